This is an optimization exercise on Yosys and OpenROAD, whose aim is a short achievable clock period and few clock cycles, not a production implementation. Where RTL was checked, it was by simulation tests only, not by an equivalence proof against the original. Order is by start time. A run may have started before the one above it ended, and the first run may already hold edits. Some runs may be left out. An edit can pass the tests and still lose a function that they never use. For runs 4, 5, 11 and 19, only the layout was checked, not whether the RTL still works. The clock port is modelled as an ideal driver; clocking choices that lean on that would not hold on a real chip.

===== config.mk =====
export PLATFORM = sky130hd
export DESIGN_NAME = cpuTop
export DESIGN_NICKNAME = cpuTop
export VERILOG_FILES = /design/flow/design.v
export SDC_FILE = /design/flow/constraint.sdc
export NUM_CORES = 4
export LEC_CHECK = 0
export CAP_MARGIN = 20
export CORE_MARGIN = 2
export CORE_UTILIZATION = 40
export PLACE_DENSITY = 0.6
export SLEW_MARGIN = 20

===== constraint.sdc =====
create_clock -name core_clock -period 8.0 [get_ports {clk}]
set_input_delay 1.6000 -clock core_clock [delete_from_list [all_inputs] [get_ports {clk}]]
set_output_delay 1.6000 -clock core_clock [all_outputs]
set_load 0.01 [all_outputs]

===== design.v =====
package cpuPkg;
    localparam int DataWidth    = 16;
    localparam int RegAddrWidth = 4;
    localparam logic [3:0] OpAdd   = 4'h8;
    localparam logic [3:0] OpSub   = 4'hC;
    localparam logic [3:0] OpNand  = 4'hB;
    localparam logic [3:0] OpOr    = 4'hF;
    localparam logic [3:0] OpAddi  = 4'h9;
    localparam logic [3:0] OpAddiu = 4'hA;
    localparam logic [3:0] OpSubi  = 4'hD;
    localparam logic [3:0] OpOri   = 4'h6;
    localparam logic [3:0] OpNandi = 4'h7;
    localparam logic [3:0] OpShift = 4'h0;
    localparam logic [3:0] ShiftLeft       = 4'd1;
    localparam logic [3:0] ShiftRightLogic = 4'd2;
    localparam logic [3:0] ShiftRightArith = 4'd3;
    localparam logic [3:0] OpBeq   = 4'h4;
    localparam logic [3:0] OpBne   = 4'h5;
    localparam logic [3:0] OpJump  = 4'h3;
    localparam logic [2:0] AluAdd  = 3'd0;
    localparam logic [2:0] AluSub  = 3'd1;
    localparam logic [2:0] AluSll  = 3'd2;
    localparam logic [2:0] AluSrl  = 3'd3;
    localparam logic [2:0] AluSra  = 3'd4;
    localparam logic [2:0] AluNand = 3'd5;
    localparam logic [2:0] AluOr   = 3'd6;
    localparam logic [1:0] ImmReg  = 2'd0;
    localparam logic [1:0] ImmSext = 2'd1;
    localparam logic [1:0] ImmZext = 2'd2;
    typedef union packed {
        struct packed {
            logic [3:0]              opcode;
            logic [RegAddrWidth-1:0] ra;
            logic [RegAddrWidth-1:0] rb;
            logic [RegAddrWidth-1:0] rc;
        } rView;
        struct packed {
            logic [3:0]              opcode;
            logic [RegAddrWidth-1:0] ra;
            logic [7:0]              imm8;
        } iView;
        struct packed {
            logic [3:0]  opcode;
            logic [11:0] imm12;
        } jView;
    } instrWord;
endpackage
import cpuPkg::*;
module controlFsm (
    input  logic       clk,
    input  logic       rst,
    input  cpuPkg::instrWord   instr,
    output cpuPkg::instrWord   curInstr,
    output logic       instrReq,
    output logic       operandLatch,
    output logic       resultLatch,
    output logic       regWrEn,
    output logic       srcSel,
    output logic [1:0] immSel,
    output logic [2:0] aluOp,
    output logic       pcAdvance,
    output logic       branchEn,
    output logic       branchNe,
    output logic       jumpEn
);
    localparam logic [2:0] SFetch    = 3'd0;
    localparam logic [2:0] SDecode   = 3'd1;
    localparam logic [2:0] SExec     = 3'd2;
    localparam logic [2:0] SWrite    = 3'd3;
    localparam logic [2:0] SRedirect = 3'd4;
    logic [2:0] state;
    logic [2:0] nextState;
    logic       known;
    logic       isFlow;
    logic       isBranch;
    always_ff @(posedge clk) begin
        if (state == SFetch) begin
            curInstr <= instr;
        end
    end
    always_comb begin
        aluOp  = AluAdd;
        immSel = ImmReg;
        srcSel = 1'b0;
        known  = 1'b1;
        isFlow = 1'b0;
        case (curInstr.rView.opcode)
            OpAdd:   begin srcSel = 1'b1; aluOp = AluAdd;  end
            OpSub:   begin srcSel = 1'b1; aluOp = AluSub;  end
            OpOr:    begin srcSel = 1'b1; aluOp = AluOr;   end
            OpNand:  begin srcSel = 1'b1; aluOp = AluNand; end
            OpAddi:  begin aluOp = AluAdd;  immSel = ImmSext; end
            OpAddiu: begin aluOp = AluAdd;  immSel = ImmZext; end
            OpSubi:  begin aluOp = AluSub;  immSel = ImmSext; end
            OpOri:   begin aluOp = AluOr;   immSel = ImmSext; end
            OpNandi: begin aluOp = AluNand; immSel = ImmSext; end
            OpShift: begin
                case (curInstr.rView.rc)
                    ShiftLeft:       aluOp = AluSll;
                    ShiftRightLogic: aluOp = AluSrl;
                    ShiftRightArith: aluOp = AluSra;
                    default:         known = 1'b0;
                endcase
            end
            OpBeq, OpBne: begin
                aluOp  = AluSub;
                isFlow = 1'b1;
            end
            OpJump:  isFlow = 1'b1;
            default: known = 1'b0;
        endcase
    end
    assign isBranch = (curInstr.iView.opcode == OpBeq) || (curInstr.iView.opcode == OpBne);
    always_comb begin
        case (state)
            SFetch:    nextState = SDecode;
            SDecode: begin
                if (!known) begin
                    nextState = SFetch;
                end else if (isFlow) begin
                    nextState = SRedirect;
                end else begin
                    nextState = SExec;
                end
            end
            SExec:     nextState = SWrite;
            SWrite:    nextState = SFetch;
            SRedirect: nextState = SFetch;
            default:   nextState = SFetch;
        endcase
    end
    always_ff @(posedge clk) begin
        if (rst) begin
            state <= SFetch;
        end else begin
            state <= nextState;
        end
    end
    assign instrReq     = (state == SFetch);
    assign pcAdvance    = (state == SFetch);
    assign operandLatch = (state == SDecode);
    assign resultLatch  = (state == SExec);
    assign regWrEn      = (state == SWrite);
    assign branchEn     = (state == SRedirect) && isBranch;
    assign branchNe     = (state == SRedirect) && (curInstr.iView.opcode == OpBne);
    assign jumpEn       = (state == SRedirect) && (curInstr.jView.opcode == OpJump);
endmodule
import cpuPkg::*;
module regFile (
    input  logic                 clk,
    input  logic                 rst,
    input  cpuPkg::instrWord             curInstr,
    input  logic                 srcSel,
    input  logic                 wrEn,
    input  logic [DataWidth-1:0] wrData,
    output logic [DataWidth-1:0] rdData1,
    output logic [DataWidth-1:0] rdData2
);
    logic [DataWidth-1:0]    regs [2**RegAddrWidth];
    logic [RegAddrWidth-1:0] rdAddr1;
    logic [RegAddrWidth-1:0] rdAddr2;
    logic [RegAddrWidth-1:0] wrAddr;
    assign rdAddr1 = srcSel ? curInstr.rView.rb : curInstr.rView.ra;
    assign rdAddr2 = srcSel ? curInstr.rView.rc : curInstr.rView.rb;
    assign wrAddr  = curInstr.rView.ra;
    always_ff @(posedge clk) begin
        if (rst) begin
            for (int i = 0; i < 2**RegAddrWidth; i++) begin
                regs[i] <= '0;
            end
        end else if (wrEn && (wrAddr != '0)) begin
            regs[wrAddr] <= wrData;
        end
    end
    assign rdData1 = (rdAddr1 == '0) ? '0 : regs[rdAddr1];
    assign rdData2 = (rdAddr2 == '0) ? '0 : regs[rdAddr2];
endmodule
import cpuPkg::*;
module pcUnit #(
    parameter logic [DataWidth-1:0] resetPc = '0
) (
    input  logic                 clk,
    input  logic                 rst,
    input  cpuPkg::instrWord             curInstr,
    input  logic                 pcAdvance,
    input  logic                 branchEn,
    input  logic                 branchNe,
    input  logic                 jumpEn,
    input  logic                 zero,
    output logic [DataWidth-1:0] pc
);
    logic [DataWidth-1:0] branchOff;
    logic [DataWidth-1:0] jumpOff;
    logic [DataWidth-1:0] target;
    logic                 taken;
    assign branchOff = {{(DataWidth-RegAddrWidth-1){curInstr.rView.rc[RegAddrWidth-1]}},
                        curInstr.rView.rc, 1'b0};
    assign jumpOff   = {{(DataWidth-13){curInstr.jView.imm12[11]}},
                        curInstr.jView.imm12, 1'b0};
    assign target = pc + (jumpEn ? jumpOff : branchOff);
    assign taken = jumpEn || (branchEn && (zero ^ branchNe));
    always_ff @(posedge clk) begin
        if (rst) begin
            pc <= resetPc;
        end else if (pcAdvance) begin
            pc <= pc + DataWidth'(2);
        end else if (taken) begin
            pc <= target;
        end
    end
endmodule
import cpuPkg::*;
module execUnit (
    input  logic                 clk,
    input  logic                 rst,
    input  cpuPkg::instrWord             curInstr,
    input  logic [DataWidth-1:0] rdData1,
    input  logic [DataWidth-1:0] rdData2,
    input  logic                 operandLatch,
    input  logic                 resultLatch,
    input  logic [1:0]           immSel,
    input  logic [2:0]           aluOp,
    output logic [DataWidth-1:0] aluResult,
    output logic                 zero
);
    logic [DataWidth-1:0]    opA;
    logic [DataWidth-1:0]    opB;
    logic [DataWidth-1:0]    immSext;
    logic [DataWidth-1:0]    immZext;
    logic [DataWidth-1:0]    aluB;
    logic [DataWidth-1:0]    aluOut;
    logic [RegAddrWidth-1:0] shamt;
    always_ff @(posedge clk) begin
        if (rst) begin
            opA       <= '0;
            opB       <= '0;
            aluResult <= '0;
        end else begin
            if (operandLatch) begin
                opA <= rdData1;
                opB <= rdData2;
            end
            if (resultLatch) begin
                aluResult <= aluOut;
            end
        end
    end
    assign immSext = {{(DataWidth-8){curInstr.iView.imm8[7]}}, curInstr.iView.imm8};
    assign immZext = {{(DataWidth-8){1'b0}}, curInstr.iView.imm8};
    always_comb begin
        case (immSel)
            ImmSext: aluB = immSext;
            ImmZext: aluB = immZext;
            default: aluB = opB;
        endcase
    end
    assign shamt = curInstr.rView.rb;
    always_comb begin
        case (aluOp)
            AluAdd:  aluOut = opA + aluB;
            AluSub:  aluOut = opA - aluB;
            AluSll:  aluOut = opA << shamt;
            AluSrl:  aluOut = opA >> shamt;
            AluSra:  aluOut = $signed(opA) >>> shamt;
            AluNand: aluOut = ~(opA & aluB);
            AluOr:   aluOut = opA | aluB;
            default: aluOut = '0;
        endcase
    end
    assign zero = (aluOut == '0);
endmodule
import cpuPkg::*;
module cpuTop #(
    parameter logic [DataWidth-1:0] resetPc = '0
) (
    input  logic                    clk,
    input  logic                    rst,
    output logic [DataWidth-1:0]    pc,
    output logic                    instrReq,
    input  cpuPkg::instrWord                instr,
    output logic                    regWrEn,
    output logic [RegAddrWidth-1:0] regWrAddr,
    output logic [DataWidth-1:0]    regWrData
);
    cpuPkg::instrWord             curInstr;
    logic                 operandLatch;
    logic                 resultLatch;
    logic                 srcSel;
    logic [1:0]           immSel;
    logic [2:0]           aluOp;
    logic                 pcAdvance;
    logic                 branchEn;
    logic                 branchNe;
    logic                 jumpEn;
    logic [DataWidth-1:0] rdData1;
    logic [DataWidth-1:0] rdData2;
    logic [DataWidth-1:0] aluResult;
    logic                 zero;
    assign regWrAddr = curInstr.rView.ra;
    assign regWrData = aluResult;
    controlFsm u_ctrl (
        .clk          (clk),
        .rst          (rst),
        .instr        (instr),
        .curInstr     (curInstr),
        .instrReq     (instrReq),
        .operandLatch (operandLatch),
        .resultLatch  (resultLatch),
        .regWrEn      (regWrEn),
        .srcSel       (srcSel),
        .immSel       (immSel),
        .aluOp        (aluOp),
        .pcAdvance    (pcAdvance),
        .branchEn     (branchEn),
        .branchNe     (branchNe),
        .jumpEn       (jumpEn)
    );
    regFile u_regs (
        .clk      (clk),
        .rst      (rst),
        .curInstr (curInstr),
        .srcSel   (srcSel),
        .wrEn     (regWrEn),
        .wrData   (aluResult),
        .rdData1  (rdData1),
        .rdData2  (rdData2)
    );
    pcUnit #(
        .resetPc (resetPc)
    ) u_pc (
        .clk       (clk),
        .rst       (rst),
        .curInstr  (curInstr),
        .pcAdvance (pcAdvance),
        .branchEn  (branchEn),
        .branchNe  (branchNe),
        .jumpEn    (jumpEn),
        .zero      (zero),
        .pc        (pc)
    );
    execUnit u_exec (
        .clk          (clk),
        .rst          (rst),
        .curInstr     (curInstr),
        .rdData1      (rdData1),
        .rdData2      (rdData2),
        .operandLatch (operandLatch),
        .resultLatch  (resultLatch),
        .immSel       (immSel),
        .aluOp        (aluOp),
        .aluResult    (aluResult),
        .zero         (zero)
    );
endmodule

===== run.sh =====
#!/bin/bash
# synth_recipe.tcl (not shown) runs the flow's synth.tcl, then flattens the netlist and writes it again
# the make line also repeats each setting of config.mk as NAME=value (left out here)
make -C /OpenROAD-flow-scripts/flow DESIGN_CONFIG=/design/flow/config.mk WORK_HOME=/design/flow/orfs CLKGATE_MAP_FILE= SYNTH_SCRIPT=/design/flow/synth_recipe.tcl finish

==> flow_metrics.env, run 1 <==
export IMPL_arrival_ns=7.82
export IMPL_multi_input_area_mm2=0.01159
export IMPL_holdPathEnd="u_exec.aluResult[10]"
export IMPL_fillerInstances=5184
export IMPL_synthSimpleGateAreaFrac_pct=28.61
export IMPL_slowest_stage="and3_1"
export IMPL_max_freq_ghz=0.1353
export IMPL_row_count=85
export IMPL_maxCapViolCount=0
export IMPL_vias=19550
export IMPL_cts_resized=0
export IMPL_hold_buffers=0
export IMPL_firstDrtPassIters=8
export IMPL_hold_violations=0
export IMPL_clock_sinks=338
export IMPL_drt_initial_drc_count=2199
export IMPL_endpoint_kind="flop"
export IMPL_grt_max_degree=130
export IMPL_clkTransAtPathRegs_ns=0.06
export IMPL_stdcell_count=3166
export IMPL_cp_required_ns=8.43
export IMPL_min_from="u_exec.aluResult[10]"
export IMPL_grt_pass1_vias=18410
export IMPL_synth_compound_area_share_pct=15.04
export IMPL_start_util_pct=40.60
export IMPL_tns_ns=0
export IMPL_ys_seq_area_share_pct=43.26
export IMPL_slew_headroom_pct=30.04
export IMPL_path_cells="nand2_1, or3_1, ha_1, buf_4, nand2_1, o21ai_0, or4_1, nor2_1, a21oi_1, xnor2_1, ha_1, and3_1, and3_1, a21o_1, or3_1, a311oi_2, nand3_1, or4_1, o21bai_1, and3_1, mux2_1"
export IMPL_n_antenna_cell=0
export IMPL_synthArstFlopShare_pct=0
export IMPL_final_setup_viol_count=0
export IMPL_clock_skew_ns=0.02962
export IMPL_num_io_pins=56
export IMPL_gp_congestion=0.9584
export IMPL_grt_ovfl_total=0
export IMPL_antenna_found_initial=0
export IMPL_synthAdderAreaFrac_pct=2.122
export IMPL_synth_cells=2488
export IMPL_period_share_pct=92.41
export IMPL_synth_mux_area_fraction_pct=4.991
export IMPL_vias_per_cell=6.175
export IMPL_r2r_start="u_ctrl.curInstr[15]"
export IMPL_grt_total_usage_pct=27.02
export IMPL_min_period_ns=7.392
export IMPL_layout_drive_gt1_share_pct=8.785
export IMPL_dpl_cell_count=3098
export IMPL_htree_levels=2
export IMPL_dpl_hpwl_um=50630
export IMPL_critPathLaunchType="flop"
export IMPL_finalWirelength_um=78300
export IMPL_cts_tree="done"
export IMPL_crit_type="flop to flop"
export IMPL_regArea_mm2=0.009489
export IMPL_avgSynthCellArea_um2=8.816
export IMPL_rr_worst_depth=21
export IMPL_ys_flop_type="edfxtp_1"
export IMPL_worstMarginPinSlew_ns=1.048
export IMPL_synth_warnings=4
export IMPL_slew_viol_final=0
export IMPL_rsz0062_at_grt="no"
export IMPL_worst_r2r_setup_slack_ns=0.61
export IMPL_cp_num_buf_inv=1
export IMPL_hold_class="flop to flop"
export IMPL_wl_per_cell_um=24.73
export IMPL_synth_edf_count=272
export IMPL_timing_rr_end="u_pc.pc[7]"
export IMPL_crit_family="simple AND/OR/NAND/NOR gates"
export IMPL_drcViolationCount=0
export IMPL_synth_distinct_cells=95
export IMPL_synth_xor_area_share_pct=1.198
export IMPL_critPathLaunch="u_ctrl.curInstr[15]"
export IMPL_ant_nets=0
export IMPL_synth_area_mm2=0.02193
export IMPL_io_buffers=54
export IMPL_cts_root_buf="clkbuf_16"
export IMPL_dieArea_mm2=0.05672
export IMPL_fin_nets=2497
export IMPL_worstSkewPairLatency_ns=0.56
export IMPL_synth_comb_area_leader="simple AND/OR/NAND/NOR gates"
export IMPL_status="timing/DRC/antenna clean"
export IMPL_fp_coreArea_mm2=0.05403
export IMPL_synth_seq_cells=338
export IMPL_cp_max_fo=20
export IMPL_cpPeakStageDelay_ns=0.80
export IMPL_die_y_um=238.2
export IMPL_areaGrowthSynthToFinish_pct=11.12
export IMPL_cts_inserted_buffers=39
export IMPL_max_clock_path_buffers=3
export IMPL_hold_depth=2
export IMPL_utilization_pct=45.12
export IMPL_fp_dieW_um=238.2
export IMPL_grt_pass1_wl_um=117600
export IMPL_post_cts_buffers=0
export IMPL_cpMostUsedCell="and3_1"
-- state kept, by name, summed over array words and instances (netlist names) --
| name | cells |
|---|---|
| u_exec.opB | 16 |
| u_pc.pc | 15 |
| u_exec.aluResult | 16 |
| u_ctrl.curInstr | 16 |
| u_ctrl.state | 3 |
| u_regs.regs | 256 |
| u_exec.opA | 16 |
-- routing by layer --
layer	share of wire (%)	up-vias	track usage (%)	wire (um)
met3	8.9	141	3.505	6962
met1	43	9561	38.29	33360
met2	46	1019	43.36	35820
met5	0	-	0	0
met4	2.8	0	7.614	2159
li1	-	8829	-	-
-- worst max path at each step --
stage | to | slack (ns) | depth (start not counted)
6_report | u_pc.pc[7] | 0.61 | 21
4_1_cts | u_pc.pc[7] | 0.65 | 21
3_3_place_gp | u_pc.pc[3] | 0.83 | 21
3_5_place_dp | u_pc.pc[7] | 0.68 | 21
5_1_grt | u_pc.pc[7] | 0.08 | 21
2_1_floorplan | u_pc.pc[10] | 1.86 | 25
-- cell usage in the layout, fill, tap and decap left out, drive strengths merged, types with 8 or more instances in the layout --
cell | Yosys | final
a31oi | 42 | 42
nand3 | 145 | 145
inv | 32 | 33
and2 | 249 | 249
o22ai | 9 | 9
or3 | 13 | 13
a21oi | 81 | 81
clkbuf | 177 | 51
nand2b | 17 | 17
buf | 41 | 63
xnor2 | 16 | 16
clkdlybuf4s50 | 0 | 53
nor2 | 133 | 133
and3 | 75 | 75
a21o | 8 | 8
conb | 1 | 17
a211oi | 29 | 29
a311oi | 99 | 99
mux2i | 25 | 25
a41o | 8 | 8
mux4 | 22 | 22
nand4 | 8 | 8
dfxtp | 66 | 66
nor2b | 25 | 25
nand2 | 565 | 565
or2 | 23 | 23
o21ai | 56 | 56
clkinv | 0 | 10
xor2 | 14 | 14
edfxtp | 272 | 272
ha | 34 | 34
mux2 | 27 | 27
a22oi | 31 | 31
nor3 | 23 | 23
o211ai | 12 | 12
-- synthesized netlist by cell type (14+ instances only) --
library cell  count  area (um2)
a211oi_1         26       195.2
a21oi_1          81       405.4
a22oi_1          31       232.7
a311oi_1         98       858.3
a31oi_1          42       262.8
and2_1          248        1551
and3_1           75       469.2
buf_1            14       52.55
buf_2            15       75.07
clkbuf_1        176       660.6
dfxtp_1          66        1321
edfxtp_1        272        8168
ha_1             34       425.4
inv_1            30       112.6
mux2i_1          25       250.2
mux4_2           22       495.5
nand2_1         565        2121
nand2b_1         17       106.4
nand3_1         145       725.7
nor2_1          133       499.2
nor2b_1          25       156.4
nor3_1           23       115.1
o21ai_0          50       250.2
or2_2            21       131.4
xnor2_1          16       140.1
xor2_1           14       122.6
-- cell type report --
| type | count | share of cell area [%] |
|---|---|---|
| flip-flops and latches | 338 | 38.93 |
| clock inverters | 17 | 0.8162 |
| repair buffers | 116 | 4.271 |
| multi-input cells | 1916 | 47.56 |
| clock buffers | 51 | 4.358 |
| well taps | 696 | 3.573 |
| inverters | 32 | 0.4928 |
-- through the flow --
step / hold WS, ns / setup WS [ns] / instance area [um2]
CTS: 0.5219 / 0.6531 / 24370
floorplan: 0.4785 / 1.865 / 21990
finish: 0.5186 / 0.6076 / 24370
global route: 0.5319 / 0.08006 / 24370
global placement: 0.5110 / 0.8327 / 23110
detailed placement: 0.5132 / 0.6806 / 23110
-- logic make-up (layout without fill, tap and decap cells) --
group	Yosys count	in the layout
fa+ha+maj	36	36
flops	338	338
mux	74	74
compound gates	454	454
other cells	1	17
xor+xnor	30	30
simple gates	1305	1305
buf+inv	250	216
-- worst reg2reg max path: stages, from the launching register on --
cell,delay [ns]
edfxtp_1,0.66
nand2_1,0.18
or3_1,0.37
ha_1,0.51
buf_4,0.29
nand2_1,0.08
o21ai_0,0.20
or4_1,0.53
nor2_1,0.30
a21oi_1,0.14
xnor2_1,0.23
ha_1,0.32
and3_1,0.22
and3_1,0.19
a21o_1,0.19
or3_1,0.35
a311oi_2,0.30
nand3_1,0.14
or4_1,0.62
o21bai_1,0.26
and3_1,0.80
mux2_1,0.39
Testbench counts, summed over its fixed seeds: cycles 90,799.
Power of run 1 is not shown: the default activity estimate is doubtful for this run.
==> run 2: changes to the inputs <==
==> design.v (replaced) <==
package cpuPkg;
    localparam int DataWidth    = 16;
    localparam int RegAddrWidth = 4;
    localparam logic [3:0] OpAdd   = 4'h8;
    localparam logic [3:0] OpSub   = 4'hC;
    localparam logic [3:0] OpNand  = 4'hB;
    localparam logic [3:0] OpOr    = 4'hF;
    localparam logic [3:0] OpAddi  = 4'h9;
    localparam logic [3:0] OpAddiu = 4'hA;
    localparam logic [3:0] OpSubi  = 4'hD;
    localparam logic [3:0] OpOri   = 4'h6;
    localparam logic [3:0] OpNandi = 4'h7;
    localparam logic [3:0] OpShift = 4'h0;
    localparam logic [3:0] ShiftLeft       = 4'd1;
    localparam logic [3:0] ShiftRightLogic = 4'd2;
    localparam logic [3:0] ShiftRightArith = 4'd3;
    localparam logic [3:0] OpBeq   = 4'h4;
    localparam logic [3:0] OpBne   = 4'h5;
    localparam logic [3:0] OpJump  = 4'h3;
    localparam logic [2:0] AluAdd  = 3'd0;
    localparam logic [2:0] AluSub  = 3'd1;
    localparam logic [2:0] AluSll  = 3'd2;
    localparam logic [2:0] AluSrl  = 3'd3;
    localparam logic [2:0] AluSra  = 3'd4;
    localparam logic [2:0] AluNand = 3'd5;
    localparam logic [2:0] AluOr   = 3'd6;
    localparam logic [1:0] ImmReg  = 2'd0;
    localparam logic [1:0] ImmSext = 2'd1;
    localparam logic [1:0] ImmZext = 2'd2;
    typedef union packed {
        struct packed {
            logic [3:0]              opcode;
            logic [RegAddrWidth-1:0] ra;
            logic [RegAddrWidth-1:0] rb;
            logic [RegAddrWidth-1:0] rc;
        } rView;
        struct packed {
            logic [3:0]              opcode;
            logic [RegAddrWidth-1:0] ra;
            logic [7:0]              imm8;
        } iView;
        struct packed {
            logic [3:0]  opcode;
            logic [11:0] imm12;
        } jView;
    } instrWord;
endpackage
import cpuPkg::*;
module cpuTop #(
    parameter logic [DataWidth-1:0] resetPc = '0
) (
    input  logic                    clk,
    input  logic                    rst,
    output logic [DataWidth-1:0]    pc,
    output logic                    instrReq,
    input  cpuPkg::instrWord                instr,
    output logic                    regWrEn,
    output logic [RegAddrWidth-1:0] regWrAddr,
    output logic [DataWidth-1:0]    regWrData
);
    logic [15:0] pcR;
    logic        reqR;
    logic [15:0] regs [16];
    logic        eWr;         
    logic        eBr;         
    logic        eBne;
    logic        eJmp;        
    logic [3:0]  eRa;
    logic [15:0] opA, opB;
    logic        fwdA, fwdB;
    logic [3:0]  eShamt;
    logic [11:0] eImm12;
    logic        eAdd, eSub, eNand, eOr, eSll, eSrl, eSra;
    logic        wrEnR;
    logic [3:0]  wrAddrR;
    logic [15:0] wrDataR;
    assign pc        = pcR;
    assign instrReq  = reqR;
    assign regWrEn   = wrEnR;
    assign regWrAddr = wrAddrR;
    assign regWrData = wrDataR;
    logic [15:0] iw;
    logic [3:0]  op, fa, fb, fc;
    assign iw = instr;
    assign op = iw[15:12];
    assign fa = iw[11:8];
    assign fb = iw[7:4];
    assign fc = iw[3:0];
    logic isR, isImm, isShift, isBr, isJmp, isWr;
    logic dAdd, dSub, dNand, dOr, dSll, dSrl, dSra;
    always_comb begin
        isR = 1'b0; isImm = 1'b0; isShift = 1'b0; isBr = 1'b0; isJmp = 1'b0;
        dAdd = 1'b0; dSub = 1'b0; dNand = 1'b0; dOr = 1'b0;
        dSll = 1'b0; dSrl = 1'b0; dSra = 1'b0;
        case (op)
            OpAdd:   begin isR = 1'b1;   dAdd  = 1'b1; end
            OpSub:   begin isR = 1'b1;   dSub  = 1'b1; end
            OpNand:  begin isR = 1'b1;   dNand = 1'b1; end
            OpOr:    begin isR = 1'b1;   dOr   = 1'b1; end
            OpAddi:  begin isImm = 1'b1; dAdd  = 1'b1; end
            OpAddiu: begin isImm = 1'b1; dAdd  = 1'b1; end
            OpSubi:  begin isImm = 1'b1; dSub  = 1'b1; end
            OpOri:   begin isImm = 1'b1; dOr   = 1'b1; end
            OpNandi: begin isImm = 1'b1; dNand = 1'b1; end
            OpShift: begin
                case (fc)
                    ShiftLeft:       begin isShift = 1'b1; dSll = 1'b1; end
                    ShiftRightLogic: begin isShift = 1'b1; dSrl = 1'b1; end
                    ShiftRightArith: begin isShift = 1'b1; dSra = 1'b1; end
                    default: ;
                endcase
            end
            OpBeq, OpBne: isBr = 1'b1;
            OpJump:  isJmp = 1'b1;
            default: ;
        endcase
        isWr = isR | isImm | isShift;
    end
    logic [15:0] rdA, rdB, rdC;
    assign rdA = regs[fa];
    assign rdB = regs[fb];
    assign rdC = regs[fc];
    logic [15:0] immVal;
    assign immVal = {{8{iw[7] & (op != OpAddiu)}}, iw[7:0]};
    logic [3:0] srcA, srcB;
    assign srcA = isR ? fb : fa;
    assign srcB = isR ? fc : fb;
    logic eWrNz;
    assign eWrNz = eWr && (eRa != 4'd0);
    logic [15:0] aV, bV, sum, res;
    logic        taken;
    assign aV  = fwdA ? wrDataR : opA;
    assign bV  = fwdB ? wrDataR : opB;
    assign sum = aV + (bV ^ {16{eSub}}) + {15'd0, eSub};
    always_comb begin
        res = '0;
        if (eAdd | eSub) res = res | sum;
        if (eNand)       res = res | ~(aV & bV);
        if (eOr)         res = res | (aV | bV);
        if (eSll)        res = res | (aV << eShamt);
        if (eSrl)        res = res | (aV >> eShamt);
        if (eSra)        res = res | 16'($signed(aV) >>> eShamt);
    end
    assign taken = (aV == bV) ^ eBne;
    always_ff @(posedge clk) begin
        if (rst) begin
            pcR     <= resetPc;
            reqR    <= 1'b1;
            eWr     <= 1'b0;
            eBr     <= 1'b0;
            eJmp    <= 1'b0;
            wrEnR   <= 1'b0;
        end else begin
            if (reqR) begin
                pcR  <= pcR + 16'd2;
                reqR <= !(isBr || isJmp);
            end else begin
                reqR <= 1'b1;
                if (eJmp) begin
                    pcR <= pcR + {{3{eImm12[11]}}, eImm12, 1'b0};
                end else if (eBr && taken) begin
                    pcR <= pcR + {{11{eImm12[3]}}, eImm12[3:0], 1'b0};
                end
            end
            eWr   <= reqR && isWr;
            eBr   <= reqR && isBr;
            eJmp  <= reqR && isJmp;
            wrEnR <= eWr;
        end
    end
    always_ff @(posedge clk) begin
        eRa    <= fa;
        eBne   <= op[0];
        eShamt <= fb;
        eImm12 <= iw[11:0];
        eAdd   <= dAdd;
        eSub   <= dSub;
        eNand  <= dNand;
        eOr    <= dOr;
        eSll   <= dSll;
        eSrl   <= dSrl;
        eSra   <= dSra;
        opA    <= isR ? rdB : rdA;
        opB    <= isR ? rdC : (isBr ? rdB : immVal);
        fwdA   <= eWrNz && (srcA == eRa);
        fwdB   <= eWrNz && (isR || isBr) && (srcB == eRa);
        wrAddrR <= eRa;
        wrDataR <= res;
    end
    assign regs[0] = '0;
    for (genvar j = 1; j < 16; j++) begin : g_rf
        always_ff @(posedge clk) begin
            if (rst) begin
                regs[j] <= '0;
            end else if (eWr && (eRa == j[3:0])) begin
                regs[j] <= res;
            end
        end
    end
endmodule
==> flow_metrics.env, run 2 <==
export IMPL_status="timing/DRC/antenna clean"
export IMPL_start_util_pct=40.35
export IMPL_hold_violations=0
export IMPL_clock_sinks=334
export IMPL_cts_tree="done"
export IMPL_fp_dieW_um=228.5
export IMPL_synth_warnings=2
export IMPL_cts_root_buf="clkbuf_16"
export IMPL_postPlaceCellArea_mm2=0.02147
export IMPL_maxCapViolCount=0
export IMPL_worst_r2r_setup_slack_ns=3.35
export IMPL_clkTransAtPathRegs_ns=0.06
export IMPL_layout_drive_gt1_share_pct=12.05
export IMPL_rr_worst_depth=13
export IMPL_htree_levels=2
export IMPL_dieArea_mm2=0.05222
export IMPL_synth_top_area_cell="dfxtp_1"
export IMPL_cts_inserted_buffers=38
export IMPL_worstSkewPairLatency_ns=0.59
export IMPL_antenna_found_initial=0
export IMPL_dpl_hpwl_um=57070
export IMPL_rsz0062_at_grt="no"
export IMPL_post_cts_buffers=0
export IMPL_r2r_start="fwdB"
export IMPL_synth_commonest_cells="nor2_1 (360), dfxtp_1 (334), a22oi_1 (233)"
export IMPL_grt_pass1_wl_um=132700
export IMPL_synth_distinct_cells=91
export IMPL_n_antenna_cell=0
export IMPL_io_buffers=54
export IMPL_synth_seq_cells=334
export IMPL_synth_cells=2399
export IMPL_synth_area_mm2=0.02016
export IMPL_drcViolationCount=0
export IMPL_grt_pass1_vias=19650
export IMPL_utilization_pct=45.73
export IMPL_drt_initial_drc_count=4001
export IMPL_die_y_um=228.5
export IMPL_met2_length_um=37690
export IMPL_layout_setup_ws_ns=3.347
export IMPL_layout_commonest_cell="nor2_1"
export IMPL_wl_met3_um=10930
export IMPL_synth_most_common_cell="nor2_1"
export IMPL_clock_skew_ns=0.03474
export IMPL_worstMarginPinSlew_ns=1.305
export IMPL_gp_congestion=0.9624
export IMPL_grt_max_degree=109
export IMPL_timing_rr_end="regs[1][12]"
export IMPL_max_clock_path_buffers=3
export IMPL_hold_depth=2
export IMPL_slew_viol_final=0
export IMPL_dp_slack_ns=3.395
export IMPL_ant_nets=0
export IMPL_final_cell_mix="nor2_1 (345), dfxtp_1 (332), a22oi_1 (233)"
export IMPL_fin_nets=2458
export IMPL_largest_reg_flops=240
export IMPL_synthArstFlopShare_pct=0
export IMPL_fp_coreArea_mm2=0.04997
export IMPL_max_freq_ghz=0.2149
export IMPL_firstDrtPassIters=10
export IMPL_period_share_pct=58.17
export IMPL_num_io_pins=56
export IMPL_ys_flop_type="dfxtp_1"
export IMPL_top_layer="met4"
export IMPL_crit_type="flop to flop"
export IMPL_min_period_ns=4.653
export IMPL_design_area_mm2=0.02285
export IMPL_hold_class="flop to flop"
export IMPL_cp_required_ns=8.39
export IMPL_final_setup_viol_count=0
export IMPL_hold_buffers=0
export IMPL_arrival_ns=5.05
export IMPL_vias_per_cell=6.799
export IMPL_vias=20930
export IMPL_slew_headroom_pct=12.70
export IMPL_grt_total_usage_pct=33.74
export IMPL_wl_met1_um=36240
export IMPL_wl_per_cell_um=29.50
export IMPL_grt_ovfl_total=0
export IMPL_cts_resized=0
export IMPL_areaGrowthSynthToFinish_pct=13.32
export IMPL_holdPathEnd="pcR[14]"
export IMPL_min_from="pcR[14]"
export IMPL_tns_ns=0
export IMPL_synth_area_top_cells="dfxtp_1 (33%), a22oi_1 (8.7%), a211oi_1 (7.1%), nor2_1 (6.7%), ha_1 (3.7%)"
export IMPL_cp_max_fo=23
export IMPL_critPathLaunchType="flop"
export IMPL_endpoint_kind="flop"
export IMPL_avgSynthCellArea_um2=8.405
export IMPL_synth_top_cell_area_share_pct=33.16
export IMPL_finalWirelength_um=90810
export IMPL_fillerInstances=4916
export IMPL_row_count=82
export IMPL_ys_seq_area_share_pct=33.16
export IMPL_synth_edf_count=0
export IMPL_regMostFlops="regs"
## run 2: how the worst max path moves through the flow
stage	start	to	slack [ns]
detailed placement	instr[4]	opB[8]	3.40
finish	fwdB	regs[1][12]	3.35
global placement	fwdB	regs[14][12]	3.50
CTS	fwdB	regs[13][12]	3.41
floorplan	fwdB	regs[10][12]	3.98
global route	fwdB	regs[13][12]	3.16
## run 2: through the flow
step	hold WS, ns	instances
final	0.5140	3078
after global routing	0.5500	3078
after CTS	0.5191	3078
after detailed placement	0.5063	3010
after global placement	0.5018	3009
after floorplan	0.3290	2399
## run 2: kinds of logic after synthesis
family	after synthesis	synth area share (%)
AOI/OAI and AO/OA	860	32.29
xor gates and xnor gates	57	2.550
adders and majority gates	62	3.922
buffers and inverters	260	5.411
DFF	334	33.16
muxes	100	6.125
other	1	0.01860
and+or+nand+nor	725	16.53
## run 2: layer usage
layer	global-route usage, %	up-vias
li1	-	9120
met1	44.60	9859
met2	49.54	1507
met3	9.057	441
met4	19.02	0
met5	0	-
## run 2: final cells by class
type | instances | area (um2) | area share [%]
Multi-Input combinational cell | 1805 | 12570 | 54.99
Inverter | 66 | 252.7 | 1.106
Clock inverter | 19 | 279.0 | 1.221
Timing Repair Buffer | 133 | 1149 | 5.027
Clock buffer | 49 | 1074 | 4.698
Tap cell | 672 | 840.8 | 3.680
Sequential cell | 334 | 6689 | 29.27
## run 2: worst max-delay path, cell delays in order (launching register included)
cell and delay [ns]:
dfxtp_1 0.30, buf_4 0.35, mux2_2 0.46, mux2i_4 0.23
nor2_1 0.09, fa_1 0.47, a21o_1 0.18, a21oi_1 0.34
and4b_4 0.28, nor4b_4 0.34, o211a_1 0.31, mux2i_1 0.12
a21oi_2 0.80, a211oi_1 0.16
Testbench counts for the RTL of run 2, summed over its fixed seeds: cycles 29,223.
Power of run 2 is not shown: the default activity estimate is doubtful for this run.
==> run 3: changes to the inputs <==
--- a/config.mk
+++ b/config.mk
@@ -11,2 +11,3 @@
 export PLACE_DENSITY = 0.6
+export SETUP_SLACK_MARGIN = 5
 export SLEW_MARGIN = 20
==> flow_metrics.env, run 3 <==
export IMPL_status="timing/DRC/antenna clean"
export IMPL_grt_max_degree=114
export IMPL_max_clock_path_buffers=3
export IMPL_largest_reg_flops=240
export IMPL_multi_input_area_mm2=0.01386
export IMPL_cts_inserted_buffers=38
export IMPL_min_period_ns=3.618
export IMPL_max_freq_ghz=0.2764
export IMPL_die_y_um=228.5
export IMPL_num_io_pins=56
export IMPL_synthArstFlopShare_pct=0
export IMPL_worstSkewPairLatency_ns=0.58
export IMPL_cts_root_buf="clkbuf_16"
export IMPL_firstDrtPassIters=10
export IMPL_synth_seq_cells=334
export IMPL_maxCapViolCount=0
export IMPL_vias=22200
export IMPL_grt_pass1_wl_um=139100
export IMPL_worstMarginPinSlew_ns=1.168
export IMPL_ys_flop_type="dfxtp_1"
export IMPL_dpl_hpwl_um=55960
export IMPL_ys_seq_area_share_pct=33.16
export IMPL_final_setup_viol_count=0
export IMPL_drt_initial_drc_count=4391
export IMPL_avgSynthCellArea_um2=8.405
export IMPL_antenna_found_initial=0
export IMPL_areaGrowthSynthToFinish_pct=28.10
export IMPL_finalWirelength_um=97070
export IMPL_fp_coreArea_mm2=0.04997
export IMPL_final_cell_mix="nor2_1 (325), dfxtp_1 (312), a22oi_1 (233)"
export IMPL_io_buffers=54
export IMPL_start_util_pct=40.35
export IMPL_n_antenna_cell=0
export IMPL_critPathLaunchType="flop"
export IMPL_drcViolationCount=0
export IMPL_tns_ns=0
export IMPL_synth_top_area_cell="dfxtp_1"
export IMPL_synth_edf_count=0
export IMPL_crit_type="flop to flop"
export IMPL_rsz0062_at_grt="yes"
export IMPL_dieArea_mm2=0.05222
export IMPL_htree_levels=2
export IMPL_synth_area_mm2=0.02016
export IMPL_cts_tree="done"
export IMPL_clock_sinks=334
export IMPL_hold_class="flop to flop"
export IMPL_slew_headroom_pct=22.06
export IMPL_worst_r2r_setup_slack_ns=4.38
export IMPL_vias_per_cell=6.924
export IMPL_gp_congestion=0.9771
export IMPL_grt_total_usage_pct=35.30
export IMPL_layout_drive_gt1_share_pct=23.99
export IMPL_grt_pass1_vias=20680
export IMPL_synth_distinct_cells=91
export IMPL_endpoint_kind="flop"
export IMPL_synth_commonest_cells="nor2_1 (360), dfxtp_1 (334), a22oi_1 (233)"
export IMPL_regArea_mm2=0.006729
export IMPL_cp_max_fo=8
export IMPL_hold_violations=0
export IMPL_wl_per_cell_um=30.28
export IMPL_arrival_ns=4.11
export IMPL_fin_nets=2585
export IMPL_regMostFlops="regs"
export IMPL_ant_nets=0
export IMPL_layout_commonest_cell="nor2_1"
export IMPL_grt_ovfl_total=0
export IMPL_period_share_pct=45.23
export IMPL_synth_warnings=2
export IMPL_slew_viol_final=0
export IMPL_fillerInstances=4554
export IMPL_row_count=82
export IMPL_fp_dieW_um=228.5
export IMPL_synth_most_common_cell="nor2_1"
export IMPL_clkTransAtPathRegs_ns=0.06
export IMPL_synth_area_top_cells="dfxtp_1 (33%), a22oi_1 (8.7%), a211oi_1 (7.1%), nor2_1 (6.7%), ha_1 (3.7%)"
export IMPL_clock_skew_ns=0.02566
export IMPL_synth_cells=2399
export IMPL_cp_required_ns=8.49
export IMPL_synth_top_cell_area_share_pct=33.16
==> run 3: cell type report <==
cell class | count | share of cell area (%)
multi-input cells | 1809 | 53.66
clock inverters | 17 | 0.9592
repair buffers | 256 | 10.89
well taps | 672 | 3.255
flip-flops and latches | 334 | 26.05
clock buffers | 52 | 4.200
inverters | 66 | 0.9785
==> run 3: per-stage QoR <==
| stage | instance area (um2) | instances | setup WS (ns) | utilization [%] | hold WS, ns |
|---|---|---|---|---|---|
| 2_1_floorplan | 20530 | 2399 | 4.700 | - | 0.3290 |
| 3_3_place_gp | 21590 | 3008 | 3.524 | 43.21 | 0.4978 |
| 3_5_place_dp | 21600 | 3008 | 3.341 | 43.23 | 0.5020 |
| 4_1_cts | 24920 | 3171 | 4.442 | 49.88 | 0.5119 |
| 5_1_grt | 25830 | 3206 | 4.327 | 51.69 | 0.5427 |
| 6_report | 25830 | 3206 | 4.382 | 51.69 | 0.5166 |
==> run 3: timing repair <==
item                                    CTS  global route
hold buffers                              0             0
pin swaps                                53            54
endpoints found under the setup margin  342           283
setup buffers                            83            30
gates resized for setup                 266           143
gates cloned                             11             5
==> run 3: kinds of logic (layout without fill, tap and decap cells) <==
| kind of cell | after synthesis | count (layout) | synth area share [%] |
|---|---|---|---|
| AO/OA/AOI/OAI | 860 | 862 | 32.29 |
| XOR/XNOR | 57 | 57 | 2.550 |
| adder cells (fa/ha/maj) | 62 | 62 | 3.922 |
| buffers and inverters | 260 | 391 | 5.411 |
| flip-flops | 334 | 334 | 33.16 |
| multiplexers | 100 | 100 | 6.125 |
| other | 1 | 1 | 0.01860 |
| AND/OR/NAND/NOR | 725 | 727 | 16.53 |
==> run 3: metal layers <==
metal / track usage [%] / wire [um]
met1: 45.12 / 36840
met2: 52.87 / 40340
met3: 11.10 / 12720
met4: 19.14 / 7174
met5: 0 / 0
==> run 3: path summary, 6_finish.rpt <==
check | cells after the start | startpoint | to
setup reg to reg | 15 | fwdB | regs[1][12]
hold / removal | 2 | regs[12][13] | regs[12][13]
setup / recovery | 15 | fwdB | regs[1][12]
hold reg to reg | 2 | regs[12][13] | regs[12][13]
==> run 3: critical path, stage by stage (launching register included) <==
cell and delay [ns]:
dfxtp_4 0.36, buf_12 0.14, buf_4 0.13, buf_12 0.13
buf_12 0.13, mux2i_4 0.20, xnor2_2 0.24, ha_4 0.27
a21oi_4 0.22, and4b_4 0.25, nor4b_4 0.29, o211a_1 0.28
mux2i_2 0.29, a21oi_4 0.15, buf_12 0.23, a211oi_2 0.22
Power of run 3 is not shown: the default activity estimate is doubtful for this run.
==> run 4: changes to the inputs <==
--- a/design.v
+++ b/design.v
@@ -47,2 +47,158 @@
 endpackage
+module regRead (
+    input  logic [255:0] regsFlat,
+    input  logic [3:0]   fa,
+    input  logic [3:0]   fb,
+    input  logic [3:0]   fc,
+    input  logic         wNz,
+    input  logic [3:0]   wrAddr,
+    input  logic [15:0]  wrData,
+    output logic [15:0]  rdA,
+    output logic [15:0]  rdB,
+    output logic [15:0]  rdC
+);
+    logic [15:0] regs [16];
+    for (genvar j = 0; j < 16; j++) begin : g_r
+        assign regs[j] = regsFlat[16*j +: 16];
+    end
+    assign rdA = (wNz && fa == wrAddr) ? wrData : regs[fa];
+    assign rdB = (wNz && fb == wrAddr) ? wrData : regs[fb];
+    assign rdC = (wNz && fc == wrAddr) ? wrData : regs[fc];
+endmodule
+import cpuPkg::*;
+module pcUnit (
+    input  logic [15:0]  pcR,
+    input  logic         reqR,
+    input  logic [15:0]  iw,
+    input  logic [255:0] eqEffFlat,   
+    input  logic         eNz,         
+    input  logic [3:0]   eRa,
+    input  logic         eBr,
+    input  logic         eBne,
+    input  logic [3:0]   eOff,
+    input  logic         eFwdA,
+    input  logic         eFwdB,
+    input  logic [15:0]  wrData,
+    input  logic [15:0]  rdAr,
+    input  logic [15:0]  rdBr,
+    output logic [15:0]  pcD,
+    output logic         reqD,
+    output logic         brWaitD
+);
+    logic [3:0] op, fa, fb, fc;
+    assign op = iw[15:12];
+    assign fa = iw[11:8];
+    assign fb = iw[7:4];
+    assign fc = iw[3:0];
+    logic isBr, isJmp;
+    assign isBr  = (op == OpBeq) || (op == OpBne);
+    assign isJmp = (op == OpJump);
+    logic [14:0] pcInc, jt, btF, btE;
+    ksAdd #(.W(15)) u_inc (.a(pcR[15:1]), .b(15'd0), .ci(1'b1), .s(pcInc));
+    ksAdd #(.W(15)) u_jt  (.a(pcR[15:1]), .b({{3{iw[11]}}, iw[11:0]}), .ci(1'b1), .s(jt));
+    ksAdd #(.W(15)) u_btf (.a(pcR[15:1]), .b({{11{fc[3]}}, fc}), .ci(1'b1), .s(btF));
+    ksAdd #(.W(15)) u_bte (.a(pcR[15:1]), .b({{11{eOff[3]}}, eOff}), .ci(1'b0), .s(btE));
+    logic brStatic, brHaz, brWait, eqF, takenF;
+    assign brStatic = (fa == fb) || (fc == 4'd0);
+    assign brHaz    = eNz && ((fa == eRa) || (fb == eRa));
+    assign brWait   = isBr && !brStatic && brHaz;
+    always_comb begin
+        eqF = 1'b0;
+        for (int i = 0; i < 16; i++) begin
+            for (int j = 0; j < 16; j++) begin
+                if (i != j) eqF = eqF | ((fa == i[3:0]) & (fb == j[3:0]) & eqEffFlat[16*i+j]);
+            end
+        end
+        if (fa == fb) eqF = 1'b1;
+    end
+    assign takenF = isBr && !brWait && (eqF ^ op[0]) && !(fc == 4'd0);
+    logic eqE, takenE;
+    always_comb begin
+        if (eFwdA)      eqE = (wrData == rdBr);
+        else if (eFwdB) eqE = (rdAr == wrData);
+        else            eqE = (rdAr == rdBr);
+    end
+    assign takenE = eBr && (eqE ^ eBne);
+    always_comb begin
+        if (reqR) begin
+            if (isJmp)       pcD = {jt, 1'b0};
+            else if (takenF) pcD = {btF, 1'b0};
+            else             pcD = {pcInc, 1'b0};
+        end else if (takenE) begin
+            pcD = {btE, 1'b0};
+        end else begin
+            pcD = pcR;
+        end
+    end
+    assign reqD    = !(reqR && brWait);
+    assign brWaitD = reqR && brWait;
+endmodule
+module aluUnit (
+    input  logic [15:0] wrData,
+    input  logic [15:0] rdAr,
+    input  logic [15:0] rdBr,
+    input  logic [15:0] rdCr,
+    input  logic [15:0] immR,
+    input  logic        aSelW,
+    input  logic        aSelA,
+    input  logic        aSelB,
+    input  logic        bSelW,
+    input  logic        bSelC,
+    input  logic        bSelI,
+    input  logic        eSub,
+    input  logic        eArith,
+    input  logic        eNand,
+    input  logic        eOr,
+    input  logic        eSll,
+    input  logic        eSrl,
+    input  logic        eSra,
+    input  logic [3:0]  eShamt,
+    output logic [15:0] res
+);
+    logic [15:0] aV, bV, bX, sum, logicRes;
+    assign aV = ({16{aSelW}} & wrData) | ({16{aSelA}} & rdAr) | ({16{aSelB}} & rdBr);
+    assign bV = ({16{bSelW}} & wrData) | ({16{bSelC}} & rdCr) | ({16{bSelI}} & immR);
+    assign bX = bV ^ {16{eSub}};
+    ksAdd #(.W(16)) u_add (.a(aV), .b(bX), .ci(eSub), .s(sum));
+    always_comb begin
+        logicRes = '0;
+        if (eNand) logicRes = logicRes | ~(aV & bV);
+        if (eOr)   logicRes = logicRes | (aV | bV);
+        if (eSll)  logicRes = logicRes | (aV << eShamt);
+        if (eSrl)  logicRes = logicRes | (aV >> eShamt);
+        if (eSra)  logicRes = logicRes | 16'($signed(aV) >>> eShamt);
+    end
+    assign res = eArith ? sum : logicRes;
+endmodule
+module ksAdd #(
+    parameter int W = 16
+) (
+    input  logic [W-1:0] a,
+    input  logic [W-1:0] b,
+    input  logic         ci,
+    output logic [W-1:0] s
+);
+    localparam int L = $clog2(W);
+    logic [W-1:0] g [L+1];
+    logic [W-1:0] p [L+1];
+    logic [W-1:0] c;
+    always_comb begin
+        g[0] = a & b;
+        p[0] = a ^ b;
+        g[0][0] = g[0][0] | (p[0][0] & ci);
+        for (int l = 1; l <= L; l++) begin
+            for (int i = 0; i < W; i++) begin
+                if (i >= (1 << (l - 1))) begin
+                    g[l][i] = g[l-1][i] | (p[l-1][i] & g[l-1][i - (1 << (l - 1))]);
+                    p[l][i] = p[l-1][i] & p[l-1][i - (1 << (l - 1))];
+                end else begin
+                    g[l][i] = g[l-1][i];
+                    p[l][i] = p[l-1][i];
+                end
+            end
+        end
+        c = {g[L][W-2:0], ci};
+        s = p[0] ^ c;
+    end
+endmodule
 import cpuPkg::*;
@@ -63,2 +219,3 @@
     logic [15:0] regs [16];
+    logic        eqm [16][16];    
     logic        eWr;         
@@ -66,9 +223,9 @@
     logic        eBne;
-    logic        eJmp;        
     logic [3:0]  eRa;
-    logic [15:0] opA, opB;
-    logic        fwdA, fwdB;
+    logic [15:0] rdAr, rdBr, rdCr, immR;
+    logic        aSelW, aSelA, aSelB;
+    logic        bSelW, bSelC, bSelI;
     logic [3:0]  eShamt;
-    logic [11:0] eImm12;
-    logic        eAdd, eSub, eNand, eOr, eSll, eSrl, eSra;
+    logic [3:0]  eOff;
+    logic        eSub, eArith, eNand, eOr, eSll, eSrl, eSra;
     logic        wrEnR;
@@ -88,16 +245,16 @@
     assign fc = iw[3:0];
-    logic isR, isImm, isShift, isBr, isJmp, isWr;
-    logic dAdd, dSub, dNand, dOr, dSll, dSrl, dSra;
+    logic isR, isImm, isShift, isBr, isWr;
+    logic dSub, dArith, dNand, dOr, dSll, dSrl, dSra;
     always_comb begin
-        isR = 1'b0; isImm = 1'b0; isShift = 1'b0; isBr = 1'b0; isJmp = 1'b0;
-        dAdd = 1'b0; dSub = 1'b0; dNand = 1'b0; dOr = 1'b0;
+        isR = 1'b0; isImm = 1'b0; isShift = 1'b0; isBr = 1'b0;
+        dSub = 1'b0; dArith = 1'b0; dNand = 1'b0; dOr = 1'b0;
         dSll = 1'b0; dSrl = 1'b0; dSra = 1'b0;
         case (op)
-            OpAdd:   begin isR = 1'b1;   dAdd  = 1'b1; end
-            OpSub:   begin isR = 1'b1;   dSub  = 1'b1; end
+            OpAdd:   begin isR = 1'b1;   dArith = 1'b1; end
+            OpSub:   begin isR = 1'b1;   dArith = 1'b1; dSub = 1'b1; end
             OpNand:  begin isR = 1'b1;   dNand = 1'b1; end
             OpOr:    begin isR = 1'b1;   dOr   = 1'b1; end
-            OpAddi:  begin isImm = 1'b1; dAdd  = 1'b1; end
-            OpAddiu: begin isImm = 1'b1; dAdd  = 1'b1; end
-            OpSubi:  begin isImm = 1'b1; dSub  = 1'b1; end
+            OpAddi:  begin isImm = 1'b1; dArith = 1'b1; end
+            OpAddiu: begin isImm = 1'b1; dArith = 1'b1; end
+            OpSubi:  begin isImm = 1'b1; dArith = 1'b1; dSub = 1'b1; end
             OpOri:   begin isImm = 1'b1; dOr   = 1'b1; end
@@ -113,3 +270,2 @@
             OpBeq, OpBne: isBr = 1'b1;
-            OpJump:  isJmp = 1'b1;
             default: ;
@@ -118,28 +274,92 @@
     end
-    logic [15:0] rdA, rdB, rdC;
-    assign rdA = regs[fa];
-    assign rdB = regs[fb];
-    assign rdC = regs[fc];
-    logic [15:0] immVal;
-    assign immVal = {{8{iw[7] & (op != OpAddiu)}}, iw[7:0]};
-    logic [3:0] srcA, srcB;
-    assign srcA = isR ? fb : fa;
-    assign srcB = isR ? fc : fb;
-    logic eWrNz;
-    assign eWrNz = eWr && (eRa != 4'd0);
-    logic [15:0] aV, bV, sum, res;
-    logic        taken;
-    assign aV  = fwdA ? wrDataR : opA;
-    assign bV  = fwdB ? wrDataR : opB;
-    assign sum = aV + (bV ^ {16{eSub}}) + {15'd0, eSub};
-    always_comb begin
-        res = '0;
-        if (eAdd | eSub) res = res | sum;
-        if (eNand)       res = res | ~(aV & bV);
-        if (eOr)         res = res | (aV | bV);
-        if (eSll)        res = res | (aV << eShamt);
-        if (eSrl)        res = res | (aV >> eShamt);
-        if (eSra)        res = res | 16'($signed(aV) >>> eShamt);
+    logic         wNz;
+    logic [255:0] regsFlat;
+    logic [15:0]  rdA, rdB, rdC;
+    assign wNz = wrEnR && (wrAddrR != 4'd0);
+    for (genvar j = 0; j < 16; j++) begin : g_flat
+        assign regsFlat[16*j +: 16] = regs[j];
+    end
+    regRead u_rd (
+        .regsFlat (regsFlat),
+        .fa       (fa),
+        .fb       (fb),
+        .fc       (fc),
+        .wNz      (wNz),
+        .wrAddr   (wrAddrR),
+        .wrData   (wrDataR),
+        .rdA      (rdA),
+        .rdB      (rdB),
+        .rdC      (rdC)
+    );
+    logic eNz, f1a, f1b, f1c;
+    assign eNz = eWr && (eRa != 4'd0);
+    assign f1a = eNz && (fa == eRa);
+    assign f1b = eNz && (fb == eRa);
+    assign f1c = eNz && (fc == eRa);
+    logic [15:0]  eqW;
+    logic [255:0] eqEffFlat;
+    for (genvar j = 0; j < 16; j++) begin : g_eqw
+        assign eqW[j] = (wrDataR == regs[j]);
+    end
+    always_comb begin
+        for (int i = 0; i < 16; i++) begin
+            for (int j = 0; j < 16; j++) begin
+                if (i == j) begin
+                    eqEffFlat[16*i+j] = 1'b1;
+                end else if (wNz && wrAddrR == i[3:0]) begin
+                    eqEffFlat[16*i+j] = eqW[j];
+                end else if (wNz && wrAddrR == j[3:0]) begin
+                    eqEffFlat[16*i+j] = eqW[i];
+                end else if (i < j) begin
+                    eqEffFlat[16*i+j] = eqm[i][j];
+                end else begin
+                    eqEffFlat[16*i+j] = eqm[j][i];
+                end
+            end
+        end
     end
-    assign taken = (aV == bV) ^ eBne;
+    logic [15:0] pcD;
+    logic        reqD, brWaitD;
+    pcUnit u_pc (
+        .pcR       (pcR),
+        .reqR      (reqR),
+        .iw        (iw),
+        .eqEffFlat (eqEffFlat),
+        .eNz       (eNz),
+        .eRa       (eRa),
+        .eBr       (eBr),
+        .eBne      (eBne),
+        .eOff      (eOff),
+        .eFwdA     (aSelW),
+        .eFwdB     (bSelW),
+        .wrData    (wrDataR),
+        .rdAr      (rdAr),
+        .rdBr      (rdBr),
+        .pcD       (pcD),
+        .reqD      (reqD),
+        .brWaitD   (brWaitD)
+    );
+    logic [15:0] res;
+    aluUnit u_alu (
+        .wrData (wrDataR),
+        .rdAr   (rdAr),
+        .rdBr   (rdBr),
+        .rdCr   (rdCr),
+        .immR   (immR),
+        .aSelW  (aSelW),
+        .aSelA  (aSelA),
+        .aSelB  (aSelB),
+        .bSelW  (bSelW),
+        .bSelC  (bSelC),
+        .bSelI  (bSelI),
+        .eSub   (eSub),
+        .eArith (eArith),
+        .eNand  (eNand),
+        .eOr    (eOr),
+        .eSll   (eSll),
+        .eSrl   (eSrl),
+        .eSra   (eSra),
+        .eShamt (eShamt),
+        .res    (res)
+    );
     always_ff @(posedge clk) begin
@@ -150,19 +370,8 @@
             eBr     <= 1'b0;
-            eJmp    <= 1'b0;
             wrEnR   <= 1'b0;
         end else begin
-            if (reqR) begin
-                pcR  <= pcR + 16'd2;
-                reqR <= !(isBr || isJmp);
-            end else begin
-                reqR <= 1'b1;
-                if (eJmp) begin
-                    pcR <= pcR + {{3{eImm12[11]}}, eImm12, 1'b0};
-                end else if (eBr && taken) begin
-                    pcR <= pcR + {{11{eImm12[3]}}, eImm12[3:0], 1'b0};
-                end
-            end
+            pcR   <= pcD;
+            reqR  <= reqD;
             eWr   <= reqR && isWr;
-            eBr   <= reqR && isBr;
-            eJmp  <= reqR && isJmp;
+            eBr   <= brWaitD;
             wrEnR <= eWr;
@@ -171,17 +380,23 @@
     always_ff @(posedge clk) begin
-        eRa    <= fa;
-        eBne   <= op[0];
-        eShamt <= fb;
-        eImm12 <= iw[11:0];
-        eAdd   <= dAdd;
-        eSub   <= dSub;
-        eNand  <= dNand;
-        eOr    <= dOr;
-        eSll   <= dSll;
-        eSrl   <= dSrl;
-        eSra   <= dSra;
-        opA    <= isR ? rdB : rdA;
-        opB    <= isR ? rdC : (isBr ? rdB : immVal);
-        fwdA   <= eWrNz && (srcA == eRa);
-        fwdB   <= eWrNz && (isR || isBr) && (srcB == eRa);
+        eRa     <= fa;
+        eBne    <= op[0];
+        eShamt  <= fb;
+        eOff    <= fc;
+        eSub    <= dSub;
+        eArith  <= dArith;
+        eNand   <= dNand;
+        eOr     <= dOr;
+        eSll    <= dSll;
+        eSrl    <= dSrl;
+        eSra    <= dSra;
+        rdAr    <= rdA;
+        rdBr    <= rdB;
+        rdCr    <= rdC;
+        immR    <= {{8{iw[7] & (op != OpAddiu)}}, iw[7:0]};
+        aSelW   <= isR ? f1b : f1a;
+        aSelB   <= isR & !f1b;
+        aSelA   <= !isR & !f1a;
+        bSelW   <= (isR & f1c) | (isBr & f1b);
+        bSelC   <= isR & !f1c;
+        bSelI   <= !isR;
         wrAddrR <= eRa;
@@ -189,2 +404,15 @@
     end
+    for (genvar i = 0; i < 16; i++) begin : g_eqi
+        for (genvar j = i + 1; j < 16; j++) begin : g_eqj
+            always_ff @(posedge clk) begin
+                if (rst) begin
+                    eqm[i][j] <= 1'b1;
+                end else if (wNz && wrAddrR == i[3:0]) begin
+                    eqm[i][j] <= eqW[j];
+                end else if (wNz && wrAddrR == j[3:0]) begin
+                    eqm[i][j] <= eqW[i];
+                end
+            end
+        end
+    end
     assign regs[0] = '0;
@@ -194,4 +422,4 @@
                 regs[j] <= '0;
-            end else if (eWr && (eRa == j[3:0])) begin
-                regs[j] <= res;
+            end else if (wrEnR && (wrAddrR == j[3:0])) begin
+                regs[j] <= wrDataR;
             end
==> flow/run.sh (new file) <==
#!/bin/bash
# Standard layout without the full-adder extraction step of synthesis (so the
# hand-written prefix adders keep their structure), and with the timing repair
# aiming at a tighter setup margin.
set -euo pipefail
bash standard.sh ADDER_MAP_FILE= SETUP_SLACK_MARGIN=5.5 finish > make_finish.log 2>&1
==> standard.sh (new file) <==
#!/bin/bash
# synth_recipe.tcl (not shown) runs the flow's synth.tcl, then flattens the netlist and writes it again
# the make line also repeats each setting of config.mk as NAME=value (left out here)
make -C /OpenROAD-flow-scripts/flow DESIGN_CONFIG=/design/flow/config.mk WORK_HOME=/design/flow/orfs CLKGATE_MAP_FILE= SYNTH_SCRIPT=/design/flow/synth_recipe.tcl "${@:-finish}"
--- a/config.mk
+++ b/config.mk
@@ -11,3 +11,4 @@
 export PLACE_DENSITY = 0.6
-export SETUP_SLACK_MARGIN = 5
 export SLEW_MARGIN = 20
+export SYNTH_HIERARCHICAL = 1
+export SYNTH_MINIMUM_KEEP_SIZE = 0
removed: run.sh
==> flow_metrics.env, run 4 <==
export IMPL_start_util_pct=40.22
export IMPL_cts_root_buf="clkbuf_16"
export IMPL_crit_family="compound AO/OA/AOI/OAI gates"
export IMPL_dp_slack_ns=1.993
export IMPL_io_buffers=55
export IMPL_rsz0062_at_grt="yes"
export IMPL_cpPeakStageDelay_ns=0.75
export IMPL_holdPathEnd="wrAddrR[2]"
export IMPL_slew_headroom_pct=26.38
export IMPL_layout_drive_gt1_share_pct=29.45
export IMPL_maxCapViolCount=0
export IMPL_fp_coreArea_mm2=0.09628
export IMPL_worst_r2r_setup_slack_ns=3.07
export IMPL_grt_pass1_vias=43880
export IMPL_max_clock_path_buffers=3
export IMPL_worstSkewPairLatency_ns=0.74
export IMPL_slowest_stage="o21ai_1"
export IMPL_htree_levels=2
export IMPL_synth_warnings=19
export IMPL_min_period_ns=4.934
export IMPL_finalWirelength_um=269700
export IMPL_min_from="eRa[2]"
export IMPL_cts_tree="done"
export IMPL_hold_buffers=0
export IMPL_vias_per_cell=7.222
export IMPL_cp_num_buf_inv=2
export IMPL_max_freq_ghz=0.2027
export IMPL_die_y_um=315.1
export IMPL_top_regs="regs x240, eqm x120"
export IMPL_grt_max_degree=128
export IMPL_clock_sinks=475
export IMPL_cp_max_fo=14
export IMPL_grt_total_usage_pct=51.12
export IMPL_grt_pass1_wl_um=358400
export IMPL_arrival_ns=5.54
export IMPL_dieArea_mm2=0.09931
export IMPL_layout_setup_ws_ns=3.066
export IMPL_fillerInstances=8885
export IMPL_gp_congestion=1.111
export IMPL_cts_inserted_buffers=60
export IMPL_critPathLaunchType="flop"
export IMPL_drcViolationCount=0
export IMPL_clkTransAtPathRegs_ns=0.06
export IMPL_areaGrowthSynthToFinish_pct=38.63
export IMPL_use_met2_pct=70.94
export IMPL_final_cell_mix="nand2_1 (721), buf_4 (439), dfxtp_1 (421)"
export IMPL_drt_initial_drc_count=8597
export IMPL_num_io_pins=56
export IMPL_crit_type="flop to flop"
export IMPL_dpl_hpwl_um=164500
export IMPL_grtUsageMet1_pct=60.82
export IMPL_worstMarginPinSlew_ns=1.100
export IMPL_tns_ns=0
export IMPL_vias=49400
export IMPL_r2r_start="wrAddrR[3]"
export IMPL_slew_viol_final=0
export IMPL_synth_cells=5085
export IMPL_largest_reg_flops=240
export IMPL_clock_skew_ns=0.04613
export IMPL_dpl_cell_count=6187
export IMPL_layout_commonest_cell="nand2_1"
export IMPL_stdcell_count=6840
export IMPL_path_cells="nand3b_1, o21ai_1, o221ai_1, or3b_2, a21oi_1, o21ai_0, nand4_1, a2111oi_4, nand4_1, buf_6, o21ai_4, nand4b_4, buf_12, a221oi_2, o22ai_1, nor2b_1"
export IMPL_period_share_pct=61.67
export IMPL_final_setup_viol_count=0
export IMPL_rr_worst_depth=16
export IMPL_cpMostUsedCell="nand4_1"
export IMPL_hold_depth=0
export IMPL_use_met3_pct=20.72
export IMPL_antenna_found_initial=12
export IMPL_design_area_mm2=0.05368
export IMPL_synth_area_mm2=0.03872
export IMPL_timing_rr_end="pcR[8]"
export IMPL_endpoint_kind="flop"
export IMPL_hold_class="flop to flop"
export IMPL_postPlaceCellArea_mm2=0.04073
export IMPL_firstDrtPassIters=12
export IMPL_regMostFlops="regs"
export IMPL_cp_required_ns=8.60
export IMPL_hold_violations=0
export IMPL_fin_nets=5524
export IMPL_avgSynthCellArea_um2=7.615
export IMPL_fp_dieW_um=315.1
export IMPL_grt_ovfl_total=0
export IMPL_status="timing/DRC/antenna clean"
export IMPL_row_count=114
export IMPL_ant_nets=0
export IMPL_wl_per_cell_um=39.43
export IMPL_top_usage_layer="met2"
run 4: what timing repair did:
action / in CTS / in global routing
setup buffers: 333 / 140
cloned: 47 / 13
resized for setup: 1004 / 279
setup endpoints to repair: 447 / 156
pin swaps: 174 / 174
run 4: per-stage QoR:
stage          hold WS (ns)  utilization [%]
3_5_place_dp         0.4926            42.30
2_1_floorplan        0.4377                -
3_3_place_gp         0.4820            42.29
5_1_grt              0.5056            55.74
6_report             0.4894            55.75
4_1_cts              0.4955            52.87
run 4: worst register-to-register path, cell delays in order (launching register included):
cell,delay [ns]
dfxtp_4,0.42
nand3b_1,0.42
o21ai_1,0.75
o221ai_1,0.31
or3b_2,0.27
a21oi_1,0.10
o21ai_0,0.20
nand4_1,0.19
a2111oi_4,0.64
nand4_1,0.22
buf_6,0.21
o21ai_4,0.17
nand4b_4,0.16
buf_12,0.18
a221oi_2,0.29
o22ai_1,0.15
nor2b_1,0.15
run 4: worst max path at each step:
stage                            from      end  slack [ns]  cells past startpoint
after floorplan              instr[5]   pcR[1]        3.84                     14
after global placement       instr[6]   pcR[8]        1.90                     13
after detailed placement     instr[6]   pcR[9]        1.99                     13
after CTS                  wrDataR[2]  pcR[13]        3.51                     20
after global routing      regs[2][11]   pcR[8]        3.10                     20
final                      wrAddrR[3]   pcR[8]        3.07                     16
run 4: area by class of cell:
| cell class | instances | area (um2) | area share (%) |
|---|---|---|---|
| Sequential cell | 475 | 9677 | 18.03 |
| Antenna cell | 9 | 22.52 | 0.04196 |
| Clock inverter | 29 | 369.1 | 0.6876 |
| Inverter | 63 | 274.0 | 0.5105 |
| Tap cell | 1276 | 1597 | 2.974 |
| Clock buffer | 82 | 1714 | 3.193 |
| Timing Repair Buffer | 735 | 8612 | 16.04 |
| Multi-Input combinational cell | 4171 | 31420 | 58.52 |
run 4: per-layer routing:
| metal | vias up | routed length (um) |
|---|---|---|
| li1 | 19700 | - |
| met1 | 23700 | 94840 |
| met2 | 4493 | 104700 |
| met3 | 1501 | 40010 |
| met4 | 2 | 30160 |
| met5 | - | 12 |
Power of run 4 is not shown: the default activity estimate is doubtful for this run.
==> run 5: changes to the inputs <==
==> run.sh (new file) <==
#!/bin/bash
# synth_recipe.tcl (not shown) runs the flow's synth.tcl, then flattens the netlist and writes it again
# the make line also repeats each setting of config.mk as NAME=value (left out here)
make -C /OpenROAD-flow-scripts/flow DESIGN_CONFIG=/design/flow/config.mk WORK_HOME=/design/flow/orfs CLKGATE_MAP_FILE= SYNTH_SCRIPT=/design/flow/synth_recipe.tcl finish
--- a/config.mk
+++ b/config.mk
@@ -11,2 +11,3 @@
 export PLACE_DENSITY = 0.6
+export SETUP_SLACK_MARGIN = 5
 export SLEW_MARGIN = 20
removed: flow/run.sh
removed: standard.sh
==> flow_metrics.env, run 5 <==
export IMPL_ant_nets=0
export IMPL_cp_num_buf_inv=2
export IMPL_cts_root_buf="clkbuf_16"
export IMPL_cpPeakStageDelay_ns=0.74
export IMPL_clock_sinks=475
export IMPL_worstSkewPairLatency_ns=0.72
export IMPL_slew_viol_final=0
export IMPL_crit_family="simple AND/OR/NAND/NOR gates"
export IMPL_hold_buffers=0
export IMPL_regMostFlops="regs"
export IMPL_utilization_pct=53.55
export IMPL_vias_per_cell=7.121
export IMPL_htree_levels=2
export IMPL_row_count=113
export IMPL_slew_headroom_pct=23.19
export IMPL_antenna_found_initial=20
export IMPL_hold_class="flop to flop"
export IMPL_critPathLaunchType="flop"
export IMPL_areaGrowthSynthToFinish_pct=32.12
export IMPL_clkTransAtPathRegs_ns=0.06
export IMPL_io_buffers=55
export IMPL_hold_violations=0
export IMPL_grt_ovfl_total=0
export IMPL_fin_nets=5425
export IMPL_status="timing/DRC/antenna clean"
export IMPL_drt_initial_drc_count=8379
export IMPL_slowest_stage="dfxtp_1"
export IMPL_top_regs="regs x240, eqm x120"
export IMPL_max_clock_path_buffers=3
export IMPL_fillerInstances=8948
export IMPL_grt_pass1_wl_um=330300
export IMPL_timing_hold_ws_ns=0.4795
export IMPL_largest_reg_flops=240
export IMPL_min_period_ns=4.601
export IMPL_worstMarginPinSlew_ns=1.151
export IMPL_grt_pass1_vias=41030
export IMPL_wl_per_cell_um=37.92
export IMPL_fp_coreArea_mm2=0.09529
export IMPL_final_setup_viol_count=0
export IMPL_synth_warnings=19
export IMPL_dpl_hpwl_um=161200
export IMPL_tns_ns=0
export IMPL_grt_total_usage_pct=46.85
export IMPL_arrival_ns=5.16
export IMPL_die_y_um=314.7
export IMPL_avgSynthCellArea_um2=7.660
export IMPL_layout_drive_gt1_share_pct=26.17
export IMPL_clock_skew_ns=0.03821
export IMPL_drcViolationCount=0
export IMPL_dieArea_mm2=0.09906
export IMPL_finalWirelength_um=252300
export IMPL_path_cells="xor2_1, nor4_1, and4_4, nand2_1, a31oi_1, mux2_2, a221oi_1, a21boi_2, o31ai_2, nor4b_2, nand4_1, buf_6, o21ai_4, buf_4, and2b_4, a221oi_2, o22ai_1, nor2b_1"
export IMPL_start_util_pct=40.53
export IMPL_firstDrtPassIters=12
export IMPL_synth_cells=5042
export IMPL_vias=47390
export IMPL_max_freq_ghz=0.2174
export IMPL_crit_type="flop to flop"
export IMPL_cp_required_ns=8.56
export IMPL_cp_max_fo=8
export IMPL_endpoint_kind="flop"
export IMPL_grt_max_degree=153
export IMPL_final_cell_mix="nand2_1 (745), dfxtp_1 (425), a21oi_1 (389)"
export IMPL_num_io_pins=56
export IMPL_rsz0062_at_grt="yes"
export IMPL_dpl_cell_count=6101
export IMPL_stdcell_count=6655
export IMPL_gp_congestion=1.113
export IMPL_layout_commonest_cell="nand2_1"
export IMPL_period_share_pct=57.51
export IMPL_cts_tree="done"
export IMPL_cts_inserted_buffers=57
export IMPL_fp_dieW_um=314.7
export IMPL_synth_area_mm2=0.03862
export IMPL_maxCapViolCount=0
## run 5: area by class of cell
cell class / instances / area [um2] / area share [%]
Antenna cell: 10 / 25.02 / 0.04904
Clock buffer: 83 / 1675 / 3.283
Clock inverter: 25 / 305.3 / 0.5983
Inverter: 67 / 271.5 / 0.5321
Multi-Input combinational cell: 4091 / 30050 / 58.88
Sequential cell: 475 / 9647 / 18.91
Tap cell: 1265 / 1583 / 3.102
Timing Repair Buffer: 638 / 7470 / 14.64
Timing Repair inverter: 1 / 5.005 / 0.009808
## run 5: worst paths after layout
path,start,to,slack [ns],cells after the start
setup / recovery,regs[9][9],pcR[8],3.40,18
hold / removal,eWr,wrEnR,0.48,1
setup reg to reg,regs[9][9],pcR[8],3.40,18
hold reg to reg,eWr,wrEnR,0.48,1
## run 5: through the flow
stage | instance area, um2 | setup WS [ns]
after floorplan | 39040 | 3.842
after global placement | 40160 | 1.942
after detailed placement | 40160 | 1.984
after CTS | 47680 | 3.680
after global routing | 51010 | 3.336
final | 51030 | 3.399
## run 5: timing repair
item                                   4_1_cts  5_1_grt
cloned                                      32       26
endpoints found under the hold margin        0        0
setup endpoints to repair                  185      105
resized for setup                          747      321
pin swaps                                  110      136
setup buffers                              231      147
## run 5: routing by layer
metal / up-vias / global-route usage (%) / wire length (um)
met4: 22 / 25.84 / 20020
met1: 22730 / 61.33 / 94620
met3: 1128 / 19.37 / 40790
met2: 4161 / 64.47 / 96360
li1: 19350 / - / -
met5: - / 0.09671 / 533
Power of run 5 is not shown: the default activity estimate is doubtful for this run.
==> run 6: changes to the inputs <==
==> design.v (replaced) <==
package cpuPkg;
    localparam int DataWidth    = 16;
    localparam int RegAddrWidth = 4;
    localparam logic [3:0] OpAdd   = 4'h8;
    localparam logic [3:0] OpSub   = 4'hC;
    localparam logic [3:0] OpNand  = 4'hB;
    localparam logic [3:0] OpOr    = 4'hF;
    localparam logic [3:0] OpAddi  = 4'h9;
    localparam logic [3:0] OpAddiu = 4'hA;
    localparam logic [3:0] OpSubi  = 4'hD;
    localparam logic [3:0] OpOri   = 4'h6;
    localparam logic [3:0] OpNandi = 4'h7;
    localparam logic [3:0] OpShift = 4'h0;
    localparam logic [3:0] ShiftLeft       = 4'd1;
    localparam logic [3:0] ShiftRightLogic = 4'd2;
    localparam logic [3:0] ShiftRightArith = 4'd3;
    localparam logic [3:0] OpBeq   = 4'h4;
    localparam logic [3:0] OpBne   = 4'h5;
    localparam logic [3:0] OpJump  = 4'h3;
    localparam logic [2:0] AluAdd  = 3'd0;
    localparam logic [2:0] AluSub  = 3'd1;
    localparam logic [2:0] AluSll  = 3'd2;
    localparam logic [2:0] AluSrl  = 3'd3;
    localparam logic [2:0] AluSra  = 3'd4;
    localparam logic [2:0] AluNand = 3'd5;
    localparam logic [2:0] AluOr   = 3'd6;
    localparam logic [1:0] ImmReg  = 2'd0;
    localparam logic [1:0] ImmSext = 2'd1;
    localparam logic [1:0] ImmZext = 2'd2;
    typedef union packed {
        struct packed {
            logic [3:0]              opcode;
            logic [RegAddrWidth-1:0] ra;
            logic [RegAddrWidth-1:0] rb;
            logic [RegAddrWidth-1:0] rc;
        } rView;
        struct packed {
            logic [3:0]              opcode;
            logic [RegAddrWidth-1:0] ra;
            logic [7:0]              imm8;
        } iView;
        struct packed {
            logic [3:0]  opcode;
            logic [11:0] imm12;
        } jView;
    } instrWord;
endpackage
module regRead (
    input  logic [255:0] regsFlat,
    input  logic [3:0]   fa,
    input  logic [3:0]   fb,
    input  logic [3:0]   fc,
    output logic [15:0]  rdA,
    output logic [15:0]  rdB,
    output logic [15:0]  rdC
);
    logic [15:0] regs [16];
    for (genvar j = 0; j < 16; j++) begin : g_r
        assign regs[j] = regsFlat[16*j +: 16];
    end
    assign rdA = regs[fa];
    assign rdB = regs[fb];
    assign rdC = regs[fc];
endmodule
module opSel (
    input  logic        selW,
    input  logic        selA,
    input  logic        selB,
    input  logic        selC,
    input  logic        selI,
    input  logic [15:0] res,
    input  logic [15:0] rdA,
    input  logic [15:0] rdB,
    input  logic [15:0] rdC,
    input  logic [15:0] imm,
    output logic [15:0] d
);
    assign d = ({16{selW}} & res) | ({16{selA}} & rdA) | ({16{selB}} & rdB)
             | ({16{selC}} & rdC) | ({16{selI}} & imm);
endmodule
import cpuPkg::*;
module pcUnit #(
    parameter logic [15:0] resetPc = '0
) (
    input  logic         rst,
    input  logic [15:0]  pcR,
    input  logic         reqR,
    input  logic [15:0]  iw,
    input  logic         eBr,
    input  logic         eBne,
    input  logic [3:0]   eOff,
    input  logic [15:0]  opA,
    input  logic [15:0]  opB,
    output logic [15:0]  pcD,
    output logic         reqD,
    output logic         brWaitD
);
    logic [3:0] op, fa, fb, fc;
    assign op = iw[15:12];
    assign fa = iw[11:8];
    assign fb = iw[7:4];
    assign fc = iw[3:0];
    logic isBr, isJmp;
    assign isBr  = (op == OpBeq) || (op == OpBne);
    assign isJmp = (op == OpJump);
    logic [14:0] pcInc, jt, btF, btE;
    ksAdd #(.W(15)) u_inc (.a(pcR[15:1]), .b(15'd0), .ci(1'b1), .s(pcInc));
    ksAdd #(.W(15)) u_jt  (.a(pcR[15:1]), .b({{3{iw[11]}}, iw[11:0]}), .ci(1'b1), .s(jt));
    ksAdd #(.W(15)) u_btf (.a(pcR[15:1]), .b({{11{fc[3]}}, fc}), .ci(1'b1), .s(btF));
    ksAdd #(.W(15)) u_bte (.a(pcR[15:1]), .b({{11{eOff[3]}}, eOff}), .ci(1'b0), .s(btE));
    logic brStatic, takenF, brWait;
    assign brStatic = (fa == fb) || (fc == 4'd0);
    assign takenF   = isBr && (fa == fb) && !op[0] && (fc != 4'd0);
    assign brWait   = isBr && !brStatic;
    logic eqE, takenE;
    assign eqE = (opA == opB);
    assign takenE = eBr && (eqE ^ eBne);
    logic selR, selJ, selB, selI, selE, selH;
    assign selR = rst;
    assign selJ = !rst && reqR && isJmp;
    assign selB = !rst && reqR && takenF;
    assign selI = !rst && reqR && !isJmp && !takenF;
    assign selE = !rst && !reqR && takenE;
    assign selH = !rst && !reqR && !takenE;
    pcMux u_mux (
        .selR (selR), .selJ (selJ), .selB (selB), .selI (selI), .selE (selE), .selH (selH),
        .rstV (resetPc[15:1]), .jt (jt), .btF (btF), .pcInc (pcInc), .btE (btE), .pcH (pcR[15:1]),
        .pcD  (pcD[15:1])
    );
    assign pcD[0]  = 1'b0;
    assign reqD    = rst || !(reqR && brWait);
    assign brWaitD = !rst && reqR && brWait;
endmodule
module pcMux (
    input  logic        selR,
    input  logic        selJ,
    input  logic        selB,
    input  logic        selI,
    input  logic        selE,
    input  logic        selH,
    input  logic [14:0] rstV,
    input  logic [14:0] jt,
    input  logic [14:0] btF,
    input  logic [14:0] pcInc,
    input  logic [14:0] btE,
    input  logic [14:0] pcH,
    output logic [14:0] pcD
);
    assign pcD = ({15{selR}} & rstV) | ({15{selJ}} & jt) | ({15{selB}} & btF)
               | ({15{selI}} & pcInc) | ({15{selE}} & btE) | ({15{selH}} & pcH);
endmodule
module aluUnit (
    input  logic [15:0] opA,
    input  logic [15:0] opB,
    input  logic        eSub,
    input  logic        eArith,
    input  logic        eNand,
    input  logic        eOr,
    input  logic        eSll,
    input  logic        eSrl,
    input  logic        eSra,
    input  logic [3:0]  eShamt,
    output logic [15:0] res
);
    logic [15:0] bX, sum, logicRes;
    assign bX = opB ^ {16{eSub}};
    ksAdd #(.W(16)) u_add (.a(opA), .b(bX), .ci(eSub), .s(sum));
    always_comb begin
        logicRes = '0;
        if (eNand) logicRes = logicRes | ~(opA & opB);
        if (eOr)   logicRes = logicRes | (opA | opB);
        if (eSll)  logicRes = logicRes | (opA << eShamt);
        if (eSrl)  logicRes = logicRes | (opA >> eShamt);
        if (eSra)  logicRes = logicRes | 16'($signed(opA) >>> eShamt);
    end
    assign res = eArith ? sum : logicRes;
endmodule
module ksAdd #(
    parameter int W = 16
) (
    input  logic [W-1:0] a,
    input  logic [W-1:0] b,
    input  logic         ci,
    output logic [W-1:0] s
);
    localparam int L = (W > 8) ? 4 : (W > 4) ? 3 : (W > 2) ? 2 : 1;
    logic [W-1:0] g [L+1];
    logic [W-1:0] p [L+1];
    logic [W-1:0] p0;
    for (genvar i = 0; i < W; i++) begin : g_pg
        if (i == 0) begin : g_first
            addCell0 u_c (.a(a[i]), .b(b[i]), .ci(ci), .g(g[0][i]), .p(p0[i]));
        end else begin : g_rest
            addPg u_c (.a(a[i]), .b(b[i]), .g(g[0][i]), .p(p0[i]));
        end
    end
    assign p[0] = p0;
    for (genvar l = 1; l <= L; l++) begin : g_l
        for (genvar i = 0; i < W; i++) begin : g_i
            if (i >= (1 << (l - 1))) begin : g_comb
                if (l % 2 == 1) begin : g_odd
                    pfxTrueIn u_c (.gh(g[l-1][i]), .ph(p[l-1][i]),
                                   .gl(g[l-1][i - (1 << (l - 1))]), .pl(p[l-1][i - (1 << (l - 1))]),
                                   .gn(g[l][i]), .pn(p[l][i]));
                end else begin : g_even
                    pfxInvIn u_c (.ghn(g[l-1][i]), .phn(p[l-1][i]),
                                  .gln(g[l-1][i - (1 << (l - 1))]), .pln(p[l-1][i - (1 << (l - 1))]),
                                  .g(g[l][i]), .p(p[l][i]));
                end
            end else begin : g_pass
                pfxInv u_g (.a(g[l-1][i]), .y(g[l][i]));
                pfxInv u_p (.a(p[l-1][i]), .y(p[l][i]));
            end
        end
    end
    for (genvar i = 0; i < W; i++) begin : g_s
        if (i == 0) begin : g_s0
            addSum u_c (.p(p0[i]), .c(ci), .s(s[i]));
        end else if (L % 2 == 0) begin : g_st
            addSum u_c (.p(p0[i]), .c(g[L][i-1]), .s(s[i]));
        end else begin : g_sn
            addSumN u_c (.p(p0[i]), .cn(g[L][i-1]), .s(s[i]));
        end
    end
endmodule
module addCell0 (input logic a, input logic b, input logic ci, output logic g, output logic p);
    assign g = (a & b) | ((a | b) & ci);
    assign p = a ^ b;
endmodule
module addPg (input logic a, input logic b, output logic g, output logic p);
    assign g = a & b;
    assign p = a ^ b;
endmodule
module pfxTrueIn (input logic gh, input logic ph, input logic gl, input logic pl,
                  output logic gn, output logic pn);
    assign gn = ~(gh | (ph & gl));
    assign pn = ~(ph & pl);
endmodule
module pfxInvIn (input logic ghn, input logic phn, input logic gln, input logic pln,
                 output logic g, output logic p);
    assign g = ~(ghn & (phn | gln));
    assign p = ~(phn | pln);
endmodule
module pfxInv (input logic a, output logic y);
    assign y = ~a;
endmodule
module addSum (input logic p, input logic c, output logic s);
    assign s = p ^ c;
endmodule
module addSumN (input logic p, input logic cn, output logic s);
    assign s = ~(p ^ cn);
endmodule
import cpuPkg::*;
module cpuTop #(
    parameter logic [DataWidth-1:0] resetPc = '0
) (
    input  logic                    clk,
    input  logic                    rst,
    output logic [DataWidth-1:0]    pc,
    output logic                    instrReq,
    input  cpuPkg::instrWord                instr,
    output logic                    regWrEn,
    output logic [RegAddrWidth-1:0] regWrAddr,
    output logic [DataWidth-1:0]    regWrData
);
    logic [15:0] pcR;
    logic        reqR;
    logic [15:0] regs [16];
    logic [15:0] rfZero;
    logic        eWr;         
    logic        eBr;         
    logic        eBne;
    logic [3:0]  eRa;
    logic [15:0] opA, opB;        
    logic [3:0]  eShamt;
    logic [3:0]  eOff;
    logic        eSub, eArith, eNand, eOr, eSll, eSrl, eSra;
    logic        wrEnR;
    logic [3:0]  wrAddrR;
    logic [15:0] wrDataR;
    assign pc        = pcR;
    assign instrReq  = reqR;
    assign regWrEn   = wrEnR;
    assign regWrAddr = wrAddrR;
    assign regWrData = wrDataR;
    logic [15:0] iw;
    logic [3:0]  op, fa, fb, fc;
    assign iw = instr;
    assign op = iw[15:12];
    assign fa = iw[11:8];
    assign fb = iw[7:4];
    assign fc = iw[3:0];
    logic isR, isImm, isShift, isBr, isWr;
    logic dSub, dArith, dNand, dOr, dSll, dSrl, dSra;
    always_comb begin
        isR = 1'b0; isImm = 1'b0; isShift = 1'b0; isBr = 1'b0;
        dSub = 1'b0; dArith = 1'b0; dNand = 1'b0; dOr = 1'b0;
        dSll = 1'b0; dSrl = 1'b0; dSra = 1'b0;
        case (op)
            OpAdd:   begin isR = 1'b1;   dArith = 1'b1; end
            OpSub:   begin isR = 1'b1;   dArith = 1'b1; dSub = 1'b1; end
            OpNand:  begin isR = 1'b1;   dNand = 1'b1; end
            OpOr:    begin isR = 1'b1;   dOr   = 1'b1; end
            OpAddi:  begin isImm = 1'b1; dArith = 1'b1; end
            OpAddiu: begin isImm = 1'b1; dArith = 1'b1; end
            OpSubi:  begin isImm = 1'b1; dArith = 1'b1; dSub = 1'b1; end
            OpOri:   begin isImm = 1'b1; dOr   = 1'b1; end
            OpNandi: begin isImm = 1'b1; dNand = 1'b1; end
            OpShift: begin
                case (fc)
                    ShiftLeft:       begin isShift = 1'b1; dSll = 1'b1; end
                    ShiftRightLogic: begin isShift = 1'b1; dSrl = 1'b1; end
                    ShiftRightArith: begin isShift = 1'b1; dSra = 1'b1; end
                    default: ;
                endcase
            end
            OpBeq, OpBne: isBr = 1'b1;
            default: ;
        endcase
        isWr = isR | isImm | isShift;
    end
    logic [255:0] regsFlat;
    logic [15:0]  rdA, rdB, rdC;
    assign regsFlat[15:0] = '0;
    for (genvar j = 1; j < 16; j++) begin : g_flat
        assign regsFlat[16*j +: 16] = rfZero[j] ? 16'd0 : regs[j];
    end
    regRead u_rd (
        .regsFlat (regsFlat),
        .fa       (fa),
        .fb       (fb),
        .fc       (fc),
        .rdA      (rdA),
        .rdB      (rdB),
        .rdC      (rdC)
    );
    logic eNz, f1a, f1b, f1c;
    assign eNz = eWr && (eRa != 4'd0);
    assign f1a = eNz && (fa == eRa);
    assign f1b = eNz && (fb == eRa);
    assign f1c = eNz && (fc == eRa);
    logic        fwdA, fwdB;
    logic [15:0] immVal, opAD, opBD;
    assign fwdA   = isR ? f1b : f1a;
    assign fwdB   = (isR && f1c) || (isBr && f1b);
    assign immVal = {{8{iw[7] & (op != OpAddiu)}}, iw[7:0]};
    opSel u_opa (
        .selW (fwdA),
        .selA (!isR && !fwdA),
        .selB (isR && !fwdA),
        .selC (1'b0),
        .selI (1'b0),
        .res  (res),
        .rdA  (rdA),
        .rdB  (rdB),
        .rdC  (rdC),
        .imm  (immVal),
        .d    (opAD)
    );
    opSel u_opb (
        .selW (fwdB),
        .selA (1'b0),
        .selB (isBr && !fwdB),
        .selC (isR && !fwdB),
        .selI (!isR && !isBr),
        .res  (res),
        .rdA  (rdA),
        .rdB  (rdB),
        .rdC  (rdC),
        .imm  (immVal),
        .d    (opBD)
    );
    logic [15:0] pcD;
    logic        reqD, brWaitD;
    pcUnit #(
        .resetPc (resetPc)
    ) u_pc (
        .rst       (rst),
        .pcR       (pcR),
        .reqR      (reqR),
        .iw        (iw),
        .eBr       (eBr),
        .eBne      (eBne),
        .eOff      (eOff),
        .opA       (opA),
        .opB       (opB),
        .pcD       (pcD),
        .reqD      (reqD),
        .brWaitD   (brWaitD)
    );
    logic [15:0] res;
    aluUnit u_alu (
        .opA    (opA),
        .opB    (opB),
        .eSub   (eSub),
        .eArith (eArith),
        .eNand  (eNand),
        .eOr    (eOr),
        .eSll   (eSll),
        .eSrl   (eSrl),
        .eSra   (eSra),
        .eShamt (eShamt),
        .res    (res)
    );
    always_ff @(posedge clk) begin
        pcR  <= pcD;
        reqR <= reqD;
        eBr  <= brWaitD;
        if (rst) begin
            eWr     <= 1'b0;
            wrEnR   <= 1'b0;
        end else begin
            eWr   <= reqR && isWr;
            wrEnR <= eWr;
        end
    end
    always_ff @(posedge clk) begin
        eRa     <= fa;
        eBne    <= op[0];
        eShamt  <= fb;
        eOff    <= fc;
        eSub    <= dSub;
        eArith  <= dArith;
        eNand   <= dNand;
        eOr     <= dOr;
        eSll    <= dSll;
        eSrl    <= dSrl;
        eSra    <= dSra;
        opA     <= opAD;
        opB     <= opBD;
        wrAddrR <= eRa;
        wrDataR <= res;
    end
    assign regs[0]   = '0;
    for (genvar j = 1; j < 16; j++) begin : g_rf
        always_ff @(posedge clk) begin
            if (eWr && (eRa == j[3:0])) begin
                regs[j] <= res;
            end
        end
        always_ff @(posedge clk) begin
            if (rst) begin
                rfZero[j] <= 1'b1;
            end else if (eWr && (eRa == j[3:0])) begin
                rfZero[j] <= 1'b0;
            end
        end
    end
    assign rfZero[0] = 1'b1;
endmodule
==> flow/run.sh (new file) <==
#!/bin/bash
# The standard layout (standard.sh) with these changes:
#  - no full-adder extraction in synthesis (ADDER_MAP_FILE empty), so the
#    hand-built prefix adders keep their structure;
#  - timing repair may swap cells across footprints (MATCH_CELL_FOOTPRINT 0);
#  - timing repair aims at a setup margin of 5.5 ns;
#  - ports are buffered with buf_8 cells.
# make's full output goes to make_finish.log; ORFS's per-step logs stay under orfs/logs.
set -euo pipefail
bash standard.sh ADDER_MAP_FILE= MATCH_CELL_FOOTPRINT=0 SETUP_SLACK_MARGIN=5.5 \
    "BUFFER_PORTS_ARGS=-buffer_cell sky130_fd_sc_hd__buf_8" finish > make_finish.log 2>&1
==> standard.sh (new file) <==
#!/bin/bash
# synth_recipe.tcl (not shown) runs the flow's synth.tcl, then flattens the netlist and writes it again
# the make line also repeats each setting of config.mk as NAME=value (left out here)
make -C /OpenROAD-flow-scripts/flow DESIGN_CONFIG=/design/flow/config.mk WORK_HOME=/design/flow/orfs CLKGATE_MAP_FILE= SYNTH_SCRIPT=/design/flow/synth_recipe.tcl "${@:-finish}"
--- a/config.mk
+++ b/config.mk
@@ -11,3 +11,2 @@
 export PLACE_DENSITY = 0.6
-export SETUP_SLACK_MARGIN = 5
 export SLEW_MARGIN = 20
removed: run.sh
==> flow_metrics.env, run 6 <==
export IMPL_status="timing/DRC/antenna clean"
export IMPL_grt_pass1_wl_um=189900
export IMPL_final_setup_viol_count=0
export IMPL_firstDrtPassIters=11
export IMPL_dp_slack_ns=3.504
export IMPL_critPathLaunch="instr[5]"
export IMPL_start_util_pct=40.43
export IMPL_max_clock_path_buffers=3
export IMPL_hold_buffers=0
export IMPL_layout_drive_gt1_share_pct=35.44
export IMPL_worstSkewPairLatency_ns=0.59
export IMPL_rsz0062_at_grt="yes"
export IMPL_ant_nets=0
export IMPL_timing_rr_end="opB[3]"
export IMPL_gp_congestion=1.023
export IMPL_hold_violations=0
export IMPL_cp_max_fo=7
export IMPL_grt_ovfl_total=0
export IMPL_avgSynthCellArea_um2=9.157
export IMPL_dpl_cell_count=3792
export IMPL_fin_nets=3207
export IMPL_clkTransAtPathRegs_ns=0.06
export IMPL_layout_setup_ws_ns=4.973
export IMPL_maxCapViolCount=0
export IMPL_vias=26690
export IMPL_clock_sinks=347
export IMPL_io_buffers=55
export IMPL_vias_per_cell=6.527
export IMPL_htree_levels=2
export IMPL_hold_depth=0
export IMPL_period_share_pct=37.83
export IMPL_arrival_ns=3.47
export IMPL_layout_commonest_cell="nor2b_1"
export IMPL_cts_root_buf="clkbuf_16"
export IMPL_slew_headroom_pct=27.92
export IMPL_crit_type="primary input to flop"
export IMPL_grt_pass1_vias=25720
export IMPL_critPathLaunchType="primary input"
export IMPL_regMostFlops="regs"
export IMPL_utilization_pct=54.13
export IMPL_cts_tree="done"
export IMPL_dieArea_mm2=0.06865
export IMPL_clock_skew_ns=0.02313
export IMPL_fp_coreArea_mm2=0.06586
export IMPL_stdcell_count=4089
export IMPL_largest_reg_flops=240
export IMPL_antenna_found_initial=6
export IMPL_drt_initial_drc_count=4393
export IMPL_worstMarginPinSlew_ns=1.080
export IMPL_synth_cells=2908
export IMPL_tns_ns=0
export IMPL_drcViolationCount=0
export IMPL_hold_class="flop to flop"
export IMPL_num_io_pins=56
export IMPL_min_period_ns=3.027
export IMPL_cts_inserted_buffers=41
export IMPL_grt_max_degree=36
export IMPL_cp_required_ns=8.45
export IMPL_fp_dieW_um=262.0
export IMPL_dpl_hpwl_um=84350
export IMPL_grt_total_usage_pct=38.73
export IMPL_synth_area_mm2=0.02663
export IMPL_min_from="eRa[1]"
export IMPL_finalWirelength_um=136800
export IMPL_slew_viol_final=0
export IMPL_worst_r2r_setup_slack_ns=5.06
export IMPL_endpoint_kind="flop"
export IMPL_row_count=94
export IMPL_rr_worst_depth=7
export IMPL_synth_warnings=20
export IMPL_max_freq_ghz=0.3304
export IMPL_wl_per_cell_um=33.46
export IMPL_final_cell_mix="nor2b_1 (264), edfxtp_1 (240), nand2_1 (198)"
export IMPL_die_y_um=262.0
export IMPL_areaGrowthSynthToFinish_pct=33.88
export IMPL_r2r_start="rfZero[2]"
export IMPL_holdPathEnd="wrAddrR[1]"
## run 6: what timing repair did
item,CTS,global route
setup endpoints to repair,379,335
gates resized for setup,391,161
gates cloned,44,7
pin swaps,82,83
setup buffers,142,25
## run 6: worst max-delay path by stage
stage                    to  slack (ns)  cells after the start
detailed placement   opB[0]        3.50                      8
CTS                 opB[15]        5.08                      9
floorplan           opB[15]        4.91                      9
global placement     opB[2]        3.63                      8
finish               opB[9]        4.97                      9
global route        opB[15]        4.98                      9
## run 6: through the flow
step,instance area (um2),hold WS [ns]
6_report,35650,0.5382
5_1_grt,35640,0.5521
4_1_cts,34390,0.6365
3_5_place_dp,28990,0.6306
2_1_floorplan,27970,0.3258
3_3_place_gp,28940,0.6337
## run 6: final cells by class
type                       instances  area (um2)
inverter                         115       451.7
timing repair inverter             1       7.507
fill                            5852       30210
tap                              864        1081
antenna                            3       7.507
clock inverter                    16       140.1
clock buffer                      60        1160
timing repair buffer             304        4333
multi-input combinational       2379       18980
sequential                       347        9484
## run 6: worst max-delay path, cell delays in order
cell     delay (ns)
buf_16         0.13
nor2b_4        0.13
buf_8          0.14
buf_4          0.14
and3_4         0.21
a221o_1        0.36
o32a_1         0.39
a22oi_2        0.25
nand2_1        0.10
## run 6: routing by layer
layer  wire [um]  track usage, %  up-vias
li1            -               -    11180
met1       51100           48.44    12950
met2       58600           59.51     1944
met3       16400           11.54      607
met4       10700           22.30        4
met5          24               0        -
Testbench counts for the RTL of run 6, summed over its fixed seeds: cycles 25,372.
Power of run 6 is not shown: the default activity estimate is doubtful for this run.
==> run 7: changes to the inputs <==
--- a/design.v
+++ b/design.v
@@ -47,34 +47,92 @@
 endpackage
+module rdBit (
+    input  logic [15:0] sel,
+    input  logic [15:0] d,
+    output logic        q
+);
+    assign q = |(sel & d);
+endmodule
+module opBit (
+    input  logic sW,
+    input  logic sX,
+    input  logic sY,
+    input  logic w,
+    input  logic x,
+    input  logic y,
+    output logic q
+);
+    logic nw, nx, ny;
+    nand2c u_w (.a(sW), .b(w), .y(nw));
+    nand2c u_x (.a(sX), .b(x), .y(nx));
+    nand2c u_y (.a(sY), .b(y), .y(ny));
+    nand3c u_q (.a(nw), .b(nx), .c(ny), .y(q));
+endmodule
+module nand2c (input logic a, input logic b, output logic y);
+    assign y = ~(a & b);
+endmodule
+module nand3c (input logic a, input logic b, input logic c, output logic y);
+    assign y = ~(a & b & c);
+endmodule
+module nand4c (input logic a, input logic b, input logic c, input logic d, output logic y);
+    assign y = ~(a & b & c & d);
+endmodule
+module opSel (
+    input  logic        sW,
+    input  logic        sX,
+    input  logic        sY,
+    input  logic [15:0] w,
+    input  logic [15:0] x,
+    input  logic [15:0] y,
+    output logic [15:0] q
+);
+    for (genvar i = 0; i < 16; i++) begin : g_b
+        opBit u_b (.sW(sW), .sX(sX), .sY(sY), .w(w[i]), .x(x[i]), .y(y[i]), .q(q[i]));
+    end
+endmodule
 module regRead (
     input  logic [255:0] regsFlat,
-    input  logic [3:0]   fa,
-    input  logic [3:0]   fb,
-    input  logic [3:0]   fc,
-    output logic [15:0]  rdA,
-    output logic [15:0]  rdB,
-    output logic [15:0]  rdC
+    input  logic [15:0]  sel,
+    output logic [15:0]  rd
 );
-    logic [15:0] regs [16];
-    for (genvar j = 0; j < 16; j++) begin : g_r
-        assign regs[j] = regsFlat[16*j +: 16];
+    for (genvar i = 0; i < 16; i++) begin : g_b
+        logic [15:0] col;
+        for (genvar j = 0; j < 16; j++) begin : g_c
+            assign col[j] = regsFlat[16*j + i];
+        end
+        rdBit u_b (.sel(sel), .d(col), .q(rd[i]));
     end
-    assign rdA = regs[fa];
-    assign rdB = regs[fb];
-    assign rdC = regs[fc];
 endmodule
-module opSel (
-    input  logic        selW,
-    input  logic        selA,
-    input  logic        selB,
-    input  logic        selC,
-    input  logic        selI,
-    input  logic [15:0] res,
-    input  logic [15:0] rdA,
-    input  logic [15:0] rdB,
-    input  logic [15:0] rdC,
-    input  logic [15:0] imm,
-    output logic [15:0] d
+module opBit4 (
+    input  logic sW,
+    input  logic sX,
+    input  logic sY,
+    input  logic sZ,
+    input  logic w,
+    input  logic x,
+    input  logic y,
+    input  logic z,
+    output logic q
 );
-    assign d = ({16{selW}} & res) | ({16{selA}} & rdA) | ({16{selB}} & rdB)
-             | ({16{selC}} & rdC) | ({16{selI}} & imm);
+    logic nw, nx, ny, nz;
+    nand2c u_w (.a(sW), .b(w), .y(nw));
+    nand2c u_x (.a(sX), .b(x), .y(nx));
+    nand2c u_y (.a(sY), .b(y), .y(ny));
+    nand2c u_z (.a(sZ), .b(z), .y(nz));
+    nand4c u_q (.a(nw), .b(nx), .c(ny), .d(nz), .y(q));
+endmodule
+module opSel4 (
+    input  logic        sW,
+    input  logic        sX,
+    input  logic        sY,
+    input  logic        sZ,
+    input  logic [15:0] w,
+    input  logic [15:0] x,
+    input  logic [15:0] y,
+    input  logic [15:0] z,
+    output logic [15:0] q
+);
+    for (genvar i = 0; i < 16; i++) begin : g_b
+        opBit4 u_b (.sW(sW), .sX(sX), .sY(sY), .sZ(sZ), .w(w[i]), .x(x[i]), .y(y[i]), .z(z[i]),
+                    .q(q[i]));
+    end
 endmodule
@@ -268,3 +326,2 @@
     logic [15:0] regs [16];
-    logic [15:0] rfZero;
     logic        eWr;         
@@ -321,17 +378,21 @@
     end
+    logic         wNz;
     logic [255:0] regsFlat;
+    logic [15:0]  selA, selB, selC;
     logic [15:0]  rdA, rdB, rdC;
+    assign wNz = wrEnR && (wrAddrR != 4'd0);
     assign regsFlat[15:0] = '0;
     for (genvar j = 1; j < 16; j++) begin : g_flat
-        assign regsFlat[16*j +: 16] = rfZero[j] ? 16'd0 : regs[j];
+        assign regsFlat[16*j +: 16] = (wNz && wrAddrR == j[3:0]) ? wrDataR : regs[j];
     end
-    regRead u_rd (
-        .regsFlat (regsFlat),
-        .fa       (fa),
-        .fb       (fb),
-        .fc       (fc),
-        .rdA      (rdA),
-        .rdB      (rdB),
-        .rdC      (rdC)
-    );
+    always_comb begin
+        for (int j = 0; j < 16; j++) begin
+            selA[j] = (fa == j[3:0]);
+            selB[j] = (fb == j[3:0]);
+            selC[j] = (fc == j[3:0]);
+        end
+    end
+    regRead u_rda (.regsFlat(regsFlat), .sel(selA), .rd(rdA));
+    regRead u_rdb (.regsFlat(regsFlat), .sel(selB), .rd(rdB));
+    regRead u_rdc (.regsFlat(regsFlat), .sel(selC), .rd(rdC));
     logic eNz, f1a, f1b, f1c;
@@ -347,26 +408,10 @@
     opSel u_opa (
-        .selW (fwdA),
-        .selA (!isR && !fwdA),
-        .selB (isR && !fwdA),
-        .selC (1'b0),
-        .selI (1'b0),
-        .res  (res),
-        .rdA  (rdA),
-        .rdB  (rdB),
-        .rdC  (rdC),
-        .imm  (immVal),
-        .d    (opAD)
+        .sW (fwdA), .sX (isR && !fwdA), .sY (!isR && !fwdA),
+        .w  (res),  .x  (rdB),          .y  (rdA),
+        .q  (opAD)
     );
-    opSel u_opb (
-        .selW (fwdB),
-        .selA (1'b0),
-        .selB (isBr && !fwdB),
-        .selC (isR && !fwdB),
-        .selI (!isR && !isBr),
-        .res  (res),
-        .rdA  (rdA),
-        .rdB  (rdB),
-        .rdC  (rdC),
-        .imm  (immVal),
-        .d    (opBD)
+    opSel4 u_opb (
+        .sW (fwdB), .sX (isR && !fwdB), .sY (isBr && !fwdB), .sZ (!isR && !isBr && !fwdB),
+        .w  (res),  .x  (rdC),          .y  (rdB),           .z  (immVal),
+        .q  (opBD)
     );
@@ -433,14 +478,9 @@
     end
-    assign regs[0]   = '0;
+    assign regs[0] = '0;
     for (genvar j = 1; j < 16; j++) begin : g_rf
         always_ff @(posedge clk) begin
-            if (eWr && (eRa == j[3:0])) begin
-                regs[j] <= res;
-            end
-        end
-        always_ff @(posedge clk) begin
             if (rst) begin
-                rfZero[j] <= 1'b1;
-            end else if (eWr && (eRa == j[3:0])) begin
-                rfZero[j] <= 1'b0;
+                regs[j] <= '0;
+            end else if (wrEnR && (wrAddrR == j[3:0])) begin
+                regs[j] <= wrDataR;
             end
@@ -448,3 +488,2 @@
     end
-    assign rfZero[0] = 1'b1;
 endmodule
==> flow_metrics.env, run 7 <==
export IMPL_status="timing/DRC/antenna clean"
export IMPL_final_cell_mix="dfxtp_1 (278), nor2b_1 (246), mux2_2 (236)"
export IMPL_dp_slack_ns=3.884
export IMPL_hold_class="flop to flop"
export IMPL_largest_reg_flops=240
export IMPL_path_cells="buf_16, buf_4, nand2b_4, nor2_4, a22o_1, a221oi_4, nand4_1, nand2_1, nand3_2"
export IMPL_synth_area_mm2=0.02512
export IMPL_timing_hold_ws_ns=0.4834
export IMPL_worstMarginPinSlew_ns=0.8036
export IMPL_vias_per_cell=6.259
export IMPL_crit_family="simple AND/OR/NAND/NOR gates"
export IMPL_drcViolationCount=0
export IMPL_endpoint_kind="flop"
export IMPL_slowest_stage="nand4_1"
export IMPL_fillerInstances=5425
export IMPL_dieArea_mm2=0.06482
export IMPL_synth_warnings=17
export IMPL_arrival_ns=3.24
export IMPL_grtUsageMet1_pct=39.66
export IMPL_avgSynthCellArea_um2=9.293
export IMPL_final_setup_viol_count=0
export IMPL_use_met2_pct=48.50
export IMPL_drt_initial_drc_count=2514
export IMPL_regArea_mm2=0.006799
export IMPL_multi_input_area_mm2=0.02020
export IMPL_row_count=91
export IMPL_cpPeakStageDelay_ns=0.31
export IMPL_fin_nets=3070
export IMPL_io_buffers=55
export IMPL_clkTransAtPathRegs_ns=0.06
export IMPL_num_io_pins=56
export IMPL_antenna_found_initial=3
export IMPL_hold_buffers=0
export IMPL_grt_max_degree=89
export IMPL_dpl_hpwl_um=65370
export IMPL_clock_skew_ns=0.02406
export IMPL_start_util_pct=40.55
export IMPL_max_freq_ghz=0.3585
export IMPL_htree_levels=2
export IMPL_cp_required_ns=8.45
export IMPL_grt_total_usage_pct=30.95
export IMPL_worstSkewPairLatency_ns=0.59
export IMPL_period_share_pct=34.87
export IMPL_ant_nets=0
export IMPL_gp_congestion=0.9415
export IMPL_firstDrtPassIters=8
export IMPL_critPathLaunchType="primary input"
export IMPL_cp_num_buf_inv=2
export IMPL_regMostFlops="regs"
export IMPL_slew_headroom_pct=46.36
export IMPL_clock_sinks=332
export IMPL_fp_coreArea_mm2=0.06194
export IMPL_fp_dieW_um=254.6
export IMPL_die_y_um=254.6
export IMPL_vias=24540
export IMPL_rsz0062_at_grt="yes"
export IMPL_cts_inserted_buffers=41
export IMPL_top_usage_layer="met2"
export IMPL_crit_type="primary input to flop"
export IMPL_wl_per_cell_um=27.11
export IMPL_synth_cells=2703
export IMPL_tns_ns=0
export IMPL_min_period_ns=2.789
export IMPL_cts_tree="done"
export IMPL_layout_setup_ws_ns=5.211
export IMPL_max_clock_path_buffers=3
export IMPL_areaGrowthSynthToFinish_pct=34.22
export IMPL_cts_root_buf="clkbuf_16"
export IMPL_slew_viol_final=0
export IMPL_grt_pass1_wl_um=150000
export IMPL_hold_violations=0
export IMPL_cp_max_fo=16
export IMPL_layout_drive_gt1_share_pct=46.09
export IMPL_finalWirelength_um=106300
export IMPL_layout_commonest_cell="dfxtp_1"
export IMPL_use_met3_pct=6.001
export IMPL_grt_ovfl_total=0
export IMPL_maxCapViolCount=0
export IMPL_grt_pass1_vias=23340
-- run 7: worst reg2reg max path, cell delays in order (launching register included) --
cell      delay [ns]
dfxtp_4         0.37
buf_6           0.10
nand3b_1        0.14
or3_4           0.45
buf_12          0.18
buf_6           0.12
mux2_4          0.32
a22o_1          0.24
a221oi_2        0.23
nand4_1         0.22
nand2_1         0.13
nand4_1         0.09
-- run 7: path summary, 6_finish.rpt --
| check | start | to | slack (ns) | cells past startpoint |
|---|---|---|---|---|
| worst max-delay path | instr[11] | opA[8] | 5.21 | 9 |
| worst min-delay path | eRa[3] | wrAddrR[3] | 0.48 | 0 |
| worst max register to register | wrEnR | opB[9] | 5.28 | 11 |
| worst min register to register | eRa[3] | wrAddrR[3] | 0.48 | 0 |
-- run 7: layer usage --
metal / share of wire (%) / routed length (um)
met5: 0 / 0
met4: 6.3 / 6743
met3: 8.7 / 9244
met2: 45 / 47380
met1: 40 / 42930
-- run 7: per-stage QoR --
stage | utilization (%) | cell area [um2] | instances
final | 54.43 | 33710 | 3921
after global routing | 54.42 | 33700 | 3918
after CTS | 51.98 | 32190 | 3844
after detailed placement | 44.91 | 27820 | 3611
after global placement | 44.88 | 27800 | 3609
after floorplan | - | 26290 | 2801
-- run 7: layout make-up --
type	count	area share, %
timing repair inverter	1	0.02227
clock buffer	61	3.689
timing repair buffer	327	11.77
sequential	332	20.17
multi-input combinational	2259	59.91
clock inverter	11	0.3006
antenna	3	0.02227
tap	837	3.106
inverter	90	1.013
-- run 7: what timing repair did --
action / 4_1_cts / 5_1_grt
setup endpoints to repair: 279 / 181
setup buffers: 147 / 69
gates cloned: 14 / 5
resized for setup: 267 / 166
pin swaps: 93 / 123
Testbench counts for the RTL of run 7, summed over its fixed seeds: cycles 25,372.
Power of run 7 is not shown: the default activity estimate is doubtful for this run.
==> run 8: changes to the inputs <==
--- a/design.v
+++ b/design.v
@@ -52,3 +52,16 @@
 );
-    assign q = |(sel & d);
+    logic [7:0] t;
+    logic [1:0] h;
+    for (genvar k = 0; k < 8; k++) begin : g_t
+        aoi22c u_t (.a1(sel[2*k]), .a2(d[2*k]), .b1(sel[2*k+1]), .b2(d[2*k+1]), .y(t[k]));
+    end
+    nand4c u_h0 (.a(t[0]), .b(t[1]), .c(t[2]), .d(t[3]), .y(h[0]));
+    nand4c u_h1 (.a(t[4]), .b(t[5]), .c(t[6]), .d(t[7]), .y(h[1]));
+    or2c   u_q  (.a(h[0]), .b(h[1]), .y(q));
+endmodule
+module aoi22c (input logic a1, input logic a2, input logic b1, input logic b2, output logic y);
+    assign y = ~((a1 & a2) | (b1 & b2));
+endmodule
+module or2c (input logic a, input logic b, output logic y);
+    assign y = a | b;
 endmodule
@@ -337,2 +350,4 @@
     logic [15:0] wrDataR;
+    logic [15:0] wbData;
+    logic [15:0] wSel;
     assign pc        = pcR;
@@ -378,3 +393,2 @@
     end
-    logic         wNz;
     logic [255:0] regsFlat;
@@ -382,6 +396,5 @@
     logic [15:0]  rdA, rdB, rdC;
-    assign wNz = wrEnR && (wrAddrR != 4'd0);
     assign regsFlat[15:0] = '0;
     for (genvar j = 1; j < 16; j++) begin : g_flat
-        assign regsFlat[16*j +: 16] = (wNz && wrAddrR == j[3:0]) ? wrDataR : regs[j];
+        assign regsFlat[16*j +: 16] = wSel[j] ? wbData : regs[j];
     end
@@ -462,2 +475,7 @@
     always_ff @(posedge clk) begin
+        for (int j = 0; j < 16; j++) begin
+            wSel[j] <= !rst && eWr && (j != 0) && (eRa == j[3:0]);
+        end
+    end
+    always_ff @(posedge clk) begin
         eRa     <= fa;
@@ -477,2 +495,5 @@
         wrDataR <= res;
+        if (eWr) begin
+            wbData <= res;
+        end
     end
@@ -483,4 +504,4 @@
                 regs[j] <= '0;
-            end else if (wrEnR && (wrAddrR == j[3:0])) begin
-                regs[j] <= wrDataR;
+            end else if (wSel[j]) begin
+                regs[j] <= wbData;
             end
==> flow_metrics.env, run 8 <==
export IMPL_status="timing/DRC/antenna clean"
export IMPL_endpoint_kind="flop"
export IMPL_layout_setup_ws_ns=5.210
export IMPL_cts_inserted_buffers=45
export IMPL_dp_slack_ns=4.315
export IMPL_grt_max_degree=100
export IMPL_cp_max_fo=6
export IMPL_io_buffers=55
export IMPL_grt_total_usage_pct=31.14
export IMPL_die_y_um=263.3
export IMPL_final_setup_viol_count=0
export IMPL_dieArea_mm2=0.06930
export IMPL_fin_nets=3191
export IMPL_clkTransAtPathRegs_ns=0.06
export IMPL_finalWirelength_um=112400
export IMPL_htree_levels=2
export IMPL_period_share_pct=34.87
export IMPL_grt_ovfl_total=0
export IMPL_fp_coreArea_mm2=0.06680
export IMPL_min_from="eRa[1]"
export IMPL_synth_area_mm2=0.02689
export IMPL_vias_per_cell=6.203
export IMPL_hold_class="flop to flop"
export IMPL_worstSkewPairLatency_ns=0.60
export IMPL_clock_sinks=363
export IMPL_worst_r2r_setup_slack_ns=5.31
export IMPL_cts_root_buf="clkbuf_16"
export IMPL_critPathLaunchType="primary input"
export IMPL_synth_warnings=17
export IMPL_antenna_found_initial=7
export IMPL_layout_drive_gt1_share_pct=48.79
export IMPL_holdPathEnd="wrAddrR[1]"
export IMPL_final_cell_mix="a22oi_2 (410), dfxtp_1 (270), nor2b_1 (246)"
export IMPL_firstDrtPassIters=8
export IMPL_slew_viol_final=0
export IMPL_timing_rr_end="opA[2]"
export IMPL_avgSynthCellArea_um2=9.450
export IMPL_gp_congestion=0.9465
export IMPL_wl_per_cell_um=27.51
export IMPL_largest_reg_flops=240
export IMPL_ant_nets=0
export IMPL_dpl_cell_count=3782
export IMPL_layout_commonest_cell="a22oi_2"
export IMPL_crit_type="primary input to flop"
export IMPL_cts_tree="done"
export IMPL_max_freq_ghz=0.3584
export IMPL_regMostFlops="regs"
export IMPL_start_util_pct=40.25
export IMPL_slew_headroom_pct=19.03
export IMPL_drcViolationCount=0
export IMPL_num_io_pins=56
export IMPL_vias=25350
export IMPL_worstMarginPinSlew_ns=1.213
export IMPL_cp_required_ns=8.46
export IMPL_stdcell_count=4087
export IMPL_arrival_ns=3.24
export IMPL_hold_depth=0
export IMPL_drt_initial_drc_count=2534
export IMPL_row_count=95
export IMPL_rr_worst_depth=6
export IMPL_r2r_start="wSel[7]"
export IMPL_maxCapViolCount=0
export IMPL_tns_ns=0
export IMPL_rsz0062_at_grt="yes"
export IMPL_hold_buffers=0
export IMPL_max_clock_path_buffers=3
export IMPL_grt_pass1_wl_um=163100
export IMPL_clock_skew_ns=0.02021
export IMPL_dpl_hpwl_um=69350
export IMPL_grt_pass1_vias=24690
export IMPL_synth_cells=2845
export IMPL_min_period_ns=2.790
export IMPL_hold_violations=0
export IMPL_areaGrowthSynthToFinish_pct=31.06
export IMPL_fp_dieW_um=263.3
-- run 8: how the worst max path moves through the flow --
stage	end	cells past startpoint	from	slack, ns
2_1_floorplan	opB[0]	8	instr[4]	4.90
3_3_place_gp	pcR[15]	7	instr[3]	4.16
3_5_place_dp	opB[1]	8	instr[0]	4.32
4_1_cts	pc[2]	1	pcR[2]	5.29
5_1_grt	opB[13]	10	instr[4]	5.18
6_report	opB[13]	10	instr[1]	5.21
-- run 8: timing repair --
item / CTS / global route
pin swaps: 140 / 71
setup buffers: 156 / 41
gates cloned: 17 / 3
resized for setup: 265 / 101
setup endpoints to repair: 126 / 117
-- run 8: final cells by class --
class | count | area [um2]
inverters | 90 | 352.8
fillers | 5891 | 31570
clock buffers | 64 | 1361
repair buffers | 317 | 4060
multi-input cells | 2355 | 20560
well taps | 873 | 1092
clock inverters | 20 | 221.5
diodes | 4 | 10.01
flip-flops and latches | 363 | 7566
repair inverters | 1 | 7.507
-- run 8: routing by layer --
metal | part of all wire [%] | track usage [%] | wire length (um) | vias to the layer above
met3 | 11 | 7.745 | 12370 | 381
li1 | - | - | - | 10970
met1 | 41 | 41.19 | 45840 | 12470
met4 | 5.1 | 14.86 | 5764 | 8
met5 | 0.040 | 0 | 45 | -
met2 | 43 | 47.43 | 48400 | 1527
-- run 8: critical path, cell delays in order --
cell and delay, ns:
buf_12 0.11, nand2b_4 0.18, buf_6 0.12, nor2_4 0.06, buf_12 0.14, a22oi_2 0.15, nand4_1 0.33, or2_1 0.35
nand2_1 0.06, nand4_1 0.12
-- run 8: per-stage QoR --
step	util, %	hold slack (ns)	area (um2)
finish	52.75	0.6402	35240
global placement	44.18	0.5830	29510
floorplan	-	0.3319	27990
CTS	51.46	0.6240	34380
detailed placement	44.28	0.5920	29580
global route	52.73	0.6495	35230
Testbench counts for the RTL of run 8, summed over its fixed seeds: cycles 25,372.
Power of run 8 is not shown: the default activity estimate is doubtful for this run.
==> run 9: changes to the inputs <==
--- a/flow/run.sh
+++ b/flow/run.sh
@@ -5,3 +5,3 @@
 #  - timing repair may swap cells across footprints (MATCH_CELL_FOOTPRINT 0);
-#  - timing repair aims at a setup margin of 5.5 ns;
+#  - timing repair aims at a setup margin of 5.3 ns;
 #  - ports are buffered with buf_8 cells.
@@ -9,3 +9,3 @@
 set -euo pipefail
-bash standard.sh ADDER_MAP_FILE= MATCH_CELL_FOOTPRINT=0 SETUP_SLACK_MARGIN=5.5 \
+bash standard.sh ADDER_MAP_FILE= MATCH_CELL_FOOTPRINT=0 SETUP_SLACK_MARGIN=5.3 \
     "BUFFER_PORTS_ARGS=-buffer_cell sky130_fd_sc_hd__buf_8" finish > make_finish.log 2>&1
==> flow_metrics.env, run 9 <==
export IMPL_finalWirelength_um=107100
export IMPL_path_cells="buf_12, nand2b_4, nor2_4, buf_12, buf_4, a22oi_2, nand4_1, or2_1, nand2_1, nand4_1"
export IMPL_die_y_um=263.3
export IMPL_drt_initial_drc_count=2483
export IMPL_fp_dieW_um=263.3
export IMPL_fp_coreArea_mm2=0.06680
export IMPL_crit_type="primary input to flop"
export IMPL_cpPeakStageDelay_ns=0.29
export IMPL_slew_viol_final=0
export IMPL_row_count=95
export IMPL_endpoint_kind="flop"
export IMPL_final_setup_viol_count=0
export IMPL_use_met2_pct=44.49
export IMPL_cts_root_buf="clkbuf_16"
export IMPL_critPathLaunchType="primary input"
export IMPL_slew_headroom_pct=15.11
export IMPL_grt_pass1_vias=23740
export IMPL_vias_per_cell=6.132
export IMPL_layout_commonest_cell="a22oi_2"
export IMPL_num_io_pins=56
export IMPL_areaGrowthSynthToFinish_pct=27.22
export IMPL_largest_reg_flops=240
export IMPL_fillerInstances=6087
export IMPL_critPathLaunch="instr[2]"
export IMPL_worstMarginPinSlew_ns=1.272
export IMPL_dpl_hpwl_um=68160
export IMPL_hold_buffers=0
export IMPL_htree_levels=2
export IMPL_cts_inserted_buffers=43
export IMPL_slowest_stage="or2_1"
export IMPL_grt_max_degree=100
export IMPL_period_share_pct=34.46
export IMPL_drcViolationCount=0
export IMPL_grt_total_usage_pct=29.05
export IMPL_cp_depth=10
export IMPL_wl_per_cell_um=26.42
export IMPL_top_usage_layer="met2"
export IMPL_avgSynthCellArea_um2=9.450
export IMPL_synth_cells=2845
export IMPL_max_clock_path_buffers=3
export IMPL_start_util_pct=40.25
export IMPL_clkTransAtPathRegs_ns=0.06
export IMPL_dieArea_mm2=0.06930
export IMPL_endpoint="opB[11]"
export IMPL_hold_depth=0
export IMPL_fin_nets=3160
export IMPL_synth_area_mm2=0.02689
export IMPL_cp_max_fo=16
export IMPL_ant_nets=0
export IMPL_grt_ovfl_total=0
export IMPL_rsz0062_at_grt="yes"
export IMPL_worst_r2r_setup_slack_ns=5.29
export IMPL_min_from="eRa[0]"
export IMPL_clock_skew_ns=0.02199
export IMPL_final_cell_mix="a22oi_2 (399), dfxtp_1 (297), nor2b_1 (246)"
export IMPL_synth_warnings=17
export IMPL_worstSkewPairLatency_ns=0.59
export IMPL_grt_pass1_wl_um=152900
export IMPL_cts_tree="done"
export IMPL_rr_worst_depth=6
export IMPL_cp_required_ns=8.46
export IMPL_status="timing/DRC/antenna clean"
export IMPL_regMostFlops="regs"
export IMPL_gp_congestion=0.9520
export IMPL_max_freq_ghz=0.3628
export IMPL_layout_drive_gt1_share_pct=45.75
export IMPL_maxCapViolCount=0
export IMPL_cp_num_buf_inv=3
export IMPL_hold_class="flop to flop"
export IMPL_min_period_ns=2.757
export IMPL_firstDrtPassIters=10
export IMPL_tns_ns=0
export IMPL_vias=24860
export IMPL_crit_family="simple AND/OR/NAND/NOR gates"
export IMPL_hold_violations=0
export IMPL_io_buffers=55
export IMPL_arrival_ns=3.22
export IMPL_timing_rr_end="opB[14]"
export IMPL_antenna_found_initial=10
export IMPL_use_met3_pct=5.406
export IMPL_r2r_start="wSel[8]"
export IMPL_grtUsageMet1_pct=39.72
export IMPL_clock_sinks=363
[run 9: through the flow]
stage	setup WS, ns	area, um2	hold slack (ns)	cells	utilization, %
2_1_floorplan	4.897	27980	0.3319	2943	-
3_3_place_gp	4.057	29520	0.5663	3781	44.20
3_5_place_dp	4.138	29550	0.5713	3781	44.23
4_1_cts	5.302	32620	0.5976	3942	48.82
5_1_grt	5.228	34190	0.6329	4048	51.18
6_report	5.243	34200	0.6161	4054	51.20
[run 9: worst min path at each step]
stage	endpoint	slack, ns
floorplan	wrAddrR[1]	0.33
global placement	wrAddrR[1]	0.57
detailed placement	eWr	0.57
CTS	wrAddrR[0]	0.60
global route	wrAddrR[1]	0.63
finish	wrAddrR[0]	0.62
[run 9: what timing repair did]
action | 4_1_cts | 5_1_grt
endpoints found under the setup margin | 95 | 167
setup buffers | 81 | 95
gates cloned | 3 | 10
pin swaps | 40 | 68
gates resized for setup | 112 | 111
[run 9: area by class of cell]
class	count	area [um2]	area share, %
Inverter	90	341.6	0.9987
Sequential cell	363	7535	22.03
Antenna cell	7	17.52	0.05121
Timing Repair inverter	1	7.507	0.02195
Clock inverter	18	219.0	0.6402
Clock buffer	59	1311	3.834
Timing Repair Buffer	288	3592	10.50
Multi-Input combinational cell	2355	20090	58.73
Tap cell	873	1092	3.194
[run 9: layer usage]
metal | wire length, um | up-vias
met5 | 0 | -
met4 | 5836 | 0
met3 | 10370 | 366
met2 | 46260 | 1445
met1 | 44630 | 12140
li1 | - | 10910
Power of run 9 is not shown: the default activity estimate is doubtful for this run.
==> run 10: changes to the inputs <==
--- a/flow/run.sh
+++ b/flow/run.sh
@@ -5,3 +5,3 @@
 #  - timing repair may swap cells across footprints (MATCH_CELL_FOOTPRINT 0);
-#  - timing repair aims at a setup margin of 5.3 ns;
+#  - timing repair aims at a setup margin of 5.4 ns;
 #  - ports are buffered with buf_8 cells.
@@ -9,3 +9,3 @@
 set -euo pipefail
-bash standard.sh ADDER_MAP_FILE= MATCH_CELL_FOOTPRINT=0 SETUP_SLACK_MARGIN=5.3 \
+bash standard.sh ADDER_MAP_FILE= MATCH_CELL_FOOTPRINT=0 SETUP_SLACK_MARGIN=5.4 \
     "BUFFER_PORTS_ARGS=-buffer_cell sky130_fd_sc_hd__buf_8" finish > make_finish.log 2>&1
==> flow_metrics.env, run 10 <==
export IMPL_status="timing/DRC/antenna clean"
export IMPL_wl_per_cell_um=27.23
export IMPL_io_buffers=55
export IMPL_drt_initial_drc_count=2874
export IMPL_areaGrowthSynthToFinish_pct=31.63
export IMPL_dpl_hpwl_um=68210
export IMPL_slew_viol_final=0
export IMPL_vias_per_cell=6.141
export IMPL_min_period_ns=2.742
export IMPL_die_y_um=263.3
export IMPL_firstDrtPassIters=6
export IMPL_final_setup_viol_count=0
export IMPL_cpPeakStageDelay_ns=0.30
export IMPL_cp_max_fo=7
export IMPL_fillerInstances=5858
export IMPL_maxCapViolCount=0
export IMPL_use_met3_pct=7.081
export IMPL_hold_buffers=0
export IMPL_worstSkewPairLatency_ns=0.61
export IMPL_cp_required_ns=8.48
export IMPL_vias=25100
export IMPL_gp_congestion=0.9440
export IMPL_layout_drive_gt1_share_pct=48.24
export IMPL_clock_sinks=363
export IMPL_fp_coreArea_mm2=0.06680
export IMPL_hold_violations=0
export IMPL_cts_tree="done"
export IMPL_worstMarginPinSlew_ns=1.209
export IMPL_grt_pass1_wl_um=154200
export IMPL_slew_headroom_pct=19.26
export IMPL_synth_warnings=17
export IMPL_num_io_pins=56
export IMPL_tns_ns=0
export IMPL_dieArea_mm2=0.06930
export IMPL_worst_r2r_setup_slack_ns=5.32
export IMPL_hold_class="flop to flop"
export IMPL_synth_cells=2845
export IMPL_cts_inserted_buffers=43
export IMPL_max_clock_path_buffers=3
export IMPL_row_count=95
export IMPL_grt_pass1_vias=23570
export IMPL_clock_skew_ns=0.03665
export IMPL_clkTransAtPathRegs_ns=0.06
export IMPL_path_cells="buf_16, buf_6, nand2b_4, nor3_4, buf_12, buf_12, a22oi_2, nand4_1, or2_1, nand2_1, nand4_1"
export IMPL_ant_nets=0
export IMPL_cts_root_buf="clkbuf_16"
export IMPL_final_cell_mix="a22oi_2 (405), dfxtp_1 (270), nor2b_1 (246)"
export IMPL_fp_dieW_um=263.3
export IMPL_fin_nets=3196
export IMPL_avgSynthCellArea_um2=9.450
export IMPL_largest_reg_flops=240
export IMPL_antenna_found_initial=12
export IMPL_grtUsageMet1_pct=38.80
export IMPL_slowest_stage="or2_1"
export IMPL_use_met2_pct=44.89
export IMPL_start_util_pct=40.25
export IMPL_rsz0062_at_grt="yes"
export IMPL_finalWirelength_um=111300
export IMPL_htree_levels=2
export IMPL_crit_type="primary input to flop"
export IMPL_grt_ovfl_total=0
export IMPL_period_share_pct=34.28
export IMPL_layout_commonest_cell="a22oi_2"
export IMPL_grt_total_usage_pct=29.34
export IMPL_max_freq_ghz=0.3647
export IMPL_endpoint_kind="flop"
export IMPL_regMostFlops="regs"
export IMPL_grt_max_degree=91
export IMPL_drcViolationCount=0
export IMPL_arrival_ns=3.23
export IMPL_critPathLaunchType="primary input"
export IMPL_top_usage_layer="met2"
export IMPL_synth_area_mm2=0.02689
==> run 10: final timing paths <==
kind,cells past startpoint,startpoint,end
worst min-delay path,0,eRa[1],wrAddrR[1]
worst max-delay path,11,instr[7],opB[15]
worst min register to register,0,eRa[1],wrAddrR[1]
worst max register to register,6,wSel[8],opB[10]
==> run 10: stage by stage <==
| stage | instance area, um2 | hold slack [ns] | setup WS [ns] | std cells | util (%) |
|---|---|---|---|---|---|
| finish | 35390 | 0.6020 | 5.258 | 4088 | 52.98 |
| global route | 35390 | 0.6031 | 5.254 | 4086 | 52.97 |
| CTS | 33160 | 0.5898 | 5.255 | 3967 | 49.64 |
| detailed placement | 29540 | 0.5758 | 3.854 | 3779 | 44.22 |
| global placement | 29500 | 0.5682 | 3.937 | 3778 | 44.16 |
| floorplan | 27980 | 0.3319 | 4.897 | 2943 | - |
==> run 10: layout make-up <==
cell class / count / area, um2 / area share [%]
multi-input cells: 2355 / 20540 / 58.04
repair inverters: 1 / 7.507 / 0.02121
well taps: 873 / 1092 / 3.086
flip-flops and latches: 363 / 7569 / 21.39
inverters: 90 / 347.8 / 0.9829
clock inverters: 22 / 345.3 / 0.9758
repair buffers: 324 / 4282 / 12.10
diodes: 2 / 5.005 / 0.01414
clock buffers: 58 / 1202 / 3.398
==> run 10: worst max-delay path, delay by kind of cell <==
kind	cells	cell delay, ns
AOI/OAI and AO/OA	1	0.16
and+or+nand+nor	6	0.89
buffers and inverters	4	0.55
==> run 10: per-layer routing <==
| metal | vias up | share of wire, % |
|---|---|---|
| li1 | 10980 | - |
| met1 | 12310 | 41 |
| met2 | 1454 | 43 |
| met3 | 345 | 11 |
| met4 | 13 | 5.4 |
| met5 | - | 0.12 |
==> run 10: what timing repair did <==
action                                 CTS  global route
resized for setup                      187           176
cloned                                   3            20
pin swaps                               46           139
setup endpoints to repair              212           201
setup buffers                          105            99
endpoints found under the hold margin    0             0
Power of run 10 is not shown: the default activity estimate is doubtful for this run.
==> run 11: changes to the inputs <==
--- a/design.v
+++ b/design.v
@@ -50,3 +50,3 @@
     input  logic [15:0] d,
-    output logic        q
+    output logic        qn
 );
@@ -59,3 +59,3 @@
     nand4c u_h1 (.a(t[4]), .b(t[5]), .c(t[6]), .d(t[7]), .y(h[1]));
-    or2c   u_q  (.a(h[0]), .b(h[1]), .y(q));
+    nor2c  u_q  (.a(h[0]), .b(h[1]), .y(qn));
 endmodule
@@ -64,4 +64,13 @@
 endmodule
-module or2c (input logic a, input logic b, output logic y);
-    assign y = a | b;
+module nor2c (input logic a, input logic b, output logic y);
+    assign y = ~(a | b);
+endmodule
+module nand2bc (input logic an, input logic b, output logic y);
+    assign y = ~(~an & b);
+endmodule
+module mux2c (input logic s, input logic a, input logic b, output logic y);
+    assign y = s ? a : b;
+endmodule
+module invc (input logic a, output logic y);
+    assign y = ~a;
 endmodule
@@ -72,4 +81,4 @@
     input  logic w,
-    input  logic x,
-    input  logic y,
+    input  logic xn,
+    input  logic yn,
     output logic q
@@ -77,5 +86,5 @@
     logic nw, nx, ny;
-    nand2c u_w (.a(sW), .b(w), .y(nw));
-    nand2c u_x (.a(sX), .b(x), .y(nx));
-    nand2c u_y (.a(sY), .b(y), .y(ny));
+    nand2c  u_w (.a(sW), .b(w), .y(nw));
+    nand2bc u_x (.an(xn), .b(sX), .y(nx));
+    nand2bc u_y (.an(yn), .b(sY), .y(ny));
     nand3c u_q (.a(nw), .b(nx), .c(ny), .y(q));
@@ -96,4 +105,4 @@
     input  logic [15:0] w,
-    input  logic [15:0] x,
-    input  logic [15:0] y,
+    input  logic [15:0] xn,
+    input  logic [15:0] yn,
     output logic [15:0] q
@@ -101,3 +110,3 @@
     for (genvar i = 0; i < 16; i++) begin : g_b
-        opBit u_b (.sW(sW), .sX(sX), .sY(sY), .w(w[i]), .x(x[i]), .y(y[i]), .q(q[i]));
+        opBit u_b (.sW(sW), .sX(sX), .sY(sY), .w(w[i]), .xn(xn[i]), .yn(yn[i]), .q(q[i]));
     end
@@ -107,3 +116,3 @@
     input  logic [15:0]  sel,
-    output logic [15:0]  rd
+    output logic [15:0]  rdn
 );
@@ -114,3 +123,3 @@
         end
-        rdBit u_b (.sel(sel), .d(col), .q(rd[i]));
+        rdBit u_b (.sel(sel), .d(col), .qn(rdn[i]));
     end
@@ -123,4 +132,4 @@
     input  logic w,
-    input  logic x,
-    input  logic y,
+    input  logic xn,
+    input  logic yn,
     input  logic z,
@@ -129,6 +138,6 @@
     logic nw, nx, ny, nz;
-    nand2c u_w (.a(sW), .b(w), .y(nw));
-    nand2c u_x (.a(sX), .b(x), .y(nx));
-    nand2c u_y (.a(sY), .b(y), .y(ny));
-    nand2c u_z (.a(sZ), .b(z), .y(nz));
+    nand2c  u_w (.a(sW), .b(w), .y(nw));
+    nand2bc u_x (.an(xn), .b(sX), .y(nx));
+    nand2bc u_y (.an(yn), .b(sY), .y(ny));
+    nand2c  u_z (.a(sZ), .b(z), .y(nz));
     nand4c u_q (.a(nw), .b(nx), .c(ny), .d(nz), .y(q));
@@ -141,4 +150,4 @@
     input  logic [15:0] w,
-    input  logic [15:0] x,
-    input  logic [15:0] y,
+    input  logic [15:0] xn,
+    input  logic [15:0] yn,
     input  logic [15:0] z,
@@ -147,4 +156,4 @@
     for (genvar i = 0; i < 16; i++) begin : g_b
-        opBit4 u_b (.sW(sW), .sX(sX), .sY(sY), .sZ(sZ), .w(w[i]), .x(x[i]), .y(y[i]), .z(z[i]),
-                    .q(q[i]));
+        opBit4 u_b (.sW(sW), .sX(sX), .sY(sY), .sZ(sZ), .w(w[i]), .xn(xn[i]), .yn(yn[i]),
+                    .z(z[i]), .q(q[i]));
     end
@@ -178,3 +187,5 @@
     ksAdd #(.W(15)) u_inc (.a(pcR[15:1]), .b(15'd0), .ci(1'b1), .s(pcInc));
-    ksAdd #(.W(15)) u_jt  (.a(pcR[15:1]), .b({{3{iw[11]}}, iw[11:0]}), .ci(1'b1), .s(jt));
+    logic [14:0] jtP, jtC;
+    ksAdd #(.W(15)) u_jt  (.a(pcR[15:1]), .b({{3{iw[11]}}, iw[11:0]}), .ci(1'b1), .s(jt),
+                           .pOut(jtP), .cOut(jtC));
     ksAdd #(.W(15)) u_btf (.a(pcR[15:1]), .b({{11{fc[3]}}, fc}), .ci(1'b1), .s(btF));
@@ -195,7 +206,11 @@
     assign selH = !rst && !reqR && !takenE;
+    logic [14:0] rest;
     pcMux u_mux (
-        .selR (selR), .selJ (selJ), .selB (selB), .selI (selI), .selE (selE), .selH (selH),
+        .selR (selR), .selJ (1'b0), .selB (selB), .selI (selI), .selE (selE), .selH (selH),
         .rstV (resetPc[15:1]), .jt (jt), .btF (btF), .pcInc (pcInc), .btE (btE), .pcH (pcR[15:1]),
-        .pcD  (pcD[15:1])
+        .pcD  (rest)
     );
+    for (genvar i = 0; i < 15; i++) begin : g_jb
+        jtBit u_jb (.c(jtC[i]), .p(jtP[i]), .sJ(selJ), .rest(rest[i]), .q(pcD[i+1]));
+    end
     assign pcD[0]  = 1'b0;
@@ -222,2 +237,15 @@
 endmodule
+module jtBit (
+    input  logic c,
+    input  logic p,
+    input  logic sJ,
+    input  logic rest,
+    output logic q
+);
+    logic pn, x1, x0;
+    invc  u_pn (.a(p), .y(pn));
+    mux2c u_x1 (.s(sJ), .a(pn), .b(rest), .y(x1));
+    mux2c u_x0 (.s(sJ), .a(p), .b(rest), .y(x0));
+    mux2c u_q  (.s(c), .a(x1), .b(x0), .y(q));
+endmodule
 module aluUnit (
@@ -254,3 +282,5 @@
     input  logic         ci,
-    output logic [W-1:0] s
+    output logic [W-1:0] s,
+    output logic [W-1:0] pOut,    
+    output logic [W-1:0] cOut     
 );
@@ -286,2 +316,11 @@
     end
+    assign pOut = p0;
+    assign cOut[0] = ci;
+    for (genvar i = 1; i < W; i++) begin : g_c
+        if (L % 2 == 0) begin : g_ct
+            assign cOut[i] = g[L][i-1];
+        end else begin : g_cn
+            assign cOut[i] = ~g[L][i-1];
+        end
+    end
     for (genvar i = 0; i < W; i++) begin : g_s
@@ -395,3 +434,3 @@
     logic [15:0]  selA, selB, selC;
-    logic [15:0]  rdA, rdB, rdC;
+    logic [15:0]  rdAn, rdBn, rdCn;    
     assign regsFlat[15:0] = '0;
@@ -407,5 +446,5 @@
     end
-    regRead u_rda (.regsFlat(regsFlat), .sel(selA), .rd(rdA));
-    regRead u_rdb (.regsFlat(regsFlat), .sel(selB), .rd(rdB));
-    regRead u_rdc (.regsFlat(regsFlat), .sel(selC), .rd(rdC));
+    regRead u_rda (.regsFlat(regsFlat), .sel(selA), .rdn(rdAn));
+    regRead u_rdb (.regsFlat(regsFlat), .sel(selB), .rdn(rdBn));
+    regRead u_rdc (.regsFlat(regsFlat), .sel(selC), .rdn(rdCn));
     logic eNz, f1a, f1b, f1c;
@@ -422,3 +461,3 @@
         .sW (fwdA), .sX (isR && !fwdA), .sY (!isR && !fwdA),
-        .w  (res),  .x  (rdB),          .y  (rdA),
+        .w  (res),  .xn (rdBn),         .yn (rdAn),
         .q  (opAD)
@@ -427,3 +466,3 @@
         .sW (fwdB), .sX (isR && !fwdB), .sY (isBr && !fwdB), .sZ (!isR && !isBr && !fwdB),
-        .w  (res),  .x  (rdC),          .y  (rdB),           .z  (immVal),
+        .w  (res),  .xn (rdCn),         .yn (rdBn),          .z  (immVal),
         .q  (opBD)
==> flow_metrics.env, run 11 <==
export IMPL_hold_violations=0
export IMPL_avgSynthCellArea_um2=9.520
export IMPL_critPathLaunchType="primary input"
export IMPL_stdcell_count=4150
export IMPL_final_cell_mix="a22oi_2 (399), dfxtp_1 (289), nor2b_1 (247)"
export IMPL_dieArea_mm2=0.07128
export IMPL_antenna_found_initial=2
export IMPL_design_area_mm2=0.03529
export IMPL_clock_sinks=363
export IMPL_dp_slack_ns=3.922
export IMPL_crit_family="simple AND/OR/NAND/NOR gates"
export IMPL_grt_max_degree=104
export IMPL_regArea_mm2=0.007547
export IMPL_fillerInstances=6092
export IMPL_synth_cells=2906
export IMPL_worstMarginPinSlew_ns=1.185
export IMPL_fp_dieW_um=267.0
export IMPL_cpMostUsedCell="nand4_1"
export IMPL_cts_inserted_buffers=45
export IMPL_dpl_cell_count=3904
export IMPL_hold_class="flop to flop"
export IMPL_drcViolationCount=0
export IMPL_grt_pass1_vias=24560
export IMPL_max_clock_path_buffers=3
export IMPL_vias_per_cell=6.005
export IMPL_fp_coreArea_mm2=0.06859
export IMPL_start_util_pct=40.34
export IMPL_status="timing/DRC/antenna clean"
export IMPL_worstSkewPairLatency_ns=0.61
export IMPL_cp_max_fo=16
export IMPL_io_buffers=55
export IMPL_postPlaceCellArea_mm2=0.03021
export IMPL_regMostFlops="regs"
export IMPL_slew_viol_final=0
export IMPL_path_cells="buf_12, nand2_1, nor3_4, buf_4, a22oi_2, nand4_1, nor2_1, nand2b_1, nand4_1"
export IMPL_multi_input_area_mm2=0.02135
export IMPL_fin_nets=3197
export IMPL_grt_pass1_wl_um=158100
export IMPL_wl_per_cell_um=26.03
export IMPL_slew_headroom_pct=20.88
export IMPL_layout_drive_gt1_share_pct=47.90
export IMPL_drt_initial_drc_count=2252
export IMPL_rsz0062_at_grt="yes"
export IMPL_die_y_um=267.0
export IMPL_arrival_ns=3.67
export IMPL_cp_required_ns=8.49
export IMPL_endpoint_kind="flop"
export IMPL_hold_buffers=0
export IMPL_clock_skew_ns=0.04055
export IMPL_ant_nets=0
export IMPL_period_share_pct=39.76
export IMPL_gp_congestion=0.9669
export IMPL_maxCapViolCount=0
export IMPL_cts_tree="done"
export IMPL_cpPeakStageDelay_ns=0.44
export IMPL_cts_root_buf="clkbuf_16"
export IMPL_dpl_hpwl_um=69110
export IMPL_layout_commonest_cell="a22oi_2"
export IMPL_synth_area_mm2=0.02767
export IMPL_finalWirelength_um=108000
export IMPL_htree_levels=2
export IMPL_largest_reg_flops=240
export IMPL_areaGrowthSynthToFinish_pct=27.57
export IMPL_slowest_stage="nand2_1"
export IMPL_crit_type="primary input to flop"
export IMPL_num_io_pins=56
export IMPL_clkTransAtPathRegs_ns=0.06
export IMPL_vias=24920
export IMPL_min_period_ns=3.181
export IMPL_layout_setup_ws_ns=4.819
export IMPL_cp_num_buf_inv=2
export IMPL_synth_warnings=17
export IMPL_grt_total_usage_pct=29.41
export IMPL_firstDrtPassIters=5
export IMPL_tns_ns=0
export IMPL_grt_ovfl_total=0
export IMPL_row_count=96
export IMPL_final_setup_viol_count=0
export IMPL_max_freq_ghz=0.3144
run 11: worst paths after layout:
check                 from    endpoint  slack (ns)  cells past startpoint
setup / recovery  instr[1]      opB[8]        4.82                      9
hold / removal      eRa[0]  wrAddrR[0]        0.61                      0
setup reg to reg    opA[4]     pcR[14]        4.97                     10
hold reg to reg     eRa[0]  wrAddrR[0]        0.61                      0
run 11: per-stage QoR:
step	util [%]	hold WS (ns)
2_1_floorplan	-	0.3319
3_3_place_gp	44.01	0.5955
3_5_place_dp	44.04	0.5919
4_1_cts	50.42	0.5953
5_1_grt	51.44	0.6217
6_report	51.46	0.6101
run 11: repair_timing:
item | CTS | global route
endpoints found under the setup margin | 207 | 106
gates cloned | 11 | 0
endpoints found under the hold margin | 0 | 0
setup buffers | 120 | 28
resized for setup | 285 | 80
pin swaps | 126 | 48
run 11: layout make-up:
| class | count | area share (%) |
|---|---|---|
| tap | 931 | 3.301 |
| antenna | 4 | 0.02836 |
| clock buffer | 63 | 3.698 |
| multi-input combinational | 2407 | 60.51 |
| inverter | 105 | 1.138 |
| timing repair inverter | 1 | 0.02127 |
| timing repair buffer | 256 | 9.200 |
| sequential | 363 | 21.39 |
| clock inverter | 20 | 0.7197 |
run 11: worst reg2reg max path: stages (launching register included):
cell and delay (ns):
dfxtp_1 0.72, xnor2_1 0.19, nand4_1 0.16, nor4_4 0.30, xnor2_1 0.25, nor4_2 0.07, buf_4 0.24, a22oi_2 0.29
nand3_1 0.15, mux2_4 0.28, mux2_4 0.26
run 11: layer usage:
| metal | vias up | share of wire (%) | global-route usage, % |
|---|---|---|---|
| met3 | 278 | 8.8 | 6.440 |
| met5 | - | 0 | 0 |
| met4 | 0 | 4.3 | 12.48 |
| li1 | 11070 | - | - |
| met2 | 1213 | 45 | 45.93 |
| met1 | 12360 | 42 | 39.00 |
Power of run 11 is not shown: the default activity estimate is doubtful for this run.
==> run 12: changes to the inputs <==
--- a/design.v
+++ b/design.v
@@ -187,5 +187,3 @@
     ksAdd #(.W(15)) u_inc (.a(pcR[15:1]), .b(15'd0), .ci(1'b1), .s(pcInc));
-    logic [14:0] jtP, jtC;
-    ksAdd #(.W(15)) u_jt  (.a(pcR[15:1]), .b({{3{iw[11]}}, iw[11:0]}), .ci(1'b1), .s(jt),
-                           .pOut(jtP), .cOut(jtC));
+    ksAdd #(.W(15)) u_jt  (.a(pcR[15:1]), .b({{3{iw[11]}}, iw[11:0]}), .ci(1'b1), .s(jt));
     ksAdd #(.W(15)) u_btf (.a(pcR[15:1]), .b({{11{fc[3]}}, fc}), .ci(1'b1), .s(btF));
@@ -206,11 +204,7 @@
     assign selH = !rst && !reqR && !takenE;
-    logic [14:0] rest;
     pcMux u_mux (
-        .selR (selR), .selJ (1'b0), .selB (selB), .selI (selI), .selE (selE), .selH (selH),
+        .selR (selR), .selJ (selJ), .selB (selB), .selI (selI), .selE (selE), .selH (selH),
         .rstV (resetPc[15:1]), .jt (jt), .btF (btF), .pcInc (pcInc), .btE (btE), .pcH (pcR[15:1]),
-        .pcD  (rest)
+        .pcD  (pcD[15:1])
     );
-    for (genvar i = 0; i < 15; i++) begin : g_jb
-        jtBit u_jb (.c(jtC[i]), .p(jtP[i]), .sJ(selJ), .rest(rest[i]), .q(pcD[i+1]));
-    end
     assign pcD[0]  = 1'b0;
@@ -237,15 +231,2 @@
 endmodule
-module jtBit (
-    input  logic c,
-    input  logic p,
-    input  logic sJ,
-    input  logic rest,
-    output logic q
-);
-    logic pn, x1, x0;
-    invc  u_pn (.a(p), .y(pn));
-    mux2c u_x1 (.s(sJ), .a(pn), .b(rest), .y(x1));
-    mux2c u_x0 (.s(sJ), .a(p), .b(rest), .y(x0));
-    mux2c u_q  (.s(c), .a(x1), .b(x0), .y(q));
-endmodule
 module aluUnit (
==> flow_metrics.env, run 12 <==
export IMPL_status="timing/DRC/antenna clean"
export IMPL_final_cell_mix="a22oi_2 (411), dfxtp_1 (281), nor2b_1 (246)"
export IMPL_rr_worst_depth=10
export IMPL_critPathLaunch="instr[0]"
export IMPL_num_io_pins=56
export IMPL_clock_sinks=363
export IMPL_synth_warnings=17
export IMPL_maxCapViolCount=0
export IMPL_hold_buffers=0
export IMPL_hold_class="flop to flop"
export IMPL_grt_pass1_vias=24250
export IMPL_gp_congestion=0.9684
export IMPL_period_share_pct=34.44
export IMPL_worstMarginPinSlew_ns=1.199
export IMPL_fp_dieW_um=263.5
export IMPL_worst_r2r_setup_slack_ns=5.29
export IMPL_vias_per_cell=6.185
export IMPL_min_period_ns=2.755
export IMPL_postPlaceCellArea_mm2=0.02957
export IMPL_design_area_mm2=0.03566
export IMPL_fin_nets=3184
export IMPL_cp_max_fo=8
export IMPL_ant_nets=0
export IMPL_endpoint="opB[11]"
export IMPL_firstDrtPassIters=5
export IMPL_worstSkewPairLatency_ns=0.63
export IMPL_arrival_ns=3.30
export IMPL_vias=25220
export IMPL_htree_levels=2
export IMPL_cts_root_buf="clkbuf_16"
export IMPL_timing_rr_end="opA[15]"
export IMPL_rsz0062_at_grt="yes"
export IMPL_layout_setup_ws_ns=5.245
export IMPL_grt_ovfl_total=0
export IMPL_slew_viol_final=0
export IMPL_synth_area_mm2=0.02693
export IMPL_r2r_start="opB[1]"
export IMPL_synth_cells=2845
export IMPL_slew_headroom_pct=19.94
export IMPL_grt_max_degree=104
export IMPL_die_y_um=263.5
export IMPL_finalWirelength_um=110400
export IMPL_dp_slack_ns=3.863
export IMPL_final_setup_viol_count=0
export IMPL_max_freq_ghz=0.3630
export IMPL_largest_reg_flops=240
export IMPL_row_count=95
export IMPL_cp_required_ns=8.55
export IMPL_crit_type="primary input to flop"
export IMPL_utilization_pct=53.29
export IMPL_cts_tree="done"
export IMPL_max_clock_path_buffers=3
export IMPL_tns_ns=0
export IMPL_drt_initial_drc_count=2768
export IMPL_endpoint_kind="flop"
export IMPL_io_buffers=55
export IMPL_fp_coreArea_mm2=0.06692
export IMPL_hold_violations=0
export IMPL_drcViolationCount=0
export IMPL_dieArea_mm2=0.06941
export IMPL_antenna_found_initial=5
export IMPL_dpl_hpwl_um=68440
export IMPL_grt_pass1_wl_um=155800
export IMPL_wl_per_cell_um=27.09
export IMPL_avgSynthCellArea_um2=9.464
export IMPL_clock_skew_ns=0.05023
export IMPL_areaGrowthSynthToFinish_pct=32.44
export IMPL_clkTransAtPathRegs_ns=0.06
export IMPL_start_util_pct=40.24
export IMPL_cts_inserted_buffers=45
export IMPL_grt_total_usage_pct=29.40
export IMPL_regMostFlops="regs"
export IMPL_layout_commonest_cell="a22oi_2"
export IMPL_layout_drive_gt1_share_pct=49.55
export IMPL_critPathLaunchType="primary input"
export IMPL_fillerInstances=5754
## run 12: repair_timing
action | CTS | global route
endpoints found under the setup margin | 231 | 121
pin swaps | 54 | 118
hold endpoints to repair | 0 | 0
cloned | 4 | 18
gates resized for setup | 206 | 182
setup buffers | 104 | 87
## run 12: how the worst min path moves through the flow
stage / to / slack (ns) / startpoint / depth (start not counted)
finish: wrAddrR[3] / 0.57 / eRa[3] / 1
floorplan: wrAddrR[1] / 0.33 / eRa[1] / 0
global route: wrAddrR[3] / 0.58 / eRa[3] / 1
CTS: wrAddrR[3] / 0.56 / eRa[3] / 1
global placement: wrAddrR[3] / 0.56 / eRa[3] / 1
detailed placement: wrAddrR[3] / 0.56 / eRa[3] / 1
## run 12: critical path, cell delays in order
cell and delay, ns:
buf_12 0.12, buf_4 0.13, xor2_1 0.17, nor4_2 0.46
o211ai_1 0.22, o31ai_4 0.16, clkbuf_16 0.28, nand2_1 0.07
nand4_1 0.10
## run 12: metal layers
| metal | up-vias | global-route usage (%) | part of all wire [%] | wire (um) |
|---|---|---|---|---|
| met3 | 379 | 5.500 | 9.7 | 10700 |
| met4 | 6 | 15.35 | 5.7 | 6310 |
| met5 | - | 0 | 0.034 | 37 |
| met2 | 1423 | 45.75 | 44 | 48460 |
| li1 | 10960 | - | - | - |
| met1 | 12450 | 38.67 | 41 | 44940 |
## run 12: layout make-up
cell class / instances / area (um2) / share of cell area [%]
Multi-Input combinational cell: 2355 / 20870 / 58.53
Clock buffer: 60 / 1380 / 3.870
Clock inverter: 24 / 376.6 / 1.056
Antenna cell: 1 / 2.502 / 0.007017
Timing Repair Buffer: 310 / 4033 / 11.31
Inverter: 90 / 345.3 / 0.9684
Timing Repair inverter: 1 / 7.507 / 0.02105
Sequential cell: 363 / 7552 / 21.18
Tap cell: 873 / 1092 / 3.063
## run 12: per-stage QoR
step | hold slack [ns] | std cells
final | 0.5689 | 4077
after global routing | 0.5818 | 4076
after CTS | 0.5646 | 3971
after detailed placement | 0.5597 | 3779
after global placement | 0.5623 | 3779
after floorplan | 0.3319 | 2943
Testbench counts for the RTL of run 12, summed over its fixed seeds: cycles 25,372.
Power of run 12 is not shown: the default activity estimate is doubtful for this run.
==> run 13: changes to the inputs <==
==> flow/run.sh (replaced) <==
#!/bin/bash
# The standard layout (standard.sh) with these changes:
#  - no full-adder extraction in synthesis (ADDER_MAP_FILE empty), so the
#    hand-built prefix adders keep their structure;
#  - timing repair may swap cells across footprints (MATCH_CELL_FOOTPRINT 0);
#  - ports are buffered with buf_8 cells;
#  - timing repair aims at a setup margin of 5.4 ns up to CTS, with extra
#    repair passes at the end of CTS (flow/extra_cts.tcl), and 5.25 ns after.
# Each make run's full output goes to its own log here; ORFS's per-step logs
# stay under orfs/logs.
set -euo pipefail
KNOBS=(ADDER_MAP_FILE= MATCH_CELL_FOOTPRINT=0 "BUFFER_PORTS_ARGS=-buffer_cell sky130_fd_sc_hd__buf_8")
bash standard.sh "${KNOBS[@]}" SETUP_SLACK_MARGIN=5.4 "POST_CTS_TCL=$PWD/flow/extra_cts.tcl" cts \
    > make_cts.log 2>&1
bash standard.sh "${KNOBS[@]}" SETUP_SLACK_MARGIN=5.25 finish > make_finish.log 2>&1
==> flow/extra_cts.tcl (new file) <==
# Sourced at the end of ORFS's CTS step (POST_CTS_TCL). The step's own setup
# repair aims past what the output paths can reach and stops improving once
# they are the worst; these passes aim just below that, so the repair keeps
# working on the internal and input paths.
foreach margin {5.2 5.3} {
  repair_timing -setup -setup_margin $margin -hold_margin 0 -repair_tns 100 -verbose
}
detailed_placement
check_placement -verbose
==> flow_metrics.env, run 13 <==
export IMPL_dp_slack_ns=3.863
export IMPL_min_period_ns=2.750
export IMPL_tns_ns=0
export IMPL_crit_type="primary input to flop"
export IMPL_clkTransAtPathRegs_ns=0.06
export IMPL_dpl_hpwl_um=68440
export IMPL_grt_pass1_vias=24250
export IMPL_arrival_ns=3.23
export IMPL_hold_violations=0
export IMPL_synth_warnings=17
export IMPL_fp_coreArea_mm2=0.06692
export IMPL_worstMarginPinSlew_ns=1.218
export IMPL_drcViolationCount=0
export IMPL_wl_per_cell_um=26.23
export IMPL_layout_commonest_cell="a22oi_2"
export IMPL_regMostFlops="regs"
export IMPL_grt_total_usage_pct=29.40
export IMPL_slew_headroom_pct=18.66
export IMPL_cp_num_buf_inv=2
export IMPL_areaGrowthSynthToFinish_pct=25.07
export IMPL_path_cells="buf_16, nand2b_4, nor2_2, buf_8, a22oi_2, nand4_1, nor2_1, nand2b_1, nand3_2"
export IMPL_ant_nets=0
export IMPL_final_setup_viol_count=0
export IMPL_fillerInstances=6038
export IMPL_synth_cells=2845
export IMPL_vias_per_cell=6.124
export IMPL_start_util_pct=40.24
export IMPL_fin_nets=3083
export IMPL_clock_skew_ns=0.04763
export IMPL_io_buffers=55
export IMPL_period_share_pct=34.37
export IMPL_layout_setup_ws_ns=5.250
export IMPL_layout_drive_gt1_share_pct=44.87
export IMPL_cp_max_fo=16
export IMPL_avgSynthCellArea_um2=9.464
export IMPL_regArea_mm2=0.007545
export IMPL_largest_reg_flops=240
export IMPL_synth_area_mm2=0.02693
export IMPL_worstSkewPairLatency_ns=0.63
export IMPL_maxCapViolCount=0
export IMPL_final_cell_mix="a22oi_2 (401), dfxtp_1 (287), nor2b_1 (246)"
export IMPL_cts_tree="done"
export IMPL_die_y_um=263.5
export IMPL_cp_required_ns=8.48
export IMPL_endpoint_kind="flop"
export IMPL_grt_max_degree=104
export IMPL_slowest_stage="nand4_1"
export IMPL_gp_congestion=0.9684
export IMPL_firstDrtPassIters=7
export IMPL_antenna_found_initial=6
export IMPL_critPathLaunchType="primary input"
export IMPL_fp_dieW_um=263.5
export IMPL_cpPeakStageDelay_ns=0.31
export IMPL_slew_viol_final=0
export IMPL_crit_family="simple AND/OR/NAND/NOR gates"
export IMPL_dieArea_mm2=0.06941
export IMPL_multi_input_area_mm2=0.02019
export IMPL_vias=24360
export IMPL_grt_pass1_wl_um=155800
export IMPL_row_count=95
export IMPL_drt_initial_drc_count=2413
export IMPL_clock_sinks=363
export IMPL_finalWirelength_um=104300
export IMPL_max_freq_ghz=0.3637
export IMPL_hold_class="flop to flop"
export IMPL_num_io_pins=56
export IMPL_rsz0062_at_grt="yes"
export IMPL_grt_ovfl_total=0
export IMPL_status="timing/DRC/antenna clean"
==> run 13: cell count changes in the layout (fill, tap and decap cells not counted), moves of 9 or more <==
cell / change
nand2b_4: -15
nor2_1: +24
a22oi_2: -10
nand2_1: +15
a22oi_1: +10
xor2_1: +15
nor2_2: -21
buf_4: -67
clkbuf_16: -18
nand2b_1: +15
nand2_2: -9
==> run 13: worst paths after layout <==
| kind | start | end | slack [ns] | cells past startpoint |
|---|---|---|---|---|
| setup / recovery | instr[5] | opA[15] | 5.25 | 9 |
| hold / removal | eRa[3] | wrAddrR[3] | 0.59 | 1 |
| setup reg to reg | wSel[13] | opA[6] | 5.28 | 6 |
| hold reg to reg | eRa[3] | wrAddrR[3] | 0.59 | 1 |
==> run 13: worst reg2reg max path: cells and delay by family (launching register included) <==
family,cells,cell delay (ns)
AOI/OAI and AO/OA,1,0.17
muxes,1,0.50
and+or+nand+nor,4,0.77
DFF,1,1.13
==> run 13: per-layer routing <==
| metal | track usage (%) | share of wire, % | wire, um | up-vias |
|---|---|---|---|---|
| li1 | - | - | - | 10750 |
| met1 | 38.67 | 41 | 43130 | 12000 |
| met2 | 45.75 | 44 | 46180 | 1264 |
| met3 | 5.500 | 8.8 | 9140 | 333 |
| met4 | 15.35 | 5.6 | 5859 | 4 |
| met5 | 0 | 0.025 | 26 | - |
==> run 13: cell type report <==
type                       instances  share of cell area [%]
clock buffer                      60                   4.098
sequential                       363                   22.40
tap                              873                   3.244
inverter                          90                   1.025
clock inverter                    24                   1.118
antenna                            2                 0.01486
timing repair buffer             209                   8.111
timing repair inverter             1                 0.01486
multi-input combinational       2355                   59.97
==> run 13: through the flow <==
step	std cells	util (%)	instance area [um2]	hold WS, ns
global route	3975	50.31	33670	0.5931
detailed placement	3779	44.18	29570	0.5597
finish	3977	50.32	33670	0.5855
global placement	3779	44.15	29550	0.5623
floorplan	2943	-	28020	0.3319
Power of run 13 is not shown: the default activity estimate is doubtful for this run.
==> run 14: changes to the inputs <==
--- a/config.mk
+++ b/config.mk
@@ -9,4 +9,4 @@
 export CORE_MARGIN = 2
-export CORE_UTILIZATION = 40
-export PLACE_DENSITY = 0.6
+export CORE_UTILIZATION = 50
+export PLACE_DENSITY = 0.65
 export SLEW_MARGIN = 20
==> flow_metrics.env, run 14 <==
export IMPL_period_share_pct=35.48
export IMPL_cts_tree="done"
export IMPL_grt_ovfl_total=0
export IMPL_hold_class="flop to flop"
export IMPL_grt_max_degree=90
export IMPL_arrival_ns=3.26
export IMPL_gp_congestion=0.9745
export IMPL_fp_dieW_um=236.1
export IMPL_final_cell_mix="a22oi_2 (401), dfxtp_1 (288), nor2b_1 (246)"
export IMPL_worstMarginPinSlew_ns=1.212
export IMPL_dpl_hpwl_um=67920
export IMPL_fin_nets=3122
export IMPL_stdcell_count=3834
export IMPL_cp_num_buf_inv=2
export IMPL_largest_reg_flops=240
export IMPL_min_period_ns=2.839
export IMPL_dpl_cell_count=3609
export IMPL_vias_per_cell=6.487
export IMPL_layout_commonest_cell="a22oi_2"
export IMPL_grt_pass1_wl_um=158300
export IMPL_timing_hold_ws_ns=0.6301
export IMPL_num_io_pins=56
export IMPL_final_setup_viol_count=0
export IMPL_clock_sinks=363
export IMPL_grt_total_usage_pct=37.56
export IMPL_worstSkewPairLatency_ns=0.59
export IMPL_max_freq_ghz=0.3523
export IMPL_path_cells="buf_12, nand2b_4, nor2_4, buf_12, a22oi_2, nand4_1, nor2_1, nand2b_1, nand4_1"
export IMPL_areaGrowthSynthToFinish_pct=24.89
export IMPL_vias=24870
export IMPL_synth_warnings=17
export IMPL_cp_required_ns=8.42
export IMPL_wl_per_cell_um=27.89
export IMPL_tns_ns=0
export IMPL_slowest_stage="nand4_1"
export IMPL_row_count=85
export IMPL_synth_cells=2845
export IMPL_drcViolationCount=0
export IMPL_clkTransAtPathRegs_ns=0.06
export IMPL_slew_headroom_pct=18.85
export IMPL_endpoint_kind="flop"
export IMPL_crit_type="primary input to flop"
export IMPL_fp_coreArea_mm2=0.05350
export IMPL_design_area_mm2=0.03363
export IMPL_status="timing/DRC/antenna clean"
export IMPL_crit_family="simple AND/OR/NAND/NOR gates"
export IMPL_postPlaceCellArea_mm2=0.02944
export IMPL_regMostFlops="regs"
export IMPL_firstDrtPassIters=6
export IMPL_ant_nets=0
export IMPL_start_util_pct=50.33
export IMPL_io_buffers=55
export IMPL_grt_pass1_vias=24440
export IMPL_clock_skew_ns=0.02776
export IMPL_cp_max_fo=16
export IMPL_synth_area_mm2=0.02693
export IMPL_drt_initial_drc_count=2649
export IMPL_dieArea_mm2=0.05572
export IMPL_layout_drive_gt1_share_pct=45.09
export IMPL_antenna_found_initial=2
export IMPL_maxCapViolCount=0
export IMPL_critPathLaunchType="primary input"
export IMPL_rsz0062_at_grt="yes"
export IMPL_hold_violations=0
export IMPL_slew_viol_final=0
export IMPL_cpPeakStageDelay_ns=0.34
export IMPL_die_y_um=236.1
export IMPL_finalWirelength_um=106900
export IMPL_avgSynthCellArea_um2=9.464
run 14: final timing paths:
check / cells after the start / slack, ns / to / from
worst max-delay path: 9 / 5.16 / opB[3] / instr[2]
worst max register to register: 6 / 5.27 / opB[3] / wSel[6]
worst min register to register: 0 / 0.63 / wrAddrR[0] / eRa[0]
worst min-delay path: 0 / 0.63 / wrAddrR[0] / eRa[0]
run 14: stage by stage:
stage,util (%),setup slack (ns)
floorplan,-,4.878
global placement,54.82,3.876
detailed placement,55.03,3.904
global route,62.85,5.203
finish,62.86,5.161
run 14: worst reg2reg max path: stages, from the launching register on:
cell and delay, ns:
dfxtp_1 1.12, mux2_2 0.49, a22oi_2 0.19, nand4_1 0.27
nor2_1 0.23, nand2b_1 0.14, nand4_1 0.15
run 14: final cells by class:
cell class,instances,area [um2]
multi-input cells,2355,20150
fillers,4403,19870
flip-flops and latches,363,7543
repair buffers,250,3296
clock buffers,62,1249
well taps,696,870.8
inverters,90,341.6
clock inverters,15,170.2
repair inverters,1,7.507
diodes,2,5.005
run 14: routing by layer:
metal / global-route usage (%) / share of wire, %
met1: 50.73 / 41
met2: 56.24 / 42
met3: 8.707 / 11
met4: 18.47 / 5.7
met5: 0 / 0
Power of run 14 is not shown: the default activity estimate is doubtful for this run.
==> run 15: changes to the inputs <==
--- a/config.mk
+++ b/config.mk
@@ -9,4 +9,4 @@
 export CORE_MARGIN = 2
-export CORE_UTILIZATION = 50
-export PLACE_DENSITY = 0.65
+export CORE_UTILIZATION = 60
+export PLACE_DENSITY = 0.75
 export SLEW_MARGIN = 20
==> flow_metrics.env, run 15 <==
export IMPL_worst_r2r_setup_slack_ns=5.29
export IMPL_grt_pass1_vias=24490
export IMPL_rr_worst_depth=11
export IMPL_r2r_start="opB[7]"
export IMPL_synth_cells=2845
export IMPL_start_util_pct=60.89
export IMPL_clock_skew_ns=0.03536
export IMPL_grt_ovfl_total=0
export IMPL_path_cells="buf_8, nand2b_4, nor2_2, buf_6, a22oi_2, nand4_1, nor2_2, nand2b_1, nand3_1"
export IMPL_final_setup_viol_count=0
export IMPL_firstDrtPassIters=6
export IMPL_cts_tree="done"
export IMPL_cp_depth=9
export IMPL_dpl_hpwl_um=65090
export IMPL_slowest_stage="nand4_1"
export IMPL_endpoint_kind="flop"
export IMPL_grt_total_usage_pct=43.08
export IMPL_crit_type="primary input to flop"
export IMPL_cpPeakStageDelay_ns=0.28
export IMPL_crit_family="simple AND/OR/NAND/NOR gates"
export IMPL_max_freq_ghz=0.3592
export IMPL_period_share_pct=34.80
export IMPL_min_from="eRa[0]"
export IMPL_maxCapViolCount=0
export IMPL_io_buffers=55
export IMPL_slew_headroom_pct=18.61
export IMPL_largest_reg_flops=240
export IMPL_vias=24850
export IMPL_holdPathEnd="wrAddrR[0]"
export IMPL_hold_violations=0
export IMPL_fp_dieW_um=215.8
export IMPL_gp_congestion=0.9978
export IMPL_grt_max_degree=103
export IMPL_layout_drive_gt1_share_pct=44.59
export IMPL_dieArea_mm2=0.04659
export IMPL_vias_per_cell=6.733
export IMPL_min_period_ns=2.784
export IMPL_fillerInstances=3139
export IMPL_areaGrowthSynthToFinish_pct=23.00
export IMPL_ant_nets=0
export IMPL_num_io_pins=56
export IMPL_wl_per_cell_um=27.60
export IMPL_hold_depth=0
export IMPL_rsz0062_at_grt="yes"
export IMPL_row_count=77
export IMPL_die_y_um=215.8
export IMPL_hold_class="flop to flop"
export IMPL_cp_max_fo=16
export IMPL_regMostFlops="regs"
export IMPL_fin_nets=3083
export IMPL_cpMostUsedCell="nor2_2"
export IMPL_synth_warnings=17
export IMPL_tns_ns=0
export IMPL_layout_commonest_cell="a22oi_2"
export IMPL_drcViolationCount=0
export IMPL_grt_pass1_wl_um=152500
export IMPL_cp_required_ns=8.47
export IMPL_clkTransAtPathRegs_ns=0.06
export IMPL_drt_initial_drc_count=3011
export IMPL_finalWirelength_um=101900
export IMPL_avgSynthCellArea_um2=9.464
export IMPL_critPathLaunchType="primary input"
export IMPL_cp_num_buf_inv=2
export IMPL_slew_viol_final=0
export IMPL_worstMarginPinSlew_ns=1.219
export IMPL_final_cell_mix="a22oi_2 (401), dfxtp_1 (285), nor2b_1 (247)"
export IMPL_fp_coreArea_mm2=0.04422
export IMPL_status="timing/DRC/antenna clean"
export IMPL_timing_rr_end="opA[9]"
export IMPL_worstSkewPairLatency_ns=0.61
export IMPL_synth_area_mm2=0.02693
export IMPL_arrival_ns=3.25
export IMPL_clock_sinks=363
export IMPL_antenna_found_initial=7
[run 15: layer usage]
metal,wire (um),GRT usage [%],share of wire [%]
met5,11,0,0.011
met4,6665,25.17,6.5
met3,12270,12.25,12
met2,42600,63.83,42
met1,40340,55.90,40
[run 15: worst max path at each step]
| stage | start | to | slack (ns) |
|---|---|---|---|
| floorplan | instr[4] | opB[0] | 4.88 |
| global placement | instr[0] | opB[3] | 4.05 |
| detailed placement | rst | regs[11][8] | 3.96 |
| global route | pcR[7] | pc[7] | 5.22 |
| finish | instr[9] | opA[15] | 5.22 |
[run 15: metrics by stage]
step / std cells / instance area (um2) / hold slack (ns) / setup slack (ns) / util, %
after floorplan: 2943 / 28020 / 0.3319 / 4.878 / -
after global placement: 3494 / 29160 / 0.5622 / 4.045 / 65.94
after detailed placement: 3497 / 29220 / 0.5674 / 3.965 / 66.08
after global routing: 3687 / 33110 / 0.6425 / 5.223 / 74.87
final: 3691 / 33120 / 0.6215 / 5.216 / 74.89
[run 15: area by class of cell]
cell class	count	area (um2)	share of cell area [%]
tap	592	740.7	2.236
sequential	363	7547	22.79
clock inverter	18	221.5	0.6687
inverter	90	345.3	1.043
multi-input combinational	2355	20290	61.28
clock buffer	54	1124	3.393
timing repair inverter	1	7.507	0.02267
timing repair buffer	214	2829	8.542
antenna	4	10.01	0.03022
Power of run 15 is not shown: the default activity estimate is doubtful for this run.
==> run 16: changes to the inputs <==
==> flow/run.sh (replaced) <==
#!/bin/bash
# The standard layout (standard.sh) with these changes:
#  - no full-adder extraction in synthesis (ADDER_MAP_FILE empty), so the
#    hand-built prefix adders keep their structure;
#  - timing repair may swap cells across footprints (MATCH_CELL_FOOTPRINT 0);
#  - ports are buffered with buf_8 cells;
set -euo pipefail
F=$PWD/flow
KNOBS=(ADDER_MAP_FILE= MATCH_CELL_FOOTPRINT=0 "BUFFER_PORTS_ARGS=-buffer_cell sky130_fd_sc_hd__buf_8"
       SETUP_SLACK_MARGIN=5.55)
bash standard.sh "${KNOBS[@]}" "POST_CTS_TCL=$F/extra_cts.tcl" cts > make_cts.log 2>&1
bash standard.sh "${KNOBS[@]}" "PRE_GLOBAL_ROUTE_TCL=$F/relax_outputs.tcl" \
    "POST_GLOBAL_ROUTE_TCL=$F/restore_outputs.tcl" finish > make_finish.log 2>&1
==> flow/extra_cts.tcl (replaced) <==
source [file join [file dirname [info script]] relax_outputs.tcl]
repair_timing -setup -setup_margin 5.6 -hold_margin 0 -repair_tns 100 -verbose
detailed_placement
check_placement -verbose
source [file join [file dirname [info script]] restore_outputs.tcl]
==> flow/relax_outputs.tcl (new file) <==
# Optimisation aid: while the timing repair runs, the output ports' external
# delay is lowered so that the repair, which stops improving once its worst
# path cannot be improved, is not held up by the output paths (flip-flop to
# port, nothing to repair there) and keeps working on the other paths.
# restore_outputs.tcl puts the design's output delay back before the step
# writes its results.
set_output_delay 0.8 -clock [get_clocks core_clock] [all_outputs]
==> flow/restore_outputs.tcl (new file) <==
# Puts back the design's output delay (20% of the 8 ns period), see
# relax_outputs.tcl.
set_output_delay 1.6 -clock [get_clocks core_clock] [all_outputs]
--- a/config.mk
+++ b/config.mk
@@ -9,4 +9,4 @@
 export CORE_MARGIN = 2
-export CORE_UTILIZATION = 60
-export PLACE_DENSITY = 0.75
+export CORE_UTILIZATION = 40
+export PLACE_DENSITY = 0.6
 export SLEW_MARGIN = 20
==> flow_metrics.env, run 16 <==
export IMPL_antenna_found_initial=2
export IMPL_path_cells="buf_16, nand2b_4, nor2_4, buf_12, buf_8, buf_6, a22oi_2, nand4_1, nor2_1, nand2b_1, nand3_1"
export IMPL_hold_violations=0
export IMPL_grt_total_usage_pct=31.47
export IMPL_maxCapViolCount=0
export IMPL_clock_skew_ns=0.03834
export IMPL_row_count=95
export IMPL_drt_initial_drc_count=3136
export IMPL_worstMarginPinSlew_ns=1.194
export IMPL_grt_ovfl_total=0
export IMPL_finalWirelength_um=114700
export IMPL_synth_warnings=17
export IMPL_io_buffers=55
export IMPL_grt_pass1_vias=25100
export IMPL_cp_max_fo=7
export IMPL_gp_congestion=0.9280
export IMPL_crit_type="primary input to flop"
export IMPL_endpoint_kind="flop"
export IMPL_drcViolationCount=0
export IMPL_crit_family="simple AND/OR/NAND/NOR gates"
export IMPL_period_share_pct=33.99
export IMPL_avgSynthCellArea_um2=9.464
export IMPL_arrival_ns=3.23
export IMPL_ant_nets=0
export IMPL_layout_drive_gt1_share_pct=51.77
export IMPL_wl_per_cell_um=27.80
export IMPL_grt_pass1_wl_um=165500
export IMPL_num_io_pins=56
export IMPL_slowest_stage="nand2b_4"
export IMPL_regMostFlops="regs"
export IMPL_final_cell_mix="a22oi_2 (409), dfxtp_1 (281), nor2b_1 (245)"
export IMPL_layout_commonest_cell="a22oi_2"
export IMPL_fp_dieW_um=263.5
export IMPL_clkTransAtPathRegs_ns=0.06
export IMPL_cts_tree="done"
export IMPL_dpl_cell_count=3786
export IMPL_firstDrtPassIters=8
export IMPL_largest_reg_flops=240
export IMPL_vias=25930
export IMPL_dieArea_mm2=0.06941
export IMPL_dpl_hpwl_um=69120
export IMPL_hold_class="flop to flop"
export IMPL_slew_viol_final=0
export IMPL_fin_nets=3234
export IMPL_stdcell_count=4125
export IMPL_final_setup_viol_count=0
export IMPL_die_y_um=263.5
export IMPL_max_freq_ghz=0.3677
export IMPL_fp_coreArea_mm2=0.06692
export IMPL_worstSkewPairLatency_ns=0.63
export IMPL_synth_cells=2845
export IMPL_cpPeakStageDelay_ns=0.22
export IMPL_vias_per_cell=6.285
export IMPL_grt_max_degree=108
export IMPL_cp_required_ns=8.51
export IMPL_slew_headroom_pct=20.28
export IMPL_tns_ns=0
export IMPL_synth_area_mm2=0.02693
export IMPL_areaGrowthSynthToFinish_pct=35.95
export IMPL_clock_sinks=363
export IMPL_status="timing/DRC/antenna clean"
export IMPL_min_period_ns=2.719
export IMPL_start_util_pct=40.24
export IMPL_cp_num_buf_inv=4
export IMPL_critPathLaunchType="primary input"
[run 16: path summary, 6_finish.rpt]
path / startpoint / endpoint / slack (ns) / cells after the start
worst max-delay path: instr[4] / opA[9] / 5.28 / 11
worst min-delay path: regs[8][10] / regs[8][10] / 0.66 / 2
worst max register to register: eSub / opA[11] / 5.31 / 13
worst min register to register: regs[8][10] / regs[8][10] / 0.66 / 2
[run 16: worst register-to-register path, cell delays in order, from the launching register on]
cell,delay (ns)
dfxtp_4,0.40
buf_12,0.17
xor2_2,0.21
xor2_1,0.27
buf_4,0.17
nand2_4,0.06
o21ai_4,0.18
inv_2,0.07
o21ai_2,0.16
xor2_1,0.25
inv_2,0.10
a32oi_4,0.35
nand2_1,0.12
nand3_2,0.11
[run 16: metrics by stage]
stage / cell area [um2] / worst slack [ns] / utilization [%] / hold slack, ns
detailed placement: 29660 / 4.234 / 44.32 / 0.5756
finish: 36610 / 5.281 / 54.70 / 0.6567
global placement: 29580 / 4.096 / 44.20 / 0.5724
floorplan: 28030 / 4.878 / - / 0.3319
[run 16: final cells by class]
| class | instances | area [um2] |
|---|---|---|
| multi-input cells | 2355 | 21330 |
| repair buffers | 359 | 4705 |
| clock buffers | 62 | 1343 |
| diodes | 1 | 2.502 |
| well taps | 873 | 1092 |
| flip-flops and latches | 363 | 7557 |
| clock inverters | 21 | 224.0 |
| inverters | 90 | 345.3 |
| repair inverters | 1 | 7.507 |
| fillers | 5714 | 30310 |
[run 16: metal layers]
| layer | share of wire (%) | vias to the layer above | track usage, % |
|---|---|---|---|
| met5 | 0.011 | - | 0 |
| met3 | 10 | 447 | 6.248 |
| met4 | 6.5 | 2 | 18.16 |
| met1 | 40 | 12790 | 41.24 |
| li1 | - | 11040 | - |
| met2 | 44 | 1644 | 48.10 |
Power of run 16 is not shown: the default activity estimate is doubtful for this run.
==> run 17: changes to the inputs <==
--- a/flow/run.sh
+++ b/flow/run.sh
@@ -9,3 +9,3 @@
 KNOBS=(ADDER_MAP_FILE= MATCH_CELL_FOOTPRINT=0 "BUFFER_PORTS_ARGS=-buffer_cell sky130_fd_sc_hd__buf_8"
-       SETUP_SLACK_MARGIN=5.55)
+       SETUP_SLACK_MARGIN=5.4)
 bash standard.sh "${KNOBS[@]}" "POST_CTS_TCL=$F/extra_cts.tcl" cts > make_cts.log 2>&1
==> flow/extra_cts.tcl (replaced) <==
source [file join [file dirname [info script]] relax_outputs.tcl]
repair_timing -setup -setup_margin 5.45 -hold_margin 0 -repair_tns 100 -verbose
detailed_placement
check_placement -verbose
source [file join [file dirname [info script]] restore_outputs.tcl]
==> flow_metrics.env, run 17 <==
export IMPL_fp_dieW_um=263.5
export IMPL_tns_ns=0
export IMPL_dieArea_mm2=0.06941
export IMPL_maxCapViolCount=0
export IMPL_hold_class="flop to flop"
export IMPL_slew_viol_final=0
export IMPL_start_util_pct=40.24
export IMPL_row_count=95
export IMPL_vias_per_cell=6.194
export IMPL_drcViolationCount=0
export IMPL_num_io_pins=56
export IMPL_finalWirelength_um=109500
export IMPL_die_y_um=263.5
export IMPL_layout_commonest_cell="a22oi_2"
export IMPL_grt_pass1_vias=24570
export IMPL_fp_coreArea_mm2=0.06692
export IMPL_hold_violations=0
export IMPL_min_period_ns=2.723
export IMPL_grt_max_degree=104
export IMPL_synth_cells=2845
export IMPL_crit_type="primary input to flop"
export IMPL_synth_warnings=17
export IMPL_utilization_pct=52.84
export IMPL_clkTransAtPathRegs_ns=0.06
export IMPL_areaGrowthSynthToFinish_pct=31.33
export IMPL_status="timing/DRC/antenna clean"
export IMPL_cp_max_fo=8
export IMPL_stdcell_count=4064
export IMPL_arrival_ns=3.21
export IMPL_ant_nets=0
export IMPL_vias=25170
export IMPL_grt_total_usage_pct=29.96
export IMPL_clock_skew_ns=0.04707
export IMPL_worstMarginPinSlew_ns=1.209
export IMPL_clock_sinks=363
export IMPL_endpoint_kind="flop"
export IMPL_fillerInstances=5820
export IMPL_dpl_hpwl_um=68440
export IMPL_slew_headroom_pct=19.31
export IMPL_largest_reg_flops=240
export IMPL_worstSkewPairLatency_ns=0.63
export IMPL_period_share_pct=34.03
export IMPL_layout_drive_gt1_share_pct=48.68
export IMPL_cts_tree="done"
export IMPL_drt_initial_drc_count=2777
export IMPL_cp_required_ns=8.49
export IMPL_avgSynthCellArea_um2=9.464
export IMPL_dpl_cell_count=3779
export IMPL_grt_pass1_wl_um=158500
export IMPL_fin_nets=3171
export IMPL_final_cell_mix="a22oi_2 (408), dfxtp_1 (285), nor2b_1 (246)"
export IMPL_critPathLaunchType="primary input"
export IMPL_gp_congestion=0.9684
export IMPL_io_buffers=55
export IMPL_antenna_found_initial=7
export IMPL_final_setup_viol_count=0
export IMPL_wl_per_cell_um=26.95
export IMPL_synth_area_mm2=0.02693
export IMPL_max_freq_ghz=0.3673
export IMPL_grt_ovfl_total=0
export IMPL_firstDrtPassIters=6
export IMPL_regMostFlops="regs"
## run 17: critical path, stage by stage
cell      delay, ns
buf_16         0.14
nand2b_4       0.22
nor2_4         0.07
buf_12         0.15
a22oi_2        0.18
nand4_1        0.35
nor2_2         0.23
nand2b_4       0.16
nand3_4        0.08
## run 17: final timing paths
check / from / to / slack (ns) / cells after the start
worst max register to register: wSel[11] / opA[15] / 5.30 / 6
worst max-delay path: instr[4] / opA[15] / 5.28 / 9
worst min-delay path: eRa[3] / wrAddrR[3] / 0.59 / 1
worst min register to register: eRa[3] / wrAddrR[3] / 0.59 / 1
## run 17: metrics by stage
| stage | hold slack [ns] | cell area (um2) | worst slack, ns |
|---|---|---|---|
| final | 0.5904 | 35360 | 5.277 |
| after detailed placement | 0.5597 | 29570 | 3.863 |
| after global placement | 0.5623 | 29550 | 3.922 |
| after floorplan | 0.3319 | 28020 | 4.878 |
## run 17: metal layers
layer,up-vias,global-route usage (%),wire [um]
li1,10930,-,-
met4,6,16.42,6768
met1,12460,39.41,44660
met2,1396,46.33,47830
met3,381,5.556,10210
met5,-,0,45
## run 17: cell type report
| class | instances | area (um2) | share of cell area, % |
|---|---|---|---|
| multi-input cells | 2355 | 20770 | 58.74 |
| clock inverters | 24 | 376.6 | 1.065 |
| well taps | 873 | 1092 | 3.089 |
| inverters | 90 | 345.3 | 0.9765 |
| clock buffers | 60 | 1380 | 3.903 |
| flip-flops and latches | 363 | 7547 | 21.34 |
| repair buffers | 297 | 3837 | 10.85 |
| repair inverters | 1 | 7.507 | 0.02123 |
| diodes | 1 | 2.502 | 0.007076 |
Power of run 17 is not shown: the default activity estimate is doubtful for this run.
==> run 18: changes to the inputs <==
--- a/design.v
+++ b/design.v
@@ -50,6 +50,7 @@
     input  logic [15:0] d,
-    output logic        qn
+    output logic        q
 );
     logic [7:0] t;
-    logic [1:0] h;
+    logic [3:0] u;
+    logic [1:0] v;
     for (genvar k = 0; k < 8; k++) begin : g_t
@@ -57,5 +58,9 @@
     end
-    nand4c u_h0 (.a(t[0]), .b(t[1]), .c(t[2]), .d(t[3]), .y(h[0]));
-    nand4c u_h1 (.a(t[4]), .b(t[5]), .c(t[6]), .d(t[7]), .y(h[1]));
-    nor2c  u_q  (.a(h[0]), .b(h[1]), .y(qn));
+    for (genvar k = 0; k < 4; k++) begin : g_u
+        nand2c u_u (.a(t[2*k]), .b(t[2*k+1]), .y(u[k]));
+    end
+    for (genvar k = 0; k < 2; k++) begin : g_v
+        nor2c u_v (.a(u[2*k]), .b(u[2*k+1]), .y(v[k]));
+    end
+    nand2c u_q (.a(v[0]), .b(v[1]), .y(q));
 endmodule
@@ -77,15 +82,38 @@
 module opBit (
-    input  logic sW,
+    input  logic sA,
+    input  logic sL,
     input  logic sX,
     input  logic sY,
-    input  logic w,
-    input  logic xn,
-    input  logic yn,
+    input  logic sZ,
+    input  logic a,
+    input  logic l,
+    input  logic x,
+    input  logic y,
+    input  logic z,
     output logic q
 );
-    logic nw, nx, ny;
-    nand2c  u_w (.a(sW), .b(w), .y(nw));
-    nand2bc u_x (.an(xn), .b(sX), .y(nx));
-    nand2bc u_y (.an(yn), .b(sY), .y(ny));
-    nand3c u_q (.a(nw), .b(nx), .c(ny), .y(q));
+    logic na, nl, nx, nyz;
+    nand2c u_a (.a(sA), .b(a), .y(na));
+    nand2c u_l (.a(sL), .b(l), .y(nl));
+    nand2c u_x (.a(sX), .b(x), .y(nx));
+    aoi22c u_y (.a1(sY), .a2(y), .b1(sZ), .b2(z), .y(nyz));
+    nand4c u_q (.a(na), .b(nl), .c(nx), .d(nyz), .y(q));
+endmodule
+module opSel (
+    input  logic        sA,
+    input  logic        sL,
+    input  logic        sX,
+    input  logic        sY,
+    input  logic        sZ,
+    input  logic [15:0] a,
+    input  logic [15:0] l,
+    input  logic [15:0] x,
+    input  logic [15:0] y,
+    input  logic [15:0] z,
+    output logic [15:0] q
+);
+    for (genvar i = 0; i < 16; i++) begin : g_b
+        opBit u_b (.sA(sA), .sL(sL), .sX(sX), .sY(sY), .sZ(sZ),
+                   .a(a[i]), .l(l[i]), .x(x[i]), .y(y[i]), .z(z[i]), .q(q[i]));
+    end
 endmodule
@@ -100,15 +128,2 @@
 endmodule
-module opSel (
-    input  logic        sW,
-    input  logic        sX,
-    input  logic        sY,
-    input  logic [15:0] w,
-    input  logic [15:0] xn,
-    input  logic [15:0] yn,
-    output logic [15:0] q
-);
-    for (genvar i = 0; i < 16; i++) begin : g_b
-        opBit u_b (.sW(sW), .sX(sX), .sY(sY), .w(w[i]), .xn(xn[i]), .yn(yn[i]), .q(q[i]));
-    end
-endmodule
 module regRead (
@@ -116,3 +131,3 @@
     input  logic [15:0]  sel,
-    output logic [15:0]  rdn
+    output logic [15:0]  rd
 );
@@ -123,37 +138,3 @@
         end
-        rdBit u_b (.sel(sel), .d(col), .qn(rdn[i]));
-    end
-endmodule
-module opBit4 (
-    input  logic sW,
-    input  logic sX,
-    input  logic sY,
-    input  logic sZ,
-    input  logic w,
-    input  logic xn,
-    input  logic yn,
-    input  logic z,
-    output logic q
-);
-    logic nw, nx, ny, nz;
-    nand2c  u_w (.a(sW), .b(w), .y(nw));
-    nand2bc u_x (.an(xn), .b(sX), .y(nx));
-    nand2bc u_y (.an(yn), .b(sY), .y(ny));
-    nand2c  u_z (.a(sZ), .b(z), .y(nz));
-    nand4c u_q (.a(nw), .b(nx), .c(ny), .d(nz), .y(q));
-endmodule
-module opSel4 (
-    input  logic        sW,
-    input  logic        sX,
-    input  logic        sY,
-    input  logic        sZ,
-    input  logic [15:0] w,
-    input  logic [15:0] xn,
-    input  logic [15:0] yn,
-    input  logic [15:0] z,
-    output logic [15:0] q
-);
-    for (genvar i = 0; i < 16; i++) begin : g_b
-        opBit4 u_b (.sW(sW), .sX(sX), .sY(sY), .sZ(sZ), .w(w[i]), .xn(xn[i]), .yn(yn[i]),
-                    .z(z[i]), .q(q[i]));
+        rdBit u_b (.sel(sel), .d(col), .q(rd[i]));
     end
@@ -242,5 +223,7 @@
     input  logic [3:0]  eShamt,
+    output logic [15:0] sum,
+    output logic [15:0] logicRes,
     output logic [15:0] res
 );
-    logic [15:0] bX, sum, logicRes;
+    logic [15:0] bX;
     assign bX = opB ^ {16{eSub}};
@@ -364,2 +347,3 @@
     logic [15:0] opA, opB;        
+    logic [15:0] sum, logicRes, res;    
     logic [3:0]  eShamt;
@@ -415,3 +399,3 @@
     logic [15:0]  selA, selB, selC;
-    logic [15:0]  rdAn, rdBn, rdCn;    
+    logic [15:0]  rdA, rdB, rdC;
     assign regsFlat[15:0] = '0;
@@ -427,5 +411,5 @@
     end
-    regRead u_rda (.regsFlat(regsFlat), .sel(selA), .rdn(rdAn));
-    regRead u_rdb (.regsFlat(regsFlat), .sel(selB), .rdn(rdBn));
-    regRead u_rdc (.regsFlat(regsFlat), .sel(selC), .rdn(rdCn));
+    regRead u_rda (.regsFlat(regsFlat), .sel(selA), .rd(rdA));
+    regRead u_rdb (.regsFlat(regsFlat), .sel(selB), .rd(rdB));
+    regRead u_rdc (.regsFlat(regsFlat), .sel(selC), .rd(rdC));
     logic eNz, f1a, f1b, f1c;
@@ -441,9 +425,11 @@
     opSel u_opa (
-        .sW (fwdA), .sX (isR && !fwdA), .sY (!isR && !fwdA),
-        .w  (res),  .xn (rdBn),         .yn (rdAn),
+        .sA (fwdA && eArith), .sL (fwdA && !eArith), .sX (isR && !fwdA), .sY (!isR && !fwdA),
+        .sZ (1'b0),
+        .a  (sum),  .l (logicRes), .x (rdB), .y (rdA), .z (immVal),
         .q  (opAD)
     );
-    opSel4 u_opb (
-        .sW (fwdB), .sX (isR && !fwdB), .sY (isBr && !fwdB), .sZ (!isR && !isBr && !fwdB),
-        .w  (res),  .xn (rdCn),         .yn (rdBn),          .z  (immVal),
+    opSel u_opb (
+        .sA (fwdB && eArith), .sL (fwdB && !eArith), .sX (isR && !fwdB), .sY (isBr && !fwdB),
+        .sZ (!isR && !isBr && !fwdB),
+        .a  (sum),  .l (logicRes), .x (rdC), .y (rdB), .z (immVal),
         .q  (opBD)
@@ -457,3 +443,3 @@
         .pcR       (pcR),
-        .reqR      (reqR),
+        .reqR      (!eBr),
         .iw        (iw),
@@ -468,3 +454,2 @@
     );
-    logic [15:0] res;
     aluUnit u_alu (
@@ -480,2 +465,4 @@
         .eShamt (eShamt),
+        .sum    (sum),
+        .logicRes (logicRes),
         .res    (res)
@@ -490,3 +477,3 @@
         end else begin
-            eWr   <= reqR && isWr;
+            eWr   <= !eBr && isWr;
             wrEnR <= eWr;
==> flow_metrics.env, run 18 <==
export IMPL_arrival_ns=1.14
export IMPL_path_cells="buf_8, buf_8"
export IMPL_start_util_pct=40.54
export IMPL_io_buffers=55
export IMPL_dpl_hpwl_um=64630
export IMPL_areaGrowthSynthToFinish_pct=27.63
export IMPL_status="timing/DRC/antenna clean"
export IMPL_min_period_ns=2.739
export IMPL_final_setup_viol_count=0
export IMPL_grt_pass1_wl_um=152300
export IMPL_cpMostUsedCell="buf_8"
export IMPL_cp_required_ns=6.40
export IMPL_hold_class="flop to flop"
export IMPL_clock_sinks=363
export IMPL_wl_per_cell_um=23.86
export IMPL_finalWirelength_um=102700
export IMPL_grt_ovfl_total=0
export IMPL_vias_per_cell=5.794
export IMPL_fp_coreArea_mm2=0.06883
export IMPL_avgSynthCellArea_um2=9.094
export IMPL_num_io_pins=56
export IMPL_row_count=96
export IMPL_utilization_pct=51.73
export IMPL_grt_max_degree=95
export IMPL_grt_total_usage_pct=27.92
export IMPL_slowest_stage="dfxtp_1"
export IMPL_hold_depth=1
export IMPL_synth_area_mm2=0.02790
export IMPL_synth_warnings=17
export IMPL_cp_max_fo=2
export IMPL_clock_skew_ns=0.01535
export IMPL_synth_cells=3068
export IMPL_slew_headroom_pct=23.47
export IMPL_cts_tree="done"
export IMPL_cpPeakStageDelay_ns=0.34
export IMPL_clkTransAtPathRegs_ns=0.06
export IMPL_fp_dieW_um=268.1
export IMPL_regMostFlops="regs"
export IMPL_hold_violations=0
export IMPL_worstMarginPinSlew_ns=1.146
export IMPL_gp_congestion=0.9419
export IMPL_crit_type="flop to output port"
export IMPL_rr_worst_depth=7
export IMPL_drcViolationCount=0
export IMPL_layout_drive_gt1_share_pct=48.31
export IMPL_grt_pass1_vias=24080
export IMPL_firstDrtPassIters=6
export IMPL_worstSkewPairLatency_ns=0.59
export IMPL_vias=24930
export IMPL_endpoint_kind="output port"
export IMPL_period_share_pct=34.24
export IMPL_fin_nets=3355
export IMPL_slew_viol_final=0
export IMPL_critPathLaunchType="flop"
export IMPL_ant_nets=0
export IMPL_drt_initial_drc_count=2267
export IMPL_antenna_found_initial=0
export IMPL_layout_commonest_cell="a22oi_2"
export IMPL_tns_ns=0
export IMPL_maxCapViolCount=0
export IMPL_final_cell_mix="a22oi_2 (440), nand2_1 (433), dfxtp_1 (289)"
export IMPL_n_antenna_cell=0
export IMPL_largest_reg_flops=240
export IMPL_max_freq_ghz=0.3651
export IMPL_die_y_um=268.1
export IMPL_dieArea_mm2=0.07188
-- run 18: cell count changes in the layout (fill, tap and decap cells not counted), sizes merged, moves of 10 or more --
cell	change
nand2	+289
nand4	-75
nand2b	-59
buf	-38
a22oi	+32
nor2	+26
conb	+16
nand3	-16
a21oi	-12
nor3	-11
o22ai	+11
or3	+11
mux2	+10
-- run 18: layer usage --
layer,vias to the layer above,global-route usage [%],routed length [um]
li1,11410,-,-
met1,12280,38.41,44880
met2,991,43.50,45760
met3,251,4.334,7300
met4,0,11.48,4743
met5,-,0,0
-- run 18: stage by stage --
stage | setup WS [ns] | instance area (um2) | std cells | hold slack [ns]
after global placement | 3.877 | 30770 | 4078 | 0.4489
final | 5.261 | 35610 | 4303 | 0.4505
after floorplan | 4.882 | 29150 | 3182 | 0.3258
after detailed placement | 3.839 | 30770 | 4078 | 0.4429
-- run 18: path summary, 6_finish.rpt --
| path | end | start | slack (ns) |
|---|---|---|---|
| worst max-delay path | pc[6] | pcR[6] | 5.26 |
| worst max register to register | opA[2] | wSel[12] | 5.37 |
| worst min register to register | eWr | eBr | 0.45 |
| worst min-delay path | eWr | eBr | 0.45 |
-- run 18: layout make-up --
cell class                      count  area (um2)
Clock buffer                       61        1275
Clock inverter                     20       275.3
Fill cell                        6326       33220
Inverter                           87       329.1
Multi-Input combinational cell   2591       21720
Sequential cell                   363        7540
Tap cell                          931        1165
Timing Repair Buffer              250        3298
-- run 18: critical path: cells and delay by family, from the launching register on --
family | cells | cell delay (ns)
DFF | 1 | 0.34
buffers and inverters | 2 | 0.23
Testbench counts for the RTL of run 18, summed over its fixed seeds: cycles 25,372.
Power of run 18 is not shown: the default activity estimate is doubtful for this run.
==> run 19: changes to the inputs <==
--- a/design.v
+++ b/design.v
@@ -146,3 +146,3 @@
     input  logic         rst,
-    input  logic [15:0]  pcR,
+    input  logic [15:0]  pcN,
     input  logic         reqR,
@@ -151,6 +151,11 @@
     input  logic         eBne,
-    input  logic [3:0]   eOff,
     input  logic [15:0]  opA,
     input  logic [15:0]  opB,
-    output logic [15:0]  pcD,
+    input  logic [15:0]  btR,
+    input  logic [15:0]  btR2,
+    input  logic [15:0]  pcSeqR,
+    output logic [15:0]  pcD,       
+    output logic [15:0]  pcND,      
+    output logic [15:0]  btFD,      
+    output logic [15:0]  btF2D,     
     output logic         reqD,
@@ -166,7 +171,10 @@
     assign isJmp = (op == OpJump);
-    logic [14:0] pcInc, jt, btF, btE;
-    ksAdd #(.W(15)) u_inc (.a(pcR[15:1]), .b(15'd0), .ci(1'b1), .s(pcInc));
-    ksAdd #(.W(15)) u_jt  (.a(pcR[15:1]), .b({{3{iw[11]}}, iw[11:0]}), .ci(1'b1), .s(jt));
-    ksAdd #(.W(15)) u_btf (.a(pcR[15:1]), .b({{11{fc[3]}}, fc}), .ci(1'b1), .s(btF));
-    ksAdd #(.W(15)) u_bte (.a(pcR[15:1]), .b({{11{eOff[3]}}, eOff}), .ci(1'b0), .s(btE));
+    logic [14:0] pcInc, jt, jt2, btF, btF2;
+    ksAdd #(.W(15)) u_inc  (.a(pcN[15:1]), .b(15'd0), .ci(1'b1), .s(pcInc));
+    ksAdd #(.W(15)) u_jt   (.a(pcN[15:1]), .b({{3{iw[11]}}, iw[11:0]}), .ci(1'b0), .s(jt));
+    ksAdd #(.W(15)) u_jt2  (.a(pcN[15:1]), .b({{3{iw[11]}}, iw[11:0]}), .ci(1'b1), .s(jt2));
+    ksAdd #(.W(15)) u_btf  (.a(pcN[15:1]), .b({{11{fc[3]}}, fc}), .ci(1'b0), .s(btF));
+    ksAdd #(.W(15)) u_btf2 (.a(pcN[15:1]), .b({{11{fc[3]}}, fc}), .ci(1'b1), .s(btF2));
+    assign btFD  = {btF, 1'b0};
+    assign btF2D = {btF2, 1'b0};
     logic brStatic, takenF, brWait;
@@ -185,8 +193,17 @@
     assign selH = !rst && !reqR && !takenE;
+    localparam logic [15:0] ResetPc2 = resetPc + 16'd2;
     pcMux u_mux (
         .selR (selR), .selJ (selJ), .selB (selB), .selI (selI), .selE (selE), .selH (selH),
-        .rstV (resetPc[15:1]), .jt (jt), .btF (btF), .pcInc (pcInc), .btE (btE), .pcH (pcR[15:1]),
+        .rstV (resetPc[15:1]), .jt (jt), .btF (btF), .pcInc (pcN[15:1]), .btE (btR[15:1]),
+        .pcH  (pcSeqR[15:1]),
         .pcD  (pcD[15:1])
     );
+    pcMux u_muxn (
+        .selR (selR), .selJ (selJ), .selB (selB), .selI (selI), .selE (selE), .selH (selH),
+        .rstV (ResetPc2[15:1]), .jt (jt2), .btF (btF2), .pcInc (pcInc), .btE (btR2[15:1]),
+        .pcH  (pcN[15:1]),
+        .pcD  (pcND[15:1])
+    );
     assign pcD[0]  = 1'b0;
+    assign pcND[0] = 1'b0;
     assign reqD    = rst || !(reqR && brWait);
@@ -339,3 +356,6 @@
 );
-    logic [15:0] pcR;
+    logic [15:0] pcO;           
+    logic [15:0] pcN;           
+    logic [15:0] btR, btR2;     
+    logic [15:0] pcSeqR;        
     logic        reqR;
@@ -349,3 +369,2 @@
     logic [3:0]  eShamt;
-    logic [3:0]  eOff;
     logic        eSub, eArith, eNand, eOr, eSll, eSrl, eSra;
@@ -356,3 +375,3 @@
     logic [15:0] wSel;
-    assign pc        = pcR;
+    assign pc        = pcO;
     assign instrReq  = reqR;
@@ -436,3 +455,3 @@
     );
-    logic [15:0] pcD;
+    logic [15:0] pcD, pcND, btFD, btF2D;
     logic        reqD, brWaitD;
@@ -442,3 +461,3 @@
         .rst       (rst),
-        .pcR       (pcR),
+        .pcN       (pcN),
         .reqR      (!eBr),
@@ -447,3 +466,5 @@
         .eBne      (eBne),
-        .eOff      (eOff),
+        .btR       (btR),
+        .btR2      (btR2),
+        .pcSeqR    (pcSeqR),
         .opA       (opA),
@@ -451,2 +472,5 @@
         .pcD       (pcD),
+        .pcND      (pcND),
+        .btFD      (btFD),
+        .btF2D     (btF2D),
         .reqD      (reqD),
@@ -470,3 +494,4 @@
     always_ff @(posedge clk) begin
-        pcR  <= pcD;
+        pcO  <= pcD;
+        pcN  <= pcND;
         reqR <= reqD;
@@ -490,3 +515,2 @@
         eShamt  <= fb;
-        eOff    <= fc;
         eSub    <= dSub;
@@ -500,2 +524,5 @@
         opB     <= opBD;
+        btR     <= btFD;
+        btR2    <= btF2D;
+        pcSeqR  <= pcN;
         wrAddrR <= eRa;
==> flow_metrics.env, run 19 <==
export IMPL_synth_cells=3318
export IMPL_drcViolationCount=0
export IMPL_synth_area_mm2=0.03042
export IMPL_dieArea_mm2=0.07828
export IMPL_grt_pass1_vias=26220
export IMPL_firstDrtPassIters=5
export IMPL_crit_type="primary input to flop"
export IMPL_fillerInstances=6795
export IMPL_maxCapViolCount=0
export IMPL_grt_max_degree=86
export IMPL_clkTransAtPathRegs_ns=0.06
export IMPL_dp_slack_ns=3.998
export IMPL_cp_max_fo=10
export IMPL_use_met2_pct=45.73
export IMPL_worstMarginPinSlew_ns=1.268
export IMPL_period_share_pct=34.05
export IMPL_grt_ovfl_total=0
export IMPL_fp_dieW_um=279.8
export IMPL_critPathLaunchType="primary input"
export IMPL_final_cell_mix="a22oi_2 (453), nand2_1 (431), dfxtp_1 (334)"
export IMPL_slew_headroom_pct=15.33
export IMPL_endpoint_kind="flop"
export IMPL_fin_nets=3638
export IMPL_vias=27580
export IMPL_max_freq_ghz=0.3671
export IMPL_cts_tree="done"
export IMPL_num_io_pins=56
export IMPL_finalWirelength_um=122500
export IMPL_hold_violations=0
export IMPL_tns_ns=0
export IMPL_worstSkewPairLatency_ns=0.61
export IMPL_synth_warnings=17
export IMPL_use_met3_pct=5.238
export IMPL_start_util_pct=40.26
export IMPL_hold_class="flop to flop"
export IMPL_areaGrowthSynthToFinish_pct=30.11
export IMPL_fp_coreArea_mm2=0.07557
export IMPL_cp_required_ns=8.47
export IMPL_die_y_um=279.8
export IMPL_layout_drive_gt1_share_pct=50.42
export IMPL_min_period_ns=2.724
export IMPL_io_buffers=55
export IMPL_gp_congestion=0.9640
export IMPL_vias_per_cell=5.952
export IMPL_grtUsageMet1_pct=42.34
export IMPL_antenna_found_initial=1
export IMPL_top_usage_layer="met2"
export IMPL_layout_commonest_cell="a22oi_2"
export IMPL_regMostFlops="regs"
export IMPL_dpl_hpwl_um=77870
export IMPL_row_count=101
export IMPL_ant_nets=0
export IMPL_layout_setup_ws_ns=5.276
export IMPL_grt_pass1_wl_um=178800
export IMPL_final_setup_viol_count=0
export IMPL_clock_sinks=419
export IMPL_grt_total_usage_pct=30.43
export IMPL_slew_viol_final=0
export IMPL_drt_initial_drc_count=2790
export IMPL_largest_reg_flops=240
export IMPL_avgSynthCellArea_um2=9.169
export IMPL_status="timing/DRC/antenna clean"
export IMPL_clock_skew_ns=0.03218
export IMPL_arrival_ns=3.19
export IMPL_wl_per_cell_um=26.43
==> run 19: final timing paths <==
kind,startpoint,end,slack [ns],cells after the start
max,instr[6],opB[11],5.28,10
max reg2reg,eSub,wbData[3],5.36,9
min,btR[5],pcO[5],0.45,2
min reg2reg,btR[5],pcO[5],0.45,2
==> run 19: metal layers <==
layer	share of wire, %	wire length, um
met1	43	52410
met2	43	52850
met3	8.7	10660
met4	5.3	6548
met5	0	0
==> run 19: area by class of cell <==
| type | instances | area [um2] | share of cell area (%) |
|---|---|---|---|
| tap | 978 | 1224 | 3.092 |
| antenna | 1 | 2.502 | 0.006322 |
| multi-input combinational | 2788 | 24050 | 60.77 |
| sequential | 419 | 8657 | 21.87 |
| clock buffer | 69 | 1424 | 3.597 |
| inverter | 102 | 387.9 | 0.9799 |
| timing repair buffer | 259 | 3601 | 9.098 |
| clock inverter | 18 | 232.7 | 0.5880 |
==> run 19: critical path, cell delays in order <==
cell      delay [ns]
buf_16          0.16
nand2b_4        0.22
buf_4           0.14
nor2_4          0.07
a22oi_2         0.29
nand2_1         0.12
nor2_2          0.15
nand2_1         0.12
a22oi_2         0.19
nand4_1         0.12
==> run 19: through the flow <==
stage / cells / hold WS [ns] / instance area [um2] / utilization, %
after floorplan: 3449 / 0.3258 / 31890 / -
after global placement: 4366 / 0.4322 / 33360 / 44.15
after detailed placement: 4369 / 0.4348 / 33410 / 44.21
final: 4634 / 0.4485 / 39580 / 52.38
Power of run 19 is not shown: the default activity estimate is doubtful for this run.
==> run 20: changes to the inputs <==
==> design.v: back to that of run 18 <==
==> flow/run.sh (replaced) <==
#!/bin/bash
# The standard layout (standard.sh) with these changes:
#  - no full-adder extraction in synthesis (ADDER_MAP_FILE empty), so the
#    hand-built prefix adders keep their structure;
#  - timing repair may swap cells across footprints (MATCH_CELL_FOOTPRINT 0);
#  - timing repair aims at a setup margin of 5.4 ns;
#  - ports are buffered with buf_8 cells.
# make's full output goes to make_finish.log; ORFS's per-step logs stay under orfs/logs.
set -euo pipefail
bash standard.sh ADDER_MAP_FILE= MATCH_CELL_FOOTPRINT=0 SETUP_SLACK_MARGIN=5.4 \
    "BUFFER_PORTS_ARGS=-buffer_cell sky130_fd_sc_hd__buf_8" finish > make_finish.log 2>&1
removed: flow/extra_cts.tcl
removed: flow/relax_outputs.tcl
removed: flow/restore_outputs.tcl
==> flow_metrics.env, run 20 <==
export IMPL_die_y_um=268.1
export IMPL_grt_max_degree=95
export IMPL_grt_total_usage_pct=27.45
export IMPL_regMostFlops="regs"
export IMPL_cts_inserted_buffers=44
export IMPL_start_util_pct=40.54
export IMPL_status="timing/DRC/antenna clean"
export IMPL_fp_dieW_um=268.1
export IMPL_antenna_found_initial=0
export IMPL_postPlaceCellArea_mm2=0.03077
export IMPL_grt_pass1_vias=23910
export IMPL_regArea_mm2=0.007538
export IMPL_clock_skew_ns=0.01278
export IMPL_max_clock_path_buffers=3
export IMPL_design_area_mm2=0.03585
export IMPL_hold_violations=0
export IMPL_slew_viol_final=0
export IMPL_cp_max_fo=2
export IMPL_ant_nets=0
export IMPL_arrival_ns=1.13
export IMPL_worstSkewPairLatency_ns=0.58
export IMPL_n_antenna_cell=0
export IMPL_crit_type="flop to output port"
export IMPL_final_cell_mix="a22oi_2 (440), nand2_1 (421), dfxtp_1 (290)"
export IMPL_areaGrowthSynthToFinish_pct=28.49
export IMPL_layout_drive_gt1_share_pct=49.32
export IMPL_max_freq_ghz=0.3658
export IMPL_gp_congestion=0.9419
export IMPL_layout_setup_ws_ns=5.267
export IMPL_clkTransAtPathRegs_ns=0.06
export IMPL_fin_nets=3373
export IMPL_cp_required_ns=6.40
export IMPL_synth_cells=3068
export IMPL_worstMarginPinSlew_ns=1.174
export IMPL_vias_per_cell=5.781
export IMPL_num_io_pins=56
export IMPL_largest_reg_flops=240
export IMPL_critPathLaunchType="flop"
export IMPL_clock_sinks=363
export IMPL_grt_ovfl_total=0
export IMPL_synth_area_mm2=0.02790
export IMPL_tns_ns=0
export IMPL_hold_buffers=0
export IMPL_cts_root_buf="clkbuf_16"
export IMPL_synth_warnings=17
export IMPL_dp_slack_ns=3.839
export IMPL_htree_levels=2
export IMPL_wl_per_cell_um=23.67
export IMPL_drt_initial_drc_count=2387
export IMPL_endpoint_kind="output port"
export IMPL_utilization_pct=52.09
export IMPL_dieArea_mm2=0.07188
export IMPL_finalWirelength_um=102300
export IMPL_fillerInstances=6303
export IMPL_grt_pass1_wl_um=150000
export IMPL_vias=24980
export IMPL_io_buffers=55
export IMPL_period_share_pct=34.17
export IMPL_cts_tree="done"
export IMPL_layout_commonest_cell="a22oi_2"
export IMPL_slew_headroom_pct=21.64
export IMPL_final_setup_viol_count=0
export IMPL_firstDrtPassIters=6
export IMPL_avgSynthCellArea_um2=9.094
export IMPL_row_count=96
export IMPL_dpl_hpwl_um=64630
export IMPL_min_period_ns=2.733
export IMPL_rsz0062_at_grt="yes"
export IMPL_drcViolationCount=0
export IMPL_maxCapViolCount=0
export IMPL_hold_class="flop to flop"
export IMPL_fp_coreArea_mm2=0.06883
export IMPL_multi_input_area_mm2=0.02186
==> run 20: through the flow <==
| stage | instances | hold slack [ns] |
|---|---|---|
| after global routing | 4321 | 0.4605 |
| final | 4321 | 0.4503 |
| after global placement | 4078 | 0.4489 |
| after floorplan | 3182 | 0.3258 |
| after CTS | 4247 | 0.4522 |
| after detailed placement | 4078 | 0.4429 |
==> run 20: cell type report <==
class / instances / share of cell area (%)
multi-input combinational: 2591 / 60.98
sequential: 363 / 21.03
timing repair buffer: 268 / 9.504
clock buffer: 61 / 3.557
tap: 931 / 3.249
inverter: 87 / 0.9179
clock inverter: 20 / 0.7679
==> run 20: worst max-delay path, cell delays in order (launching register included) <==
cell and delay [ns]:
dfxtp_2 0.32, buf_8 0.13, buf_8 0.11
==> run 20: worst paths after layout <==
| check | start | end | slack (ns) | cells past startpoint |
|---|---|---|---|---|
| max | pcR[6] | pc[6] | 5.27 | 2 |
| min | eBr | eWr | 0.45 | 1 |
| max reg2reg | wSel[12] | opA[0] | 5.34 | 7 |
| min reg2reg | eBr | eWr | 0.45 | 1 |
==> run 20: per-layer routing <==
metal  global-route usage [%]  share of wire, %  vias up
li1                         -                 -    11430
met1                    37.83                44    12280
met2                    42.77                44     1024
met3                    4.243               7.4      241
met4                    11.16               4.5        0
met5                        0                 0        -
==> run 20: what timing repair did <==
item                                    CTS  global route
cloned                                    4             6
resized for setup                       242           183
endpoints found under the setup margin  214           153
pin swaps                                34            99
setup buffers                            84            68
Testbench counts for the RTL of run 20, summed over its fixed seeds: cycles 25,372.
Power of run 20 is not shown: the default activity estimate is doubtful for this run.
==> run 21: changes to the inputs <==
--- a/design.v
+++ b/design.v
@@ -82,4 +82,4 @@
 module opBit (
-    input  logic sA,
-    input  logic sL,
+    input  logic fwd,
+    input  logic fwdn,
     input  logic sX,
@@ -87,4 +87,3 @@
     input  logic sZ,
-    input  logic a,
-    input  logic l,
+    input  logic r,
     input  logic x,
@@ -94,12 +93,12 @@
 );
-    logic na, nl, nx, nyz;
-    nand2c u_a (.a(sA), .b(a), .y(na));
-    nand2c u_l (.a(sL), .b(l), .y(nl));
-    nand2c u_x (.a(sX), .b(x), .y(nx));
-    aoi22c u_y (.a1(sY), .a2(y), .b1(sZ), .b2(z), .y(nyz));
-    nand4c u_q (.a(na), .b(nl), .c(nx), .d(nyz), .y(q));
+    logic nr, nx, ny, nz;
+    nand2c u_r (.a(fwd), .b(r), .y(nr));
+    nand3c u_x (.a(sX), .b(fwdn), .c(x), .y(nx));
+    nand3c u_y (.a(sY), .b(fwdn), .c(y), .y(ny));
+    nand3c u_z (.a(sZ), .b(fwdn), .c(z), .y(nz));
+    nand4c u_q (.a(nr), .b(nx), .c(ny), .d(nz), .y(q));
 endmodule
 module opSel (
-    input  logic        sA,
-    input  logic        sL,
+    input  logic        fwd,
+    input  logic        fwdn,
     input  logic        sX,
@@ -107,4 +106,3 @@
     input  logic        sZ,
-    input  logic [15:0] a,
-    input  logic [15:0] l,
+    input  logic [15:0] r,
     input  logic [15:0] x,
@@ -115,4 +113,4 @@
     for (genvar i = 0; i < 16; i++) begin : g_b
-        opBit u_b (.sA(sA), .sL(sL), .sX(sX), .sY(sY), .sZ(sZ),
-                   .a(a[i]), .l(l[i]), .x(x[i]), .y(y[i]), .z(z[i]), .q(q[i]));
+        opBit u_b (.fwd(fwd), .fwdn(fwdn), .sX(sX), .sY(sY), .sZ(sZ),
+                   .r(r[i]), .x(x[i]), .y(y[i]), .z(z[i]), .q(q[i]));
     end
@@ -425,12 +423,10 @@
     opSel u_opa (
-        .sA (fwdA && eArith), .sL (fwdA && !eArith), .sX (isR && !fwdA), .sY (!isR && !fwdA),
-        .sZ (1'b0),
-        .a  (sum),  .l (logicRes), .x (rdB), .y (rdA), .z (immVal),
-        .q  (opAD)
+        .fwd (fwdA), .fwdn (!fwdA), .sX (isR), .sY (!isR), .sZ (1'b0),
+        .r   (res),  .x    (rdB),   .y  (rdA), .z  (immVal),
+        .q   (opAD)
     );
     opSel u_opb (
-        .sA (fwdB && eArith), .sL (fwdB && !eArith), .sX (isR && !fwdB), .sY (isBr && !fwdB),
-        .sZ (!isR && !isBr && !fwdB),
-        .a  (sum),  .l (logicRes), .x (rdC), .y (rdB), .z (immVal),
-        .q  (opBD)
+        .fwd (fwdB), .fwdn (!fwdB), .sX (isR), .sY (isBr), .sZ (!isR && !isBr),
+        .r   (res),  .x    (rdC),   .y  (rdB), .z  (immVal),
+        .q   (opBD)
     );
==> flow/run.sh (replaced) <==
#!/bin/bash
# The standard layout (standard.sh) with these changes:
#  - no full-adder extraction in synthesis (ADDER_MAP_FILE empty), so the
#    hand-built prefix adders keep their structure;
#  - timing repair may swap cells across footprints (MATCH_CELL_FOOTPRINT 0);
#  - ports are buffered with buf_8 cells;
set -euo pipefail
F=$PWD/flow
KNOBS=(ADDER_MAP_FILE= MATCH_CELL_FOOTPRINT=0 "BUFFER_PORTS_ARGS=-buffer_cell sky130_fd_sc_hd__buf_8"
       SETUP_SLACK_MARGIN=5.4)
bash standard.sh "${KNOBS[@]}" "POST_CTS_TCL=$F/extra_cts.tcl" cts > make_cts.log 2>&1
bash standard.sh "${KNOBS[@]}" "PRE_GLOBAL_ROUTE_TCL=$F/relax_outputs.tcl" \
    "POST_GLOBAL_ROUTE_TCL=$F/restore_outputs.tcl" finish > make_finish.log 2>&1
==> flow/extra_cts.tcl (new file) <==
source [file join [file dirname [info script]] relax_outputs.tcl]
repair_timing -setup -setup_margin 5.45 -hold_margin 0 -repair_tns 100 -verbose
detailed_placement
check_placement -verbose
source [file join [file dirname [info script]] restore_outputs.tcl]
==> flow/relax_outputs.tcl (new file) <==
# Optimisation aid: while the timing repair runs, the output ports' external
# delay is lowered so that the repair, which stops improving once its worst
# path cannot be improved, is not held up by the output paths (flip-flop to
# port, nothing to repair there) and keeps working on the other paths.
# restore_outputs.tcl puts the design's output delay back before the step
# writes its results.
set_output_delay 0.8 -clock [get_clocks core_clock] [all_outputs]
==> flow/restore_outputs.tcl (new file) <==
# Puts back the design's output delay (20% of the 8 ns period), see
# relax_outputs.tcl.
set_output_delay 1.6 -clock [get_clocks core_clock] [all_outputs]
==> flow_metrics.env, run 21 <==
export IMPL_status="timing/DRC/antenna clean"
export IMPL_dieArea_mm2=0.07112
export IMPL_worstSkewPairLatency_ns=0.61
export IMPL_tns_ns=0
export IMPL_die_y_um=266.7
export IMPL_fp_coreArea_mm2=0.06847
export IMPL_dpl_cell_count=4007
export IMPL_slew_headroom_pct=18.92
export IMPL_multi_input_area_mm2=0.02144
export IMPL_fin_nets=3316
export IMPL_largest_reg_flops=240
export IMPL_timing_rr_end="opB[7]"
export IMPL_period_share_pct=33.57
export IMPL_holdPathEnd="eWr"
export IMPL_r2r_start="eShamt[2]"
export IMPL_crit_family="flip-flops"
export IMPL_start_util_pct=40.31
export IMPL_wl_per_cell_um=24.54
export IMPL_synth_cells=3052
export IMPL_hold_class="flop to flop"
export IMPL_critPathLaunch="pcR[1]"
export IMPL_final_cell_mix="a22oi_2 (406), nand2_1 (388), dfxtp_1 (283)"
export IMPL_drt_initial_drc_count=2451
export IMPL_clock_sinks=363
export IMPL_cp_num_buf_inv=1
export IMPL_cts_tree="done"
export IMPL_clkTransAtPathRegs_ns=0.06
export IMPL_rr_worst_depth=8
export IMPL_layout_commonest_cell="a22oi_2"
export IMPL_firstDrtPassIters=5
export IMPL_hold_violations=0
export IMPL_avgSynthCellArea_um2=9.043
export IMPL_slew_viol_final=0
export IMPL_clock_skew_ns=0.02349
export IMPL_grt_ovfl_total=0
export IMPL_synth_warnings=17
export IMPL_regMostFlops="regs"
export IMPL_row_count=96
export IMPL_slowest_stage="dfxtp_4"
export IMPL_fp_dieW_um=266.7
export IMPL_grt_max_degree=118
export IMPL_final_setup_viol_count=0
export IMPL_cp_required_ns=6.40
export IMPL_fillerInstances=6311
export IMPL_io_buffers=55
export IMPL_maxCapViolCount=0
export IMPL_path_cells="buf_8"
export IMPL_crit_type="flop to output port"
export IMPL_finalWirelength_um=103400
export IMPL_grt_total_usage_pct=28.33
export IMPL_drcViolationCount=0
export IMPL_min_period_ns=2.685
export IMPL_areaGrowthSynthToFinish_pct=26.25
export IMPL_antenna_found_initial=1
export IMPL_layout_drive_gt1_share_pct=47.52
export IMPL_grt_pass1_wl_um=152700
export IMPL_stdcell_count=4214
export IMPL_synth_area_mm2=0.02760
export IMPL_gp_congestion=0.9321
export IMPL_regArea_mm2=0.007550
export IMPL_vias=24970
export IMPL_grt_pass1_vias=23980
export IMPL_ant_nets=0
export IMPL_layout_setup_ws_ns=5.315
export IMPL_cp_max_fo=2
export IMPL_design_area_mm2=0.03484
export IMPL_hold_depth=1
export IMPL_vias_per_cell=5.925
export IMPL_postPlaceCellArea_mm2=0.03032
export IMPL_arrival_ns=1.09
export IMPL_dpl_hpwl_um=65850
export IMPL_dp_slack_ns=3.939
export IMPL_worst_r2r_setup_slack_ns=5.43
export IMPL_critPathLaunchType="flop"
export IMPL_min_from="eBr"
export IMPL_endpoint_kind="output port"
export IMPL_max_freq_ghz=0.3724
export IMPL_cpPeakStageDelay_ns=0.39
export IMPL_worstMarginPinSlew_ns=1.215
export IMPL_num_io_pins=56
-- run 21: how the worst max path moves through the flow --
stage	to	slack, ns	depth (start not counted)
after detailed placement	regs[10][6]	3.94	4
after global placement	regs[11][4]	3.99	4
final	pc[1]	5.31	1
after floorplan	opA[0]	4.62	6
-- run 21: cell type report --
type,instances,share of cell area [%]
well taps,882,3.167
repair buffers,220,8.438
flip-flops and latches,363,21.67
clock buffers,57,3.472
clock inverters,22,0.7541
multi-input cells,2582,61.54
diodes,1,0.007182
inverters,87,0.9551
-- run 21: layer usage --
layer,global-route usage [%],wire [um]
met5,0,0
met4,12.74,5071
met3,4.558,8977
met2,44.51,46060
met1,38.15,43290
-- run 21: through the flow --
step	hold slack [ns]	utilization, %
finish	0.4734	50.89
detailed placement	0.4580	44.28
global placement	0.4574	44.20
floorplan	0.3258	-
Testbench counts for the RTL of run 21, summed over its fixed seeds: cycles 25,372.
Power of run 21 is not shown: the default activity estimate is doubtful for this run.
==> run 22: changes to the inputs <==
==> flow/run.sh (replaced) <==
#!/bin/bash
# The standard layout (standard.sh) with these changes:
#  - no full-adder extraction in synthesis (ADDER_MAP_FILE empty), so the
#    hand-built prefix adders keep their structure;
#  - timing repair may swap cells across footprints (MATCH_CELL_FOOTPRINT 0);
#  - timing repair aims at a setup margin of 5.4 ns;
#  - ports are buffered with buf_8 cells.
# make's full output goes to make_finish.log; ORFS's per-step logs stay under orfs/logs.
set -euo pipefail
bash standard.sh ADDER_MAP_FILE= MATCH_CELL_FOOTPRINT=0 SETUP_SLACK_MARGIN=5.4 \
    "BUFFER_PORTS_ARGS=-buffer_cell sky130_fd_sc_hd__buf_8" finish > make_finish.log 2>&1
removed: flow/extra_cts.tcl
removed: flow/relax_outputs.tcl
removed: flow/restore_outputs.tcl
==> flow_metrics.env, run 22 <==
export IMPL_period_share_pct=33.57
export IMPL_grt_ovfl_total=0
export IMPL_antenna_found_initial=2
export IMPL_grt_pass1_vias=23850
export IMPL_cts_inserted_buffers=44
export IMPL_drcViolationCount=0
export IMPL_vias=25070
export IMPL_slew_viol_final=0
export IMPL_grt_max_degree=118
export IMPL_die_y_um=266.7
export IMPL_areaGrowthSynthToFinish_pct=26.93
export IMPL_status="timing/DRC/antenna clean"
export IMPL_wl_per_cell_um=24.65
export IMPL_start_util_pct=40.31
export IMPL_finalWirelength_um=104100
export IMPL_max_freq_ghz=0.3724
export IMPL_vias_per_cell=5.938
export IMPL_regMostFlops="regs"
export IMPL_drt_initial_drc_count=2687
export IMPL_n_antenna_cell=0
export IMPL_min_from="eBr"
export IMPL_crit_type="flop to output port"
export IMPL_layout_drive_gt1_share_pct=48.11
export IMPL_fp_coreArea_mm2=0.06847
export IMPL_dieArea_mm2=0.07112
export IMPL_endpoint_kind="output port"
export IMPL_dpl_hpwl_um=65850
export IMPL_synth_cells=3052
export IMPL_crit_family="flip-flops"
export IMPL_row_count=96
export IMPL_htree_levels=2
export IMPL_worstSkewPairLatency_ns=0.61
export IMPL_final_cell_mix="a22oi_2 (407), nand2_1 (384), dfxtp_1 (284)"
export IMPL_max_clock_path_buffers=3
export IMPL_cpPeakStageDelay_ns=0.39
export IMPL_num_io_pins=56
export IMPL_rsz0062_at_grt="yes"
export IMPL_avgSynthCellArea_um2=9.043
export IMPL_final_setup_viol_count=0
export IMPL_fin_nets=3325
export IMPL_synth_area_mm2=0.02760
export IMPL_cp_required_ns=6.40
export IMPL_hold_buffers=0
export IMPL_grt_pass1_wl_um=151800
export IMPL_clkTransAtPathRegs_ns=0.06
export IMPL_critPathLaunch="pcR[1]"
export IMPL_largest_reg_flops=240
export IMPL_maxCapViolCount=0
export IMPL_layout_commonest_cell="a22oi_2"
export IMPL_io_buffers=55
export IMPL_cp_num_buf_inv=1
export IMPL_grt_total_usage_pct=28.15
export IMPL_cts_root_buf="clkbuf_16"
export IMPL_hold_class="flop to flop"
export IMPL_arrival_ns=1.09
export IMPL_r2r_start="opB[5]"
export IMPL_tns_ns=0
export IMPL_path_cells="buf_8"
export IMPL_min_period_ns=2.685
export IMPL_fp_dieW_um=266.7
export IMPL_gp_congestion=0.9321
export IMPL_clock_skew_ns=0.02197
export IMPL_firstDrtPassIters=5
export IMPL_slew_headroom_pct=19.10
export IMPL_clock_sinks=363
export IMPL_critPathLaunchType="flop"
export IMPL_cts_tree="done"
export IMPL_worstMarginPinSlew_ns=1.212
export IMPL_synth_warnings=17
export IMPL_cp_max_fo=2
export IMPL_slowest_stage="dfxtp_4"
export IMPL_ant_nets=0
export IMPL_hold_violations=0
run 22: path summary, 6_finish.rpt:
path / to / slack (ns) / cells after the start
min: eWr / 0.47 / 1
min reg2reg: eWr / 0.47 / 1
max: pc[1] / 5.31 / 1
max reg2reg: opA[6] / 5.42 / 14
run 22: layer usage:
metal / global-route usage [%] / wire length (um) / part of all wire [%]
met1: 37.92 / 43570 / 42
met5: 0 / 0 / 0
met4: 12.95 / 5348 / 5.1
met3: 4.539 / 8852 / 8.5
met2: 44.06 / 46300 / 44
run 22: layout make-up:
cell class / instances / area, um2
fill: 6273 / 33430
multi-input combinational: 2583 / 21560
sequential: 363 / 7548
timing repair buffer: 228 / 3018
clock buffer: 57 / 1210
tap: 882 / 1104
inverter: 87 / 332.8
clock inverter: 22 / 262.8
run 22: repair_timing:
| action | 4_1_cts | 5_1_grt |
|---|---|---|
| setup buffers | 72 | 50 |
| pin swaps | 31 | 64 |
| setup endpoints to repair | 247 | 161 |
| gates cloned | 7 | 6 |
| gates resized for setup | 179 | 208 |
run 22: stage by stage:
| step | std cells | worst slack, ns | hold slack, ns | util, % | area [um2] |
|---|---|---|---|---|---|
| floorplan | 3166 | 4.617 | 0.3258 | - | 28800 |
| global placement | 4004 | 3.986 | 0.4574 | 44.20 | 30260 |
| detailed placement | 4007 | 3.939 | 0.4580 | 44.28 | 30320 |
| CTS | 4165 | 5.297 | 0.4685 | 48.91 | 33490 |
| global route | 4222 | 5.301 | 0.4868 | 51.17 | 35030 |
| finish | 4222 | 5.315 | 0.4683 | 51.17 | 35030 |
Power of run 22 is not shown: the default activity estimate is doubtful for this run.

[static timing again, ports no longer ideal]
Ports are ideal in the flow. The routed layouts listed here were re-timed in OpenROAD.
Step 1: set_driving_cell puts a clkbuf_16 on clk and a buf_2 on each other input, an assumption about the parent block.
Step 2 times the ports against the registers' clock, not the clock port: input delays grow and output delays shrink by t, the midpoint of the rising clock arrivals with the driver on.
Slacks: no drivers / after step 1 / after step 2; pairs: no drivers / after step 1.
| run | shift t [ns] | slack for setup (ns) | worst hold slack (ns) | worst slew at a driven data input, ns |
|---|---|---|---|---|
| run 1 | 0.605 | 0.608 / 0.608 / 0.608 | 0.519 / 0.519 / 0.519 | 0.04 |
| run 2 | 0.635 | 3.347 / 3.347 / 3.224 | 0.514 / 0.514 / 0.514 | 0.06 |
| run 3 | 0.631 | 4.382 / 4.382 / 4.382 | 0.517 / 0.517 / 0.517 | 0.06 |
| run 4 | 0.795 | 3.066 / 2.860 / 2.065 | 0.489 / 0.489 / 0.489 | 0.52 |
| run 5 | 0.773 | 3.399 / 3.400 / 2.666 | 0.480 / 0.480 / 0.480 | 0.24 |
| run 6 | 0.641 | 4.973 / 4.624 / 3.982 | 0.538 / 0.538 / 0.538 | 0.47 |
| run 7 | 0.645 | 5.211 / 5.109 / 4.465 | 0.483 / 0.483 / 0.483 | 0.29 |
| run 8 | 0.644 | 5.210 / 5.020 / 4.376 | 0.640 / 0.640 / 0.640 | 0.27 |
| run 9 | 0.641 | 5.243 / 5.071 / 4.430 | 0.616 / 0.616 / 0.616 | 0.26 |
| run 10 | 0.647 | 5.258 / 5.143 / 4.497 | 0.602 / 0.602 / 0.602 | 0.25 |
| run 11 | 0.653 | 4.819 / 4.708 / 4.055 | 0.610 / 0.610 / 0.610 | 0.28 |
| run 12 | 0.660 | 5.245 / 5.112 / 4.452 | 0.569 / 0.569 / 0.569 | 0.28 |
| run 13 | 0.656 | 5.250 / 5.122 / 4.466 | 0.585 / 0.585 / 0.585 | 0.24 |
| run 14 | 0.639 | 5.161 / 5.065 / 4.426 | 0.630 / 0.630 / 0.630 | 0.28 |
| run 15 | 0.653 | 5.216 / 5.018 / 4.365 | 0.622 / 0.622 / 0.622 | 0.27 |
| run 16 | 0.667 | 5.281 / 5.081 / 4.414 | 0.657 / 0.657 / 0.657 | 0.35 |
| run 17 | 0.659 | 5.277 / 5.142 / 4.483 | 0.590 / 0.590 / 0.590 | 0.30 |
| run 18 | 0.641 | 5.261 / 5.170 / 4.529 | 0.450 / 0.450 / 0.450 | 0.31 |
| run 19 | 0.665 | 5.276 / 5.068 / 4.403 | 0.449 / 0.449 / 0.449 | 0.38 |
| run 20 | 0.640 | 5.267 / 5.182 / 4.542 | 0.450 / 0.450 / 0.450 | 0.27 |
| run 21 | 0.659 | 5.315 / 5.185 / 4.527 | 0.473 / 0.473 / 0.473 | 0.26 |
| run 22 | 0.661 | 5.315 / 5.179 / 4.518 | 0.468 / 0.468 / 0.468 | 0.27 |
After both steps setup and hold are still met in every run listed. The setup slack of run 4, which loses most, moves by -0.206 ns with the drivers and by -1.001 ns with both steps.
